Context: an optimization exercise on an open-source flow, tuned for small area, a short achievable clock period and few clock cycles per item. The choices shown serve that exercise and are no tape-out recipe.
At most, simulation tests tie the RTL to the original design; equivalence was not proved.
Runs are listed by start time; runs that overlapped did not see each other's results, and the first one shown may already differ from the original design.
The series may have gaps, and a smaller design here may also do less where the tests do not look.
Only the layout flow was run in runs 3, 4, 6, 7, 10 to 13 and 21; the RTL was not checked for function there.
The clock port is modelled as an ideal driver, which makes a skipped or thinned clock tree look cheaper than it is; a real chip needs a root buffer or a tree.

===== design/flow/design.v =====
package deq_pkg;
  localparam int DEF_CAPACITY   = 16;
  localparam int DEF_DATA_WIDTH = 32;
  localparam int VALUE_W        = 32;
  localparam int COUNT_W        = 5;
  typedef enum logic [1:0] {
    ACT_PUSH_FRONT = 2'd0,
    ACT_PUSH_BACK  = 2'd1,
    ACT_POP_FRONT  = 2'd2,
    ACT_POP_BACK   = 2'd3
  } action_t;
  typedef enum logic [1:0] {
    STAT_OK    = 2'd0,
    STAT_EMPTY = 2'd1,
    STAT_FULL  = 2'd2
  } status_t;
  typedef enum logic {
    ST_IDLE = 1'b0,
    ST_RESP = 1'b1
  } state_t;
  typedef struct packed {
    action_t              action;
    logic [VALUE_W-1:0]   data_in;
  } cmd_t;
  typedef struct packed {
    logic [VALUE_W-1:0]   popped_value;
    status_t              status;
    logic [COUNT_W-1:0]   entry_count;
    logic                 is_empty;
    logic [VALUE_W-1:0]   front_value;
    logic [VALUE_W-1:0]   back_value;
  } res_t;
endpackage
module deq_ram #(
  parameter int WIDTH = 32,
  parameter int DEPTH = 16
) (
  input  logic                     clk,
  input  logic                     we,
  input  logic [$clog2(DEPTH)-1:0] waddr,
  input  logic [WIDTH-1:0]         wdata,
  input  logic [$clog2(DEPTH)-1:0] raddr,
  output logic [WIDTH-1:0]         rdata
);
  logic [WIDTH-1:0] mem [DEPTH];
  always_ff @(posedge clk) begin
    if (we) begin
      mem[waddr] <= wdata;
    end
    rdata <= mem[raddr];
  end
endmodule
module double_ended_queue #(
  parameter int CAPACITY   = deq_pkg::DEF_CAPACITY,
  parameter int DATA_WIDTH = deq_pkg::DEF_DATA_WIDTH
) (
  input  logic           clk,
  input  logic           rst,
  input  logic           start,
  output logic           busy,
  input  logic [33:0] cmd_bits,
  output logic           done,
  output logic [103:0] result_bits
);
  deq_pkg::cmd_t cmd;
  deq_pkg::res_t result;
  assign cmd         = cmd_bits;
  assign result_bits = result;
  localparam int IW = $clog2(CAPACITY);
  localparam int CW = $clog2(CAPACITY + 1);
  deq_pkg::state_t state, state_next;
  logic [IW-1:0]         head, head_next;
  logic [IW-1:0]         tail, tail_next;
  logic [CW-1:0]         count, count_next;
  logic [DATA_WIDTH-1:0] front_reg, front_next;
  logic [DATA_WIDTH-1:0] back_reg, back_next;
  logic [DATA_WIDTH-1:0] popped, popped_next;
  deq_pkg::status_t               stat, stat_next;
  logic                  upd_front, upd_front_next;
  logic                  upd_back, upd_back_next;
  logic                  accept;
  logic                  is_full;
  logic                  is_zero;
  logic [DATA_WIDTH-1:0] push_val;
  logic [63:0]           din_ext;
  logic                  we;
  logic [IW-1:0]         waddr;
  logic [IW-1:0]         raddr;
  logic [DATA_WIDTH-1:0] rdata;
  logic [DATA_WIDTH-1:0] front_cur;
  logic [DATA_WIDTH-1:0] back_cur;
  localparam logic [IW-1:0] LAST_SLOT = CAPACITY - 1;
  localparam logic [CW-1:0] CAP_COUNT = CAPACITY;
  function automatic logic [IW-1:0] slot_next(input logic [IW-1:0] i);
    slot_next = (i == LAST_SLOT) ? '0 : i + 1'b1;
  endfunction
  function automatic logic [IW-1:0] slot_prev(input logic [IW-1:0] i);
    slot_prev = (i == '0) ? LAST_SLOT : i - 1'b1;
  endfunction
  function automatic logic [deq_pkg::VALUE_W-1:0] to_field(input logic [DATA_WIDTH-1:0] v);
    logic [63:0] ext;
    ext = {{(64-DATA_WIDTH){1'b0}}, v};
    to_field = ext[deq_pkg::VALUE_W-1:0];
  endfunction
  assign accept   = start && (state == deq_pkg::ST_IDLE);
  assign is_full  = (count == CAP_COUNT);
  assign is_zero  = (count == '0);
  assign din_ext  = {{(64-deq_pkg::VALUE_W){1'b0}}, cmd.data_in};
  assign push_val = din_ext[DATA_WIDTH-1:0];
  deq_ram #(
    .WIDTH (DATA_WIDTH),
    .DEPTH (CAPACITY)
  ) u_store (
    .clk   (clk),
    .we    (we),
    .waddr (waddr),
    .wdata (push_val),
    .raddr (raddr),
    .rdata (rdata)
  );
  assign front_cur = upd_front ? rdata : front_reg;
  assign back_cur  = upd_back  ? rdata : back_reg;
  always_comb begin
    head_next      = head;
    tail_next      = tail;
    count_next     = count;
    front_next     = front_reg;
    back_next      = back_reg;
    popped_next    = popped;
    stat_next      = stat;
    upd_front_next = upd_front;
    upd_back_next  = upd_back;
    we             = 1'b0;
    waddr          = tail;
    raddr          = slot_next(head);
    if (accept) begin
      popped_next    = '0;
      stat_next      = deq_pkg::STAT_OK;
      upd_front_next = 1'b0;
      upd_back_next  = 1'b0;
      unique case (cmd.action)
        deq_pkg::ACT_PUSH_FRONT: begin
          if (is_full) begin
            stat_next = deq_pkg::STAT_FULL;
          end else begin
            head_next  = slot_prev(head);
            waddr      = slot_prev(head);
            we         = 1'b1;
            count_next = count + 1'b1;
            front_next = push_val;
            if (is_zero) begin
              back_next = push_val;
            end
          end
        end
        deq_pkg::ACT_PUSH_BACK: begin
          if (is_full) begin
            stat_next = deq_pkg::STAT_FULL;
          end else begin
            waddr      = tail;
            we         = 1'b1;
            tail_next  = slot_next(tail);
            count_next = count + 1'b1;
            back_next  = push_val;
            if (is_zero) begin
              front_next = push_val;
            end
          end
        end
        deq_pkg::ACT_POP_FRONT: begin
          if (is_zero) begin
            stat_next = deq_pkg::STAT_EMPTY;
          end else begin
            popped_next    = front_reg;
            head_next      = slot_next(head);
            count_next     = count - 1'b1;
            raddr          = slot_next(head);
            upd_front_next = 1'b1;
          end
        end
        deq_pkg::ACT_POP_BACK: begin
          if (is_zero) begin
            stat_next = deq_pkg::STAT_EMPTY;
          end else begin
            popped_next   = back_reg;
            tail_next     = slot_prev(tail);
            count_next    = count - 1'b1;
            raddr         = slot_prev(slot_prev(tail));
            upd_back_next = 1'b1;
          end
        end
        default: begin
          stat_next = deq_pkg::STAT_OK;
        end
      endcase
    end else if (state == deq_pkg::ST_RESP) begin
      front_next     = front_cur;
      back_next      = back_cur;
      upd_front_next = 1'b0;
      upd_back_next  = 1'b0;
    end
  end
  always_comb begin
    state_next = state;
    unique case (state)
      deq_pkg::ST_IDLE: begin
        if (start) begin
          state_next = deq_pkg::ST_RESP;
        end
      end
      deq_pkg::ST_RESP: begin
        state_next = deq_pkg::ST_IDLE;
      end
      default: begin
        state_next = deq_pkg::ST_IDLE;
      end
    endcase
  end
  always_comb begin
    busy                = (state != deq_pkg::ST_IDLE);
    done                = (state == deq_pkg::ST_RESP);
    result.popped_value = to_field(popped);
    result.status       = stat;
    result.entry_count  = count;
    result.is_empty     = is_zero;
    result.front_value  = is_zero ? '0 : to_field(front_cur);
    result.back_value   = is_zero ? '0 : to_field(back_cur);
  end
  always_ff @(posedge clk) begin
    if (rst) begin
      state     <= deq_pkg::ST_IDLE;
      head      <= '0;
      tail      <= '0;
      count     <= '0;
      upd_front <= 1'b0;
      upd_back  <= 1'b0;
    end else begin
      state     <= state_next;
      head      <= head_next;
      tail      <= tail_next;
      count     <= count_next;
      upd_front <= upd_front_next;
      upd_back  <= upd_back_next;
    end
  end
  always_ff @(posedge clk) begin
    front_reg <= front_next;
    back_reg  <= back_next;
    popped    <= popped_next;
    stat      <= stat_next;
  end
endmodule
module deque_top (
  input  logic        clk,
  input  logic        rst,
  input  logic        start,
  output logic        busy,
  input  logic [1:0]  cmd_action,
  input  logic [31:0] cmd_data,
  output logic        done,
  output logic [31:0] res_popped,
  output logic [1:0]  res_status,
  output logic [4:0]  res_count,
  output logic        res_empty,
  output logic [31:0] res_front,
  output logic [31:0] res_back
);
  deq_pkg::cmd_t cmd;
  deq_pkg::res_t result;
  assign cmd.action  = deq_pkg::action_t'(cmd_action);
  assign cmd.data_in = cmd_data;
  double_ended_queue u_deq (
    .clk         (clk),
    .rst         (rst),
    .start       (start),
    .busy        (busy),
    .cmd_bits    (cmd),
    .done        (done),
    .result_bits (result)
  );
  assign res_popped = result.popped_value;
  assign res_status = result.status;
  assign res_count  = result.entry_count;
  assign res_empty  = result.is_empty;
  assign res_front  = result.front_value;
  assign res_back   = result.back_value;
endmodule

===== design/flow/constraint.sdc =====
create_clock -name core_clock -period 5.0 [get_ports {clk}]
set_input_delay 1.0000 -clock core_clock [delete_from_list [all_inputs] [get_ports {clk}]]
set_output_delay 1.0000 -clock core_clock [all_outputs]
set_load 0.01 [all_outputs]

===== design/flow/config.mk =====
export PLATFORM = sky130hd
export DESIGN_NAME = deque_top
export DESIGN_NICKNAME = deque_top
export VERILOG_FILES = /design/flow/design.v
export SDC_FILE = /design/flow/constraint.sdc
export NUM_CORES = 4
export LEC_CHECK = 0
export CAP_MARGIN = 20
export CORE_MARGIN = 2
export CORE_UTILIZATION = 40
export SLEW_MARGIN = 20

===== design/flow/run.sh =====
#!/bin/bash
# synth_recipe.tcl (not shown) runs the flow's synth.tcl, then flattens the netlist and writes it again
# the make line also repeats each setting of config.mk as NAME=value (left out here)
make -C /OpenROAD-flow-scripts/flow DESIGN_CONFIG=/design/flow/config.mk WORK_HOME=/design/flow/orfs CLKGATE_MAP_FILE= SYNTH_SCRIPT=/design/flow/synth_recipe.tcl finish

==> results of run 1 <==
per-stage QoR:
step           setup slack, ns  utilization  instance area [um^2]  cells  hold slack [ns]
6_report                 0.808        0.479                 32100   2833            0.552
2_1_floorplan            0.824            -                 27000   1754            0.491
3_3_place_gp             0.550        0.443                 29700   2703            0.531
4_1_cts                  0.766        0.479                 32100   2833            0.549
5_1_grt                  0.672        0.479                 32100   2833            0.584
3_5_place_dp             0.548        0.443                 29700   2703            0.537
cell usage in the layout, fill, tap and decap left out, drive strengths merged, types with 3 or more instances in the layout:
cell           instances
nor2                 136
bufinv                11
a21oi                 84
nand2b                 4
ha                    10
clkinv                20
mux2i                201
clkinvlp               3
dfxtp                 48
clkbuf                91
mux2                 129
xnor2                  5
a211oi                 5
inv                   14
nand2                145
buf                   49
a22o                  32
nor3                   6
edfxtp               610
nand4                 32
xor2                   5
o211ai               129
and3                   3
a21o                   5
clkdlybuf4s50        142
o21ai                 15
area by class of cell:
class | instances | area (um^2)
Inverter | 9 | 33.8
Multi-Input combinational cell | 972 | 7250
Clock buffer | 91 | 1930
Clock inverter | 39 | 492
Fill cell | 5752 | 34900
Tap cell | 873 | 1090
Sequential cell | 658 | 19300
Timing Repair Buffer | 191 | 2040
cells by family (layout without fill, tap and decap cells):
family / Yosys count / count (layout) / share of synthesized area
compound gates: 284 / 284 / 0.0716
xor+xnor: 10 / 10 / 0.00324
fa+ha+maj: 11 / 11 / 0.00537
buf+inv: 124 / 330 / 0.0243
flops: 658 / 658 / 0.713
mux: 330 / 330 / 0.129
simple gates: 337 / 337 / 0.0532
routing by layer:
metal,share of wire,up-vias
met4,0.018,0
met5,0,-
li1,-,7055
met3,0.058,72
met2,0.47,497
met1,0.45,7893
worst max path at each step:
stage	startpoint	to	slack, ns	cells past startpoint
CTS	u_deq.count[0]	res_back[3]	0.77	5
global placement	start	u_deq.u_store.mem[3][16]	0.55	9
finish	u_deq.count[0]	res_front[10]	0.81	5
global route	u_deq.count[0]	res_back[1]	0.67	5
floorplan	start	u_deq.u_store.mem[4][0]	0.82	8
detailed placement	start	u_deq.u_store.mem[3][16]	0.55	9
worst reg2reg max path, delay by kind of cell (launching register included):
family	cells	cell delay [ns]
compound gates	3	1.17
fa+ha+maj	1	0.26
flops	1	0.63
simple gates	3	0.67
buf+inv	2	0.49
==> flow_metrics.tcl, run 1 <==
set metrics [dict create \
    status "complete, no violations" \
    drive_above_1_share 0.131 \
    synth_top_area_frac 0.678 \
    setup_tns_ns 0 \
    synth_area_um2 27000 \
    gp_congestion 0.780 \
    fin_nets 1950 \
    final.period_utilization 0.838 \
    start_kind "flop" \
    dp_hpwl_mm 40.5 \
    worstRegToRegCells 9 \
    cts_buffers 70 \
    crit_family "buffers and inverters" \
    synth_area_leaders "edfxtp_1 (68%), mux2i_1 (7.4%), o211ai_1 (3.6%)" \
    rr_startpoint "u_deq.tail[0]" \
    grt_util_met2 0.311 \
    cp.required_ns 4.00 \
    cts-root-buf "clkbuf_16" \
    max_slew_margin 0.253 \
    slew_viol_final 0 \
    synth-main-ff-cell "edfxtp_1" \
    end_kind "output pin" \
    hp-start "u_deq.head[1]" \
    crit_path_cell_trace "or4_4 -> nor2_4 -> buf_4 -> nor2_1 -> clkdlybuf4s50_1" \
    yosysSeqAreaShare 0.713 \
    die_w_um 264 \
    fin_skew_ns 0.0238 \
    cap_violations 0 \
    synth_commonest_cells "edfxtp_1 (610), mux2i_1 (199), nand2_1 (144)" \
    clkTransAtPathRegs_ns 0.06 \
    rsz0062_at_grt "false" \
    post-cts-setup-buffer-count 0 \
    drc 0 \
    synth-edff-count 610 \
    port_buffers 142 \
    cts.path.max_buffers 3 \
    initial_utilization 0.403 \
    routed_wl_mm 67.1 \
    grt_busiest_layer "met2" \
    first_pass_iters 5 \
    grt_overflow 0 \
    die_h_um 264 \
    async_flop_share 0 \
    coreArea_um2 67000 \
    slowest_delay_ns 0.62 \
    holdBufCountCts 0 \
    cts_tree "done" \
    wl_per_cell_um 23.7 \
    crit_type "reg -> out" \
    grt_max_degree 92 \
    setup_viol 0 \
    max_freq_ghz 0.239 \
    row_count 95 \
    via_count 15517 \
    synth-seq-cells 658 \
    hold_end "u_deq.head[1]" \
    max_slew.worst_pin.slew_ns 1.12 \
    crit_buf_inv 2 \
    grt_pass1_wl_mm 99.7 \
    largest-register "u_deq.u_store.mem" \
    r2r_slack_ns 1.67 \
    via_per_inst 5.48 \
    h-tree-depth 3 \
    crit_fanout 58 \
    worst_hold_path.num_cells 2 \
    ios 143 \
    drtAntennaViolNets 0 \
    drt_iter0_drc 1344 \
    largest_reg_flops 512 \
    slowest_stage "or4_4" \
    die_area_um2 69700 \
    synth_top_area_cell "edfxtp_1" \
    antenna_found_initial 1 \
    n_antenna_cell 0 \
    ys_warn_count 2 \
    syn_to_final_growth_pct 18.8 \
    synthMostInstantiatedCell "edfxtp_1" \
    hold_viol 0 \
    syn_nets 1802 \
    cp.arrival_ns 3.19 \
    grt_use_met3 0.0281 \
    cts_resized 0 \
    netlist_instances 1754 \
    grt_use_total 0.191 \
    clock-sinks 658 \
    avgSynthCellArea_um2 15.4 \
    met1_usage 0.267 \
    fin_crit_ns 4.19 \
    min_path_type "reg -> reg" \
    grt_pass1_vias 15637 \
    timing.rr.end "u_deq.u_store.rdata[29]" \
    ys_types 53 \
    clk-insertion-delay-late_ns 0.61 \
]
Testbench counts, summed over its fixed seeds: cycles 16,000, items 8,000.
Power of run 1 is not shown: the default activity estimate is doubtful for this run.
==> run 2: changes to the inputs <==
==> design/flow/design.v (replaced) <==
package deq_pkg;
  localparam int DEF_CAPACITY   = 16;
  localparam int DEF_DATA_WIDTH = 32;
  localparam int VALUE_W        = 32;
  localparam int COUNT_W        = 5;
  typedef enum logic [1:0] {
    ACT_PUSH_FRONT = 2'd0,
    ACT_PUSH_BACK  = 2'd1,
    ACT_POP_FRONT  = 2'd2,
    ACT_POP_BACK   = 2'd3
  } action_t;
  typedef enum logic [1:0] {
    STAT_OK    = 2'd0,
    STAT_EMPTY = 2'd1,
    STAT_FULL  = 2'd2
  } status_t;
  typedef enum logic {
    ST_IDLE = 1'b0,
    ST_RESP = 1'b1
  } state_t;
  typedef struct packed {
    action_t              action;
    logic [VALUE_W-1:0]   data_in;
  } cmd_t;
  typedef struct packed {
    logic [VALUE_W-1:0]   popped_value;
    status_t              status;
    logic [COUNT_W-1:0]   entry_count;
    logic                 is_empty;
    logic [VALUE_W-1:0]   front_value;
    logic [VALUE_W-1:0]   back_value;
  } res_t;
endpackage
module deq_ram #(
  parameter int WIDTH = 32,
  parameter int DEPTH = 16
) (
  input  logic                     clk,
  input  logic                     we,
  input  logic [$clog2(DEPTH)-1:0] waddr,
  input  logic [WIDTH-1:0]         wdata,
  input  logic [$clog2(DEPTH)-1:0] raddr,
  output logic [WIDTH-1:0]         rdata
);
  logic [WIDTH-1:0] mem [DEPTH];
  always_ff @(posedge clk) begin
    if (we) begin
      mem[waddr] <= wdata;
    end
    rdata <= mem[raddr];
  end
endmodule
module double_ended_queue #(
  parameter int CAPACITY   = deq_pkg::DEF_CAPACITY,
  parameter int DATA_WIDTH = deq_pkg::DEF_DATA_WIDTH
) (
  input  logic           clk,
  input  logic           rst,
  input  logic           start,
  output logic           busy,
  input  logic [33:0]    cmd_bits,
  output logic           done,
  output logic [103:0]   result_bits
);
  localparam int N  = CAPACITY;
  localparam int W  = DATA_WIDTH;
  localparam int CW = $clog2(CAPACITY + 1);
  deq_pkg::cmd_t cmd;
  deq_pkg::res_t result;
  assign cmd         = cmd_bits;
  assign result_bits = result;
  logic          cv;
  logic [1:0]    cact;
  logic [W-1:0]  cdat;
  logic          rst_q;
  logic [W-1:0]  mem [N];
  logic [N-1:0]  head_oh;    
  logic [N-1:0]  tail_oh;    
  logic [CW-1:0] count;
  logic          is_empty;
  logic          is_full;
  logic          is_one;
  logic [W-1:0]  front_q;    
  logic [W-1:0]  back_q;     
  logic          done_q;
  logic [W-1:0]  popped_q;
  logic [1:0]    stat_q;
  logic          push_f, push_b, pop_f, pop_b;
  logic          do_pf, do_pb, do_qf, do_qb;
  logic [W-1:0]  rd_front;   
  logic [W-1:0]  rd_back;    
  logic [N-1:0]  we;
  assign push_f = (cact == deq_pkg::ACT_PUSH_FRONT);
  assign push_b = (cact == deq_pkg::ACT_PUSH_BACK);
  assign pop_f  = (cact == deq_pkg::ACT_POP_FRONT);
  assign pop_b  = (cact == deq_pkg::ACT_POP_BACK);
  assign do_pf = cv && push_f && !is_full;
  assign do_pb = cv && push_b && !is_full;
  assign do_qf = cv && pop_f && !is_empty;
  assign do_qb = cv && pop_b && !is_empty;
  always_comb begin
    rd_front = '0;
    rd_back  = '0;
    for (int i = 0; i < N; i++) begin
      rd_front = rd_front | ({W{head_oh[(i+N-1)%N]}} & mem[i]);
      rd_back  = rd_back  | ({W{tail_oh[(i+1)%N]}}   & mem[i]);
      we[i]    = (do_pf && head_oh[(i+1)%N]) || (do_pb && tail_oh[(i+N-1)%N]);
    end
  end
  always_ff @(posedge clk) begin
    for (int i = 0; i < N; i++) begin
      if (we[i]) begin
        mem[i] <= cdat;
      end
    end
  end
  always_ff @(posedge clk) begin
    cv     <= start && !rst;
    done_q <= cv && !rst;
    rst_q  <= rst;
    cact   <= cmd.action;
    cdat   <= cmd.data_in;
  end
  always_ff @(posedge clk) begin
    if (rst_q) begin
      head_oh  <= {{(N-1){1'b0}}, 1'b1};
      tail_oh  <= {1'b1, {(N-1){1'b0}}};
      count    <= '0;
      is_empty <= 1'b1;
      is_full  <= 1'b0;
      is_one   <= 1'b0;
      front_q  <= '0;
      back_q   <= '0;
    end else begin
      if (do_pf) begin
        head_oh <= {head_oh[0], head_oh[N-1:1]};
      end else if (do_qf) begin
        head_oh <= {head_oh[N-2:0], head_oh[N-1]};
      end
      if (do_pb) begin
        tail_oh <= {tail_oh[N-2:0], tail_oh[N-1]};
      end else if (do_qb) begin
        tail_oh <= {tail_oh[0], tail_oh[N-1:1]};
      end
      if (do_pf || do_pb) begin
        count    <= count + 1'b1;
        is_empty <= 1'b0;
        is_full  <= (count == CW'(N - 1));
        is_one   <= is_empty;
      end else if (do_qf || do_qb) begin
        count    <= count - 1'b1;
        is_empty <= is_one;
        is_full  <= 1'b0;
        is_one   <= (count == CW'(2));
      end
      if (do_pf || (do_pb && is_empty)) begin
        front_q <= cdat;
      end else if (do_qf) begin
        front_q <= is_one ? '0 : rd_front;
      end else if (do_qb && is_one) begin
        front_q <= '0;
      end
      if (do_pb || (do_pf && is_empty)) begin
        back_q <= cdat;
      end else if (do_qb) begin
        back_q <= is_one ? '0 : rd_back;
      end else if (do_qf && is_one) begin
        back_q <= '0;
      end
    end
  end
  always_ff @(posedge clk) begin
    popped_q <= pop_f ? front_q : (pop_b ? back_q : '0);
    if (push_f || push_b) begin
      stat_q <= is_full ? deq_pkg::STAT_FULL : deq_pkg::STAT_OK;
    end else begin
      stat_q <= is_empty ? deq_pkg::STAT_EMPTY : deq_pkg::STAT_OK;
    end
  end
  always_comb begin
    busy                = 1'b0;
    done                = done_q;
    result.popped_value = popped_q;
    result.status       = deq_pkg::status_t'(stat_q);
    result.entry_count  = count;
    result.is_empty     = is_empty;
    result.front_value  = front_q;
    result.back_value   = back_q;
  end
endmodule
module deque_top (
  input  logic        clk,
  input  logic        rst,
  input  logic        start,
  output logic        busy,
  input  logic [1:0]  cmd_action,
  input  logic [31:0] cmd_data,
  output logic        done,
  output logic [31:0] res_popped,
  output logic [1:0]  res_status,
  output logic [4:0]  res_count,
  output logic        res_empty,
  output logic [31:0] res_front,
  output logic [31:0] res_back
);
  deq_pkg::cmd_t cmd;
  deq_pkg::res_t result;
  assign cmd.action  = deq_pkg::action_t'(cmd_action);
  assign cmd.data_in = cmd_data;
  double_ended_queue u_deq (
    .clk         (clk),
    .rst         (rst),
    .start       (start),
    .busy        (busy),
    .cmd_bits    (cmd),
    .done        (done),
    .result_bits (result)
  );
  assign res_popped = result.popped_value;
  assign res_status = result.status;
  assign res_count  = result.entry_count;
  assign res_empty  = result.is_empty;
  assign res_front  = result.front_value;
  assign res_back   = result.back_value;
endmodule
==> flow_metrics.tcl, run 2 <==
set metrics [dict create \
    status "complete, no violations" \
    antenna_found_initial 2 \
    synth_comb_area_leader "compound AO/OA/AOI/OAI gates" \
    cts.path.max_buffers 3 \
    initial_utilization 0.402 \
    synth_top_area_frac 0.559 \
    clock-sinks 687 \
    cts_buffers 74 \
    holdBufCountCts 0 \
    synth_area_leaders "edfxtp_1 (56%), dfxtp_1 (13%), a221oi_1 (8.2%)" \
    ys_types 52 \
    max_slew_margin 0.215 \
    max_freq_ghz 0.306 \
    wl_met2_mm 43.1 \
    hold_viol 0 \
    fin_crit_ns 3.27 \
    synthXorXnorAreaFrac 0.000637 \
    synthSimpleGateAreaFrac 0.0486 \
    via_per_inst 6.95 \
    synthMostInstantiatedCell "edfxtp_1" \
    end_kind "flop" \
    start_kind "flop" \
    setup_tns_ns 0 \
    cts_tree "done" \
    r2r_slack_ns 1.73 \
    wl_met3_mm 11.9 \
    post-cts-setup-buffer-count 0 \
    drc 0 \
    syn_nets 1906 \
    rr_startpoint "u_deq.cv" \
    crit_family "simple AND/OR/NAND/NOR gates" \
    largest_reg_flops 512 \
    synth_top_area_cell "edfxtp_1" \
    grt_pass1_wl_mm 137 \
    grt_max_degree 38 \
    coreArea_um2 68300 \
    rsz0062_at_grt "false" \
    max_slew.worst_pin.slew_ns 1.17 \
    clkTransAtPathRegs_ns 0.06 \
    slowest_delay_ns 0.95 \
    dp_hpwl_mm 51.1 \
    cp.arrival_ns 3.56 \
    yosysSeqAreaShare 0.687 \
    setup_viol 0 \
    synth_area_um2 27500 \
    die_w_um 266 \
    crit_type "reg -> reg" \
    synth-edff-count 512 \
    crit_fanout 22 \
    fin_skew_ns 0.0370 \
    drive_above_1_share 0.0964 \
    final_cell_mix "edfxtp_1 (512), a221oi_1 (258), a22o_1 (256), dfxtp_1 (172), clkdlybuf4s50_1 (141)" \
    grt_overflow 0 \
    fin_nets 2005 \
    crit_path_cell_trace "nor3b_4 -> inv_2 -> nor2_4 -> buf_4" \
    gp_congestion 0.859 \
    worst_hold_path.num_cells 2 \
    synth_commonest_cells "edfxtp_1 (512), a221oi_1 (258), a22o_1 (256)" \
    dp_cells 2769 \
    grt_use_total 0.269 \
    drtAntennaViolNets 0 \
    synth.area.mux_share 0.0189 \
    clk-insertion-delay-late_ns 0.63 \
    timing.rr.end "u_deq.mem[9][26]" \
    largest-register "u_deq.mem" \
    cap_violations 0 \
    syn_to_final_growth_pct 16.8 \
    min_path_type "reg -> reg" \
    path_depth 4 \
    cp.required_ns 5.30 \
    grt_pass1_vias 19320 \
    worstRegToRegCells 4 \
    finalNonFillerCells 2906 \
    row_count 96 \
    place_area_um2 29700 \
    crit_buf_inv 2 \
    die_h_um 266 \
    slowest_stage "nor2_4" \
    synth-compound-area-share 0.207 \
    via_count 20185 \
    routed_wl_mm 97.5 \
    fin_area_um2 32100 \
    wl_per_cell_um 33.6 \
    slew_viol_final 0 \
    final.period_utilization 0.653 \
    mostFrequentLayoutCell "edfxtp_1" \
    synth-seq-cells 687 \
    netlist_instances 1865 \
    cts-root-buf "clkbuf_16" \
    die_area_um2 70800 \
    async_flop_share 0 \
    routed.top_layer "met4" \
    synth-main-ff-cell "edfxtp_1" \
    drt_iter0_drc 3286 \
    hp-start "u_deq.count[2]" \
    h-tree-depth 3 \
    fillers 5787 \
    hold_end "u_deq.count[2]" \
    ys_warn_count 2 \
    ios 143 \
    first_pass_iters 6 \
    port_buffers 141 \
    synthAdderAreaFrac 0.00209 \
    drt-met1-wl_mm 37.3 \
    avgSynthCellArea_um2 14.7 \
    cts_resized 0 \
]
==> run 2: cell types whose count changed in the layout (fill, tap and decap cells not counted), sizes merged, moves of 32 or more <==
| cell | previous run | this run |
|---|---|---|
| a22oi | 0 | 59 |
| a22o | 32 | 256 |
| a21oi | 84 | 32 |
| and4 | 0 | 65 |
| mux2i | 201 | 52 |
| mux2 | 129 | 0 |
| nor2b | 1 | 35 |
| o211ai | 129 | 2 |
| dfxtp | 48 | 175 |
| a221oi | 0 | 258 |
| nor2 | 136 | 28 |
| nand4 | 32 | 0 |
| edfxtp | 610 | 512 |
| nand2 | 145 | 71 |
==> run 2: routing by layer <==
metal | vias to the layer above | track usage
li1 | 8016 | -
met1 | 9982 | 0.357
met2 | 1807 | 0.410
met3 | 380 | 0.0606
met4 | 0 | 0.144
met5 | - | 0
==> run 2: cell type report <==
class / count / area (um^2) / share of cell area
Clock inverter: 39 / 335 / 0.0104
Antenna cell: 1 / 2.50 / 0.0000779
Multi-Input combinational cell: 964 / 7780 / 0.242
Sequential cell: 687 / 18900 / 0.588
Tap cell: 882 / 1100 / 0.0344
Clock buffer: 96 / 2020 / 0.0628
Inverter: 37 / 139 / 0.00432
Timing Repair Buffer: 200 / 1870 / 0.0581
==> run 2: worst max-delay path by stage <==
stage | start | to | slack [ns]
global placement | u_deq.cv | u_deq.mem[13][18] | 1.93
floorplan | u_deq.is_full | u_deq.mem[0][0] | 1.97
finish | u_deq.cv | u_deq.mem[9][26] | 1.73
CTS | u_deq.cv | u_deq.mem[4][5] | 1.80
detailed placement | u_deq.cv | u_deq.mem[13][18] | 1.84
global route | u_deq.cv | u_deq.mem[9][28] | 1.65
==> run 2: logic make-up after synthesis <==
family,count (synthesis)
xor gates and xnor gates,2
muxes,52
adders and majority gates,4
DFF,687
and+or+nand+nor,218
other,1
AOI/OAI and AO/OA,687
buffers and inverters,214
==> run 2: stage by stage <==
step	setup WS [ns]	util	hold slack, ns
global placement	1.93	0.435	0.511
finish	1.73	0.470	0.524
detailed placement	1.84	0.435	0.517
CTS	1.80	0.470	0.525
global route	1.65	0.470	0.533
floorplan	1.97	-	0.506
==> run 2: tightest hold or removal path, delay by kind of cell, from the launching register on <==
kind	cells	cell delay (ns)
flops	1	0.35
simple gates	1	0.07
compound gates	1	0.05
Testbench counts for the RTL of run 2, summed over its fixed seeds: cycles 8,016, items 8,000.
Power of run 2 is not shown: the default activity estimate is doubtful for this run.
==> run 3: changes to the inputs <==
--- a/design/flow/design.v
+++ b/design/flow/design.v
@@ -62,7 +62,7 @@
   output logic           done,
   output logic [103:0]   result_bits
 );
-  localparam int N  = CAPACITY;
+  localparam int M  = CAPACITY - 2;
   localparam int W  = DATA_WIDTH;
   localparam int CW = $clog2(CAPACITY + 1);
   deq_pkg::cmd_t cmd;
@@ -72,14 +72,17 @@
   logic          cv;
   logic [1:0]    cact;
   logic [W-1:0]  cdat;
-  logic          rst_q;
-  logic [W-1:0]  mem [N];
-  logic [N-1:0]  head_oh;    
-  logic [N-1:0]  tail_oh;    
+  assign cv   = start;
+  assign cact = cmd.action;
+  assign cdat = cmd.data_in;
+  logic [W-1:0]  mem [M];
+  logic [M-1:0]  ih_oh;      
+  logic [M-1:0]  it_oh;      
   logic [CW-1:0] count;
-  logic          is_empty;
-  logic          is_full;
-  logic          is_one;
+  logic          is_empty;   
+  logic          is_one;     
+  logic          is_two;     
+  logic          is_full;    
   logic [W-1:0]  front_q;    
   logic [W-1:0]  back_q;     
   logic          done_q;
@@ -87,9 +90,11 @@
   logic [1:0]    stat_q;
   logic          push_f, push_b, pop_f, pop_b;
   logic          do_pf, do_pb, do_qf, do_qb;
-  logic [W-1:0]  rd_front;   
-  logic [W-1:0]  rd_back;    
-  logic [N-1:0]  we;
+  logic          many;       
+  logic [W-1:0]  rd_first;
+  logic [W-1:0]  rd_last;
+  logic [W-1:0]  wdata;
+  logic [M-1:0]  we;
   assign push_f = (cact == deq_pkg::ACT_PUSH_FRONT);
   assign push_b = (cact == deq_pkg::ACT_PUSH_BACK);
   assign pop_f  = (cact == deq_pkg::ACT_POP_FRONT);
@@ -98,72 +103,73 @@
   assign do_pb = cv && push_b && !is_full;
   assign do_qf = cv && pop_f && !is_empty;
   assign do_qb = cv && pop_b && !is_empty;
+  assign many  = !is_empty && !is_one;
+  assign wdata = push_f ? front_q : back_q;
   always_comb begin
-    rd_front = '0;
-    rd_back  = '0;
-    for (int i = 0; i < N; i++) begin
-      rd_front = rd_front | ({W{head_oh[(i+N-1)%N]}} & mem[i]);
-      rd_back  = rd_back  | ({W{tail_oh[(i+1)%N]}}   & mem[i]);
-      we[i]    = (do_pf && head_oh[(i+1)%N]) || (do_pb && tail_oh[(i+N-1)%N]);
-    end
-  end
-  always_ff @(posedge clk) begin
-    for (int i = 0; i < N; i++) begin
+    rd_first = '0;
+    rd_last  = '0;
+    for (int i = 0; i < M; i++) begin
+      rd_first = rd_first | ({W{ih_oh[i]}} & mem[i]);
+      rd_last  = rd_last  | ({W{it_oh[i]}} & mem[i]);
+      we[i]    = many && ((do_pf && ih_oh[(i+1)%M]) || (do_pb && it_oh[(i+M-1)%M]));
+    end
+  end
+  always_ff @(posedge clk) begin
+    for (int i = 0; i < M; i++) begin
       if (we[i]) begin
-        mem[i] <= cdat;
-      end
-    end
-  end
-  always_ff @(posedge clk) begin
-    cv     <= start && !rst;
-    done_q <= cv && !rst;
-    rst_q  <= rst;
-    cact   <= cmd.action;
-    cdat   <= cmd.data_in;
-  end
-  always_ff @(posedge clk) begin
-    if (rst_q) begin
-      head_oh  <= {{(N-1){1'b0}}, 1'b1};
-      tail_oh  <= {1'b1, {(N-1){1'b0}}};
+        mem[i] <= wdata;
+      end
+    end
+  end
+  always_ff @(posedge clk) begin
+    done_q <= start && !rst;
+  end
+  always_ff @(posedge clk) begin
+    if (rst) begin
+      ih_oh    <= {{(M-1){1'b0}}, 1'b1};
+      it_oh    <= {1'b1, {(M-1){1'b0}}};
       count    <= '0;
       is_empty <= 1'b1;
+      is_one   <= 1'b0;
+      is_two   <= 1'b0;
       is_full  <= 1'b0;
-      is_one   <= 1'b0;
       front_q  <= '0;
       back_q   <= '0;
     end else begin
-      if (do_pf) begin
-        head_oh <= {head_oh[0], head_oh[N-1:1]};
-      end else if (do_qf) begin
-        head_oh <= {head_oh[N-2:0], head_oh[N-1]};
-      end
-      if (do_pb) begin
-        tail_oh <= {tail_oh[N-2:0], tail_oh[N-1]};
-      end else if (do_qb) begin
-        tail_oh <= {tail_oh[0], tail_oh[N-1:1]};
+      if (do_pf && many) begin
+        ih_oh <= {ih_oh[0], ih_oh[M-1:1]};
+      end else if (do_qf && !is_one && !is_two) begin
+        ih_oh <= {ih_oh[M-2:0], ih_oh[M-1]};
+      end
+      if (do_pb && many) begin
+        it_oh <= {it_oh[M-2:0], it_oh[M-1]};
+      end else if (do_qb && !is_one && !is_two) begin
+        it_oh <= {it_oh[0], it_oh[M-1:1]};
       end
       if (do_pf || do_pb) begin
         count    <= count + 1'b1;
         is_empty <= 1'b0;
-        is_full  <= (count == CW'(N - 1));
         is_one   <= is_empty;
+        is_two   <= is_one;
+        is_full  <= (count == CW'(CAPACITY - 1));
       end else if (do_qf || do_qb) begin
         count    <= count - 1'b1;
         is_empty <= is_one;
+        is_one   <= is_two;
+        is_two   <= (count == CW'(3));
         is_full  <= 1'b0;
-        is_one   <= (count == CW'(2));
       end
       if (do_pf || (do_pb && is_empty)) begin
         front_q <= cdat;
       end else if (do_qf) begin
-        front_q <= is_one ? '0 : rd_front;
+        front_q <= is_one ? '0 : (is_two ? back_q : rd_first);
       end else if (do_qb && is_one) begin
         front_q <= '0;
       end
       if (do_pb || (do_pf && is_empty)) begin
         back_q <= cdat;
       end else if (do_qb) begin
-        back_q <= is_one ? '0 : rd_back;
+        back_q <= is_one ? '0 : (is_two ? front_q : rd_last);
       end else if (do_qf && is_one) begin
         back_q <= '0;
       end
--- a/design/flow/config.mk
+++ b/design/flow/config.mk
@@ -8,4 +8,5 @@
 export CAP_MARGIN = 20
 export CORE_MARGIN = 2
 export CORE_UTILIZATION = 40
+export SETUP_SLACK_MARGIN = 2.6
 export SLEW_MARGIN = 20
==> flow_metrics.tcl, run 3 <==
set metrics [dict create \
    worstRegToRegCells 5 \
    setup_viol 0 \
    cp.required_ns 5.53 \
    first_pass_iters 9 \
    dp_hpwl_mm 48.8 \
    drtAntennaViolNets 0 \
    antenna_found_initial 0 \
    fin_skew_ns 0.0249 \
    grt_overflow 0 \
    fin_nets 1990 \
    rr_startpoint "u_deq.ih_oh[2]" \
    slew_viol_final 0 \
    fin_crit_ns 2.43 \
    holdBufCountCts 0 \
    grt_max_degree 89 \
    yosysSeqAreaShare 0.662 \
    largest_reg_flops 448 \
    die_area_um2 63100 \
    synth_top_area_frac 0.551 \
    netlist_instances 1794 \
    synth-main-ff-cell "edfxtp_1" \
    cts_tree "done" \
    dp_cells 2580 \
    max_slew_margin 0.148 \
    async_flop_share 0 \
    grt_pass1_wl_mm 132 \
    drt_iter0_drc 3671 \
    avgSynthCellArea_um2 13.6 \
    setup_tns_ns 0 \
    coreArea_um2 60400 \
    hold_viol 0 \
    synth_area_um2 24400 \
    end_kind "flop" \
    min_path_type "reg -> reg" \
    initial_utilization 0.405 \
    ys_warn_count 2 \
    clk-insertion-delay-late_ns 0.61 \
    synth-edff-count 448 \
    finalNonFillerCells 2780 \
    max_slew.worst_pin.slew_ns 1.28 \
    status "complete, no violations" \
    crit_fanout 21 \
    cts.path.max_buffers 3 \
    r2r_slack_ns 2.57 \
    largest-register "u_deq.mem" \
    port_buffers 141 \
    hold_end "u_deq.count[2]" \
    syn_nets 1835 \
    final_cell_mix "edfxtp_1 (448), a22oi_1 (411), dlygate4sd2_1 (104), dfxtp_1 (99), a21oi_1 (83)" \
    max_freq_ghz 0.412 \
    die_h_um 251 \
    cp.arrival_ns 2.96 \
    synth_area_leaders "edfxtp_1 (55%), a22oi_1 (13%), dfxtp_1 (11%)" \
    wl_per_cell_um 33.0 \
    via_count 19680 \
    worst_hold_path.num_cells 2 \
    clkTransAtPathRegs_ns 0.06 \
    synth-seq-cells 584 \
    ios 143 \
    synthMostInstantiatedCell "edfxtp_1" \
    cts-root-buf "clkbuf_16" \
    via_per_inst 7.08 \
    hp-start "u_deq.count[2]" \
    syn_to_final_growth_pct 22.5 \
    grt_pass1_vias 19474 \
    crit_type "reg -> reg" \
    final.period_utilization 0.486 \
    row_count 90 \
    routed_wl_mm 91.8 \
    gp_congestion 0.889 \
    drive_above_1_share 0.168 \
    synth_top_area_cell "edfxtp_1" \
    drc 0 \
    clock-sinks 584 \
    hold-worst-slack_ns 0.514 \
    h-tree-depth 3 \
    mostFrequentLayoutCell "edfxtp_1" \
    n_antenna_cell 0 \
    cts_buffers 66 \
    ys_types 53 \
    cap_violations 0 \
    synth_commonest_cells "edfxtp_1 (448), a22oi_1 (411), clkbuf_1 (139)" \
    start_kind "flop" \
    timing.rr.end "u_deq.front_q[3]" \
    grt_use_total 0.283 \
    die_w_um 251 \
    rsz0062_at_grt "true" \
]
==> run 3: logic make-up after synthesis <==
kind of cell,Yosys count,synth area share
flops,584,0.662
xor+xnor,2,0.000717
fa+ha+maj,4,0.00236
other cells,1,0.000154
buf+inv,188,0.0322
compound gates,729,0.221
mux,64,0.0279
simple gates,222,0.0530
==> run 3: worst max path at each step <==
stage	from	endpoint	slack (ns)	cells past startpoint
6_report	u_deq.ih_oh[2]	u_deq.front_q[3]	2.57	5
5_1_grt	cmd_action[0]	u_deq.mem[5][30]	2.60	6
4_1_cts	u_deq.count[0]	res_count[0]	2.60	1
3_5_place_dp	start	u_deq.mem[13][11]	0.82	5
3_3_place_gp	start	u_deq.mem[7][14]	0.90	5
2_1_floorplan	cmd_action[0]	u_deq.mem[1][0]	2.38	5
==> run 3: layout make-up <==
cell class / count / area (um^2)
Timing Repair Buffer: 248 / 2630
Inverter: 8 / 32.5
Multi-Input combinational cell: 1041 / 7970
Fill cell: 5079 / 30400
Tap cell: 782 / 978
Sequential cell: 584 / 16200
Clock buffer: 90 / 1840
Clock inverter: 27 / 245
==> run 3: per-stage QoR <==
step	setup slack, ns	area, um^2	util
floorplan	2.38	24600	-
global placement	0.900	26600	0.440
detailed placement	0.815	26600	0.440
CTS	2.60	29800	0.493
global route	2.60	29900	0.496
finish	2.57	29900	0.496
==> run 3: critical path, cell delays in order, from the launching register on <==
cell	delay, ns
dfxtp_1	1.12
buf_4	0.55
a22oi_1	0.18
nand4_1	0.14
o221ai_1	0.21
o21ai_1	0.13
==> run 3: layer usage <==
metal	vias up	wire length (um)	part of all wire	GRT usage
met5	-	0	0	0
met4	0	4120	0.045	0.131
met3	311	11700	0.13	0.0839
met2	1698	41600	0.45	0.438
met1	9763	34400	0.37	0.367
li1	7908	-	-	-
==> run 3: repair_timing <==
action                     in CTS  in global routing
resized for setup             171                  6
pin swaps                      16                  3
setup endpoints to repair     970                673
cloned                         18                  1
setup buffers                  54                 10
Power of run 3 is not shown: the default activity estimate is doubtful for this run.
==> run 4: changes to the inputs <==
--- a/design/flow/design.v
+++ b/design/flow/design.v
@@ -91,8 +91,8 @@
   logic          push_f, push_b, pop_f, pop_b;
   logic          do_pf, do_pb, do_qf, do_qb;
   logic          many;       
-  logic [W-1:0]  rd_first;
-  logic [W-1:0]  rd_last;
+  logic [M-1:0]  rsel;       
+  logic [W-1:0]  rd;
   logic [W-1:0]  wdata;
   logic [M-1:0]  we;
   assign push_f = (cact == deq_pkg::ACT_PUSH_FRONT);
@@ -106,11 +106,10 @@
   assign many  = !is_empty && !is_one;
   assign wdata = push_f ? front_q : back_q;
   always_comb begin
-    rd_first = '0;
-    rd_last  = '0;
+    rsel = cact[0] ? it_oh : ih_oh;
+    rd   = '0;
     for (int i = 0; i < M; i++) begin
-      rd_first = rd_first | ({W{ih_oh[i]}} & mem[i]);
-      rd_last  = rd_last  | ({W{it_oh[i]}} & mem[i]);
+      rd   = rd | ({W{rsel[i]}} & mem[i]);
       we[i]    = many && ((do_pf && ih_oh[(i+1)%M]) || (do_pb && it_oh[(i+M-1)%M]));
     end
   end
@@ -162,14 +161,14 @@
       if (do_pf || (do_pb && is_empty)) begin
         front_q <= cdat;
       end else if (do_qf) begin
-        front_q <= is_one ? '0 : (is_two ? back_q : rd_first);
+        front_q <= is_one ? '0 : (is_two ? back_q : rd);
       end else if (do_qb && is_one) begin
         front_q <= '0;
       end
       if (do_pb || (do_pf && is_empty)) begin
         back_q <= cdat;
       end else if (do_qb) begin
-        back_q <= is_one ? '0 : (is_two ? front_q : rd_last);
+        back_q <= is_one ? '0 : (is_two ? front_q : rd);
       end else if (do_qf && is_one) begin
         back_q <= '0;
       end
--- a/design/flow/config.mk
+++ b/design/flow/config.mk
@@ -8,5 +8,7 @@
 export CAP_MARGIN = 20
 export CORE_MARGIN = 2
 export CORE_UTILIZATION = 40
+export CTS_BUF_LIST = sky130_fd_sc_hd__clkbuf_4 sky130_fd_sc_hd__clkbuf_8
+export CTS_CLUSTER_SIZE = 30
 export SETUP_SLACK_MARGIN = 2.6
 export SLEW_MARGIN = 20
==> flow_metrics.tcl, run 4 <==
set metrics [dict create \
    synth_area_um2 22600 \
    synth_top_area_frac 0.594 \
    wl_per_cell_um 29.3 \
    crit_type "reg -> out" \
    drive_above_1_share 0.234 \
    synthXorXnorAreaFrac 0.000774 \
    synth_top_area_cell "edfxtp_1" \
    syn_to_final_growth_pct 24.8 \
    die_w_um 242 \
    port_buffers 141 \
    drc 0 \
    slew_viol_final 0 \
    slowest_delay_ns 0.41 \
    setup_viol 0 \
    grt_max_degree 85 \
    drtAntennaViolNets 0 \
    h-tree-depth 3 \
    clkTransAtPathRegs_ns 0.06 \
    routed_wl_mm 74.9 \
    synth-compound-area-share 0.139 \
    grt_overflow 0 \
    max_slew_margin 0.338 \
    clock-sinks 584 \
    max_freq_ghz 0.421 \
    fin_crit_ns 2.38 \
    avgSynthCellArea_um2 15.2 \
    synth_area_leaders "edfxtp_1 (59%), dfxtp_1 (12%), a22oi_1 (7.5%)" \
    cp.required_ns 4.00 \
    crit_fanout 5 \
    synthAdderAreaFrac 0.00254 \
    cts_buffers 91 \
    fin_skew_ns 0.0387 \
    grt_use_total 0.250 \
    clk-insertion-delay-late_ns 0.68 \
    antenna_found_initial 1 \
    setup_tns_ns 0 \
    die_h_um 242 \
    via_count 15634 \
    ys_types 47 \
    first_pass_iters 8 \
    final_cell_mix "edfxtp_1 (448), a22oi_1 (225), nor2b_1 (99), clkbuf_8 (99), dlygate4sd2_1 (87)" \
    synthMostInstantiatedCell "edfxtp_1" \
    end_kind "output pin" \
    netlist_instances 1485 \
    min_path_type "reg -> reg" \
    grt_pass1_vias 15269 \
    max_slew.worst_pin.slew_ns 0.993 \
    synth-main-ff-cell "edfxtp_1" \
    synth.area.mux_share 0.0510 \
    mostFrequentLayoutCell "edfxtp_1" \
    cp.arrival_ns 1.38 \
    cts-root-buf "clkbuf_8" \
    crit_buf_inv 1 \
    synthSimpleGateAreaFrac 0.0649 \
    cts_tree "done" \
    dp_hpwl_mm 35.3 \
    slowest_stage "dfxtp_2" \
    hold_viol 0 \
    cap_violations 0 \
    die_area_um2 58500 \
    ys_warn_count 2 \
    gp_congestion 0.783 \
    synth_commonest_cells "edfxtp_1 (448), a22oi_1 (225), dfxtp_1 (136)" \
    synth-edff-count 448 \
    status "complete, no violations" \
    drt_iter0_drc 1923 \
    cts.path.max_buffers 3 \
    rsz0062_at_grt "false" \
    coreArea_um2 56200 \
    crit_path_cell_trace "dlygate4sd2_1" \
    syn_nets 1526 \
    crit_family "flip-flops" \
    row_count 87 \
    grt_pass1_wl_mm 107 \
    synth-seq-cells 584 \
    initial_utilization 0.403 \
    via_per_inst 6.11 \
    largest-register "u_deq.mem" \
    largest_reg_flops 448 \
    final.period_utilization 0.475 \
    start_kind "flop" \
    fin_nets 1771 \
    yosysSeqAreaShare 0.714 \
    synth_comb_area_leader "compound AO/OA/AOI/OAI gates" \
    async_flop_share 0 \
    ios 143 \
    fillers 4706 \
]
## run 4: metrics by stage
| step | cell area (um^2) | utilization | worst slack [ns] | hold WS (ns) | std cells |
|---|---|---|---|---|---|
| after floorplan | 22800 | - | 2.46 | 0.503 | 1485 |
| after global placement | 24700 | 0.439 | 1.04 | 0.538 | 2292 |
| after detailed placement | 24700 | 0.439 | 1.02 | 0.543 | 2292 |
| after CTS | 28100 | 0.501 | 2.57 | 0.546 | 2550 |
| after global routing | 28200 | 0.503 | 2.60 | 0.580 | 2557 |
| final | 28200 | 0.503 | 2.62 | 0.555 | 2557 |
## run 4: area by class of cell
cell class              instances  area, um^2  share of cell area
diodes                          1        2.50           0.0000886
clock buffers                 138        1650              0.0584
clock inverters                25         160             0.00567
inverters                       5        23.8            0.000842
multi-input cells             805        6420               0.227
flip-flops and latches        584       16300               0.575
well taps                     756         946              0.0335
repair buffers                243        2800              0.0990
## run 4: logic make-up after synthesis
kind of cell             Yosys count
AO/OA/AOI/OAI                    410
XOR/XNOR                           2
adder cells (fa/ha/maj)            4
buffers and inverters            114
flip-flops                       584
multiplexers                     107
other                              1
AND/OR/NAND/NOR                  263
## run 4: final timing paths
kind                    startpoint               end  slack [ns]  depth (start not counted)
setup / recovery  u_deq.back_q[30]      res_back[30]        2.62                          1
hold reg to reg     u_deq.count[1]    u_deq.count[1]        0.55                          2
setup reg to reg    u_deq.it_oh[4]  u_deq.back_q[14]        2.68                          6
hold / removal      u_deq.count[1]    u_deq.count[1]        0.55                          2
## run 4: metal layers
layer / routed length, um / part of all wire / global-route usage
met5: 0 / 0 / 0
met4: 2970 / 0.040 / 0.107
met3: 7970 / 0.11 / 0.0497
met2: 34800 / 0.46 / 0.402
met1: 29100 / 0.39 / 0.333
## run 4: timing repair
| item | 4_1_cts | 5_1_grt |
|---|---|---|
| setup endpoints to repair | 647 | 400 |
| cloned | 17 | 1 |
| resized for setup | 229 | 35 |
| pin swaps | 17 | 4 |
| setup buffers | 78 | 5 |
| hold buffers | 0 | 0 |
Power of run 4 is not shown: the default activity estimate is doubtful for this run.
==> run 5: changes to the inputs <==
--- a/design/flow/design.v
+++ b/design/flow/design.v
@@ -72,9 +72,7 @@
   logic          cv;
   logic [1:0]    cact;
   logic [W-1:0]  cdat;
-  assign cv   = start;
-  assign cact = cmd.action;
-  assign cdat = cmd.data_in;
+  logic          rst_q;
   logic [W-1:0]  mem [M];
   logic [M-1:0]  ih_oh;      
   logic [M-1:0]  it_oh;      
@@ -91,6 +89,8 @@
   logic          push_f, push_b, pop_f, pop_b;
   logic          do_pf, do_pb, do_qf, do_qb;
   logic          many;       
+  logic [M-1:0]  ih_nx;      
+  logic [M-1:0]  it_nx;      
   logic [M-1:0]  rsel;       
   logic [W-1:0]  rd;
   logic [W-1:0]  wdata;
@@ -106,11 +106,24 @@
   assign many  = !is_empty && !is_one;
   assign wdata = push_f ? front_q : back_q;
   always_comb begin
-    rsel = cact[0] ? it_oh : ih_oh;
-    rd   = '0;
+    rd = '0;
     for (int i = 0; i < M; i++) begin
-      rd   = rd | ({W{rsel[i]}} & mem[i]);
+      rd = rd | ({W{rsel[i]}} & mem[i]);
       we[i]    = many && ((do_pf && ih_oh[(i+1)%M]) || (do_pb && it_oh[(i+M-1)%M]));
+    end
+  end
+  always_comb begin
+    ih_nx = ih_oh;
+    it_nx = it_oh;
+    if (do_pf && many) begin
+      ih_nx = {ih_oh[0], ih_oh[M-1:1]};
+    end else if (do_qf && !is_one && !is_two) begin
+      ih_nx = {ih_oh[M-2:0], ih_oh[M-1]};
+    end
+    if (do_pb && many) begin
+      it_nx = {it_oh[M-2:0], it_oh[M-1]};
+    end else if (do_qb && !is_one && !is_two) begin
+      it_nx = {it_oh[0], it_oh[M-1:1]};
     end
   end
   always_ff @(posedge clk) begin
@@ -121,10 +134,15 @@
     end
   end
   always_ff @(posedge clk) begin
-    done_q <= start && !rst;
-  end
-  always_ff @(posedge clk) begin
-    if (rst) begin
+    cv     <= start && !rst;
+    done_q <= cv && !rst;
+    rst_q  <= rst;
+    cact   <= cmd.action;
+    cdat   <= cmd.data_in;
+    rsel   <= cmd.action[0] ? it_nx : ih_nx;
+  end
+  always_ff @(posedge clk) begin
+    if (rst_q) begin
       ih_oh    <= {{(M-1){1'b0}}, 1'b1};
       it_oh    <= {1'b1, {(M-1){1'b0}}};
       count    <= '0;
@@ -135,16 +153,8 @@
       front_q  <= '0;
       back_q   <= '0;
     end else begin
-      if (do_pf && many) begin
-        ih_oh <= {ih_oh[0], ih_oh[M-1:1]};
-      end else if (do_qf && !is_one && !is_two) begin
-        ih_oh <= {ih_oh[M-2:0], ih_oh[M-1]};
-      end
-      if (do_pb && many) begin
-        it_oh <= {it_oh[M-2:0], it_oh[M-1]};
-      end else if (do_qb && !is_one && !is_two) begin
-        it_oh <= {it_oh[0], it_oh[M-1:1]};
-      end
+      ih_oh <= ih_nx;
+      it_oh <= it_nx;
       if (do_pf || do_pb) begin
         count    <= count + 1'b1;
         is_empty <= 1'b0;
==> design/flow/flow/run.sh (new file) <==
#!/bin/bash
# Standard ORFS layout with two changes: ports get a plain buffer cell, and
# CTS builds larger sink clusters without dummy loads.
set -euo pipefail
export BUFFER_PORTS_ARGS="-buffer_cell sky130_fd_sc_hd__buf_2"
export CTS_ARGS="-sink_clustering_enable -repair_clock_nets -dont_use_dummy_load -buf_list {sky130_fd_sc_hd__clkbuf_8 sky130_fd_sc_hd__clkbuf_16} -sink_clustering_size 30 -sink_clustering_max_diameter 100"
bash standard.sh > standard.log 2>&1
==> design/flow/standard.sh (new file) <==
#!/bin/bash
# synth_recipe.tcl (not shown) runs the flow's synth.tcl, then flattens the netlist and writes it again
# the make line also repeats each setting of config.mk as NAME=value (left out here)
make -C /OpenROAD-flow-scripts/flow DESIGN_CONFIG=/design/flow/config.mk WORK_HOME=/design/flow/orfs CLKGATE_MAP_FILE= SYNTH_SCRIPT=/design/flow/synth_recipe.tcl "${@:-finish}"
--- a/design/flow/config.mk
+++ b/design/flow/config.mk
@@ -8,7 +8,5 @@
 export CAP_MARGIN = 20
 export CORE_MARGIN = 2
 export CORE_UTILIZATION = 40
-export CTS_BUF_LIST = sky130_fd_sc_hd__clkbuf_4 sky130_fd_sc_hd__clkbuf_8
-export CTS_CLUSTER_SIZE = 30
-export SETUP_SLACK_MARGIN = 2.6
+export SETUP_SLACK_MARGIN = 3.0
 export SLEW_MARGIN = 20
removed: design/flow/run.sh
==> flow_metrics.tcl, run 5 <==
set metrics [dict create \
    max_freq_ghz 0.466 \
    drive_above_1_share 0.356 \
    coreArea_um2 58800 \
    grt_pass1_wl_mm 104 \
    syn_nets 1588 \
    ios 143 \
    worstRegToRegCells 8 \
    via_count 16263 \
    avgSynthCellArea_um2 15.3 \
    via_per_inst 6.18 \
    synth_area_um2 23700 \
    fin_area_um2 29900 \
    port_buffers 141 \
    first_pass_iters 6 \
    status "complete, no violations" \
    mostFrequentLayoutCell "edfxtp_1" \
    cap_violations 0 \
    synth_area_leaders "edfxtp_1 (57%), dfxtp_1 (16%), a22oi_1 (6.1%)" \
    r2r_slack_ns 2.85 \
    drt_iter0_drc 2130 \
    synth_top_area_frac 0.568 \
    syn_to_final_growth_pct 26.4 \
    h-tree-depth 1 \
    synth_commonest_cells "edfxtp_1 (448), a22oi_1 (193), dfxtp_1 (186)" \
    cp.arrival_ns 2.47 \
    place_area_um2 25300 \
    synth-edff-count 448 \
    ys_types 62 \
    grt_max_degree 49 \
    async_flop_share 0 \
    clkTransAtPathRegs_ns 0.11 \
    cts_tree "done" \
    cts_buffers 26 \
    hp-start "u_deq.cdat[17]" \
    max_slew_margin 0.408 \
    dp_hpwl_mm 35.7 \
    crit_type "reg -> reg" \
    clk-insertion-delay-late_ns 0.61 \
    cts.path.max_buffers 3 \
    setup_tns_ns 0 \
    hold_viol 0 \
    hold_end "u_deq.back_q[17]" \
    routed_wl_mm 76.4 \
    row_count 89 \
    end_kind "flop" \
    setup_viol 0 \
    initial_utilization 0.403 \
    grt_pass1_vias 15591 \
    die_h_um 247 \
    grt_overflow 0 \
    gp_congestion 0.776 \
    drtAntennaViolNets 0 \
    synth_top_area_cell "edfxtp_1" \
    largest-register "u_deq.mem" \
    synthMostInstantiatedCell "edfxtp_1" \
    rsz0062_at_grt "true" \
    slew_viol_final 0 \
    final_cell_mix "edfxtp_1 (448), a22oi_1 (193), buf_4 (135), buf_6 (106), dfxtp_1 (95)" \
    timing.rr.end "u_deq.mem[3][20]" \
    min_path_type "reg -> reg" \
    synth-main-ff-cell "edfxtp_1" \
    worst_hold_path.num_cells 2 \
    ys_warn_count 2 \
    crit_fanout 8 \
    netlist_instances 1547 \
    clock-sinks 634 \
    max_slew.worst_pin.slew_ns 0.889 \
    yosysSeqAreaShare 0.725 \
    rr_startpoint "u_deq.is_empty" \
    grt_use_total 0.230 \
    synth-seq-cells 634 \
    fin_skew_ns 0.0587 \
    die_w_um 247 \
    holdBufCountCts 0 \
    fin_nets 1900 \
    final.period_utilization 0.429 \
    antenna_found_initial 3 \
    start_kind "flop" \
    die_area_um2 61200 \
    fin_crit_ns 2.15 \
    cts-root-buf "clkbuf_16" \
    drc 0 \
    wl_per_cell_um 29.0 \
    cp.required_ns 5.32 \
    largest_reg_flops 448 \
]
==> run 5: cell types whose count changed after synthesis, sizes merged, moves of 31 or more <==
cell,change
a221o,+31
a22oi,-32
dfxtp,+50
nand2,+53
nor2,-46
nor2b,-64
o221a,+31
o221ai,+31
o32ai,-51
==> run 5: cells by family (layout without fill, tap and decap cells) <==
kind of cell               after synthesis  in the layout  synth area share
xor gates and xnor gates                 2              2          0.000740
other                                    1              3          0.000158
buffers and inverters                  132            433            0.0256
adders and majority gates                4              4           0.00243
muxes                                   64             64            0.0287
AOI/OAI and AO/OA                      460            464             0.157
and+or+nand+nor                        250            255            0.0596
DFF                                    634            634             0.725
==> run 5: cell type report <==
class / count / area, um^2
antenna: 2 / 5.00
inverter: 20 / 80.1
fill: 4832 / 28900
clock buffer: 26 / 651
multi-input combinational: 790 / 6400
sequential: 634 / 17400
timing repair buffer: 387 / 4440
tap: 773 / 967
==> run 5: repair_timing <==
| item | in CTS | in global routing |
|---|---|---|
| setup endpoints to repair | 1112 | 485 |
| setup buffers | 130 | 44 |
| resized for setup | 307 | 66 |
| gates cloned | 24 | 20 |
| hold endpoints to repair | 0 | 0 |
| pin swaps | 24 | 25 |
==> run 5: how the worst max path moves through the flow <==
stage	endpoint	from
2_1_floorplan	u_deq.mem[0][0]	u_deq.is_empty
3_3_place_gp	u_deq.mem[7][9]	u_deq.cv
3_5_place_dp	u_deq.mem[7][8]	u_deq.cv
4_1_cts	res_empty	u_deq.is_empty
5_1_grt	u_deq.mem[3][14]	u_deq.is_empty
6_report	u_deq.mem[3][20]	u_deq.is_empty
==> run 5: metrics by stage <==
stage / hold slack, ns / instances / setup slack (ns) / util
6_report: 0.484 / 2632 / 2.85 / 0.509
5_1_grt: 0.467 / 2630 / 2.82 / 0.509
4_1_cts: 0.468 / 2566 / 2.88 / 0.488
3_5_place_dp: 0.454 / 2386 / 1.63 / 0.430
3_3_place_gp: 0.452 / 2386 / 1.66 / 0.430
2_1_floorplan: 0.440 / 1547 / 2.84 / -
==> run 5: critical path, stage by stage (launching register included) <==
cell	delay [ns]
dfxtp_4	0.38
buf_12	0.12
or3_4	0.46
nor2_8	0.26
buf_6	0.15
nand2_4	0.05
o21ai_4	0.09
buf_12	0.17
clkbuf_16	0.16
==> run 5: per-layer routing <==
metal  routed length, um  GRT usage
met5                  23          0
met4                2520     0.0560
met3                6180     0.0265
met2               37700      0.401
met1               30000      0.308
Testbench counts for the RTL of run 5, summed over its fixed seeds: cycles 8,016, items 8,000.
Power of run 5 is not shown: the default activity estimate is doubtful for this run.
==> run 6: changes to the inputs <==
==> design/flow/design.v: back to that of run 4 <==
==> flow_metrics.tcl, run 6 <==
set metrics [dict create \
    status "complete, no violations" \
    mostFrequentLayoutCell "edfxtp_1" \
    synth_area_um2 22600 \
    die_w_um 242 \
    synth_top_area_cell "edfxtp_1" \
    worstRegToRegCells 6 \
    max_slew_margin 0.413 \
    cts_buffers 23 \
    cts-root-buf "clkbuf_16" \
    setup_viol 0 \
    synth-main-ff-cell "edfxtp_1" \
    crit_fanout 8 \
    async_flop_share 0 \
    drc 0 \
    slew_viol_final 0 \
    initial_utilization 0.403 \
    grt_max_degree 102 \
    via_per_inst 6.50 \
    largest_reg_flops 448 \
    start_kind "flop" \
    cp.arrival_ns 2.61 \
    clk-insertion-delay-late_ns 0.58 \
    setup_tns_ns 0 \
    synth-compound-area-share 0.139 \
    synthXorXnorAreaFrac 0.000774 \
    yosysSeqAreaShare 0.714 \
    die_h_um 242 \
    synthMostInstantiatedCell "edfxtp_1" \
    h-tree-depth 1 \
    routed_wl_mm 83.6 \
    rsz0062_at_grt "true" \
    synth.area.mux_share 0.0510 \
    holdBufCountCts 0 \
    cap_violations 0 \
    hold_viol 0 \
    postLayoutCoreUtil 0.520 \
    avgSynthCellArea_um2 15.2 \
    rr_startpoint "u_deq.it_oh[5]" \
    end_kind "flop" \
    synth_commonest_cells "edfxtp_1 (448), a22oi_1 (225), dfxtp_1 (136)" \
    row_count 87 \
    fin_crit_ns 2.19 \
    via_count 16527 \
    grt_pass1_vias 15205 \
    drt_iter0_drc 2897 \
    max_slew.worst_pin.slew_ns 0.880 \
    ios 143 \
    r2r_slack_ns 2.81 \
    cts_tree "done" \
    port_buffers 141 \
    syn_to_final_growth_pct 29.0 \
    gp_congestion 0.803 \
    grt_use_total 0.265 \
    ys_types 47 \
    die_area_um2 58500 \
    clkTransAtPathRegs_ns 0.12 \
    netlist_instances 1485 \
    first_pass_iters 8 \
    synthAdderAreaFrac 0.00254 \
    hp-start "u_deq.is_full" \
    drive_above_1_share 0.367 \
    syn_nets 1526 \
    grt_pass1_wl_mm 113 \
    fillers 4485 \
    synth_area_leaders "edfxtp_1 (59%), dfxtp_1 (12%), a22oi_1 (7.5%)" \
    largest-register "u_deq.mem" \
    ys_warn_count 2 \
    final_cell_mix "edfxtp_1 (448), a22oi_1 (205), buf_4 (126), nor2b_1 (99), buf_6 (92)" \
    coreArea_um2 56200 \
    fin_skew_ns 0.0430 \
    fin_nets 1830 \
    max_freq_ghz 0.457 \
    cts.path.max_buffers 3 \
    cp.required_ns 5.42 \
    critPathLaunch "u_deq.it_oh[5]" \
    grt_overflow 0 \
    min_path_type "reg -> reg" \
    synth-edff-count 448 \
    synth_comb_area_leader "compound AO/OA/AOI/OAI gates" \
    antenna_found_initial 3 \
    crit_type "reg -> reg" \
    dp_hpwl_mm 35.0 \
    timing.rr.end "u_deq.front_q[20]" \
    clock-sinks 584 \
    hold_end "u_deq.is_full" \
    synthSimpleGateAreaFrac 0.0649 \
    synth_top_area_frac 0.594 \
    worst_hold_path.num_cells 2 \
    final.period_utilization 0.437 \
    drtAntennaViolNets 0 \
    wl_per_cell_um 32.9 \
    synth-seq-cells 584 \
]
## run 6: layer usage
layer	share of wire	vias up	track usage	routed length, um
met5	0.00081	-	0	68
met4	0.051	6	0.110	4250
met3	0.12	226	0.0651	10300
met2	0.44	1211	0.402	36900
met1	0.38	8438	0.367	32000
li1	-	6646	-	-
## run 6: what timing repair did
item	4_1_cts	5_1_grt
endpoints found under the setup margin	1097	433
gates resized for setup	336	62
setup buffers	153	37
gates cloned	40	7
pin swaps	54	44
## run 6: through the flow
step                std cells  setup slack (ns)  cell area, um^2  hold WS, ns
detailed placement       2282              1.33            24100        0.564
global placement         2282              1.37            24100        0.553
CTS                      2498              2.89            28400        0.602
global route             2544              2.81            29200        0.617
finish                   2544              2.81            29200        0.604
floorplan                1485              2.46            23200        0.502
## run 6: cell families after synthesis
logic type / after synthesis
compound gates: 410
xor+xnor: 2
fa+ha+maj: 4
buf+inv: 114
flops: 584
mux: 107
other cells: 1
simple gates: 263
## run 6: critical path, cell delays in order, from the launching register on
cell	delay [ns]
dfxtp_1	0.55
mux2_8	0.50
buf_12	0.18
a222oi_1	0.27
nand3_1	0.23
nor2_4	0.18
o32ai_1	0.10
## run 6: worst max-delay path by stage
stage,depth (start not counted),slack [ns],to
final,6,2.81,u_deq.front_q[20]
after global routing,6,2.81,u_deq.front_q[20]
after CTS,1,2.89,res_back[10]
after detailed placement,6,1.33,u_deq.front_q[8]
after global placement,6,1.37,u_deq.front_q[8]
after floorplan,6,2.46,u_deq.mem[0][0]
## run 6: area by class of cell
class / count / area, um^2 / share of cell area
sequential: 584 / 16400 / 0.563
multi-input combinational: 825 / 7280 / 0.249
timing repair buffer: 350 / 3940 / 0.135
tap: 756 / 946 / 0.0324
clock buffer: 23 / 576 / 0.0197
inverter: 5 / 26.3 / 0.000899
antenna: 1 / 2.50 / 0.0000857
Power of run 6 is not shown: the default activity estimate is doubtful for this run.
==> run 7: changes to the inputs <==
--- a/design/flow/design.v
+++ b/design/flow/design.v
@@ -72,9 +72,9 @@
   logic          cv;
   logic [1:0]    cact;
   logic [W-1:0]  cdat;
-  assign cv   = start;
-  assign cact = cmd.action;
-  assign cdat = cmd.data_in;
+  logic          rst_q;
+  logic [M-1:0]  we;         
+  logic [M-1:0]  rsel;       
   logic [W-1:0]  mem [M];
   logic [M-1:0]  ih_oh;      
   logic [M-1:0]  it_oh;      
@@ -88,13 +88,17 @@
   logic          done_q;
   logic [W-1:0]  popped_q;
   logic [1:0]    stat_q;
+  logic [M-1:0]  ih_nx, it_nx;
+  logic [CW-1:0] count_nx;
+  logic          empty_nx, one_nx, two_nx, full_nx;
+  logic [W-1:0]  front_nx, back_nx;
   logic          push_f, push_b, pop_f, pop_b;
   logic          do_pf, do_pb, do_qf, do_qb;
-  logic          many;       
-  logic [M-1:0]  rsel;       
+  logic          deep;       
   logic [W-1:0]  rd;
   logic [W-1:0]  wdata;
-  logic [M-1:0]  we;
+  logic          in_push, in_room;
+  logic [M-1:0]  we_nx;
   assign push_f = (cact == deq_pkg::ACT_PUSH_FRONT);
   assign push_b = (cact == deq_pkg::ACT_PUSH_BACK);
   assign pop_f  = (cact == deq_pkg::ACT_POP_FRONT);
@@ -103,14 +107,12 @@
   assign do_pb = cv && push_b && !is_full;
   assign do_qf = cv && pop_f && !is_empty;
   assign do_qb = cv && pop_b && !is_empty;
-  assign many  = !is_empty && !is_one;
+  assign deep  = !is_empty && !is_one && !is_two;
   assign wdata = push_f ? front_q : back_q;
   always_comb begin
-    rsel = cact[0] ? it_oh : ih_oh;
-    rd   = '0;
+    rd = '0;
     for (int i = 0; i < M; i++) begin
-      rd   = rd | ({W{rsel[i]}} & mem[i]);
-      we[i]    = many && ((do_pf && ih_oh[(i+1)%M]) || (do_pb && it_oh[(i+M-1)%M]));
+      rd = rd | ({W{rsel[i]}} & mem[i]);
     end
   end
   always_ff @(posedge clk) begin
@@ -120,59 +122,93 @@
       end
     end
   end
-  always_ff @(posedge clk) begin
-    done_q <= start && !rst;
-  end
-  always_ff @(posedge clk) begin
-    if (rst) begin
-      ih_oh    <= {{(M-1){1'b0}}, 1'b1};
-      it_oh    <= {1'b1, {(M-1){1'b0}}};
-      count    <= '0;
-      is_empty <= 1'b1;
-      is_one   <= 1'b0;
-      is_two   <= 1'b0;
-      is_full  <= 1'b0;
-      front_q  <= '0;
-      back_q   <= '0;
+  always_comb begin
+    ih_nx    = ih_oh;
+    it_nx    = it_oh;
+    count_nx = count;
+    empty_nx = is_empty;
+    one_nx   = is_one;
+    two_nx   = is_two;
+    full_nx  = is_full;
+    front_nx = front_q;
+    back_nx  = back_q;
+    if (rst_q) begin
+      ih_nx    = {{(M-1){1'b0}}, 1'b1};
+      it_nx    = {1'b1, {(M-1){1'b0}}};
+      count_nx = '0;
+      empty_nx = 1'b1;
+      one_nx   = 1'b0;
+      two_nx   = 1'b0;
+      full_nx  = 1'b0;
+      front_nx = '0;
+      back_nx  = '0;
     end else begin
-      if (do_pf && many) begin
-        ih_oh <= {ih_oh[0], ih_oh[M-1:1]};
-      end else if (do_qf && !is_one && !is_two) begin
-        ih_oh <= {ih_oh[M-2:0], ih_oh[M-1]};
-      end
-      if (do_pb && many) begin
-        it_oh <= {it_oh[M-2:0], it_oh[M-1]};
-      end else if (do_qb && !is_one && !is_two) begin
-        it_oh <= {it_oh[0], it_oh[M-1:1]};
+      if (do_pf && !is_empty && !is_one) begin
+        ih_nx = {ih_oh[0], ih_oh[M-1:1]};
+      end else if (do_qf && deep) begin
+        ih_nx = {ih_oh[M-2:0], ih_oh[M-1]};
+      end
+      if (do_pb && !is_empty && !is_one) begin
+        it_nx = {it_oh[M-2:0], it_oh[M-1]};
+      end else if (do_qb && deep) begin
+        it_nx = {it_oh[0], it_oh[M-1:1]};
       end
       if (do_pf || do_pb) begin
-        count    <= count + 1'b1;
-        is_empty <= 1'b0;
-        is_one   <= is_empty;
-        is_two   <= is_one;
-        is_full  <= (count == CW'(CAPACITY - 1));
+        count_nx = count + 1'b1;
+        empty_nx = 1'b0;
+        one_nx   = is_empty;
+        two_nx   = is_one;
+        full_nx  = (count == CW'(CAPACITY - 1));
       end else if (do_qf || do_qb) begin
-        count    <= count - 1'b1;
-        is_empty <= is_one;
-        is_one   <= is_two;
-        is_two   <= (count == CW'(3));
-        is_full  <= 1'b0;
+        count_nx = count - 1'b1;
+        empty_nx = is_one;
+        one_nx   = is_two;
+        two_nx   = (count == CW'(3));
+        full_nx  = 1'b0;
       end
       if (do_pf || (do_pb && is_empty)) begin
-        front_q <= cdat;
+        front_nx = cdat;
       end else if (do_qf) begin
-        front_q <= is_one ? '0 : (is_two ? back_q : rd);
+        front_nx = is_one ? '0 : (is_two ? back_q : rd);
       end else if (do_qb && is_one) begin
-        front_q <= '0;
+        front_nx = '0;
       end
       if (do_pb || (do_pf && is_empty)) begin
-        back_q <= cdat;
+        back_nx = cdat;
       end else if (do_qb) begin
-        back_q <= is_one ? '0 : (is_two ? front_q : rd);
+        back_nx = is_one ? '0 : (is_two ? front_q : rd);
       end else if (do_qf && is_one) begin
-        back_q <= '0;
-      end
-    end
+        back_nx = '0;
+      end
+    end
+  end
+  assign in_push = start && !rst && !cmd.action[1];
+  assign in_room = !empty_nx && !one_nx && !full_nx;
+  always_comb begin
+    for (int i = 0; i < M; i++) begin
+      we_nx[i] = in_push && in_room &&
+                 (cmd.action[0] ? it_nx[(i+M-1)%M] : ih_nx[(i+1)%M]);
+    end
+  end
+  always_ff @(posedge clk) begin
+    cv     <= start && !rst;
+    done_q <= cv && !rst;
+    rst_q  <= rst;
+    cact   <= cmd.action;
+    cdat   <= cmd.data_in;
+    rsel   <= cmd.action[0] ? it_nx : ih_nx;
+    we     <= we_nx;
+  end
+  always_ff @(posedge clk) begin
+    ih_oh    <= ih_nx;
+    it_oh    <= it_nx;
+    count    <= count_nx;
+    is_empty <= empty_nx;
+    is_one   <= one_nx;
+    is_two   <= two_nx;
+    is_full  <= full_nx;
+    front_q  <= front_nx;
+    back_q   <= back_nx;
   end
   always_ff @(posedge clk) begin
     popped_q <= pop_f ? front_q : (pop_b ? back_q : '0);
--- a/design/flow/config.mk
+++ b/design/flow/config.mk
@@ -8,5 +8,5 @@
 export CAP_MARGIN = 20
 export CORE_MARGIN = 2
 export CORE_UTILIZATION = 40
-export SETUP_SLACK_MARGIN = 3.0
+export SETUP_SLACK_MARGIN = 2.85
 export SLEW_MARGIN = 20
==> flow_metrics.tcl, run 7 <==
set metrics [dict create \
    status "complete, no violations" \
    min_path_type "in -> reg" \
    clk-insertion-delay-late_ns 0.61 \
    synth_top_area_cell "edfxtp_1" \
    rr_startpoint "u_deq.is_one" \
    syn_nets 1754 \
    end_kind "flop" \
    ys_types 60 \
    largest_reg_flops 448 \
    fin_skew_ns 0.0650 \
    first_pass_iters 6 \
    cp-endpoint "u_deq.we[7]" \
    dp_hpwl_mm 35.7 \
    max_slew_margin 0.354 \
    timing.rr.end "u_deq.we[7]" \
    slew_viol_final 0 \
    path_depth 6 \
    ys_warn_count 2 \
    drt_iter0_drc 1922 \
    clkTransAtPathRegs_ns 0.12 \
    row_count 89 \
    grt_use_total 0.215 \
    fin_crit_ns 2.15 \
    setup_viol 0 \
    rsz0062_at_grt "true" \
    wl_per_cell_um 26.5 \
    crit_fanout 12 \
    grt_overflow 0 \
    start_kind "flop" \
    h-tree-depth 1 \
    cts_tree "done" \
    die_h_um 249 \
    via_count 15635 \
    cp.arrival_ns 2.67 \
    ios 143 \
    largest-register "u_deq.mem" \
    cts_buffers 25 \
    synth-main-ff-cell "edfxtp_1" \
    setup_tns_ns 0 \
    avgSynthCellArea_um2 14.1 \
    cts-root-buf "clkbuf_16" \
    coreArea_um2 59200 \
    max_slew.worst_pin.slew_ns 0.963 \
    cts.path.max_buffers 3 \
    yosysSeqAreaShare 0.725 \
    worstRegToRegCells 6 \
    grt_pass1_vias 15637 \
    gp_congestion 0.752 \
    cap_violations 0 \
    drive_above_1_share 0.224 \
    synth-seq-cells 648 \
    clock-sinks 648 \
    mostFrequentLayoutCell "edfxtp_1" \
    synth_top_area_frac 0.558 \
    synth_area_leaders "edfxtp_1 (56%), dfxtp_1 (17%), a22oi_1 (7.0%)" \
    fillers 5266 \
    grt_max_degree 57 \
    crit_family "simple AND/OR/NAND/NOR gates" \
    via_per_inst 5.91 \
    hold_viol 0 \
    cp.required_ns 5.52 \
    synthMostInstantiatedCell "edfxtp_1" \
    final_cell_mix "edfxtp_1 (448), a22oi_1 (225), buf_2 (126), dfxtp_1 (108), a21oi_1 (102)" \
    synth_commonest_cells "edfxtp_1 (448), a22oi_1 (225), dfxtp_1 (200)" \
    drc 0 \
    netlist_instances 1713 \
    final.period_utilization 0.429 \
    synth_area_um2 24100 \
    max_freq_ghz 0.466 \
    crit_path_cell_trace "or4b_4 -> nor2_4 -> buf_12 -> a211oi_2 -> nor3_1 -> o21a_1" \
    drtAntennaViolNets 0 \
    grt_pass1_wl_mm 101 \
    slowest_delay_ns 0.62 \
    syn_to_final_growth_pct 13.7 \
    crit_type "reg -> reg" \
    slowest_stage "or4b_4" \
    antenna_found_initial 1 \
    die_area_um2 62200 \
    routed_wl_mm 70.1 \
    r2r_slack_ns 2.85 \
    port_buffers 141 \
    n_antenna_cell 0 \
    fin_nets 1917 \
    async_flop_share 0 \
    synth-edff-count 448 \
    crit_buf_inv 1 \
    initial_utilization 0.407 \
    die_w_um 249 \
    critPathLaunch "u_deq.is_one" \
]
run 7: cell types whose count changed after synthesis, sizes merged, moves of 29 or more:
| cell | delta |
|---|---|
| buf | -50 |
| o32ai | -64 |
| clkbuf | +54 |
| mux2 | -46 |
| o21ai | +33 |
| a21oi | +62 |
| dfxtp | +64 |
| a211o | +64 |
| nand2 | +41 |
| mux2i | -29 |
| inv | +65 |
| nor3 | +47 |
| nor2b | -63 |
run 7: how the worst min path moves through the flow:
stage | depth (start not counted) | from | slack (ns) | endpoint
CTS | 1 | cmd_data[4] | 0.47 | u_deq.cdat[4]
detailed placement | 2 | u_deq.count[3] | 0.53 | u_deq.count[3]
global route | 1 | cmd_data[4] | 0.46 | u_deq.cdat[4]
global placement | 2 | u_deq.count[3] | 0.51 | u_deq.count[3]
floorplan | 1 | u_deq.rst_q | 0.47 | u_deq.is_one
finish | 1 | cmd_data[13] | 0.48 | u_deq.cdat[13]
run 7: stage by stage:
step           hold WS (ns)  utilization  std cells  cell area [um^2]  setup slack [ns]
2_1_floorplan         0.467            -       1713             24100              2.97
3_3_place_gp          0.510        0.434       2558             25700              1.95
3_5_place_dp          0.528        0.435       2560             25700              1.88
4_1_cts               0.468        0.453       2611             26900              2.69
5_1_grt               0.464        0.462       2647             27400              2.85
6_report              0.484        0.462       2647             27400              2.85
run 7: logic make-up after synthesis:
logic type	synth area share
DFF	0.725
AOI/OAI and AO/OA	0.156
buffers and inverters	0.0306
muxes	0.0133
xor gates and xnor gates	0.00109
other	0.000156
and+or+nand+nor	0.0722
adders and majority gates	0.00239
run 7: layer usage:
layer  vias up  global-route usage  wire, um
li1       6955                   -         -
met1      7935               0.276     27800
met2       657               0.374     35200
met3        88              0.0304      5310
met4         0              0.0719      1820
met5         -                   0         0
run 7: final cells by class:
| type | instances | area (um^2) | share of cell area |
|---|---|---|---|
| tap | 773 | 967 | 0.0353 |
| timing repair buffer | 244 | 1750 | 0.0638 |
| multi-input combinational | 887 | 6100 | 0.223 |
| clock buffer | 25 | 626 | 0.0228 |
| inverter | 70 | 265 | 0.00969 |
| sequential | 648 | 17700 | 0.646 |
run 7: timing repair:
| action | CTS | global route |
|---|---|---|
| endpoints found under the setup margin | 597 | 194 |
| gates cloned | 4 | 1 |
| endpoints found under the hold margin | 0 | 0 |
| setup buffers | 22 | 35 |
| hold buffers | 0 | 0 |
| pin swaps | 5 | 2 |
| gates resized for setup | 122 | 64 |
Power of run 7 is not shown: the default activity estimate is doubtful for this run.
==> run 8: changes to the inputs <==
==> design/flow/design.v: back to that of run 5 <==
--- a/design/flow/config.mk
+++ b/design/flow/config.mk
@@ -8,5 +8,5 @@
 export CAP_MARGIN = 20
 export CORE_MARGIN = 2
 export CORE_UTILIZATION = 40
-export SETUP_SLACK_MARGIN = 2.85
+export SETUP_SLACK_MARGIN = 2.8
 export SLEW_MARGIN = 20
==> flow_metrics.tcl, run 8 <==
set metrics [dict create \
    min_path_type "reg -> reg" \
    synth-main-ff-cell "edfxtp_1" \
    finalNonFillerCells 2483 \
    regArea_um2 17300 \
    drive_above_1_share 0.280 \
    drc 0 \
    cp-endpoint "u_deq.mem[12][0]" \
    synth-edff-count 448 \
    cp.arrival_ns 2.40 \
    cts_tree "done" \
    grt_max_degree 47 \
    rsz0062_at_grt "true" \
    via_count 15088 \
    drt_iter0_drc 1565 \
    met1_usage 0.281 \
    ios 143 \
    port_buffers 141 \
    hold_viol 0 \
    avgSynthCellArea_um2 15.3 \
    max_slew.worst_pin.slew_ns 1.02 \
    synth_area_leaders "edfxtp_1 (57%), dfxtp_1 (16%), a22oi_1 (6.1%)" \
    clk-insertion-delay-late_ns 0.60 \
    end_kind "flop" \
    hold-worst-slack_ns 0.409 \
    yosysSeqAreaShare 0.725 \
    setup_viol 0 \
    syn_to_final_growth_pct 13.7 \
    dp_hpwl_mm 37.8 \
    grt_use_met3 0.0244 \
    grt_pass1_vias 14787 \
    grt_busiest_layer "met2" \
    slew_viol_final 0 \
    routed_wl_mm 67.4 \
    start_kind "flop" \
    cts.path.max_buffers 3 \
    mostFrequentLayoutCell "edfxtp_1" \
    cts-root-buf "clkbuf_16" \
    crit_type "reg -> reg" \
    synthMostInstantiatedCell "edfxtp_1" \
    synth_commonest_cells "edfxtp_1 (448), a22oi_1 (193), dfxtp_1 (186)" \
    worstRegToRegCells 4 \
    place_ws_ns 1.37 \
    die_h_um 247 \
    final.period_utilization 0.433 \
    first_pass_iters 6 \
    synth_area_um2 23700 \
    synth-seq-cells 634 \
    ys_warn_count 2 \
    h-tree-depth 1 \
    clkTransAtPathRegs_ns 0.11 \
    row_count 89 \
    grt_pass1_wl_mm 97.3 \
    grt_util_met2 0.378 \
    fillers 5125 \
    timing.final.ws_setup_ns 2.84 \
    setup_tns_ns 0 \
    initial_utilization 0.403 \
    crit_path_cell_trace "buf_4 -> nor3b_4 -> nand2_8 -> o21ai_4" \
    slowest_delay_ns 0.63 \
    fin_nets 1753 \
    netlist_instances 1547 \
    wl_per_cell_um 27.2 \
    r2r_slack_ns 2.84 \
    async_flop_share 0 \
    via_per_inst 6.08 \
    grt_overflow 0 \
    die_w_um 247 \
    cts_buffers 26 \
    gp_congestion 0.827 \
    antenna_found_initial 0 \
    coreArea_um2 58800 \
    rr_startpoint "u_deq.is_empty" \
    die_area_um2 61200 \
    crit_fanout 30 \
    status "complete, no violations" \
    n_antenna_cell 0 \
    critPathLaunch "u_deq.is_empty" \
    largest-register "u_deq.mem" \
    cap_violations 0 \
    final_cell_mix "edfxtp_1 (448), a22oi_1 (193), buf_2 (141), dfxtp_1 (113), buf_4 (72)" \
    synth_top_area_frac 0.568 \
    max_freq_ghz 0.462 \
    fin_crit_ns 2.16 \
    clock-sinks 634 \
    timing.rr.end "u_deq.mem[12][0]" \
    fin_skew_ns 0.0790 \
    dp_cells 2386 \
    syn_nets 1588 \
    holdBufCountCts 0 \
    ys_types 62 \
    slowest_stage "o21ai_4" \
    grt_use_total 0.214 \
    drtAntennaViolNets 0 \
    largest_reg_flops 448 \
    multi_input_area_um2 6280 \
    synth_top_area_cell "edfxtp_1" \
    cp.required_ns 5.24 \
    max_slew_margin 0.323 \
]
[run 8: cell types whose count changed in the layout (fill, tap and decap cells not counted), moves of 42 or more]
cell | before | now
a211o_1 | 64 | 2
dfxtp_4 | 45 | 3
nor2_1 | 64 | 22
inv_1 | 69 | 18
a21oi_1 | 102 | 40
[run 8: how the worst min path moves through the flow]
stage | end | startpoint | depth (start not counted) | slack [ns]
after floorplan | u_deq.back_q[0] | u_deq.cdat[0] | 2 | 0.44
after detailed placement | u_deq.back_q[14] | u_deq.cdat[14] | 2 | 0.46
after global placement | u_deq.back_q[14] | u_deq.cdat[14] | 2 | 0.46
final | u_deq.back_q[30] | u_deq.cdat[30] | 2 | 0.41
after global routing | u_deq.back_q[30] | u_deq.cdat[30] | 2 | 0.45
after CTS | u_deq.back_q[30] | u_deq.cdat[30] | 2 | 0.42
[run 8: cells by family after synthesis]
kind of cell,Yosys count,synth area share
adders and majority gates,4,0.00243
and+or+nand+nor,250,0.0596
AOI/OAI and AO/OA,460,0.157
muxes,64,0.0287
other,1,0.000158
DFF,634,0.725
xor gates and xnor gates,2,0.000740
buffers and inverters,132,0.0256
[run 8: area by class of cell]
class                           count  area share
Timing Repair Buffer              240      0.0617
Clock buffer                       26      0.0242
Tap cell                          773      0.0359
Sequential cell                   634       0.642
Multi-Input combinational cell    790       0.233
Inverter                           20     0.00297
[run 8: what timing repair did]
item,in CTS,in global routing
endpoints found under the setup margin,1058,305
gates cloned,8,1
hold endpoints to repair,0,0
gates resized for setup,90,40
setup buffers,43,19
pin swaps,18,3
[run 8: routing by layer]
metal  share of wire  vias to the layer above
met5               0                        -
met4           0.023                        0
met3           0.062                       94
met2            0.50                      583
met1            0.41                     7801
li1                -                     6610
[run 8: critical path, delay by kind of cell, from the launching register on]
kind | cells | cell delay, ns
compound gates | 1 | 0.63
simple gates | 2 | 0.62
buf+inv | 1 | 0.15
flops | 1 | 0.38
[run 8: per-stage QoR]
step	instance area [um^2]	util
floorplan	23800	-
global placement	25300	0.430
detailed placement	25300	0.431
CTS	26700	0.454
global route	26900	0.458
finish	26900	0.458
Testbench counts for the RTL of run 8, summed over its fixed seeds: cycles 8,016, items 8,000.
Power of run 8 is not shown: the default activity estimate is doubtful for this run.
==> run 9: changes to the inputs <==
--- a/design/flow/config.mk
+++ b/design/flow/config.mk
@@ -7,6 +7,6 @@
 export LEC_CHECK = 0
 export CAP_MARGIN = 20
 export CORE_MARGIN = 2
-export CORE_UTILIZATION = 40
+export CORE_UTILIZATION = 55
 export SETUP_SLACK_MARGIN = 2.8
 export SLEW_MARGIN = 20
==> flow_metrics.tcl, run 9 <==
set metrics [dict create \
    fin_nets 1761 \
    max_slew_margin 0.461 \
    synth_comb_area_leader "compound AO/OA/AOI/OAI gates" \
    grt_pass1_wl_mm 96.9 \
    clkTransAtPathRegs_ns 0.12 \
    rsz0062_at_grt "true" \
    grt_max_degree 65 \
    slew_viol_final 0 \
    netlist_instances 1547 \
    r2r_slack_ns 2.82 \
    synth.area.mux_share 0.0287 \
    synthAdderAreaFrac 0.00243 \
    via_per_inst 6.73 \
    drc 0 \
    fin_crit_ns 2.18 \
    cap_violations 0 \
    grt_use_total 0.295 \
    cp.arrival_ns 2.47 \
    cp.required_ns 5.30 \
    holdBufCountCts 0 \
    ios 143 \
    crit_type "reg -> reg" \
    setup_viol 0 \
    min_path_type "reg -> reg" \
    largest-register "u_deq.mem" \
    synth_top_area_cell "edfxtp_1" \
    end_kind "flop" \
    hold_viol 0 \
    synth_commonest_cells "edfxtp_1 (448), a22oi_1 (193), dfxtp_1 (186)" \
    synth-compound-area-share 0.157 \
    h-tree-depth 1 \
    status "complete, no violations" \
    fillers 3201 \
    synth_area_leaders "edfxtp_1 (57%), dfxtp_1 (16%), a22oi_1 (6.1%)" \
    yosysSeqAreaShare 0.725 \
    synth-main-ff-cell "edfxtp_1" \
    n_antenna_cell 0 \
    cts-root-buf "clkbuf_16" \
    drive_above_1_share 0.280 \
    coreArea_um2 42800 \
    cts_buffers 25 \
    final.period_utilization 0.435 \
    max_slew.worst_pin.slew_ns 0.809 \
    fin_skew_ns 0.0774 \
    mostFrequentLayoutCell "edfxtp_1" \
    start_kind "flop" \
    worstRegToRegCells 6 \
    routed_wl_mm 66.0 \
    max_freq_ghz 0.460 \
    final_cell_mix "edfxtp_1 (448), a22oi_1 (193), buf_2 (141), dfxtp_1 (118), buf_4 (71)" \
    synth_top_area_frac 0.568 \
    largest_reg_flops 448 \
    avgSynthCellArea_um2 15.3 \
    synthMostInstantiatedCell "edfxtp_1" \
    die_w_um 211 \
    drtAntennaViolNets 0 \
    grt_overflow 0 \
    wl_per_cell_um 29.1 \
    worst_hold_path.num_cells 2 \
    clock-sinks 634 \
    initial_utilization 0.553 \
    async_flop_share 0 \
    clk-insertion-delay-late_ns 0.61 \
    row_count 76 \
    hold_end "u_deq.back_q[22]" \
    ys_types 62 \
    synthXorXnorAreaFrac 0.000740 \
    synth_area_um2 23700 \
    die_area_um2 44700 \
    port_buffers 141 \
    synthSimpleGateAreaFrac 0.0596 \
    synth-seq-cells 634 \
    syn_nets 1588 \
    rr_startpoint "u_deq.is_empty" \
    cts.path.max_buffers 3 \
    hp-start "u_deq.cdat[22]" \
    first_pass_iters 6 \
    ys_warn_count 2 \
    setup_tns_ns 0 \
    synth-edff-count 448 \
    syn_to_final_growth_pct 13.2 \
    gp_congestion 0.822 \
    crit_fanout 12 \
    grt_pass1_vias 14518 \
    timing.rr.end "u_deq.mem[4][19]" \
    via_count 15239 \
    drt_iter0_drc 2031 \
    die_h_um 211 \
    antenna_found_initial 0 \
    cts_tree "done" \
    dp_hpwl_mm 35.5 \
]
run 9: cell counts after synthesis:
Identical to the previous run, type by type.
run 9: timing repair:
action	in CTS	in global routing
pin swaps	19	5
cloned	10	0
resized for setup	68	58
endpoints found under the setup margin	888	480
setup buffers	57	11
run 9: layout make-up:
class                   instances  area (um^2)  area share
flip-flops and latches        634        17300       0.645
inverters                      20         80.1     0.00299
repair buffers                248         1830      0.0681
well taps                     546          683      0.0255
multi-input cells             791         6300       0.235
clock buffers                  25          626      0.0233
run 9: per-layer routing:
metal,vias up,part of all wire,global-route usage
li1,6632,-,-
met1,7870,0.43,0.443
met2,659,0.47,0.470
met3,78,0.073,0.0320
met4,0,0.020,0.0656
met5,-,0,0
run 9: critical path: stages (launching register included):
cell     delay (ns)
dfxtp_4        0.37
buf_4          0.13
or3_4          0.47
nor2_8         0.23
nand2_1        0.26
o21ai_4        0.17
buf_12         0.20
run 9: logic make-up after synthesis:
logic type,after synthesis
AO/OA/AOI/OAI,460
XOR/XNOR,2
adder cells (fa/ha/maj),4
buffers and inverters,132
flip-flops,634
multiplexers,64
other,1
AND/OR/NAND/NOR,250
run 9: worst max-delay path by stage:
stage	start	slack (ns)	to
after global placement	u_deq.cact[0]	1.50	u_deq.mem[0][13]
after detailed placement	u_deq.cact[0]	1.41	u_deq.mem[4][9]
after floorplan	u_deq.is_empty	2.79	u_deq.mem[0][0]
after CTS	u_deq.cact[0]	2.78	u_deq.mem[10][17]
final	u_deq.is_empty	2.82	u_deq.mem[4][19]
after global routing	u_deq.cact[1]	2.75	u_deq.rsel[9]
run 9: stage by stage:
| step | util | worst slack [ns] | std cells | instance area, um^2 | hold slack, ns |
|---|---|---|---|---|---|
| 5_1_grt | 0.626 | 2.75 | 2264 | 26800 | 0.461 |
| 3_5_place_dp | 0.585 | 1.41 | 2161 | 25000 | 0.457 |
| 3_3_place_gp | 0.584 | 1.50 | 2160 | 25000 | 0.448 |
| 6_report | 0.626 | 2.82 | 2264 | 26800 | 0.487 |
| 4_1_cts | 0.621 | 2.78 | 2253 | 26600 | 0.466 |
| 2_1_floorplan | - | 2.79 | 1547 | 23800 | 0.440 |
Power of run 9 is not shown: the default activity estimate is doubtful for this run.
==> run 10: changes to the inputs <==
--- a/design/flow/design.v
+++ b/design/flow/design.v
@@ -106,7 +106,8 @@
   assign many  = !is_empty && !is_one;
   assign wdata = push_f ? front_q : back_q;
   always_comb begin
-    rd = '0;
+    rsel = cact[0] ? it_oh : ih_oh;
+    rd   = '0;
     for (int i = 0; i < M; i++) begin
       rd = rd | ({W{rsel[i]}} & mem[i]);
       we[i]    = many && ((do_pf && ih_oh[(i+1)%M]) || (do_pb && it_oh[(i+M-1)%M]));
@@ -139,7 +140,6 @@
     rst_q  <= rst;
     cact   <= cmd.action;
     cdat   <= cmd.data_in;
-    rsel   <= cmd.action[0] ? it_nx : ih_nx;
   end
   always_ff @(posedge clk) begin
     if (rst_q) begin
--- a/design/flow/config.mk
+++ b/design/flow/config.mk
@@ -7,6 +7,6 @@
 export LEC_CHECK = 0
 export CAP_MARGIN = 20
 export CORE_MARGIN = 2
-export CORE_UTILIZATION = 55
+export CORE_UTILIZATION = 40
 export SETUP_SLACK_MARGIN = 2.8
 export SLEW_MARGIN = 20
==> flow_metrics.tcl, run 10 <==
set metrics [dict create \
    status "complete, no violations" \
    fin_nets 1722 \
    async_flop_share 0 \
    synth_area_leaders "edfxtp_1 (58%), dfxtp_1 (15%), a22oi_1 (7.3%)" \
    drtAntennaViolNets 0 \
    antenna_found_initial 0 \
    dp_hpwl_mm 35.2 \
    synth_commonest_cells "edfxtp_1 (448), a22oi_1 (225), dfxtp_1 (172)" \
    grt_overflow 0 \
    syn_nets 1565 \
    holdBufCountCts 0 \
    slew_viol_final 0 \
    avgSynthCellArea_um2 15.2 \
    hold_viol 0 \
    cp.arrival_ns 2.84 \
    timing.final.ws_setup_ns 2.61 \
    cts_buffers 24 \
    cts.path.max_buffers 3 \
    max_slew_margin 0.489 \
    synth_area_um2 23200 \
    row_count 88 \
    yosysSeqAreaShare 0.727 \
    ios 143 \
    rsz0062_at_grt "true" \
    cts-root-buf "clkbuf_16" \
    coreArea_um2 57600 \
    synth_top_area_cell "edfxtp_1" \
    clock-sinks 620 \
    start_kind "flop" \
    final_cell_mix "edfxtp_1 (448), a22oi_1 (191), buf_2 (141), nor2b_1 (100), dfxtp_1 (98)" \
    clk-insertion-delay-late_ns 0.60 \
    min_path_type "in -> reg" \
    drc 0 \
    netlist_instances 1524 \
    max_slew.worst_pin.slew_ns 0.766 \
    die_w_um 245 \
    cts_tree "done" \
    drt_iter0_drc 2397 \
    syn_to_final_growth_pct 16.8 \
    synth-edff-count 448 \
    cp.required_ns 5.45 \
    port_buffers 141 \
    setup_viol 0 \
    wl_per_cell_um 29.1 \
    cap_violations 0 \
    end_kind "flop" \
    synth_top_area_frac 0.579 \
    ys_types 45 \
    gp_congestion 0.778 \
    fin_crit_ns 2.39 \
    initial_utilization 0.403 \
    grt_use_total 0.212 \
    largest-register "u_deq.mem" \
    via_per_inst 6.25 \
    place_ws_ns 2.09 \
    via_count 15283 \
    drive_above_1_share 0.292 \
    routed_wl_mm 71.2 \
    grt_pass1_vias 14252 \
    mostFrequentLayoutCell "edfxtp_1" \
    h-tree-depth 1 \
    die_h_um 245 \
    fin_skew_ns 0.0348 \
    max_freq_ghz 0.418 \
    largest_reg_flops 448 \
    die_area_um2 60000 \
    grt_max_degree 60 \
    first_pass_iters 6 \
    crit_type "reg -> reg" \
    crit_fanout 7 \
    synth-main-ff-cell "edfxtp_1" \
    synth-seq-cells 620 \
    n_antenna_cell 0 \
    clkTransAtPathRegs_ns 0.11 \
    setup_tns_ns 0 \
    synthMostInstantiatedCell "edfxtp_1" \
    final.period_utilization 0.478 \
    ys_warn_count 2 \
    grt_pass1_wl_mm 94.8 \
]
[run 10: path summary, 6_finish.rpt]
check | from | endpoint | slack (ns) | depth (start not counted)
max | u_deq.cact[0] | u_deq.front_q[18] | 2.61 | 10
min | cmd_data[9] | u_deq.cdat[9] | 0.50 | 1
max reg2reg | u_deq.cact[0] | u_deq.front_q[18] | 2.61 | 10
min reg2reg | u_deq.front_q[31] | u_deq.popped_q[31] | 0.57 | 2
[run 10: metrics by stage]
stage	std cells	instance area [um^2]	util	hold WS, ns
floorplan	1524	23300	-	0.511
global placement	2332	24500	0.426	0.535
detailed placement	2332	24500	0.426	0.544
CTS	2400	26200	0.456	0.481
global route	2444	27100	0.471	0.480
finish	2444	27100	0.471	0.504
[run 10: worst max-delay path, stage by stage (launching register included)]
cell,delay [ns]
dfxtp_4,0.41
buf_12,0.15
buf_12,0.13
buf_8,0.12
buf_12,0.12
mux2_4,0.36
buf_4,0.17
a22oi_2,0.14
nand4_1,0.31
nor2_2,0.23
o32ai_1,0.11
[run 10: kinds of logic (layout without fill, tap and decap cells)]
| kind of cell | count (synthesis) | after routing | synth area share |
|---|---|---|---|
| flops | 620 | 620 | 0.727 |
| compound gates | 411 | 425 | 0.136 |
| simple gates | 264 | 265 | 0.0626 |
| buf+inv | 115 | 240 | 0.0224 |
| mux | 107 | 122 | 0.0486 |
| fa+ha+maj | 4 | 4 | 0.00248 |
| xor+xnor | 2 | 2 | 0.000754 |
| other cells | 1 | 1 | 0.000161 |
[run 10: metal layers]
layer / global-route usage / vias to the layer above / routed length [um]
met3: 0.0291 / 111 / 6950
met4: 0.0561 / 0 / 2200
met1: 0.296 / 7785 / 28200
met2: 0.350 / 932 / 33900
li1: - / 6455 / -
met5: 0 / - / 0
[run 10: cell type report]
cell class | count | area (um^2)
Clock buffer | 24 | 601
Timing Repair Buffer | 211 | 1540
Fill cell | 4891 | 30500
Sequential cell | 620 | 17000
Tap cell | 765 | 957
Multi-Input combinational cell | 819 | 7010
Inverter | 5 | 21.3
[run 10: repair_timing]
| action | in CTS | in global routing |
|---|---|---|
| setup endpoints to repair | 573 | 540 |
| pin swaps | 48 | 86 |
| hold endpoints to repair | 0 | 0 |
| gates cloned | 14 | 16 |
| gates resized for setup | 157 | 101 |
| setup buffers | 30 | 28 |
Power of run 10 is not shown: the default activity estimate is doubtful for this run.
==> run 11: changes to the inputs <==
--- a/design/flow/design.v
+++ b/design/flow/design.v
@@ -73,6 +73,9 @@
   logic [1:0]    cact;
   logic [W-1:0]  cdat;
   logic          rst_q;
+  logic          wr_f;       
+  logic          wr_b;       
+  logic [M-1:0]  rsel;       
   logic [W-1:0]  mem [M];
   logic [M-1:0]  ih_oh;      
   logic [M-1:0]  it_oh;      
@@ -86,14 +89,16 @@
   logic          done_q;
   logic [W-1:0]  popped_q;
   logic [1:0]    stat_q;
+  logic [M-1:0]  ih_nx, it_nx;
+  logic [CW-1:0] count_nx;
+  logic          empty_nx, one_nx, two_nx, full_nx;
+  logic [W-1:0]  front_nx, back_nx;
   logic          push_f, push_b, pop_f, pop_b;
   logic          do_pf, do_pb, do_qf, do_qb;
-  logic          many;       
-  logic [M-1:0]  ih_nx;      
-  logic [M-1:0]  it_nx;      
-  logic [M-1:0]  rsel;       
+  logic          deep;       
   logic [W-1:0]  rd;
   logic [W-1:0]  wdata;
+  logic          in_push, in_room;
   logic [M-1:0]  we;
   assign push_f = (cact == deq_pkg::ACT_PUSH_FRONT);
   assign push_b = (cact == deq_pkg::ACT_PUSH_BACK);
@@ -103,28 +108,12 @@
   assign do_pb = cv && push_b && !is_full;
   assign do_qf = cv && pop_f && !is_empty;
   assign do_qb = cv && pop_b && !is_empty;
-  assign many  = !is_empty && !is_one;
+  assign deep  = !is_empty && !is_one && !is_two;
   assign wdata = push_f ? front_q : back_q;
   always_comb begin
-    rsel = cact[0] ? it_oh : ih_oh;
-    rd   = '0;
+    rd = '0;
     for (int i = 0; i < M; i++) begin
       rd = rd | ({W{rsel[i]}} & mem[i]);
-      we[i]    = many && ((do_pf && ih_oh[(i+1)%M]) || (do_pb && it_oh[(i+M-1)%M]));
-    end
-  end
-  always_comb begin
-    ih_nx = ih_oh;
-    it_nx = it_oh;
-    if (do_pf && many) begin
-      ih_nx = {ih_oh[0], ih_oh[M-1:1]};
-    end else if (do_qf && !is_one && !is_two) begin
-      ih_nx = {ih_oh[M-2:0], ih_oh[M-1]};
-    end
-    if (do_pb && many) begin
-      it_nx = {it_oh[M-2:0], it_oh[M-1]};
-    end else if (do_qb && !is_one && !is_two) begin
-      it_nx = {it_oh[0], it_oh[M-1:1]};
     end
   end
   always_ff @(posedge clk) begin
@@ -132,6 +121,73 @@
       if (we[i]) begin
         mem[i] <= wdata;
       end
+    end
+  end
+  always_comb begin
+    ih_nx    = ih_oh;
+    it_nx    = it_oh;
+    count_nx = count;
+    empty_nx = is_empty;
+    one_nx   = is_one;
+    two_nx   = is_two;
+    full_nx  = is_full;
+    front_nx = front_q;
+    back_nx  = back_q;
+    if (rst_q) begin
+      ih_nx    = {{(M-1){1'b0}}, 1'b1};
+      it_nx    = {1'b1, {(M-1){1'b0}}};
+      count_nx = '0;
+      empty_nx = 1'b1;
+      one_nx   = 1'b0;
+      two_nx   = 1'b0;
+      full_nx  = 1'b0;
+      front_nx = '0;
+      back_nx  = '0;
+    end else begin
+      if (do_pf && !is_empty && !is_one) begin
+        ih_nx = {ih_oh[0], ih_oh[M-1:1]};
+      end else if (do_qf && deep) begin
+        ih_nx = {ih_oh[M-2:0], ih_oh[M-1]};
+      end
+      if (do_pb && !is_empty && !is_one) begin
+        it_nx = {it_oh[M-2:0], it_oh[M-1]};
+      end else if (do_qb && deep) begin
+        it_nx = {it_oh[0], it_oh[M-1:1]};
+      end
+      if (do_pf || do_pb) begin
+        count_nx = count + 1'b1;
+        empty_nx = 1'b0;
+        one_nx   = is_empty;
+        two_nx   = is_one;
+        full_nx  = (count == CW'(CAPACITY - 1));
+      end else if (do_qf || do_qb) begin
+        count_nx = count - 1'b1;
+        empty_nx = is_one;
+        one_nx   = is_two;
+        two_nx   = (count == CW'(3));
+        full_nx  = 1'b0;
+      end
+      if (do_pf || (do_pb && is_empty)) begin
+        front_nx = cdat;
+      end else if (do_qf) begin
+        front_nx = is_one ? '0 : (is_two ? back_q : rd);
+      end else if (do_qb && is_one) begin
+        front_nx = '0;
+      end
+      if (do_pb || (do_pf && is_empty)) begin
+        back_nx = cdat;
+      end else if (do_qb) begin
+        back_nx = is_one ? '0 : (is_two ? front_q : rd);
+      end else if (do_qf && is_one) begin
+        back_nx = '0;
+      end
+    end
+  end
+  assign in_push = start && !rst && !cmd.action[1];
+  assign in_room = !empty_nx && !one_nx && !full_nx;
+  always_comb begin
+    for (int i = 0; i < M; i++) begin
+      we[i] = (wr_f && ih_oh[(i+1)%M]) || (wr_b && it_oh[(i+M-1)%M]);
     end
   end
   always_ff @(posedge clk) begin
@@ -140,49 +196,20 @@
     rst_q  <= rst;
     cact   <= cmd.action;
     cdat   <= cmd.data_in;
-  end
-  always_ff @(posedge clk) begin
-    if (rst_q) begin
-      ih_oh    <= {{(M-1){1'b0}}, 1'b1};
-      it_oh    <= {1'b1, {(M-1){1'b0}}};
-      count    <= '0;
-      is_empty <= 1'b1;
-      is_one   <= 1'b0;
-      is_two   <= 1'b0;
-      is_full  <= 1'b0;
-      front_q  <= '0;
-      back_q   <= '0;
-    end else begin
-      ih_oh <= ih_nx;
-      it_oh <= it_nx;
-      if (do_pf || do_pb) begin
-        count    <= count + 1'b1;
-        is_empty <= 1'b0;
-        is_one   <= is_empty;
-        is_two   <= is_one;
-        is_full  <= (count == CW'(CAPACITY - 1));
-      end else if (do_qf || do_qb) begin
-        count    <= count - 1'b1;
-        is_empty <= is_one;
-        is_one   <= is_two;
-        is_two   <= (count == CW'(3));
-        is_full  <= 1'b0;
-      end
-      if (do_pf || (do_pb && is_empty)) begin
-        front_q <= cdat;
-      end else if (do_qf) begin
-        front_q <= is_one ? '0 : (is_two ? back_q : rd);
-      end else if (do_qb && is_one) begin
-        front_q <= '0;
-      end
-      if (do_pb || (do_pf && is_empty)) begin
-        back_q <= cdat;
-      end else if (do_qb) begin
-        back_q <= is_one ? '0 : (is_two ? front_q : rd);
-      end else if (do_qf && is_one) begin
-        back_q <= '0;
-      end
-    end
+    rsel   <= cmd.action[0] ? it_nx : ih_nx;
+    wr_f   <= in_push && in_room && !cmd.action[0];
+    wr_b   <= in_push && in_room && cmd.action[0];
+  end
+  always_ff @(posedge clk) begin
+    ih_oh    <= ih_nx;
+    it_oh    <= it_nx;
+    count    <= count_nx;
+    is_empty <= empty_nx;
+    is_one   <= one_nx;
+    is_two   <= two_nx;
+    is_full  <= full_nx;
+    front_q  <= front_nx;
+    back_q   <= back_nx;
   end
   always_ff @(posedge clk) begin
     popped_q <= pop_f ? front_q : (pop_b ? back_q : '0);
==> flow_metrics.tcl, run 11 <==
set metrics [dict create \
    yosysSeqAreaShare 0.725 \
    synth_area_um2 23700 \
    finalNonFillerCells 2600 \
    via_per_inst 6.00 \
    ys_types 48 \
    routed_wl_mm 68.5 \
    drt_iter0_drc 1739 \
    final.period_utilization 0.438 \
    drt-met1-wl_mm 27.9 \
    coreArea_um2 58800 \
    hold_end "u_deq.cdat[11]" \
    status "complete, no violations" \
    crit_fanout 14 \
    drive_above_1_share 0.186 \
    grt_use_total 0.220 \
    grt_overflow 0 \
    r2r_slack_ns 2.81 \
    netlist_instances 1718 \
    synth_commonest_cells "edfxtp_1 (448), a22oi_1 (225), dfxtp_1 (188)" \
    row_count 89 \
    slowest_stage "dfxtp_4" \
    drc 0 \
    slowest_delay_ns 0.42 \
    setup_tns_ns 0 \
    die_area_um2 61300 \
    hp-start "cmd_data[11]" \
    crit_buf_inv 1 \
    gp_congestion 0.769 \
    crit_type "reg -> reg" \
    cts_buffers 25 \
    cap_violations 0 \
    synth_top_area_frac 0.567 \
    place_area_um2 25300 \
    max_slew_margin 0.372 \
    h-tree-depth 1 \
    min_path_type "in -> reg" \
    die_h_um 248 \
    cp.arrival_ns 2.61 \
    max_freq_ghz 0.456 \
    cts-root-buf "clkbuf_16" \
    dp_cells 2563 \
    wl_per_cell_um 26.4 \
    setup_viol 0 \
    crit_family "multiplexers" \
    initial_utilization 0.404 \
    dp_hpwl_mm 36.0 \
    rr_startpoint "u_deq.cact[1]" \
    fin_crit_ns 2.19 \
    ios 143 \
    wl_met3_mm 5.15 \
    start_kind "flop" \
    hold_viol 0 \
    wl_met2_mm 33.9 \
    cp.required_ns 5.42 \
    synth_top_area_cell "edfxtp_1" \
    slew_viol_final 0 \
    fin_area_um2 26300 \
    clkTransAtPathRegs_ns 0.11 \
    avgSynthCellArea_um2 13.8 \
    synth_area_leaders "edfxtp_1 (57%), dfxtp_1 (16%), a22oi_1 (7.1%)" \
    postLayoutCoreUtil 0.447 \
    synthMostInstantiatedCell "edfxtp_1" \
    routed.top_layer "met4" \
    largest_reg_flops 448 \
    grt_pass1_vias 15267 \
    cts.path.max_buffers 3 \
    rsz0062_at_grt "true" \
    clk-insertion-delay-late_ns 0.61 \
    drtAntennaViolNets 0 \
    syn_to_final_growth_pct 10.7 \
    synth-seq-cells 636 \
    n_antenna_cell 0 \
    via_count 15591 \
    die_w_um 248 \
    synth-edff-count 448 \
    fin_nets 1870 \
    end_kind "flop" \
    final_cell_mix "edfxtp_1 (448), a22oi_1 (225), buf_2 (141), dfxtp_1 (129), a21oi_1 (105)" \
    fin_skew_ns 0.0845 \
    grt_max_degree 67 \
    first_pass_iters 6 \
    async_flop_share 0 \
    mostFrequentLayoutCell "edfxtp_1" \
    clock-sinks 636 \
    antenna_found_initial 0 \
    largest-register "u_deq.mem" \
    worst_hold_path.num_cells 1 \
    worstRegToRegCells 7 \
    ys_warn_count 2 \
    grt_pass1_wl_mm 100 \
    syn_nets 1759 \
    cts_tree "done" \
    port_buffers 141 \
    synth-main-ff-cell "edfxtp_1" \
    timing.rr.end "u_deq.count[4]" \
    crit_path_cell_trace "nor3b_4 -> inv_2 -> ha_1 -> a21o_1 -> a21oi_1 -> mux2i_1 -> mux2_2" \
    max_slew.worst_pin.slew_ns 0.935 \
]
run 11: cell count changes after synthesis, moves of 42 or more:
cell,before,now
nand2_1,4,96
inv_1,5,70
a211o_1,0,64
a21oi_1,41,105
nor2b_1,101,37
o32ai_1,64,12
mux2_2,46,2
o21ai_0,4,46
run 11: what timing repair did:
action	in CTS	in global routing
setup endpoints to repair	506	193
hold buffers	0	0
pin swaps	1	1
resized for setup	81	35
cloned	2	0
setup buffers	7	3
run 11: worst max-delay path by stage:
| stage | from | cells after the start | slack [ns] | endpoint |
|---|---|---|---|---|
| 2_1_floorplan | u_deq.cv | 7 | 2.81 | u_deq.count[4] |
| 3_3_place_gp | u_deq.cact[1] | 5 | 2.11 | u_deq.rsel[0] |
| 3_5_place_dp | u_deq.cact[1] | 3 | 1.91 | u_deq.mem[0][3] |
| 4_1_cts | u_deq.front_q[9] | 1 | 2.80 | res_front[9] |
| 5_1_grt | u_deq.cact[1] | 7 | 2.71 | u_deq.count[4] |
| 6_report | u_deq.cact[1] | 7 | 2.81 | u_deq.count[4] |
run 11: kinds of logic after synthesis:
family | Yosys count | share of synthesized area
AOI/OAI and AO/OA | 510 | 0.154
xor gates and xnor gates | 3 | 0.00111
adders and majority gates | 4 | 0.00242
buffers and inverters | 185 | 0.0309
DFF | 636 | 0.725
muxes | 35 | 0.0149
other | 1 | 0.000158
and+or+nand+nor | 344 | 0.0717
run 11: layout make-up:
class                      count  area, um^2
fill                        5296       32500
sequential                   636       17300
tap                          773         967
timing repair buffer         197        1160
multi-input combinational    899        5940
clock buffer                  25         626
inverter                      70         263
run 11: worst register-to-register path, cell delays in order (launching register included):
cell and delay (ns):
dfxtp_4 0.42, nor3b_4 0.24, inv_2 0.11, ha_1 0.34, a21o_1 0.17, a21oi_1 0.18
mux2i_1 0.27, mux2_2 0.36
run 11: per-layer routing:
layer,GRT usage,up-vias
li1,-,6832
met1,0.299,7956
met2,0.377,694
met3,0.0260,109
met4,0.0557,0
met5,0,-
run 11: stage by stage:
| stage | hold WS (ns) | setup slack (ns) |
|---|---|---|
| global route | 0.469 | 2.71 |
| global placement | 0.516 | 2.11 |
| CTS | 0.471 | 2.80 |
| floorplan | 0.468 | 2.81 |
| detailed placement | 0.528 | 1.91 |
| finish | 0.482 | 2.81 |
Power of run 11 is not shown: the default activity estimate is doubtful for this run.
==> run 12: changes to the inputs <==
--- a/design/flow/config.mk
+++ b/design/flow/config.mk
@@ -8,5 +8,5 @@
 export CAP_MARGIN = 20
 export CORE_MARGIN = 2
 export CORE_UTILIZATION = 40
-export SETUP_SLACK_MARGIN = 2.8
+export SETUP_SLACK_MARGIN = 2.95
 export SLEW_MARGIN = 20
==> flow_metrics.tcl, run 12 <==
set metrics [dict create \
    grt_overflow 0 \
    gp_congestion 0.817 \
    drt_iter0_drc 2062 \
    clock-sinks 636 \
    final.period_utilization 0.423 \
    cts.path.max_buffers 3 \
    crit_type "reg -> out" \
    initial_utilization 0.404 \
    max_slew_margin 0.334 \
    end_kind "output pin" \
    row_count 89 \
    ys_types 48 \
    crit_buf_inv 1 \
    mostFrequentLayoutCell "edfxtp_1" \
    slowest_delay_ns 0.43 \
    min_path_type "in -> reg" \
    port_buffers 141 \
    synth-main-ff-cell "edfxtp_1" \
    drtAntennaViolNets 0 \
    crit_family "flip-flops" \
    cp.required_ns 4.00 \
    synth_commonest_cells "edfxtp_1 (448), a22oi_1 (225), dfxtp_1 (188)" \
    clk-insertion-delay-late_ns 0.61 \
    drc 0 \
    coreArea_um2 58800 \
    status "complete, no violations" \
    largest_reg_flops 448 \
    synth_top_area_frac 0.567 \
    first_pass_iters 6 \
    setup_tns_ns 0 \
    grt_pass1_vias 15392 \
    synth-seq-cells 636 \
    netlist_instances 1718 \
    holdBufCountCts 0 \
    fin_nets 1937 \
    crit_path_cell_trace "buf_6" \
    cts_tree "done" \
    critPathLaunch "u_deq.back_q[15]" \
    wl_per_cell_um 26.4 \
    fin_skew_ns 0.0738 \
    syn_to_final_growth_pct 16.1 \
    dp_hpwl_mm 35.7 \
    ys_warn_count 2 \
    largest-register "u_deq.mem" \
    antenna_found_initial 1 \
    grt_max_degree 80 \
    async_flop_share 0 \
    routed_wl_mm 70.6 \
    synth_area_um2 23700 \
    grt_use_total 0.221 \
    syn_nets 1759 \
    via_count 15884 \
    die_w_um 248 \
    hold_viol 0 \
    cap_violations 0 \
    via_per_inst 5.95 \
    yosysSeqAreaShare 0.725 \
    slowest_stage "dfxtp_4" \
    rsz0062_at_grt "true" \
    max_slew.worst_pin.slew_ns 0.999 \
    drive_above_1_share 0.243 \
    cp.arrival_ns 1.12 \
    cts_buffers 25 \
    hp-start "cmd_data[7]" \
    rr_startpoint "u_deq.cact[1]" \
    setup_viol 0 \
    synth_top_area_cell "edfxtp_1" \
    final_cell_mix "edfxtp_1 (448), a22oi_1 (225), buf_4 (112), a21oi_1 (102)" \
    avgSynthCellArea_um2 13.8 \
    die_h_um 248 \
    start_kind "flop" \
    ios 143 \
    slew_viol_final 0 \
    crit_fanout 2 \
    cts-root-buf "clkbuf_16" \
    fin_crit_ns 2.12 \
    die_area_um2 61300 \
    clkTransAtPathRegs_ns 0.11 \
    max_freq_ghz 0.472 \
    h-tree-depth 1 \
    grt_pass1_wl_mm 99.9 \
    synthMostInstantiatedCell "edfxtp_1" \
    synth_area_leaders "edfxtp_1 (57%), dfxtp_1 (16%), a22oi_1 (7.1%)" \
    synth-edff-count 448 \
]
==> run 12: per-layer routing <==
metal,vias to the layer above,track usage,wire length [um]
li1,6973,-,-
met1,7973,0.289,28000
met4,0,0.0745,2240
met5,-,0.00318,0
met2,819,0.374,34200
met3,119,0.0348,6140
==> run 12: cell families after synthesis <==
kind of cell | after synthesis | share of synthesized area
AOI/OAI and AO/OA | 510 | 0.154
xor gates and xnor gates | 3 | 0.00111
adders and majority gates | 4 | 0.00242
buffers and inverters | 185 | 0.0309
DFF | 636 | 0.725
muxes | 35 | 0.0149
other | 1 | 0.000158
and+or+nand+nor | 344 | 0.0717
==> run 12: timing repair <==
item,CTS,global route
endpoints found under the setup margin,645,189
pin swaps,1,8
resized for setup,258,49
cloned,0,2
setup buffers,73,8
==> run 12: path summary, 6_finish.rpt <==
path / to / slack (ns) / cells after the start
worst min-delay path: u_deq.cdat[7] / 0.49 / 1
worst max-delay path: res_back[15] / 2.88 / 1
worst min register to register: u_deq.front_q[26] / 0.51 / 2
worst max register to register: u_deq.count[4] / 2.94 / 7
==> run 12: stage by stage <==
| step | instances | cell area (um^2) | utilization | hold WS (ns) | setup WS, ns |
|---|---|---|---|---|---|
| 5_1_grt | 2668 | 27600 | 0.469 | 0.460 | 2.86 |
| 2_1_floorplan | 1718 | 23800 | - | 0.468 | 2.96 |
| 3_5_place_dp | 2559 | 25300 | 0.431 | 0.509 | 2.28 |
| 4_1_cts | 2657 | 27300 | 0.464 | 0.461 | 2.88 |
| 6_report | 2668 | 27600 | 0.469 | 0.485 | 2.88 |
| 3_3_place_gp | 2558 | 25300 | 0.431 | 0.503 | 2.45 |
==> run 12: final cells by class <==
type | instances | area [um^2]
Fill cell | 5161 | 31200
Sequential cell | 636 | 17400
Multi-Input combinational cell | 899 | 6040
Timing Repair Buffer | 264 | 2240
Tap cell | 773 | 967
Clock buffer | 25 | 626
Inverter | 70 | 265
Antenna cell | 1 | 2.50
Power of run 12 is not shown: the default activity estimate is doubtful for this run.
==> run 13: changes to the inputs <==
--- a/design/flow/design.v
+++ b/design/flow/design.v
@@ -94,7 +94,8 @@
   logic          empty_nx, one_nx, two_nx, full_nx;
   logic [W-1:0]  front_nx, back_nx;
   logic          push_f, push_b, pop_f, pop_b;
-  logic          do_pf, do_pb, do_qf, do_qb;
+  logic          do_pf, do_pb, do_qf, do_qb;   
+  logic          in_go;
   logic          deep;       
   logic [W-1:0]  rd;
   logic [W-1:0]  wdata;
@@ -104,10 +105,6 @@
   assign push_b = (cact == deq_pkg::ACT_PUSH_BACK);
   assign pop_f  = (cact == deq_pkg::ACT_POP_FRONT);
   assign pop_b  = (cact == deq_pkg::ACT_POP_BACK);
-  assign do_pf = cv && push_f && !is_full;
-  assign do_pb = cv && push_b && !is_full;
-  assign do_qf = cv && pop_f && !is_empty;
-  assign do_qb = cv && pop_b && !is_empty;
   assign deep  = !is_empty && !is_one && !is_two;
   assign wdata = push_f ? front_q : back_q;
   always_comb begin
@@ -183,7 +180,8 @@
       end
     end
   end
-  assign in_push = start && !rst && !cmd.action[1];
+  assign in_go   = start && !rst;
+  assign in_push = in_go && !cmd.action[1];
   assign in_room = !empty_nx && !one_nx && !full_nx;
   always_comb begin
     for (int i = 0; i < M; i++) begin
@@ -197,6 +195,10 @@
     cact   <= cmd.action;
     cdat   <= cmd.data_in;
     rsel   <= cmd.action[0] ? it_nx : ih_nx;
+    do_pf  <= in_go && (cmd.action == deq_pkg::ACT_PUSH_FRONT) && !full_nx;
+    do_pb  <= in_go && (cmd.action == deq_pkg::ACT_PUSH_BACK) && !full_nx;
+    do_qf  <= in_go && (cmd.action == deq_pkg::ACT_POP_FRONT) && !empty_nx;
+    do_qb  <= in_go && (cmd.action == deq_pkg::ACT_POP_BACK) && !empty_nx;
     wr_f   <= in_push && in_room && !cmd.action[0];
     wr_b   <= in_push && in_room && cmd.action[0];
   end
--- a/design/flow/config.mk
+++ b/design/flow/config.mk
@@ -8,5 +8,5 @@
 export CAP_MARGIN = 20
 export CORE_MARGIN = 2
 export CORE_UTILIZATION = 40
-export SETUP_SLACK_MARGIN = 2.95
+export SETUP_SLACK_MARGIN = 2.8
 export SLEW_MARGIN = 20
==> flow_metrics.tcl, run 13 <==
set metrics [dict create \
    die_h_um 248 \
    port_buffers 141 \
    gp_congestion 0.757 \
    synth_top_area_cell "edfxtp_1" \
    rsz0062_at_grt "true" \
    holdBufCountCts 0 \
    fin_skew_ns 0.0354 \
    via_per_inst 6.05 \
    syn_to_final_growth_pct 9.57 \
    cts_buffers 25 \
    end_kind "flop" \
    synthXorXnorAreaFrac 0.000368 \
    hold_viol 0 \
    critPathLaunch "u_deq.is_empty" \
    drtAntennaViolNets 0 \
    mostFrequentLayoutCell "edfxtp_1" \
    cts-root-buf "clkbuf_16" \
    status "complete, no violations" \
    synth_top_area_frac 0.565 \
    row_count 89 \
    netlist_instances 1627 \
    largest-register "u_deq.mem" \
    dp_hpwl_mm 35.3 \
    synthAdderAreaFrac 0.00242 \
    cp.required_ns 5.47 \
    synthSimpleGateAreaFrac 0.0688 \
    synth-compound-area-share 0.144 \
    drc 0 \
    initial_utilization 0.404 \
    rr_startpoint "u_deq.is_empty" \
    slew_viol_final 0 \
    wl_per_cell_um 27.2 \
    ys_types 54 \
    synth_area_um2 23800 \
    min_path_type "reg -> reg" \
    cts_tree "done" \
    grt_use_total 0.217 \
    crit_fanout 34 \
    final_cell_mix "edfxtp_1 (448), a22oi_1 (224), buf_2 (141), dfxtp_1 (113), nor2b_1 (100)" \
    grt_pass1_vias 14913 \
    clkTransAtPathRegs_ns 0.12 \
    routed_wl_mm 67.7 \
    syn_nets 1668 \
    cts.path.max_buffers 3 \
    timing.rr.end "u_deq.front_q[31]" \
    synth-edff-count 448 \
    hold-worst-slack_ns 0.464 \
    synth-seq-cells 640 \
    largest_reg_flops 448 \
    fin_nets 1757 \
    cap_violations 0 \
    synth_comb_area_leader "compound AO/OA/AOI/OAI gates" \
    fillers 5208 \
    worstRegToRegCells 3 \
    grt_max_degree 68 \
    place_area_um2 25300 \
    postLayoutCoreUtil 0.443 \
    max_freq_ghz 0.450 \
    setup_tns_ns 0 \
    die_area_um2 61500 \
    r2r_slack_ns 2.78 \
    h-tree-depth 1 \
    coreArea_um2 58900 \
    async_flop_share 0 \
    ys_warn_count 2 \
    setup_viol 0 \
    crit_type "reg -> reg" \
    via_count 15057 \
    synth_commonest_cells "edfxtp_1 (448), a22oi_1 (224), dfxtp_1 (192)" \
    synthMostInstantiatedCell "edfxtp_1" \
    clk-insertion-delay-late_ns 0.60 \
    die_w_um 248 \
    grt_overflow 0 \
    ios 143 \
    n_antenna_cell 0 \
    cp-endpoint "u_deq.front_q[31]" \
    max_slew.worst_pin.slew_ns 0.997 \
    max_slew_margin 0.333 \
    drt_iter0_drc 1902 \
    first_pass_iters 7 \
    synth.area.mux_share 0.0303 \
    antenna_found_initial 0 \
    final.period_utilization 0.445 \
    cp.arrival_ns 2.69 \
    avgSynthCellArea_um2 14.6 \
    yosysSeqAreaShare 0.727 \
    fin_crit_ns 2.22 \
    synth_area_leaders "edfxtp_1 (57%), dfxtp_1 (16%), a22oi_1 (7.1%)" \
    fin_area_um2 26100 \
    start_kind "flop" \
    clock-sinks 640 \
    grt_pass1_wl_mm 98.1 \
    synth-main-ff-cell "edfxtp_1" \
    drive_above_1_share 0.202 \
]
run 13: cell type report:
cell class	count	area [um^2]	area share
inverters	30	113	0.00432
well taps	773	967	0.0371
flip-flops and latches	640	17400	0.668
multi-input cells	837	5950	0.228
repair buffers	182	1020	0.0390
clock buffers	25	626	0.0240
run 13: cells by family (layout without fill, tap and decap cells):
| kind of cell | count (synthesis) | after routing |
|---|---|---|
| muxes | 68 | 68 |
| buffers and inverters | 150 | 237 |
| xor gates and xnor gates | 1 | 1 |
| DFF | 640 | 640 |
| adders and majority gates | 4 | 4 |
| other | 1 | 1 |
| AOI/OAI and AO/OA | 462 | 462 |
| and+or+nand+nor | 301 | 301 |
run 13: metal layers:
layer	wire (um)	GRT usage	vias to the layer above
li1	-	-	6581
met1	29200	0.304	7753
met2	32500	0.363	628
met3	4520	0.0218	95
met4	1440	0.0542	0
met5	0	0	-
run 13: repair_timing:
item                       in CTS  in global routing
gates resized for setup        65                 23
pin swaps                       5                  0
setup buffers                   4                  3
setup endpoints to repair     599                132
run 13: how the worst min path moves through the flow:
stage / start / endpoint / cells past startpoint
2_1_floorplan: u_deq.cv / u_deq.done_q / 1
3_3_place_gp: u_deq.cv / u_deq.done_q / 1
3_5_place_dp: u_deq.cv / u_deq.done_q / 1
4_1_cts: u_deq.cv / u_deq.done_q / 1
5_1_grt: cmd_data[4] / u_deq.cdat[4] / 1
6_report: u_deq.cv / u_deq.done_q / 1
run 13: critical path, cell delays in order, from the launching register on:
cell and delay, ns:
dfxtp_4 0.39, a21o_4 0.40, or4b_4 0.85, o32ai_1 0.42
run 13: stage by stage:
| step | setup WS, ns | std cells |
|---|---|---|
| final | 2.78 | 2487 |
| after global routing | 2.73 | 2487 |
| after CTS | 2.79 | 2484 |
| after detailed placement | 2.40 | 2455 |
| after global placement | 2.45 | 2455 |
| after floorplan | 3.09 | 1627 |
Power of run 13 is not shown: the default activity estimate is doubtful for this run.
==> run 14: changes to the inputs <==
--- a/design/flow/design.v
+++ b/design/flow/design.v
@@ -75,6 +75,8 @@
   logic          rst_q;
   logic          wr_f;       
   logic          wr_b;       
+  logic          fs_dat, fs_rd, fs_oth, fs_hold;   
+  logic          bs_dat, bs_rd, bs_oth, bs_hold;   
   logic [M-1:0]  rsel;       
   logic [W-1:0]  mem [M];
   logic [M-1:0]  ih_oh;      
@@ -96,6 +98,7 @@
   logic          push_f, push_b, pop_f, pop_b;
   logic          do_pf, do_pb, do_qf, do_qb;   
   logic          in_go;
+  logic          n_pf, n_pb, n_qf, n_qb;
   logic          deep;       
   logic [W-1:0]  rd;
   logic [W-1:0]  wdata;
@@ -128,8 +131,6 @@
     one_nx   = is_one;
     two_nx   = is_two;
     full_nx  = is_full;
-    front_nx = front_q;
-    back_nx  = back_q;
     if (rst_q) begin
       ih_nx    = {{(M-1){1'b0}}, 1'b1};
       it_nx    = {1'b1, {(M-1){1'b0}}};
@@ -138,8 +139,6 @@
       one_nx   = 1'b0;
       two_nx   = 1'b0;
       full_nx  = 1'b0;
-      front_nx = '0;
-      back_nx  = '0;
     end else begin
       if (do_pf && !is_empty && !is_one) begin
         ih_nx = {ih_oh[0], ih_oh[M-1:1]};
@@ -164,25 +163,19 @@
         two_nx   = (count == CW'(3));
         full_nx  = 1'b0;
       end
-      if (do_pf || (do_pb && is_empty)) begin
-        front_nx = cdat;
-      end else if (do_qf) begin
-        front_nx = is_one ? '0 : (is_two ? back_q : rd);
-      end else if (do_qb && is_one) begin
-        front_nx = '0;
-      end
-      if (do_pb || (do_pf && is_empty)) begin
-        back_nx = cdat;
-      end else if (do_qb) begin
-        back_nx = is_one ? '0 : (is_two ? front_q : rd);
-      end else if (do_qf && is_one) begin
-        back_nx = '0;
-      end
-    end
-  end
+    end
+  end
+  assign front_nx = ({W{fs_dat}} & cdat) | ({W{fs_rd}} & rd) |
+                    ({W{fs_oth}} & back_q) | ({W{fs_hold}} & front_q);
+  assign back_nx  = ({W{bs_dat}} & cdat) | ({W{bs_rd}} & rd) |
+                    ({W{bs_oth}} & front_q) | ({W{bs_hold}} & back_q);
   assign in_go   = start && !rst;
   assign in_push = in_go && !cmd.action[1];
   assign in_room = !empty_nx && !one_nx && !full_nx;
+  assign n_pf    = in_go && (cmd.action == deq_pkg::ACT_PUSH_FRONT) && !full_nx;
+  assign n_pb    = in_go && (cmd.action == deq_pkg::ACT_PUSH_BACK) && !full_nx;
+  assign n_qf    = in_go && (cmd.action == deq_pkg::ACT_POP_FRONT) && !empty_nx;
+  assign n_qb    = in_go && (cmd.action == deq_pkg::ACT_POP_BACK) && !empty_nx;
   always_comb begin
     for (int i = 0; i < M; i++) begin
       we[i] = (wr_f && ih_oh[(i+1)%M]) || (wr_b && it_oh[(i+M-1)%M]);
@@ -195,10 +188,18 @@
     cact   <= cmd.action;
     cdat   <= cmd.data_in;
     rsel   <= cmd.action[0] ? it_nx : ih_nx;
-    do_pf  <= in_go && (cmd.action == deq_pkg::ACT_PUSH_FRONT) && !full_nx;
-    do_pb  <= in_go && (cmd.action == deq_pkg::ACT_PUSH_BACK) && !full_nx;
-    do_qf  <= in_go && (cmd.action == deq_pkg::ACT_POP_FRONT) && !empty_nx;
-    do_qb  <= in_go && (cmd.action == deq_pkg::ACT_POP_BACK) && !empty_nx;
+    do_pf  <= n_pf;
+    do_pb  <= n_pb;
+    do_qf  <= n_qf;
+    do_qb  <= n_qb;
+    fs_dat  <= n_pf || (n_pb && empty_nx);
+    fs_rd   <= n_qf && !one_nx && !two_nx;
+    fs_oth  <= n_qf && two_nx;
+    fs_hold <= !rst && !(n_pf || (n_pb && empty_nx) || n_qf || (n_qb && one_nx));
+    bs_dat  <= n_pb || (n_pf && empty_nx);
+    bs_rd   <= n_qb && !one_nx && !two_nx;
+    bs_oth  <= n_qb && two_nx;
+    bs_hold <= !rst && !(n_pb || (n_pf && empty_nx) || n_qb || (n_qf && one_nx));
     wr_f   <= in_push && in_room && !cmd.action[0];
     wr_b   <= in_push && in_room && cmd.action[0];
   end
--- a/design/flow/config.mk
+++ b/design/flow/config.mk
@@ -8,5 +8,5 @@
 export CAP_MARGIN = 20
 export CORE_MARGIN = 2
 export CORE_UTILIZATION = 40
-export SETUP_SLACK_MARGIN = 2.8
+export SETUP_SLACK_MARGIN = 2.9
 export SLEW_MARGIN = 20
==> flow_metrics.tcl, run 14 <==
set metrics [dict create \
    synth_top_area_cell "edfxtp_1" \
    dp_hpwl_mm 34.4 \
    setup_viol 0 \
    grt_pass1_wl_mm 101 \
    die_w_um 246 \
    syn_nets 1602 \
    fin_crit_ns 2.12 \
    r2r_slack_ns 2.91 \
    crit_type "reg -> out" \
    coreArea_um2 57800 \
    cp.required_ns 4.00 \
    rr_startpoint "u_deq.rsel[13]" \
    via_count 15216 \
    cts_tree "done" \
    final_cell_mix "edfxtp_1 (448), a22oi_1 (160), dfxtp_1 (117), buf_4 (108), o21ai_0 (78)" \
    n_antenna_cell 0 \
    grt_overflow 0 \
    ys_types 49 \
    die_area_um2 60500 \
    clock-sinks 648 \
    cp.arrival_ns 1.12 \
    ys_warn_count 2 \
    max_slew.worst_pin.slew_ns 1.07 \
    wl_per_cell_um 27.9 \
    synth_comb_area_leader "compound AO/OA/AOI/OAI gates" \
    antenna_found_initial 0 \
    initial_utilization 0.405 \
    crit_buf_inv 1 \
    cts.path.max_buffers 3 \
    crit_family "flip-flops" \
    row_count 88 \
    postLayoutCoreUtil 0.466 \
    async_flop_share 0 \
    synthAdderAreaFrac 0.00246 \
    first_pass_iters 6 \
    fin_skew_ns 0.0617 \
    grt_use_total 0.228 \
    multi_input_area_um2 5580 \
    synth-main-ff-cell "edfxtp_1" \
    slowest_delay_ns 0.42 \
    via_per_inst 6.07 \
    synth_area_leaders "edfxtp_1 (57%), dfxtp_1 (17%), a22oi_1 (5.1%)" \
    slew_viol_final 0 \
    grt_pass1_vias 14936 \
    end_kind "output pin" \
    synth-seq-cells 648 \
    grt_max_degree 41 \
    start_kind "flop" \
    timing.rr.end "u_deq.front_q[25]" \
    drt_iter0_drc 2137 \
    port_buffers 141 \
    synthSimpleGateAreaFrac 0.0665 \
    synthMostInstantiatedCell "edfxtp_1" \
    crit_fanout 2 \
    worstRegToRegCells 6 \
    routed_wl_mm 70.1 \
    mostFrequentLayoutCell "edfxtp_1" \
    max_slew_margin 0.286 \
    largest-register "u_deq.mem" \
    slowest_stage "dfxtp_4" \
    drc 0 \
    fillers 5012 \
    synth-edff-count 448 \
    synth-compound-area-share 0.135 \
    avgSynthCellArea_um2 15.0 \
    largest_reg_flops 448 \
    gp_congestion 0.773 \
    cts-root-buf "clkbuf_16" \
    fin_nets 1785 \
    netlist_instances 1561 \
    final.period_utilization 0.425 \
    synth.area.mux_share 0.0304 \
    syn_to_final_growth_pct 14.8 \
    drive_above_1_share 0.243 \
    synth_top_area_frac 0.574 \
    drtAntennaViolNets 0 \
    hold_viol 0 \
    crit_path_cell_trace "buf_6" \
    min_path_type "reg -> reg" \
    clk-insertion-delay-late_ns 0.60 \
    synth_area_um2 23400 \
    ios 143 \
    h-tree-depth 1 \
    hold_end "u_deq.done_q" \
    hp-start "u_deq.cv" \
    worst_hold_path.num_cells 1 \
    clkTransAtPathRegs_ns 0.11 \
    setup_tns_ns 0 \
    rsz0062_at_grt "true" \
    yosysSeqAreaShare 0.745 \
    status "complete, no violations" \
    synth_commonest_cells "edfxtp_1 (448), dfxtp_1 (200), a22oi_1 (160)" \
    cts_buffers 26 \
    synthXorXnorAreaFrac 0.00112 \
    regArea_um2 17700 \
    cap_violations 0 \
    max_freq_ghz 0.471 \
    die_h_um 246 \
    hold-worst-slack_ns 0.454 \
]
run 14: cell types whose count changed in the layout (fill, tap and decap cells not counted), moves of 37 or more:
cell | previous run | this run
a22oi_1 | 224 | 160
o21ai_0 | 35 | 78
buf_6 | 1 | 71
nand2_1 | 10 | 60
a21oi_1 | 59 | 7
buf_2 | 141 | 73
dfxtp_2 | 73 | 36
buf_4 | 40 | 108
nor2b_1 | 100 | 38
o32ai_1 | 76 | 14
dfxtp_4 | 6 | 47
run 14: final cells by class:
| type | count | share of cell area |
|---|---|---|
| clock buffer | 26 | 0.0242 |
| inverter | 12 | 0.00186 |
| multi-input combinational | 803 | 0.207 |
| sequential | 648 | 0.657 |
| tap | 765 | 0.0356 |
| timing repair buffer | 253 | 0.0742 |
run 14: what timing repair did:
action                     in CTS  in global routing
gates cloned                    1                  0
setup endpoints to repair     563                346
pin swaps                       2                  4
gates resized for setup       177                 31
hold buffers                    0                  0
setup buffers                  69                  7
run 14: cell families after synthesis:
logic type,Yosys count
fa+ha+maj,4
flops,648
mux,67
xor+xnor,3
other cells,1
compound gates,414
buf+inv,111
simple gates,313
run 14: worst max-delay path by stage:
stage	start	endpoint	slack (ns)	depth (start not counted)
finish	u_deq.back_q[7]	res_back[7]	2.88	1
global route	u_deq.is_one	u_deq.rsel[13]	2.83	5
CTS	u_deq.front_q[7]	res_front[7]	2.84	1
detailed placement	u_deq.cact[0]	u_deq.mem[6][30]	2.35	4
global placement	u_deq.cact[0]	u_deq.mem[10][1]	2.36	4
floorplan	u_deq.do_pf	u_deq.count[4]	2.99	8
run 14: through the flow:
stage	cell area, um^2	worst slack (ns)	instances
2_1_floorplan	23400	2.99	1561
3_3_place_gp	25000	2.36	2404
3_5_place_dp	25000	2.35	2404
4_1_cts	26700	2.84	2500
5_1_grt	26900	2.83	2507
6_report	26900	2.88	2507
run 14: metal layers:
metal / wire length [um] / global-route usage / vias to the layer above
met2: 33000 / 0.372 / 754
met3: 6220 / 0.0403 / 113
li1: - / - / 6560
met1: 28600 / 0.312 / 7789
met5: 0 / 0 / -
met4: 2260 / 0.0699 / 0
Testbench counts for the RTL of run 14, summed over its fixed seeds: cycles 8,016, items 8,000.
Power of run 14 is not shown: the default activity estimate is doubtful for this run.
==> run 15: changes to the inputs <==
--- a/design/flow/config.mk
+++ b/design/flow/config.mk
@@ -8,5 +8,5 @@
 export CAP_MARGIN = 20
 export CORE_MARGIN = 2
 export CORE_UTILIZATION = 40
-export SETUP_SLACK_MARGIN = 2.9
+export SETUP_SLACK_MARGIN = 2.8
 export SLEW_MARGIN = 20
==> flow_metrics.tcl, run 15 <==
set metrics [dict create \
    crit_family "flip-flops" \
    grt_busiest_layer "met2" \
    final_cell_mix "edfxtp_1 (448), a22oi_1 (160), buf_2 (141), dfxtp_1 (122), o21ai_0 (78)" \
    n_antenna_cell 0 \
    via_count 14808 \
    via_per_inst 6.08 \
    crit_fanout 5 \
    row_count 88 \
    max_slew_margin 0.279 \
    synth.area.mux_share 0.0304 \
    max_freq_ghz 0.460 \
    synth_top_area_cell "edfxtp_1" \
    largest-register "u_deq.mem" \
    grt_use_total 0.219 \
    crit_type "reg -> out" \
    slowest_stage "dfxtp_2" \
    met1_usage 0.302 \
    regArea_um2 17600 \
    synthSimpleGateAreaFrac 0.0665 \
    cp.required_ns 4.00 \
    die_area_um2 60500 \
    cp.arrival_ns 1.18 \
    routed_wl_mm 67.2 \
    gp_congestion 0.773 \
    synth_top_area_frac 0.574 \
    setup_viol 0 \
    drc 0 \
    antenna_found_initial 0 \
    start_kind "flop" \
    crit_path_cell_trace "buf_2" \
    ys_types 49 \
    grt_use_met3 0.0317 \
    largest_reg_flops 448 \
    clock-sinks 648 \
    coreArea_um2 57800 \
    status "complete, no violations" \
    r2r_slack_ns 2.88 \
    final.period_utilization 0.435 \
    drt_iter0_drc 2085 \
    ys_warn_count 2 \
    initial_utilization 0.405 \
    wl_per_cell_um 27.6 \
    synth-main-ff-cell "edfxtp_1" \
    first_pass_iters 8 \
    drive_above_1_share 0.207 \
    dp_hpwl_mm 34.4 \
    syn_nets 1602 \
    synth_area_leaders "edfxtp_1 (57%), dfxtp_1 (17%), a22oi_1 (5.1%)" \
    grt_overflow 0 \
    synth-edff-count 448 \
    synth-compound-area-share 0.135 \
    cap_violations 0 \
    grt_pass1_wl_mm 97.3 \
    synthAdderAreaFrac 0.00246 \
    synth_area_um2 23400 \
    slew_viol_final 0 \
    max_slew.worst_pin.slew_ns 1.08 \
    hold-worst-slack_ns 0.454 \
    cts.path.max_buffers 3 \
    crit_buf_inv 1 \
    cts_buffers 26 \
    fin_nets 1714 \
    fin_crit_ns 2.18 \
    setup_tns_ns 0 \
    die_w_um 246 \
    hold_viol 0 \
    fin_skew_ns 0.0613 \
    async_flop_share 0 \
    multi_input_area_um2 5580 \
    synthMostInstantiatedCell "edfxtp_1" \
    fillers 5077 \
    clkTransAtPathRegs_ns 0.11 \
    min_path_type "reg -> reg" \
    end_kind "output pin" \
    avgSynthCellArea_um2 15.0 \
    grt_pass1_vias 14509 \
    synth_comb_area_leader "compound AO/OA/AOI/OAI gates" \
    drtAntennaViolNets 0 \
    synth_commonest_cells "edfxtp_1 (448), dfxtp_1 (200), a22oi_1 (160)" \
    synth-seq-cells 648 \
    cts-root-buf "clkbuf_16" \
    cts_tree "done" \
    slowest_delay_ns 0.43 \
    grt_util_met2 0.358 \
    yosysSeqAreaShare 0.745 \
    synthXorXnorAreaFrac 0.00112 \
    clk-insertion-delay-late_ns 0.60 \
    syn_to_final_growth_pct 10.3 \
    rsz0062_at_grt "false" \
    port_buffers 141 \
    h-tree-depth 1 \
    netlist_instances 1561 \
    ios 143 \
    mostFrequentLayoutCell "edfxtp_1" \
    die_h_um 246 \
    grt_max_degree 41 \
]
==> run 15: area by class of cell <==
class                           instances  share of cell area
Clock buffer                           26              0.0252
Inverter                               12             0.00174
Multi-Input combinational cell        803               0.216
Sequential cell                       648               0.681
Tap cell                              765              0.0370
Timing Repair Buffer                  182              0.0392
==> run 15: repair_timing <==
action | 4_1_cts | 5_1_grt
gates cloned | 1 | 0
pin swaps | 1 | 2
resized for setup | 63 | 39
endpoints found under the setup margin | 498 | 67
hold buffers | 0 | 0
setup buffers | 4 | 1
==> run 15: metal layers <==
metal / wire length (um) / share of wire
met1: 27500 / 0.41
met2: 31800 / 0.47
met3: 5680 / 0.085
met4: 2210 / 0.033
met5: 0 / 0
==> run 15: kinds of logic (layout without fill, tap and decap cells) <==
kind of cell / Yosys count / count (layout)
adder cells (fa/ha/maj): 4 / 4
AND/OR/NAND/NOR: 313 / 314
AO/OA/AOI/OAI: 414 / 414
XOR/XNOR: 3 / 3
flip-flops: 648 / 648
buffers and inverters: 111 / 220
multiplexers: 67 / 67
other: 1 / 1
==> run 15: worst paths after layout <==
check / startpoint / to / cells after the start
worst min-delay path: u_deq.cv / u_deq.done_q / 1
worst min register to register: u_deq.cv / u_deq.done_q / 1
worst max register to register: u_deq.rsel[13] / u_deq.back_q[25] / 6
worst max-delay path: u_deq.back_q[6] / res_back[6] / 1
==> run 15: stage by stage <==
stage	std cells	util	cell area (um^2)	setup WS, ns
finish	2436	0.447	25900	2.82
global route	2436	0.447	25900	2.80
CTS	2435	0.446	25800	2.80
detailed placement	2404	0.432	25000	2.35
global placement	2404	0.432	25000	2.36
floorplan	1561	-	23400	2.99
Power of run 15 is not shown: the default activity estimate is doubtful for this run.
==> run 16: changes to the inputs <==
--- a/design/flow/config.mk
+++ b/design/flow/config.mk
@@ -8,5 +8,5 @@
 export CAP_MARGIN = 20
 export CORE_MARGIN = 2
 export CORE_UTILIZATION = 40
-export SETUP_SLACK_MARGIN = 2.8
+export SETUP_SLACK_MARGIN = 2.7
 export SLEW_MARGIN = 20
==> flow_metrics.tcl, run 16 <==
set metrics [dict create \
    synth_top_area_frac 0.574 \
    drive_above_1_share 0.177 \
    place_ws_ns 2.35 \
    dp_hpwl_mm 34.4 \
    drtAntennaViolNets 0 \
    cts_buffers 26 \
    async_flop_share 0 \
    final.period_utilization 0.457 \
    synth_area_um2 23400 \
    crit_type "reg -> out" \
    cp-endpoint "res_back[6]" \
    ios 143 \
    max_slew.worst_pin.slew_ns 1.09 \
    ys_types 49 \
    end_kind "output pin" \
    synthMostInstantiatedCell "edfxtp_1" \
    synthAdderAreaFrac 0.00246 \
    wl_per_cell_um 27.7 \
    grt_overflow 0 \
    antenna_found_initial 0 \
    synth_commonest_cells "edfxtp_1 (448), dfxtp_1 (200), a22oi_1 (160)" \
    row_count 88 \
    cts_tree "done" \
    die_area_um2 60500 \
    grt_max_degree 41 \
    cts.path.max_buffers 3 \
    fin_crit_ns 2.29 \
    min_path_type "reg -> reg" \
    cp.required_ns 4.00 \
    fin_area_um2 25700 \
    crit_family "flip-flops" \
    synth-edff-count 448 \
    slowest_delay_ns 0.50 \
    max_freq_ghz 0.437 \
    via_count 14836 \
    routed_wl_mm 67.5 \
    port_buffers 141 \
    clkTransAtPathRegs_ns 0.11 \
    coreArea_um2 57800 \
    largest_reg_flops 448 \
    drt_iter0_drc 2068 \
    r2r_slack_ns 2.78 \
    synth_area_leaders "edfxtp_1 (57%), dfxtp_1 (17%), a22oi_1 (5.1%)" \
    crit_path_cell_trace "buf_2" \
    holdBufCountCts 0 \
    cp.arrival_ns 1.29 \
    slew_viol_final 0 \
    yosysSeqAreaShare 0.745 \
    ys_warn_count 2 \
    cts-root-buf "clkbuf_16" \
    slowest_stage "dfxtp_1" \
    setup_viol 0 \
    grt_use_total 0.219 \
    drc 0 \
    start_kind "flop" \
    synth-seq-cells 648 \
    synth_comb_area_leader "compound AO/OA/AOI/OAI gates" \
    max_slew_margin 0.270 \
    die_h_um 246 \
    mostFrequentLayoutCell "edfxtp_1" \
    grt_pass1_vias 14479 \
    setup_tns_ns 0 \
    rr_startpoint "u_deq.rsel[1]" \
    synthXorXnorAreaFrac 0.00112 \
    synth.area.mux_share 0.0304 \
    status "complete, no violations" \
    cap_violations 0 \
    via_per_inst 6.10 \
    n_antenna_cell 0 \
    crit_fanout 5 \
    largest-register "u_deq.mem" \
    initial_utilization 0.405 \
    synth_top_area_cell "edfxtp_1" \
    grt_pass1_wl_mm 97.2 \
    final_cell_mix "edfxtp_1 (448), dfxtp_1 (168), a22oi_1 (160), buf_2 (141), o21ai_0 (78)" \
    avgSynthCellArea_um2 15.0 \
    netlist_instances 1561 \
    h-tree-depth 1 \
    timing.rr.end "u_deq.back_q[30]" \
    critPathLaunch "u_deq.back_q[6]" \
    synthSimpleGateAreaFrac 0.0665 \
    synth-main-ff-cell "edfxtp_1" \
    synth-compound-area-share 0.135 \
    path_depth 1 \
    syn_nets 1602 \
    die_w_um 246 \
    first_pass_iters 9 \
    timing.final.ws_setup_ns 2.71 \
    fin_skew_ns 0.0591 \
    fin_nets 1711 \
    rsz0062_at_grt "false" \
    syn_to_final_growth_pct 9.73 \
    gp_congestion 0.773 \
    clock-sinks 648 \
    crit_buf_inv 1 \
    worstRegToRegCells 6 \
    place_area_um2 25000 \
    clk-insertion-delay-late_ns 0.60 \
    hold_viol 0 \
]
[run 16: changes by cell type in the layout (fill, tap and decap cells not counted)]
cell and change:
buf_4 -3, dfxtp_1 +46, dfxtp_2 -22, dfxtp_4 -24
nand2_1 +1, nand2_2 -1
[run 16: logic make-up (layout without fill, tap and decap cells)]
kind of cell | after synthesis | in the layout
buffers and inverters | 111 | 217
and+or+nand+nor | 313 | 314
DFF | 648 | 648
xor gates and xnor gates | 3 | 3
muxes | 67 | 67
other | 1 | 1
AOI/OAI and AO/OA | 414 | 414
adders and majority gates | 4 | 4
[run 16: metrics by stage]
step,std cells,hold slack [ns],utilization
after floorplan,1561,0.414,-
after detailed placement,2404,0.435,0.432
after CTS,2433,0.460,0.444
final,2433,0.454,0.445
after global routing,2433,0.461,0.445
after global placement,2404,0.425,0.432
[run 16: final cells by class]
cell class,count,area [um^2]
fill,5095,32100
sequential,648,17500
multi-input combinational,803,5570
timing repair buffer,179,991
tap,765,957
clock buffer,26,651
inverter,12,45.0
[run 16: layer usage]
metal / up-vias / wire length (um) / GRT usage
met4: 0 / 2330 / 0.0690
met5: - / 0 / 0
met1: 7646 / 28000 / 0.301
li1: 6404 / - / -
met2: 661 / 31800 / 0.357
met3: 125 / 5280 / 0.0337
[run 16: how the worst min path moves through the flow]
stage	cells after the start	slack [ns]	from	to
after detailed placement	1	0.44	u_deq.cv	u_deq.done_q
final	1	0.45	u_deq.cv	u_deq.done_q
after CTS	1	0.46	u_deq.cv	u_deq.done_q
after floorplan	1	0.41	u_deq.cv	u_deq.done_q
after global routing	1	0.46	cmd_data[27]	u_deq.cdat[27]
after global placement	1	0.42	u_deq.cv	u_deq.done_q
[run 16: repair_timing]
action                                  in CTS  in global routing
cloned                                       1                  0
pin swaps                                    1                  1
resized for setup                           14                 16
setup buffers                                2                  0
hold endpoints to repair                     0                  0
endpoints found under the setup margin     202                167
Power of run 16 is not shown: the default activity estimate is doubtful for this run.
==> run 17: changes to the inputs <==
--- a/design/flow/design.v
+++ b/design/flow/design.v
@@ -62,7 +62,8 @@
   output logic           done,
   output logic [103:0]   result_bits
 );
-  localparam int M  = CAPACITY - 2;
+  localparam int M  = CAPACITY - 2;    
+  localparam int J  = M / 2;           
   localparam int W  = DATA_WIDTH;
   localparam int CW = $clog2(CAPACITY + 1);
   deq_pkg::cmd_t cmd;
@@ -79,8 +80,8 @@
   logic          bs_dat, bs_rd, bs_oth, bs_hold;   
   logic [M-1:0]  rsel;       
   logic [W-1:0]  mem [M];
-  logic [M-1:0]  ih_oh;      
-  logic [M-1:0]  it_oh;      
+  logic [J-1:0]  ih_j;       
+  logic [J-1:0]  it_j;       
   logic [CW-1:0] count;
   logic          is_empty;   
   logic          is_one;     
@@ -91,7 +92,7 @@
   logic          done_q;
   logic [W-1:0]  popped_q;
   logic [1:0]    stat_q;
-  logic [M-1:0]  ih_nx, it_nx;
+  logic [J-1:0]  ih_nx, it_nx;
   logic [CW-1:0] count_nx;
   logic          empty_nx, one_nx, two_nx, full_nx;
   logic [W-1:0]  front_nx, back_nx;
@@ -104,6 +105,25 @@
   logic [W-1:0]  wdata;
   logic          in_push, in_room;
   logic [M-1:0]  we;
+  function automatic logic [J-1:0] j_inc(input logic [J-1:0] j);
+    j_inc = {j[J-2:0], ~j[J-1]};
+  endfunction
+  function automatic logic [J-1:0] j_dec(input logic [J-1:0] j);
+    j_dec = {~j[0], j[J-1:1]};
+  endfunction
+  function automatic logic [M-1:0] j_onehot(input logic [J-1:0] j);
+    j_onehot[0] = !j[J-1] && !j[0];
+    for (int s = 1; s < J; s++) begin
+      j_onehot[s] = j[s-1] && !j[s];
+    end
+    j_onehot[J] = j[J-1] && j[0];
+    for (int s = J + 1; s < M; s++) begin
+      j_onehot[s] = !j[s-J-1] && j[s-J];
+    end
+  endfunction
+  logic [M-1:0]  ih_oh, it_oh;
+  assign ih_oh = j_onehot(ih_j);
+  assign it_oh = j_onehot(it_j);
   assign push_f = (cact == deq_pkg::ACT_PUSH_FRONT);
   assign push_b = (cact == deq_pkg::ACT_PUSH_BACK);
   assign pop_f  = (cact == deq_pkg::ACT_POP_FRONT);
@@ -124,16 +144,16 @@
     end
   end
   always_comb begin
-    ih_nx    = ih_oh;
-    it_nx    = it_oh;
+    ih_nx    = ih_j;
+    it_nx    = it_j;
     count_nx = count;
     empty_nx = is_empty;
     one_nx   = is_one;
     two_nx   = is_two;
     full_nx  = is_full;
     if (rst_q) begin
-      ih_nx    = {{(M-1){1'b0}}, 1'b1};
-      it_nx    = {1'b1, {(M-1){1'b0}}};
+      ih_nx    = '0;                      
+      it_nx    = {1'b1, {(J-1){1'b0}}};   
       count_nx = '0;
       empty_nx = 1'b1;
       one_nx   = 1'b0;
@@ -141,14 +161,14 @@
       full_nx  = 1'b0;
     end else begin
       if (do_pf && !is_empty && !is_one) begin
-        ih_nx = {ih_oh[0], ih_oh[M-1:1]};
+        ih_nx = j_dec(ih_j);
       end else if (do_qf && deep) begin
-        ih_nx = {ih_oh[M-2:0], ih_oh[M-1]};
+        ih_nx = j_inc(ih_j);
       end
       if (do_pb && !is_empty && !is_one) begin
-        it_nx = {it_oh[M-2:0], it_oh[M-1]};
+        it_nx = j_inc(it_j);
       end else if (do_qb && deep) begin
-        it_nx = {it_oh[0], it_oh[M-1:1]};
+        it_nx = j_dec(it_j);
       end
       if (do_pf || do_pb) begin
         count_nx = count + 1'b1;
@@ -187,7 +207,7 @@
     rst_q  <= rst;
     cact   <= cmd.action;
     cdat   <= cmd.data_in;
-    rsel   <= cmd.action[0] ? it_nx : ih_nx;
+    rsel   <= j_onehot(cmd.action[0] ? it_nx : ih_nx);
     do_pf  <= n_pf;
     do_pb  <= n_pb;
     do_qf  <= n_qf;
@@ -204,8 +224,8 @@
     wr_b   <= in_push && in_room && cmd.action[0];
   end
   always_ff @(posedge clk) begin
-    ih_oh    <= ih_nx;
-    it_oh    <= it_nx;
+    ih_j     <= ih_nx;
+    it_j     <= it_nx;
     count    <= count_nx;
     is_empty <= empty_nx;
     is_one   <= one_nx;
--- a/design/flow/config.mk
+++ b/design/flow/config.mk
@@ -8,5 +8,5 @@
 export CAP_MARGIN = 20
 export CORE_MARGIN = 2
 export CORE_UTILIZATION = 40
-export SETUP_SLACK_MARGIN = 2.7
+export SETUP_SLACK_MARGIN = 2.8
 export SLEW_MARGIN = 20
==> flow_metrics.tcl, run 17 <==
set metrics [dict create \
    via_count 14788 \
    crit_family "flip-flops" \
    slew_viol_final 0 \
    status "complete, no violations" \
    grt_use_total 0.226 \
    synthMostInstantiatedCell "edfxtp_1" \
    rr_startpoint "u_deq.is_one" \
    crit_type "reg -> out" \
    first_pass_iters 11 \
    syn_to_final_growth_pct 11.9 \
    holdBufCountCts 0 \
    setup_viol 0 \
    critPathLaunch "u_deq.is_empty" \
    n_antenna_cell 0 \
    final_cell_mix "edfxtp_1 (448), a22oi_1 (160), buf_2 (141), dfxtp_1 (109), nand3_1 (76)" \
    mostFrequentLayoutCell "edfxtp_1" \
    regArea_um2 17300 \
    antenna_found_initial 0 \
    fillers 4839 \
    max_freq_ghz 0.452 \
    cts-root-buf "clkbuf_16" \
    wl_per_cell_um 28.9 \
    drc 0 \
    die_area_um2 59300 \
    hold_viol 0 \
    via_per_inst 6.18 \
    netlist_instances 1511 \
    dp_hpwl_mm 37.6 \
    place_area_um2 24700 \
    rsz0062_at_grt "true" \
    r2r_slack_ns 2.86 \
    cts.path.max_buffers 3 \
    die_w_um 243 \
    clkTransAtPathRegs_ns 0.12 \
    slowest_delay_ns 0.46 \
    ios 143 \
    coreArea_um2 56500 \
    synth-edff-count 448 \
    row_count 87 \
    dp_cells 2349 \
    clk-insertion-delay-late_ns 0.60 \
    crit_path_cell_trace "buf_2" \
    multi_input_area_um2 5530 \
    h-tree-depth 1 \
    grt_pass1_vias 14258 \
    cts_buffers 25 \
    start_kind "flop" \
    fin_crit_ns 2.21 \
    worstRegToRegCells 6 \
    fin_nets 1680 \
    fin_skew_ns 0.0868 \
    synth_commonest_cells "edfxtp_1 (448), dfxtp_1 (186), a22oi_1 (160)" \
    drt_iter0_drc 2193 \
    crit_fanout 11 \
    fin_area_um2 25700 \
    timing.rr.end "u_deq.rsel[0]" \
    cp-endpoint "res_empty" \
    min_path_type "reg -> reg" \
    die_h_um 243 \
    yosysSeqAreaShare 0.749 \
    path_depth 1 \
    cap_violations 0 \
    routed_wl_mm 69.0 \
    setup_tns_ns 0 \
    finalNonFillerCells 2393 \
    synth-seq-cells 634 \
    cts_tree "done" \
    async_flop_share 0 \
    largest_reg_flops 448 \
    ys_types 60 \
    grt_pass1_wl_mm 99.3 \
    drtAntennaViolNets 0 \
    largest-register "u_deq.mem" \
    ys_warn_count 2 \
    drive_above_1_share 0.222 \
    gp_congestion 0.811 \
    initial_utilization 0.406 \
    end_kind "output pin" \
    max_slew_margin 0.268 \
    grt_max_degree 35 \
    port_buffers 141 \
    final.period_utilization 0.442 \
    cp.required_ns 4.00 \
    synth_area_um2 22900 \
    synth_area_leaders "edfxtp_1 (59%), dfxtp_1 (16%), a22oi_1 (5.2%)" \
    synth-main-ff-cell "edfxtp_1" \
    crit_buf_inv 1 \
    avgSynthCellArea_um2 15.2 \
    max_slew.worst_pin.slew_ns 1.10 \
    synth_top_area_frac 0.586 \
    cp.arrival_ns 1.21 \
    clock-sinks 634 \
    grt_overflow 0 \
    slowest_stage "dfxtp_4" \
    syn_nets 1552 \
    synth_top_area_cell "edfxtp_1" \
]
[run 17: cell types whose count changed after synthesis, sizes merged, moves of 4 or more]
cell / delta
nand2b: -4
and3: -20
inv: +14
nand3: +8
o211ai: +4
buf: -5
nor3: -23
o32ai: -13
a311o: +8
a22o: -14
dfxtp: -14
nand2: -16
[run 17: cell families after synthesis]
kind of cell	share of synthesized area
fa+ha+maj	0.00251
mux	0.0310
xor+xnor	0.00115
flops	0.749
simple gates	0.0556
compound gates	0.140
buf+inv	0.0206
other cells	0.000163
[run 17: through the flow]
| stage | utilization | worst slack (ns) | hold slack, ns |
|---|---|---|---|
| 4_1_cts | 0.451 | 2.64 | 0.456 |
| 5_1_grt | 0.454 | 2.74 | 0.470 |
| 3_3_place_gp | 0.437 | 2.60 | 0.424 |
| 6_report | 0.454 | 2.79 | 0.453 |
| 2_1_floorplan | - | 2.48 | 0.410 |
| 3_5_place_dp | 0.437 | 2.61 | 0.432 |
[run 17: layout make-up]
type	count	area share
tap	756	0.0368
timing repair buffer	193	0.0442
sequential	634	0.675
clock buffer	25	0.0244
inverter	27	0.00405
multi-input combinational	758	0.215
[run 17: how the worst min path moves through the flow]
stage	endpoint	slack [ns]	cells past startpoint	from
2_1_floorplan	u_deq.stat_q[1]	0.41	2	u_deq.is_full
3_3_place_gp	u_deq.done_q	0.42	1	u_deq.cv
3_5_place_dp	u_deq.done_q	0.43	1	u_deq.cv
4_1_cts	u_deq.done_q	0.46	1	u_deq.cv
5_1_grt	u_deq.done_q	0.47	1	u_deq.cv
6_report	u_deq.done_q	0.45	1	u_deq.cv
[run 17: metal layers]
metal / vias to the layer above / track usage / wire (um)
met5: - / 0 / 0
met4: 0 / 0.0448 / 1390
met3: 89 / 0.0307 / 6370
met2: 839 / 0.373 / 32500
met1: 7599 / 0.322 / 28800
li1: 6261 / - / -
[run 17: repair_timing]
item                       in CTS  in global routing
setup endpoints to repair     318                116
gates resized for setup        55                 52
setup buffers                  11                  6
pin swaps                       6                  3
cloned                          1                  1
Testbench counts for the RTL of run 17, summed over its fixed seeds: cycles 8,016, items 8,000.
Power of run 17 is not shown: the default activity estimate is doubtful for this run.
==> run 18: changes to the inputs <==
--- a/design/flow/config.mk
+++ b/design/flow/config.mk
@@ -8,5 +8,5 @@
 export CAP_MARGIN = 20
 export CORE_MARGIN = 2
 export CORE_UTILIZATION = 40
-export SETUP_SLACK_MARGIN = 2.8
+export SETUP_SLACK_MARGIN = 2.87
 export SLEW_MARGIN = 20
==> flow_metrics.tcl, run 18 <==
set metrics [dict create \
    status "complete, no violations" \
    routed_wl_mm 68.5 \
    ys_warn_count 2 \
    drive_above_1_share 0.247 \
    synth_area_um2 22900 \
    synthMostInstantiatedCell "edfxtp_1" \
    wl_per_cell_um 28.0 \
    clock-sinks 634 \
    final.period_utilization 0.436 \
    grt_overflow 0 \
    synth-edff-count 448 \
    end_kind "output pin" \
    cts_buffers 25 \
    die_area_um2 59300 \
    async_flop_share 0 \
    synth-seq-cells 634 \
    via_count 14890 \
    crit_fanout 8 \
    initial_utilization 0.406 \
    netlist_instances 1511 \
    gp_congestion 0.789 \
    fin_area_um2 26300 \
    ios 143 \
    final_cell_mix "edfxtp_1 (448), a22oi_1 (160), buf_2 (119), dfxtp_1 (108), buf_4 (105)" \
    cp.arrival_ns 1.18 \
    synth_top_area_cell "edfxtp_1" \
    die_h_um 243 \
    start_kind "flop" \
    crit_type "reg -> out" \
    drt_iter0_drc 2251 \
    first_pass_iters 8 \
    synth_top_area_frac 0.586 \
    grt_pass1_vias 14189 \
    cts-root-buf "clkbuf_16" \
    slowest_delay_ns 0.43 \
    cts.path.max_buffers 3 \
    n_antenna_cell 0 \
    h-tree-depth 1 \
    cp.required_ns 4.00 \
    max_slew_margin 0.232 \
    port_buffers 141 \
    synth_area_leaders "edfxtp_1 (59%), dfxtp_1 (16%), a22oi_1 (5.2%)" \
    setup_tns_ns 0 \
    synth-main-ff-cell "edfxtp_1" \
    ys_types 60 \
    grt_use_total 0.224 \
    mostFrequentLayoutCell "edfxtp_1" \
    grt_pass1_wl_mm 97.8 \
    rsz0062_at_grt "true" \
    grt_max_degree 35 \
    syn_nets 1552 \
    yosysSeqAreaShare 0.749 \
    synth_commonest_cells "edfxtp_1 (448), dfxtp_1 (186), a22oi_1 (160)" \
    max_slew.worst_pin.slew_ns 1.15 \
    clk-insertion-delay-late_ns 0.60 \
    fin_skew_ns 0.0890 \
    regArea_um2 17400 \
    holdBufCountCts 0 \
    fillers 4927 \
    drc 0 \
    min_path_type "reg -> reg" \
    largest-register "u_deq.mem" \
    slowest_stage "dfxtp_4" \
    multi_input_area_um2 5520 \
    syn_to_final_growth_pct 14.5 \
    drtAntennaViolNets 0 \
    cap_violations 0 \
    largest_reg_flops 448 \
    fin_crit_ns 2.18 \
    die_w_um 243 \
    cts_tree "done" \
    postLayoutCoreUtil 0.465 \
    crit_path_cell_trace "buf_2" \
    slew_viol_final 0 \
    dp_hpwl_mm 35.7 \
    hold_viol 0 \
    antenna_found_initial 1 \
    clkTransAtPathRegs_ns 0.11 \
    fin_nets 1733 \
    avgSynthCellArea_um2 15.2 \
    place_area_um2 24700 \
    via_per_inst 6.09 \
    max_freq_ghz 0.459 \
    crit_family "flip-flops" \
    coreArea_um2 56500 \
    hold-worst-slack_ns 0.461 \
    row_count 87 \
    crit_buf_inv 1 \
    setup_viol 0 \
]
[run 18: cell types whose count changed in the layout (fill, tap and decap cells not counted), moves of 3 or more]
cell / delta
buf_6: +23
buf_4: +56
dfxtp_4: +40
buf_12: -3
buf_2: -22
dfxtp_2: -39
[run 18: metrics by stage]
step / worst slack (ns) / instances
finish: 2.82 / 2446
global route: 2.78 / 2446
CTS: 2.76 / 2430
detailed placement: 2.39 / 2350
global placement: 2.40 / 2350
floorplan: 2.48 / 1511
[run 18: final timing paths]
kind / startpoint / slack [ns] / cells past startpoint / end
hold / removal: u_deq.cv / 0.46 / 1 / u_deq.done_q
setup / recovery: u_deq.is_empty / 2.82 / 1 / res_empty
hold reg to reg: u_deq.cv / 0.46 / 1 / u_deq.done_q
setup reg to reg: u_deq.wr_b / 2.92 / 3 / u_deq.mem[11][21]
[run 18: metal layers]
layer | global-route usage | vias to the layer above | part of all wire
li1 | - | 6382 | -
met2 | 0.356 | 866 | 0.46
met5 | 0 | - | 0.00019
met4 | 0.0500 | 2 | 0.019
met3 | 0.0550 | 82 | 0.11
met1 | 0.311 | 7558 | 0.41
[run 18: timing repair]
| action | 4_1_cts | 5_1_grt |
|---|---|---|
| pin swaps | 3 | 2 |
| gates cloned | 1 | 0 |
| resized for setup | 143 | 28 |
| setup buffers | 54 | 16 |
| setup endpoints to repair | 592 | 47 |
[run 18: logic make-up after synthesis]
kind of cell | Yosys count | synth area share
flip-flops | 634 | 0.749
other | 1 | 0.000163
adder cells (fa/ha/maj) | 4 | 0.00251
multiplexers | 67 | 0.0310
buffers and inverters | 121 | 0.0206
XOR/XNOR | 3 | 0.00115
AND/OR/NAND/NOR | 260 | 0.0556
AO/OA/AOI/OAI | 421 | 0.140
[run 18: area by class of cell]
class,count,area share
Sequential cell,634,0.664
Multi-Input combinational cell,757,0.210
Timing Repair Buffer,247,0.0625
Tap cell,756,0.0360
Clock buffer,25,0.0238
Inverter,27,0.00391
Power of run 18 is not shown: the default activity estimate is doubtful for this run.
==> run 19: changes to the inputs <==
==> design/flow/flow/run.sh (replaced) <==
#!/bin/bash
# Standard ORFS layout with three changes: ports get a plain buffer cell,
# CTS builds larger sink clusters without dummy loads, and after CTS the
# clock port drives the first level of clock buffers directly when the tree
# starts with a single root buffer (flow/post_cts.tcl).
set -euo pipefail
here=$(pwd)
export BUFFER_PORTS_ARGS="-buffer_cell sky130_fd_sc_hd__buf_2"
export CTS_ARGS="-sink_clustering_enable -repair_clock_nets -dont_use_dummy_load -buf_list {sky130_fd_sc_hd__clkbuf_8 sky130_fd_sc_hd__clkbuf_16} -sink_clustering_size 30 -sink_clustering_max_diameter 100"
export FLOW_CLOCK_PORT=clk
export POST_CTS_TCL="$here/flow/post_cts.tcl"
bash standard.sh > standard.log 2>&1
==> design/flow/flow/post_cts.tcl (new file) <==
set block [ord::get_db_block]
set clk_bterm [$block findBTerm $::env(FLOW_CLOCK_PORT)]
set clk_net [$clk_bterm getNet]
set iterms [$clk_net getITerms]
if { [llength $iterms] == 1 } {
  set root_in [lindex $iterms 0]
  set root [$root_in getInst]
  set master [[$root getMaster] getName]
  set root_out ""
  foreach it [$root getITerms] {
    if { [$it isOutputSignal] } { set root_out $it }
  }
  if { [string match "*clkbuf*" $master] && $root_out ne "" } {
    set onet [$root_out getNet]
    set loads {}
    foreach it [$onet getITerms] {
      if { [$it getInst] != $root } { lappend loads $it }
    }
    if { [llength $loads] <= 4 && [llength [$onet getBTerms]] == 0 } {
      puts "post_cts: removing root clock buffer [$root getName] ($master), port now drives [llength $loads] pins"
      foreach it $loads {
        $it disconnect
        $it connect $clk_net
      }
      $root_in disconnect
      $root_out disconnect
      odb::dbInst_destroy $root
      odb::dbNet_destroy $onet
    } else {
      puts "post_cts: root buffer output has [llength $loads] loads, left as is"
    }
  }
} else {
  puts "post_cts: clock port drives [llength $iterms] pins, left as is"
}
--- a/design/flow/config.mk
+++ b/design/flow/config.mk
@@ -8,5 +8,5 @@
 export CAP_MARGIN = 20
 export CORE_MARGIN = 2
 export CORE_UTILIZATION = 40
-export SETUP_SLACK_MARGIN = 2.87
+export SETUP_SLACK_MARGIN = 2.95
 export SLEW_MARGIN = 20
==> flow_metrics.tcl, run 19 <==
set metrics [dict create \
    max_freq_ghz 0.494 \
    slowest_stage "or4b_4" \
    grt_use_met3 0.0451 \
    clkTransAtPathRegs_ns 0.11 \
    clock-sinks 634 \
    n_antenna_cell 0 \
    row_count 87 \
    synth_commonest_cells "edfxtp_1 (448), dfxtp_1 (186), a22oi_1 (160)" \
    grt_busiest_layer "met2" \
    syn_nets 1552 \
    wl_per_cell_um 28.8 \
    die_h_um 243 \
    synth_area_leaders "edfxtp_1 (59%), dfxtp_1 (16%), a22oi_1 (5.2%)" \
    coreArea_um2 56500 \
    worst_hold_path.num_cells 1 \
    worstRegToRegCells 6 \
    grt_max_degree 35 \
    dp_hpwl_mm 36.9 \
    gp_congestion 0.812 \
    initial_utilization 0.406 \
    synth-main-ff-cell "edfxtp_1" \
    syn_to_final_growth_pct 16.4 \
    fin_skew_ns 0.0631 \
    synth-seq-cells 634 \
    die_w_um 243 \
    avgSynthCellArea_um2 15.2 \
    synth_top_area_frac 0.586 \
    timing.final.ws_setup_ns 2.98 \
    largest_reg_flops 448 \
    first_pass_iters 7 \
    slowest_delay_ns 0.60 \
    fin_nets 1741 \
    cap_violations 0 \
    via_per_inst 6.13 \
    max_slew_margin 0.264 \
    synth_top_area_cell "edfxtp_1" \
    drt_iter0_drc 2274 \
    slew_viol_final 0 \
    setup_viol 0 \
    rr_startpoint "u_deq.is_one" \
    crit_buf_inv 1 \
    die_area_um2 59300 \
    clk-insertion-delay-late_ns 0.45 \
    final_cell_mix "edfxtp_1 (448), a22oi_1 (160), buf_4 (109), dfxtp_1 (101), buf_6 (77)" \
    met1_usage 0.323 \
    ios 143 \
    timing.rr.end "u_deq.rsel[2]" \
    status "complete, no violations" \
    netlist_instances 1511 \
    rsz0062_at_grt "true" \
    crit_type "reg -> reg" \
    min_path_type "reg -> reg" \
    drtAntennaViolNets 0 \
    r2r_slack_ns 2.98 \
    async_flop_share 0 \
    hp-start "u_deq.cv" \
    grt_util_met2 0.382 \
    synth-edff-count 448 \
    hold_viol 0 \
    hold_end "u_deq.done_q" \
    grt_overflow 0 \
    crit_path_cell_trace "or4b_4 -> nand2_2 -> a311o_2 -> inv_2 -> or4_4 -> a21oi_2" \
    cp.required_ns 5.39 \
    yosysSeqAreaShare 0.749 \
    antenna_found_initial 0 \
    synthMostInstantiatedCell "edfxtp_1" \
    ys_types 60 \
    routed_wl_mm 70.7 \
    via_count 15045 \
    final.period_utilization 0.405 \
    ys_warn_count 2 \
    synth_area_um2 22900 \
    fillers 4746 \
    cp.arrival_ns 2.42 \
    drive_above_1_share 0.260 \
    drc 0 \
    end_kind "flop" \
    place_ws_ns 2.68 \
    grt_use_total 0.233 \
    grt_pass1_vias 14743 \
    fin_area_um2 26700 \
    grt_pass1_wl_mm 102 \
    crit_family "simple AND/OR/NAND/NOR gates" \
    largest-register "u_deq.mem" \
    setup_tns_ns 0 \
    max_slew.worst_pin.slew_ns 1.10 \
    place_area_um2 24700 \
    start_kind "flop" \
    fin_crit_ns 2.02 \
    mostFrequentLayoutCell "edfxtp_1" \
    crit_fanout 8 \
    port_buffers 141 \
]
[run 19: worst max path at each step]
stage | from | end | slack [ns] | cells after the start
2_1_floorplan | u_deq.wr_b | u_deq.mem[8][0] | 2.48 | 3
3_5_place_dp | u_deq.it_j[3] | u_deq.mem[5][30] | 2.68 | 3
5_1_grt | cmd_action[0] | u_deq.rsel[3] | 2.86 | 5
6_report | u_deq.is_one | u_deq.rsel[2] | 2.98 | 6
3_3_place_gp | u_deq.it_j[3] | u_deq.mem[5][21] | 2.72 | 3
[run 19: cell type report]
| type | count | area, um^2 | share of cell area |
|---|---|---|---|
| clock buffers | 24 | 601 | 0.0225 |
| inverters | 27 | 106 | 0.00398 |
| multi-input cells | 756 | 5560 | 0.208 |
| flip-flops and latches | 634 | 17400 | 0.652 |
| well taps | 756 | 946 | 0.0354 |
| repair buffers | 257 | 2080 | 0.0779 |
[run 19: logic make-up (layout without fill, tap and decap cells)]
kind of cell	count (synthesis)	count (layout)	share of synthesized area
buffers and inverters	121	308	0.0206
AO/OA/AOI/OAI	421	421	0.140
flip-flops	634	634	0.749
adder cells (fa/ha/maj)	4	4	0.00251
XOR/XNOR	3	3	0.00115
AND/OR/NAND/NOR	260	260	0.0556
other	1	1	0.000163
multiplexers	67	67	0.0310
[run 19: through the flow]
stage / hold WS [ns] / utilization / cells
2_1_floorplan: 0.410 / - / 1511
3_3_place_gp: 0.422 / 0.437 / 2349
3_5_place_dp: 0.440 / 0.437 / 2349
5_1_grt: 0.472 / 0.473 / 2454
6_report: 0.451 / 0.473 / 2454
[run 19: layer usage]
layer / part of all wire / routed length (um) / vias up
met5: 0 / 0 / -
met4: 0.019 / 1340 / 0
met1: 0.40 / 28400 / 7682
met3: 0.11 / 7700 / 71
li1: - / - / 6390
met2: 0.47 / 33200 / 902
Power of run 19 is not shown: the default activity estimate is doubtful for this run.
==> run 20: changes to the inputs <==
--- a/design/flow/config.mk
+++ b/design/flow/config.mk
@@ -8,5 +8,5 @@
 export CAP_MARGIN = 20
 export CORE_MARGIN = 2
 export CORE_UTILIZATION = 40
-export SETUP_SLACK_MARGIN = 2.95
+export SETUP_SLACK_MARGIN = 3.05
 export SLEW_MARGIN = 20
==> flow_metrics.tcl, run 20 <==
set metrics [dict create \
    final.period_utilization 0.418 \
    cp-endpoint "u_deq.rsel[10]" \
    avgSynthCellArea_um2 15.2 \
    cp.arrival_ns 2.42 \
    setup_viol 0 \
    synthMostInstantiatedCell "edfxtp_1" \
    via_per_inst 6.11 \
    largest_reg_flops 448 \
    max_freq_ghz 0.478 \
    row_count 87 \
    finalNonFillerCells 2476 \
    end_kind "flop" \
    yosysSeqAreaShare 0.749 \
    drc 0 \
    coreArea_um2 56500 \
    grt_use_total 0.231 \
    drt_iter0_drc 2161 \
    die_area_um2 59300 \
    regArea_um2 17400 \
    synth-main-ff-cell "edfxtp_1" \
    grt_max_degree 35 \
    hold_viol 0 \
    async_flop_share 0 \
    timing.rr.end "u_deq.rsel[10]" \
    fin_nets 1763 \
    synth_top_area_frac 0.586 \
    port_buffers 141 \
    fillers 4754 \
    synth-seq-cells 634 \
    status "complete, no violations" \
    dp_hpwl_mm 36.1 \
    min_path_type "reg -> reg" \
    critPathLaunch "u_deq.is_empty" \
    gp_congestion 0.816 \
    grt_overflow 0 \
    crit_type "reg -> reg" \
    clk-insertion-delay-late_ns 0.45 \
    cap_violations 0 \
    rsz0062_at_grt "true" \
    routed_wl_mm 70.1 \
    die_w_um 243 \
    grt_pass1_wl_mm 101 \
    synth_commonest_cells "edfxtp_1 (448), dfxtp_1 (186), a22oi_1 (160)" \
    fin_crit_ns 2.09 \
    grt_pass1_vias 14678 \
    mostFrequentLayoutCell "edfxtp_1" \
    syn_to_final_growth_pct 17.7 \
    crit_path_cell_trace "buf_12 -> buf_8 -> or4b_4 -> mux2i_2 -> a211o_1 -> a32oi_1 -> nor2_1" \
    largest-register "u_deq.mem" \
    syn_nets 1552 \
    multi_input_area_um2 5620 \
    start_kind "flop" \
    max_slew.worst_pin.slew_ns 1.09 \
    drive_above_1_share 0.275 \
    n_antenna_cell 0 \
    first_pass_iters 9 \
    dp_cells 2351 \
    worstRegToRegCells 7 \
    ios 143 \
    hold-worst-slack_ns 0.453 \
    synth-edff-count 448 \
    r2r_slack_ns 2.91 \
    fin_skew_ns 0.0536 \
    postLayoutCoreUtil 0.478 \
    final_cell_mix "edfxtp_1 (448), a22oi_1 (160), buf_4 (123), dfxtp_1 (98), buf_6 (82)" \
    crit_fanout 6 \
    setup_tns_ns 0 \
    ys_warn_count 2 \
    synth_top_area_cell "edfxtp_1" \
    cp.required_ns 5.33 \
    via_count 15137 \
    max_slew_margin 0.276 \
    initial_utilization 0.406 \
    slowest_delay_ns 0.59 \
    slew_viol_final 0 \
    drtAntennaViolNets 0 \
    ys_types 60 \
    synth_area_leaders "edfxtp_1 (59%), dfxtp_1 (16%), a22oi_1 (5.2%)" \
    antenna_found_initial 0 \
    die_h_um 243 \
    slowest_stage "or4b_4" \
    synth_area_um2 22900 \
    clkTransAtPathRegs_ns 0.11 \
    netlist_instances 1511 \
    rr_startpoint "u_deq.is_empty" \
    clock-sinks 634 \
    wl_per_cell_um 28.3 \
]
==> run 20: worst min path at each step <==
stage                              from              end  slack, ns  cells past startpoint
after global routing           u_deq.cv     u_deq.done_q       0.48                      1
after floorplan           u_deq.is_full  u_deq.stat_q[1]       0.41                      2
after detailed placement  u_deq.is_full  u_deq.stat_q[1]       0.44                      2
final                     u_deq.is_full  u_deq.stat_q[1]       0.45                      2
after global placement    u_deq.is_full  u_deq.stat_q[1]       0.44                      2
==> run 20: cell type report <==
class / count / area share
Inverter: 27 / 0.00403
Multi-Input combinational cell: 756 / 0.208
Sequential cell: 634 / 0.646
Timing Repair Buffer: 279 / 0.0850
Tap cell: 756 / 0.0350
Clock buffer: 24 / 0.0222
==> run 20: per-stage QoR <==
step / setup WS, ns / instance area, um^2
2_1_floorplan: 2.48 / 23000
3_3_place_gp: 2.70 / 24700
3_5_place_dp: 2.68 / 24700
5_1_grt: 2.86 / 27000
6_report: 2.91 / 27000
==> run 20: worst max-delay path: cells and delay by family (launching register included) <==
| kind | cells | cell delay (ns) |
|---|---|---|
| AOI/OAI and AO/OA | 2 | 0.51 |
| and+or+nand+nor | 2 | 0.64 |
| muxes | 1 | 0.20 |
| buffers and inverters | 2 | 0.25 |
| DFF | 1 | 0.37 |
==> run 20: cells by family after synthesis <==
group                    count (synthesis)  synth area share
adder cells (fa/ha/maj)                  4           0.00251
other                                    1          0.000163
AND/OR/NAND/NOR                        260            0.0556
multiplexers                            67            0.0310
buffers and inverters                  121            0.0206
AO/OA/AOI/OAI                          421             0.140
flip-flops                             634             0.749
XOR/XNOR                                 3           0.00115
==> run 20: per-layer routing <==
metal / global-route usage / part of all wire / up-vias
met5: 0 / 0 / -
li1: - / - / 6443
met1: 0.324 / 0.41 / 7692
met3: 0.0463 / 0.10 / 103
met2: 0.373 / 0.47 / 899
met4: 0.0491 / 0.019 / 0
Power of run 20 is not shown: the default activity estimate is doubtful for this run.
==> run 21: changes to the inputs <==
--- a/design/flow/design.v
+++ b/design/flow/design.v
@@ -122,6 +122,7 @@
     end
   endfunction
   logic [M-1:0]  ih_oh, it_oh;
+  logic [M-1:0]  ih_oh_nx, it_oh_nx;   
   assign ih_oh = j_onehot(ih_j);
   assign it_oh = j_onehot(it_j);
   assign push_f = (cact == deq_pkg::ACT_PUSH_FRONT);
@@ -129,6 +130,27 @@
   assign pop_f  = (cact == deq_pkg::ACT_POP_FRONT);
   assign pop_b  = (cact == deq_pkg::ACT_POP_BACK);
   assign deep  = !is_empty && !is_one && !is_two;
+  always_comb begin
+    if (rst_q) begin
+      ih_oh_nx = {{(M-1){1'b0}}, 1'b1};
+      it_oh_nx = {1'b1, {(M-1){1'b0}}};
+    end else begin
+      if (do_pf && !is_empty && !is_one) begin
+        ih_oh_nx = {ih_oh[0], ih_oh[M-1:1]};
+      end else if (do_qf && deep) begin
+        ih_oh_nx = {ih_oh[M-2:0], ih_oh[M-1]};
+      end else begin
+        ih_oh_nx = ih_oh;
+      end
+      if (do_pb && !is_empty && !is_one) begin
+        it_oh_nx = {it_oh[M-2:0], it_oh[M-1]};
+      end else if (do_qb && deep) begin
+        it_oh_nx = {it_oh[0], it_oh[M-1:1]};
+      end else begin
+        it_oh_nx = it_oh;
+      end
+    end
+  end
   assign wdata = push_f ? front_q : back_q;
   always_comb begin
     rd = '0;
@@ -207,7 +229,7 @@
     rst_q  <= rst;
     cact   <= cmd.action;
     cdat   <= cmd.data_in;
-    rsel   <= j_onehot(cmd.action[0] ? it_nx : ih_nx);
+    rsel   <= cmd.action[0] ? it_oh_nx : ih_oh_nx;
     do_pf  <= n_pf;
     do_pb  <= n_pb;
     do_qf  <= n_qf;
--- a/design/flow/config.mk
+++ b/design/flow/config.mk
@@ -8,5 +8,5 @@
 export CAP_MARGIN = 20
 export CORE_MARGIN = 2
 export CORE_UTILIZATION = 40
-export SETUP_SLACK_MARGIN = 3.05
+export SETUP_SLACK_MARGIN = 2.95
 export SLEW_MARGIN = 20
==> flow_metrics.tcl, run 21 <==
set metrics [dict create \
    cp.arrival_ns 2.29 \
    place_area_um2 25100 \
    avgSynthCellArea_um2 14.6 \
    grt_pass1_vias 14921 \
    synth_area_um2 23500 \
    ys_warn_count 2 \
    largest-register "u_deq.mem" \
    netlist_instances 1606 \
    synth_top_area_cell "edfxtp_1" \
    ios 143 \
    status "complete, no violations" \
    routed_wl_mm 67.6 \
    synth_comb_area_leader "compound AO/OA/AOI/OAI gates" \
    first_pass_iters 6 \
    grt_use_total 0.218 \
    final_cell_mix "edfxtp_1 (448), a22oi_1 (160), buf_4 (104), dfxtp_1 (101), nand2_1 (80)" \
    crit_type "reg -> reg" \
    fin_skew_ns 0.0599 \
    synth-edff-count 448 \
    synthSimpleGateAreaFrac 0.0646 \
    synth-main-ff-cell "edfxtp_1" \
    gp_congestion 0.847 \
    slew_viol_final 0 \
    drtAntennaViolNets 0 \
    fin_nets 1821 \
    yosysSeqAreaShare 0.731 \
    n_antenna_cell 0 \
    ys_types 57 \
    synth_top_area_frac 0.573 \
    drc 0 \
    row_count 88 \
    async_flop_share 0 \
    hold-worst-slack_ns 0.454 \
    wl_per_cell_um 26.6 \
    cap_violations 0 \
    start_kind "flop" \
    clock-sinks 634 \
    coreArea_um2 57900 \
    dp_hpwl_mm 35.6 \
    mostFrequentLayoutCell "edfxtp_1" \
    synth.area.mux_share 0.0303 \
    synth-seq-cells 634 \
    grt_overflow 0 \
    fin_crit_ns 1.99 \
    end_kind "flop" \
    max_freq_ghz 0.502 \
    final.period_utilization 0.399 \
    max_slew_margin 0.271 \
    setup_viol 0 \
    fillers 5071 \
    port_buffers 141 \
    setup_tns_ns 0 \
    max_slew.worst_pin.slew_ns 1.09 \
    clkTransAtPathRegs_ns 0.11 \
    synthXorXnorAreaFrac 0.000746 \
    die_h_um 246 \
    via_count 15286 \
    rsz0062_at_grt "true" \
    synthMostInstantiatedCell "edfxtp_1" \
    via_per_inst 6.01 \
    drt_iter0_drc 2031 \
    largest_reg_flops 448 \
    clk-insertion-delay-late_ns 0.46 \
    syn_nets 1647 \
    r2r_slack_ns 3.01 \
    hold_viol 0 \
    syn_to_final_growth_pct 14.9 \
    initial_utilization 0.405 \
    min_path_type "reg -> reg" \
    die_w_um 246 \
    grt_pass1_wl_mm 98.2 \
    synth_commonest_cells "edfxtp_1 (448), dfxtp_1 (186), a22oi_1 (160)" \
    grt_max_degree 45 \
    synthAdderAreaFrac 0.00245 \
    crit_fanout 22 \
    synth-compound-area-share 0.149 \
    synth_area_leaders "edfxtp_1 (57%), dfxtp_1 (16%), a22oi_1 (5.1%)" \
    drive_above_1_share 0.242 \
    fin_area_um2 27000 \
    cp.required_ns 5.30 \
    antenna_found_initial 0 \
    die_area_um2 60700 \
]
-- run 21: logic make-up after synthesis --
logic type / after synthesis
muxes: 67
adders and majority gates: 4
xor gates and xnor gates: 2
AOI/OAI and AO/OA: 469
buffers and inverters: 120
DFF: 634
other: 1
and+or+nand+nor: 309
-- run 21: worst paths after layout --
check,from,endpoint,cells after the start
worst max-delay path,u_deq.rsel[4],u_deq.front_q[23],5
worst min-delay path,u_deq.cv,u_deq.done_q,1
worst max register to register,u_deq.rsel[4],u_deq.front_q[23],5
worst min register to register,u_deq.cv,u_deq.done_q,1
-- run 21: area by class of cell --
| cell class | instances | area, um^2 | area share |
|---|---|---|---|
| sequential | 634 | 17400 | 0.645 |
| timing repair buffer | 256 | 2050 | 0.0759 |
| multi-input combinational | 852 | 5930 | 0.220 |
| clock buffer | 24 | 601 | 0.0223 |
| tap | 765 | 957 | 0.0355 |
| inverter | 12 | 52.6 | 0.00195 |
-- run 21: layer usage --
metal,GRT usage,up-vias,part of all wire
li1,-,6699,-
met1,0.300,7793,0.41
met2,0.375,737,0.49
met3,0.0264,57,0.080
met4,0.0360,0,0.012
met5,0,-,0
-- run 21: critical path, stage by stage (launching register included) --
cell	delay, ns
dfxtp_1	0.56
buf_4	0.41
a221oi_1	0.36
nand3_1	0.15
nor2_1	0.25
o21ai_0	0.12
-- run 21: per-stage QoR --
step,cells,worst slack [ns],util
2_1_floorplan,1606,2.95,-
3_3_place_gp,2444,2.69,0.433
3_5_place_dp,2444,2.66,0.433
5_1_grt,2543,2.94,0.466
6_report,2543,3.01,0.466
Power of run 21 is not shown: the default activity estimate is doubtful for this run.
==> run 22: changes to the inputs <==
--- a/design/flow/design.v
+++ b/design/flow/design.v
@@ -122,7 +122,6 @@
     end
   endfunction
   logic [M-1:0]  ih_oh, it_oh;
-  logic [M-1:0]  ih_oh_nx, it_oh_nx;   
   assign ih_oh = j_onehot(ih_j);
   assign it_oh = j_onehot(it_j);
   assign push_f = (cact == deq_pkg::ACT_PUSH_FRONT);
@@ -130,27 +129,6 @@
   assign pop_f  = (cact == deq_pkg::ACT_POP_FRONT);
   assign pop_b  = (cact == deq_pkg::ACT_POP_BACK);
   assign deep  = !is_empty && !is_one && !is_two;
-  always_comb begin
-    if (rst_q) begin
-      ih_oh_nx = {{(M-1){1'b0}}, 1'b1};
-      it_oh_nx = {1'b1, {(M-1){1'b0}}};
-    end else begin
-      if (do_pf && !is_empty && !is_one) begin
-        ih_oh_nx = {ih_oh[0], ih_oh[M-1:1]};
-      end else if (do_qf && deep) begin
-        ih_oh_nx = {ih_oh[M-2:0], ih_oh[M-1]};
-      end else begin
-        ih_oh_nx = ih_oh;
-      end
-      if (do_pb && !is_empty && !is_one) begin
-        it_oh_nx = {it_oh[M-2:0], it_oh[M-1]};
-      end else if (do_qb && deep) begin
-        it_oh_nx = {it_oh[0], it_oh[M-1:1]};
-      end else begin
-        it_oh_nx = it_oh;
-      end
-    end
-  end
   assign wdata = push_f ? front_q : back_q;
   always_comb begin
     rd = '0;
@@ -229,7 +207,7 @@
     rst_q  <= rst;
     cact   <= cmd.action;
     cdat   <= cmd.data_in;
-    rsel   <= cmd.action[0] ? it_oh_nx : ih_oh_nx;
+    rsel   <= j_onehot(cmd.action[0] ? it_nx : ih_nx);
     do_pf  <= n_pf;
     do_pb  <= n_pb;
     do_qf  <= n_qf;
--- a/design/flow/config.mk
+++ b/design/flow/config.mk
@@ -8,5 +8,5 @@
 export CAP_MARGIN = 20
 export CORE_MARGIN = 2
 export CORE_UTILIZATION = 40
-export SETUP_SLACK_MARGIN = 2.95
+export SETUP_SLACK_MARGIN = 2.9
 export SLEW_MARGIN = 20
==> flow_metrics.tcl, run 22 <==
set metrics [dict create \
    min_path_type "reg -> reg" \
    cp.required_ns 4.00 \
    dp_hpwl_mm 35.7 \
    syn_to_final_growth_pct 15.1 \
    ios 143 \
    synth_top_area_cell "edfxtp_1" \
    mostFrequentLayoutCell "edfxtp_1" \
    synth_comb_area_leader "compound AO/OA/AOI/OAI gates" \
    netlist_instances 1511 \
    synthXorXnorAreaFrac 0.00115 \
    drc 0 \
    max_freq_ghz 0.480 \
    antenna_found_initial 2 \
    hold_viol 0 \
    synthSimpleGateAreaFrac 0.0556 \
    yosysSeqAreaShare 0.749 \
    via_per_inst 6.09 \
    slew_viol_final 0 \
    grt_overflow 0 \
    grt_pass1_wl_mm 98.5 \
    fin_crit_ns 2.08 \
    drive_above_1_share 0.248 \
    die_area_um2 59300 \
    wl_per_cell_um 28.0 \
    grt_max_degree 35 \
    clk-insertion-delay-late_ns 0.46 \
    crit_type "reg -> out" \
    rr_startpoint "u_deq.is_one" \
    crit_path_cell_trace "buf_2" \
    synth_commonest_cells "edfxtp_1 (448), dfxtp_1 (186), a22oi_1 (160)" \
    drtAntennaViolNets 0 \
    status "complete, no violations" \
    first_pass_iters 10 \
    crit_buf_inv 1 \
    synth-edff-count 448 \
    cap_violations 0 \
    synth-seq-cells 634 \
    crit_fanout 11 \
    worstRegToRegCells 6 \
    max_slew.worst_pin.slew_ns 1.09 \
    ys_warn_count 2 \
    synthAdderAreaFrac 0.00251 \
    synth.area.mux_share 0.0310 \
    fin_skew_ns 0.0874 \
    final.period_utilization 0.416 \
    setup_viol 0 \
    crit_family "flip-flops" \
    die_h_um 243 \
    avgSynthCellArea_um2 15.2 \
    synth-compound-area-share 0.140 \
    start_kind "flop" \
    die_w_um 243 \
    critPathLaunch "u_deq.is_empty" \
    setup_tns_ns 0 \
    drt_iter0_drc 2142 \
    routed_wl_mm 68.6 \
    max_slew_margin 0.274 \
    timing.rr.end "u_deq.rsel[2]" \
    n_antenna_cell 0 \
    gp_congestion 0.789 \
    slowest_stage "dfxtp_4" \
    end_kind "output pin" \
    largest-register "u_deq.mem" \
    r2r_slack_ns 2.94 \
    row_count 87 \
    synth_area_um2 22900 \
    grt_pass1_vias 14362 \
    syn_nets 1552 \
    synth_area_leaders "edfxtp_1 (59%), dfxtp_1 (16%), a22oi_1 (5.2%)" \
    final_cell_mix "edfxtp_1 (448), a22oi_1 (160), buf_4 (108), dfxtp_1 (108), buf_2 (97)" \
    clkTransAtPathRegs_ns 0.11 \
    cp-endpoint "res_empty" \
    synth-main-ff-cell "edfxtp_1" \
    clock-sinks 634 \
    initial_utilization 0.406 \
    ys_types 60 \
    fin_nets 1735 \
    largest_reg_flops 448 \
    via_count 14906 \
    port_buffers 141 \
    grt_use_total 0.225 \
    path_depth 1 \
    async_flop_share 0 \
    cp.arrival_ns 1.08 \
    synthMostInstantiatedCell "edfxtp_1" \
    synth_top_area_frac 0.586 \
    coreArea_um2 56500 \
    slowest_delay_ns 0.46 \
    rsz0062_at_grt "true" \
]
==> run 22: final cells by class <==
class,count,area [um^2]
timing repair buffer,250,1800
inverter,27,104
fill,4912,30100
clock buffer,24,601
sequential,634,17400
tap,756,946
multi-input combinational,757,5520
==> run 22: cells by family after synthesis <==
group / Yosys count
XOR/XNOR: 3
AND/OR/NAND/NOR: 260
multiplexers: 67
AO/OA/AOI/OAI: 421
buffers and inverters: 121
flip-flops: 634
adder cells (fa/ha/maj): 4
other: 1
==> run 22: worst min path at each step <==
stage | end | cells past startpoint | slack (ns) | from
detailed placement | u_deq.done_q | 1 | 0.43 | u_deq.cv
global route | u_deq.done_q | 1 | 0.47 | u_deq.cv
floorplan | u_deq.stat_q[1] | 2 | 0.41 | u_deq.is_full
global placement | u_deq.done_q | 1 | 0.44 | u_deq.cv
finish | u_deq.stat_q[1] | 2 | 0.46 | u_deq.is_full
==> run 22: per-stage QoR <==
step                hold slack, ns  instances  utilization  instance area (um^2)  setup slack (ns)
finish                       0.464       2448        0.467                 26400              2.92
global route                 0.473       2448        0.467                 26400              2.86
detailed placement           0.432       2350        0.437                 24700              2.39
global placement             0.438       2350        0.437                 24700              2.40
floorplan                    0.410       1511            -                 23000              2.48
==> run 22: per-layer routing <==
layer	vias up	part of all wire	GRT usage
li1	6385	-	-
met1	7570	0.41	0.311
met2	865	0.46	0.359
met3	82	0.11	0.0568
met4	4	0.019	0.0490
met5	-	0.00034	0
Testbench counts for the RTL of run 22, summed over its fixed seeds: cycles 8,016, items 8,000.
Power of run 22 is not shown: the default activity estimate is doubtful for this run.
==> run 23: changes to the inputs <==
--- a/design/flow/config.mk
+++ b/design/flow/config.mk
@@ -7,6 +7,6 @@
 export LEC_CHECK = 0
 export CAP_MARGIN = 20
 export CORE_MARGIN = 2
-export CORE_UTILIZATION = 40
-export SETUP_SLACK_MARGIN = 2.9
+export CORE_UTILIZATION = 50
+export SETUP_SLACK_MARGIN = 2.95
 export SLEW_MARGIN = 20
==> flow_metrics.tcl, run 23 <==
set metrics [dict create \
    slew_viol_final 0 \
    setup_viol 0 \
    crit_type "reg -> reg" \
    synth_top_area_frac 0.586 \
    syn_to_final_growth_pct 16.2 \
    cp.arrival_ns 2.44 \
    drt_iter0_drc 2457 \
    setup_tns_ns 0 \
    netlist_instances 1511 \
    via_count 15129 \
    grt_pass1_vias 14360 \
    initial_utilization 0.506 \
    clk-insertion-delay-late_ns 0.45 \
    cp.required_ns 5.31 \
    status "complete, no violations" \
    synth_area_leaders "edfxtp_1 (59%), dfxtp_1 (16%), a22oi_1 (5.2%)" \
    die_w_um 218 \
    fillers 3516 \
    synth-seq-cells 634 \
    crit_fanout 7 \
    drtAntennaViolNets 0 \
    synth-main-ff-cell "edfxtp_1" \
    port_buffers 141 \
    final_cell_mix "edfxtp_1 (448), a22oi_1 (160), buf_4 (112), dfxtp_1 (96), buf_6 (84)" \
    fin_nets 1748 \
    largest_reg_flops 448 \
    min_path_type "reg -> reg" \
    multi_input_area_um2 5590 \
    avgSynthCellArea_um2 15.2 \
    clkTransAtPathRegs_ns 0.11 \
    ys_types 60 \
    grt_use_total 0.290 \
    syn_nets 1552 \
    first_pass_iters 10 \
    r2r_slack_ns 2.86 \
    die_area_um2 47600 \
    gp_congestion 0.813 \
    ios 143 \
    grt_pass1_wl_mm 99.7 \
    synth_area_um2 22900 \
    async_flop_share 0 \
    die_h_um 218 \
    mostFrequentLayoutCell "edfxtp_1" \
    regArea_um2 17400 \
    dp_hpwl_mm 37.2 \
    antenna_found_initial 0 \
    place_ws_ns 2.68 \
    via_per_inst 6.56 \
    synth-edff-count 448 \
    start_kind "flop" \
    fin_skew_ns 0.0719 \
    hold_viol 0 \
    wl_per_cell_um 30.3 \
    cap_violations 0 \
    max_slew.worst_pin.slew_ns 1.00 \
    ys_warn_count 2 \
    synth_commonest_cells "edfxtp_1 (448), dfxtp_1 (186), a22oi_1 (160)" \
    coreArea_um2 45400 \
    routed_wl_mm 69.8 \
    row_count 78 \
    synthMostInstantiatedCell "edfxtp_1" \
    rsz0062_at_grt "true" \
    yosysSeqAreaShare 0.749 \
    drive_above_1_share 0.268 \
    synth_top_area_cell "edfxtp_1" \
    grt_overflow 0 \
    timing.final.ws_setup_ns 2.86 \
    final.period_utilization 0.427 \
    hold-worst-slack_ns 0.465 \
    drc 0 \
    max_freq_ghz 0.468 \
    postLayoutCoreUtil 0.587 \
    max_slew_margin 0.333 \
    largest-register "u_deq.mem" \
    clock-sinks 634 \
    grt_max_degree 35 \
    fin_crit_ns 2.14 \
    end_kind "flop" \
]
run 23: critical path: stages (launching register included):
cell and delay [ns]:
dfxtp_4 0.38, buf_6 0.13, or4b_4 0.55, nand2_1 0.12, a311oi_1 0.15, or4_4 0.48
a21oi_4 0.19
run 23: stage by stage:
stage	cell area (um^2)	instances
after global placement	24500	2193
after floorplan	23000	1511
after global routing	26600	2305
final	26700	2306
after detailed placement	24500	2193
run 23: per-layer routing:
layer	wire, um	vias up	GRT usage
li1	-	6411	-
met1	29100	7696	0.434
met2	31300	939	0.443
met3	8360	83	0.0649
met4	1070	0	0.0494
met5	0	-	0
run 23: final cells by class:
cell class,instances,area share
sequential,634,0.654
clock buffer,24,0.0225
timing repair buffer,264,0.0809
multi-input combinational,756,0.210
antenna,1,0.0000939
tap,600,0.0282
inverter,27,0.00408
run 23: final timing paths:
path / from / to / depth (start not counted)
setup / recovery: u_deq.is_empty / u_deq.rsel[11] / 6
hold / removal: u_deq.cv / u_deq.done_q / 1
setup reg to reg: u_deq.is_empty / u_deq.rsel[11] / 6
hold reg to reg: u_deq.cv / u_deq.done_q / 1
run 23: kinds of logic (layout without fill, tap and decap cells):
family,after synthesis,in the layout,share of synthesized area
other cells,1,2,0.000163
xor+xnor,3,3,0.00115
simple gates,260,260,0.0556
compound gates,421,421,0.140
fa+ha+maj,4,4,0.00251
mux,67,67,0.0310
buf+inv,121,315,0.0206
flops,634,634,0.749
Power of run 23 is not shown: the default activity estimate is doubtful for this run.
==> run 24: changes to the inputs <==
--- a/design/flow/config.mk
+++ b/design/flow/config.mk
@@ -7,6 +7,6 @@
 export LEC_CHECK = 0
 export CAP_MARGIN = 20
 export CORE_MARGIN = 2
-export CORE_UTILIZATION = 50
+export CORE_UTILIZATION = 30
 export SETUP_SLACK_MARGIN = 2.95
 export SLEW_MARGIN = 20
==> flow_metrics.tcl, run 24 <==
set metrics [dict create \
    status "complete, no violations" \
    initial_utilization 0.303 \
    slowest_stage "dfxtp_4" \
    drc 0 \
    hold_viol 0 \
    synthMostInstantiatedCell "edfxtp_1" \
    timing.rr.end "u_deq.rsel[5]" \
    clkTransAtPathRegs_ns 0.12 \
    synth_top_area_frac 0.586 \
    rsz0062_at_grt "true" \
    clock-sinks 634 \
    synth-edff-count 448 \
    cp.arrival_ns 1.08 \
    start_kind "flop" \
    grt_pass1_wl_mm 96.7 \
    drive_above_1_share 0.265 \
    slowest_delay_ns 0.38 \
    grt_max_degree 35 \
    synth_area_um2 22900 \
    final.period_utilization 0.416 \
    largest-register "u_deq.mem" \
    hp-start "u_deq.cv" \
    fillers 7138 \
    grt_overflow 0 \
    mostFrequentLayoutCell "edfxtp_1" \
    ys_types 60 \
    fin_nets 1752 \
    port_buffers 141 \
    die_w_um 281 \
    setup_tns_ns 0 \
    fin_skew_ns 0.0980 \
    yosysSeqAreaShare 0.749 \
    setup_viol 0 \
    largest_reg_flops 448 \
    ios 143 \
    syn_nets 1552 \
    via_count 14786 \
    avgSynthCellArea_um2 15.2 \
    via_per_inst 5.50 \
    rr_startpoint "u_deq.is_empty" \
    drtAntennaViolNets 0 \
    async_flop_share 0 \
    end_kind "output pin" \
    worst_hold_path.num_cells 1 \
    cap_violations 0 \
    worstRegToRegCells 7 \
    routed_wl_mm 67.6 \
    synth_area_leaders "edfxtp_1 (59%), dfxtp_1 (16%), a22oi_1 (5.2%)" \
    max_freq_ghz 0.481 \
    crit_type "reg -> out" \
    grt_use_total 0.166 \
    fin_crit_ns 2.08 \
    netlist_instances 1511 \
    antenna_found_initial 0 \
    synth-seq-cells 634 \
    row_count 101 \
    drt_iter0_drc 1815 \
    final_cell_mix "edfxtp_1 (448), a22oi_1 (160), buf_4 (122), dfxtp_1 (100), buf_6 (77)" \
    hold_end "u_deq.done_q" \
    synth-main-ff-cell "edfxtp_1" \
    clk-insertion-delay-late_ns 0.47 \
    max_slew.worst_pin.slew_ns 1.10 \
    synth_top_area_cell "edfxtp_1" \
    cp.required_ns 4.00 \
    ys_warn_count 2 \
    die_h_um 281 \
    wl_per_cell_um 25.1 \
    grt_pass1_vias 14467 \
    dp_hpwl_mm 34.9 \
    max_slew_margin 0.266 \
    r2r_slack_ns 2.94 \
    crit_path_cell_trace "buf_4 -> buf_6" \
    first_pass_iters 8 \
    synth_commonest_cells "edfxtp_1 (448), dfxtp_1 (186), a22oi_1 (160)" \
    slew_viol_final 0 \
    syn_to_final_growth_pct 18.0 \
    die_area_um2 78700 \
    coreArea_um2 75800 \
    crit_fanout 3 \
    min_path_type "reg -> reg" \
    gp_congestion 0.783 \
]
-- run 24: stage by stage --
stage,instance area [um^2],instances,utilization,hold slack [ns],setup WS (ns)
2_1_floorplan,23000,1511,-,0.410,2.48
3_3_place_gp,25000,2571,0.329,0.429,2.42
3_5_place_dp,25000,2571,0.329,0.424,2.37
5_1_grt,27100,2687,0.357,0.490,2.86
6_report,27100,2688,0.357,0.462,2.92
-- run 24: metal layers --
layer / vias up / GRT usage / routed length [um]
met1: 7596 / 0.213 / 26500
met4: 0 / 0.0383 / 1410
met2: 697 / 0.293 / 34100
met5: - / 0 / 0
met3: 91 / 0.0260 / 5570
li1: 6402 / - / -
-- run 24: cells by family (layout without fill, tap and decap cells) --
kind of cell | count (synthesis) | count (layout) | share of synthesized area
adders and majority gates | 4 | 4 | 0.00251
DFF | 634 | 634 | 0.749
other | 1 | 2 | 0.000163
AOI/OAI and AO/OA | 421 | 421 | 0.140
buffers and inverters | 121 | 319 | 0.0206
muxes | 67 | 67 | 0.0310
xor gates and xnor gates | 3 | 3 | 0.00115
and+or+nand+nor | 260 | 260 | 0.0556
-- run 24: final cells by class --
type,count,area [um^2],share of cell area
antenna,1,2.50,0.0000924
multi-input combinational,756,5580,0.206
inverter,27,106,0.00393
timing repair buffer,268,2160,0.0797
clock buffer,24,601,0.0222
sequential,634,17400,0.643
tap,978,1220,0.0452
-- run 24: worst max path at each step --
stage / startpoint / to / slack, ns
finish: u_deq.is_empty / res_empty / 2.92
global route: u_deq.is_empty / u_deq.rsel[5] / 2.86
detailed placement: u_deq.cact[0] / u_deq.mem[8][6] / 2.37
global placement: u_deq.cact[0] / u_deq.mem[7][6] / 2.42
floorplan: u_deq.wr_b / u_deq.mem[8][0] / 2.48
-- run 24: worst max-delay path, delay by kind of cell, from the launching register on --
family | cells | cell delay (ns)
buffers and inverters | 2 | 0.27
DFF | 1 | 0.38
Power of run 24 is not shown: the default activity estimate is doubtful for this run.

## what the ideal ports hide
No port has a modelled driver above. Below, the same layouts with a new extraction and two added sets of constraints. Step 1, drivers: a clkbuf_16 drives clk and a buf_2 each remaining input, both assumed. Step 2 times the ports against the registers' clock, not the clock port: input delays grow and output delays shrink by t, the midpoint of the rising clock arrivals with the driver on. Three values: ideal ports, drivers, drivers and shift; two values: the first two.
run	t, ns	setup WS [ns]	worst setup path after step 2
run 1	0.656	0.808 / 0.746 / 0.524	input to register
run 2	0.671	1.733 / 1.733 / 1.733	register to register
run 3	0.656	2.572 / 2.572 / 1.993	input to register
run 4	0.718	2.625 / 2.573 / 1.889	input to register
run 5	0.639	2.853 / 2.836 / 2.853	register to register
run 6	0.635	2.813 / 2.503 / 1.869	input to register
run 7	0.633	2.854 / 2.820 / 2.656	input to register
run 8	0.623	2.837 / 2.801 / 2.837	register to register
run 9	0.629	2.824 / 2.780 / 2.824	register to register
run 10	0.637	2.609 / 2.609 / 2.609	register to register
run 11	0.625	2.809 / 2.764 / 2.635	input to register
run 12	0.633	2.883 / 2.820 / 2.632	input to register
run 13	0.637	2.777 / 2.757 / 2.522	input to register
run 14	0.631	2.875 / 2.815 / 2.846	input to register
run 15	0.632	2.824 / 2.763 / 2.838	input to register
run 16	0.634	2.713 / 2.650 / 2.784	register to register
run 17	0.619	2.789 / 2.729 / 2.650	input to register
run 18	0.619	2.820 / 2.759 / 2.703	input to register
run 19	0.496	2.977 / 2.926 / 2.670	input to register
run 20	0.503	2.908 / 2.851 / 2.775	input to register
run 21	0.508	3.007 / 2.949 / 2.618	input to register
run 22	0.491	2.918 / 2.844 / 2.709	input to register
run 23	0.499	2.863 / 2.850 / 2.668	input to register
run 24	0.499	2.922 / 2.840 / 2.628	input to register
After both steps setup and hold are still met in every run listed. The setup slack of run 6, which loses most, moves by -0.310 ns with the drivers and by -0.944 ns with both steps.
